This design comes from an exercise in tuning for small area, a short achievable clock period and few clock cycles per item on the open sky130 flow, not from production work. RTL that was checked went through simulation tests only; none was proved equivalent to the original. Runs are listed by start time; runs that overlapped did not see each other's results, and the first one shown may already differ from the original design. The series may have gaps, and a smaller design here may also do less where the tests do not look. For runs 2 to 5, 8 to 11, 13 and 15, only the layout was checked, not whether the RTL still works.

==> design/flow/run.sh <==
#!/bin/bash
# synth_recipe.tcl (not shown) runs the flow's synth.tcl, then flattens the netlist and writes it again
# the make line also repeats each setting of config.mk as NAME=value (left out here)
make -C /OpenROAD-flow-scripts/flow DESIGN_CONFIG=/design/flow/config.mk WORK_HOME=/design/flow/orfs CLKGATE_MAP_FILE= SYNTH_SCRIPT=/design/flow/synth_recipe.tcl finish
==> design/flow/config.mk <==
export PLATFORM = sky130hd
export DESIGN_NAME = hbridge_current_integral_loop_core
export DESIGN_NICKNAME = hbridge_current_integral_loop_core
export VERILOG_FILES = /design/flow/design.v
export SDC_FILE = /design/flow/constraint.sdc
export NUM_CORES = 4
export LEC_CHECK = 0
export CAP_MARGIN = 20
export CORE_MARGIN = 2
export CORE_UTILIZATION = 40
export SLEW_MARGIN = 20
==> design/flow/constraint.sdc <==
create_clock -name core_clock -period 10.0 [get_ports {clk}]
set_input_delay 2.0000 -clock core_clock [delete_from_list [all_inputs] [get_ports {clk}]]
set_output_delay 2.0000 -clock core_clock [all_outputs]
set_load 0.01 [all_outputs]
==> design/flow/design.v <==
package hcil_pkg;
  localparam int REG_W     = 12;
  localparam int GAIN_W    = 16;
  localparam int INT_FRAC  = 16;
  localparam int CFG_W     = 16;
  localparam int CFG_ADR_W = 3;
  localparam int PC_W      = 3;
  localparam int OUT_W     = ((4 * REG_W + 1 + 7) / 8) * 8;
  localparam logic [REG_W-1:0]  CENTER_RST = 12'd3077;
  localparam logic [GAIN_W-1:0] SCALE_RST  = 16'd39322;
  localparam logic [REG_W-1:0]  OFFSET_RST = 12'd0;
  localparam logic [GAIN_W-1:0] GAIN_RST   = 16'd1638;
  localparam logic [REG_W-1:0]  BAND_RST   = 12'd50;
  localparam logic [REG_W-1:0]  LIMIT_RST  = 12'd2300;
  typedef enum logic [CFG_ADR_W-1:0] {
    REG_CURRENT_CENTER   = 3'd0,
    REG_REFERENCE_SCALE  = 3'd1,
    REG_REFERENCE_OFFSET = 3'd2,
    REG_INTEGRAL_GAIN    = 3'd3,
    REG_BAND_LIMIT       = 3'd4,
    REG_DUTY_LIMIT       = 3'd5
  } reg_index_t;
  typedef enum logic [1:0] {
    HOLD_NONE = 2'd0,
    HOLD_IN   = 2'd1,
    HOLD_OUT  = 2'd2
  } hold_t;
  typedef struct packed {
    logic            accept;
    logic            ld_cur;
    logic            mul_ref;
    logic            ld_ref;
    logic            ld_err;
    logic            mul_err;
    logic            ld_int;
    logic            emit;
    hold_t           hold;
    logic            jump;
    logic [PC_W-1:0] target;
  } ucode_t;
  typedef struct packed {
    logic ready;
    logic ld_cur;
    logic mul_ref;
    logic ld_ref;
    logic ld_err;
    logic mul_err;
    logic ld_int;
    logic emit;
  } ctl_t;
  typedef struct packed {
    logic [REG_W-1:0]  center;
    logic [GAIN_W-1:0] scale;
    logic [REG_W-1:0]  offset;
    logic [GAIN_W-1:0] gain;
    logic [REG_W-1:0]  band;
    logic [REG_W-1:0]  limit;
  } cfg_t;
  typedef struct packed {
    logic             in_band;
    logic [REG_W-1:0] reverse_duty_high;
    logic [REG_W-1:0] reverse_duty_low;
    logic [REG_W-1:0] forward_duty_high;
    logic [REG_W-1:0] forward_duty_low;
  } result_t;
endpackage
module hcil_seq
(
  input  logic clk,
  input  logic rst,
  input  logic in_valid,
  input  logic out_busy,
  output hcil_pkg::ctl_t ctl
);
  localparam int PC_W = hcil_pkg::PC_W;
  logic [PC_W-1:0]  pc;
  logic [PC_W-1:0]  pc_next;
  hcil_pkg::ucode_t word;
  logic             hold;
  always_comb begin
    case (pc)
      3'd0:    word = {1'b1, 1'b1, 1'b1, 1'b0, 1'b0, 1'b0, 1'b0, 1'b0, hcil_pkg::HOLD_IN,   1'b0, 3'd0};
      3'd1:    word = {1'b0, 1'b0, 1'b0, 1'b1, 1'b0, 1'b0, 1'b0, 1'b0, hcil_pkg::HOLD_NONE, 1'b0, 3'd0};
      3'd2:    word = {1'b0, 1'b0, 1'b0, 1'b0, 1'b1, 1'b0, 1'b0, 1'b0, hcil_pkg::HOLD_NONE, 1'b0, 3'd0};
      3'd3:    word = {1'b0, 1'b0, 1'b0, 1'b0, 1'b0, 1'b1, 1'b0, 1'b0, hcil_pkg::HOLD_NONE, 1'b0, 3'd0};
      3'd4:    word = {1'b0, 1'b0, 1'b0, 1'b0, 1'b0, 1'b0, 1'b1, 1'b1, hcil_pkg::HOLD_OUT,  1'b1, 3'd0};
      default: word = {1'b0, 1'b0, 1'b0, 1'b0, 1'b0, 1'b0, 1'b0, 1'b0, hcil_pkg::HOLD_NONE, 1'b1, 3'd0};
    endcase
  end
  always_comb begin
    case (word.hold)
      hcil_pkg::HOLD_NONE: hold = 1'b0;
      hcil_pkg::HOLD_IN:   hold = !in_valid;
      hcil_pkg::HOLD_OUT:  hold = out_busy;
      default:             hold = 1'b0;
    endcase
  end
  always_comb begin
    if (hold) begin
      pc_next = pc;
    end else if (word.jump) begin
      pc_next = word.target;
    end else begin
      pc_next = pc + PC_W'(1);
    end
  end
  always_ff @(posedge clk) begin
    if (rst) begin
      pc <= '0;
    end else begin
      pc <= pc_next;
    end
  end
  assign ctl.ready   = word.accept;
  assign ctl.ld_cur  = word.ld_cur  && !hold;
  assign ctl.mul_ref = word.mul_ref && !hold;
  assign ctl.ld_ref  = word.ld_ref  && !hold;
  assign ctl.ld_err  = word.ld_err  && !hold;
  assign ctl.mul_err = word.mul_err && !hold;
  assign ctl.ld_int  = word.ld_int  && !hold;
  assign ctl.emit    = word.emit    && !hold;
endmodule
import hcil_pkg::*;
module hcil_datapath
#(
  parameter int SAMPLE_BITS   = 12,
  parameter int FRACTION_BITS = 8
) (
  input  logic                   clk,
  input  logic                   rst,
  input  hcil_pkg::ctl_t                   ctl,
  input  hcil_pkg::cfg_t                   cfg,
  input  logic [SAMPLE_BITS-1:0] current_sample_a,
  input  logic [SAMPLE_BITS-1:0] reference_sample_a,
  input  logic [SAMPLE_BITS-1:0] current_sample_b,
  input  logic [SAMPLE_BITS-1:0] reference_sample_b,
  input  logic                   drive_enable,
  input  logic                   direction_forward,
  output hcil_pkg::result_t                result
);
  localparam int S      = SAMPLE_BITS;
  localparam int F      = FRACTION_BITS;
  localparam int W_IN   = (S > REG_W) ? S : REG_W;
  localparam int CUR_W  = W_IN + F + 2;
  localparam int FC_W   = REG_W + F;
  localparam int REF_W  = W_IN + F + 2;
  localparam int ERR_W  = REF_W + 1;
  localparam int MA_W   = ERR_W;
  localparam int MB_W   = GAIN_W + 1;
  localparam int P_W    = MA_W + MB_W;
  localparam int SH_REF = GAIN_W + 1 - F;
  localparam int INT_W  = REG_W + INT_FRAC;
  logic [FC_W-1:0]         filtered_current;
  logic signed [REF_W-1:0] filtered_reference;
  logic [INT_W-1:0]        duty_integrator;
  logic signed [ERR_W-1:0] err;
  logic                    in_band_q;
  logic signed [P_W-1:0]   prod;
  logic                    enable_q;
  logic                    forward_q;
  logic [S:0]              sum_c;
  logic [S:0]              sum_r;
  logic signed [CUR_W-1:0] cur_new;
  logic signed [CUR_W:0]   cur_sum;
  logic signed [CUR_W:0]   cur_avg;
  logic [FC_W-1:0]         filtered_current_next;
  logic signed [P_W-1:0]   prod_sh;
  logic signed [REF_W-1:0] ref_new;
  logic signed [REF_W:0]   ref_sum;
  logic signed [REF_W:0]   ref_avg;
  logic signed [ERR_W-1:0] err_next;
  logic [ERR_W-1:0]        mag;
  logic [ERR_W-1:0]        band_q;
  logic signed [MA_W-1:0]  mul_a;
  logic signed [MB_W-1:0]  mul_b;
  logic signed [P_W-1:0]   inc;
  logic signed [P_W:0]     int_sum;
  logic [INT_W-1:0]        limit_q;
  logic [INT_W-1:0]        duty_integrator_next;
  logic [REG_W-1:0]        duty;
  assign sum_c = {1'b0, current_sample_a} + {1'b0, current_sample_b};
  assign sum_r = {1'b0, reference_sample_a} + {1'b0, reference_sample_b};
  assign cur_new = $signed({{(CUR_W-REG_W-F){1'b0}}, cfg.center, {F{1'b0}}})
                 - $signed({{(CUR_W-S-F){1'b0}}, sum_c, {(F-1){1'b0}}});
  assign cur_sum = $signed({{(CUR_W+1-FC_W){1'b0}}, filtered_current})
                 + $signed({cur_new[CUR_W-1], cur_new});
  assign cur_avg = cur_sum >>> 1;
  assign filtered_current_next = cur_avg[CUR_W] ? '0 : cur_avg[FC_W-1:0];
  assign prod_sh = prod >>> SH_REF;
  assign ref_new = $signed(prod_sh[REF_W-1:0])
                 - $signed({{(REF_W-REG_W-F){1'b0}}, cfg.offset, {F{1'b0}}});
  assign ref_sum = $signed({filtered_reference[REF_W-1], filtered_reference})
                 + $signed({ref_new[REF_W-1], ref_new});
  assign ref_avg = ref_sum >>> 1;
  assign err_next = $signed({filtered_reference[REF_W-1], filtered_reference})
                  - $signed({{(ERR_W-FC_W){1'b0}}, filtered_current});
  assign mag      = err_next[ERR_W-1] ? ERR_W'(-err_next) : ERR_W'(err_next);
  assign band_q   = {{(ERR_W-REG_W-F){1'b0}}, cfg.band, {F{1'b0}}};
  assign mul_a = ctl.mul_ref ? $signed({{(MA_W-S-1){1'b0}}, sum_r}) : err;
  assign mul_b = ctl.mul_ref ? $signed({1'b0, cfg.scale}) : $signed({1'b0, cfg.gain});
  assign inc     = prod >>> F;
  assign int_sum = $signed({inc[P_W-1], inc})
                 + $signed({{(P_W+1-INT_W){1'b0}}, duty_integrator});
  assign limit_q = {cfg.limit, {INT_FRAC{1'b0}}};
  always_comb begin
    if (int_sum[P_W]) begin
      duty_integrator_next = '0;
    end else if (int_sum > $signed({{(P_W+1-INT_W){1'b0}}, limit_q})) begin
      duty_integrator_next = limit_q;
    end else begin
      duty_integrator_next = int_sum[INT_W-1:0];
    end
  end
  assign duty = duty_integrator_next[INT_W-1 -: REG_W];
  always_ff @(posedge clk) begin
    if (rst) begin
      filtered_current   <= '0;
      filtered_reference <= '0;
      duty_integrator    <= '0;
    end else begin
      if (ctl.ld_cur) begin
        filtered_current <= filtered_current_next;
      end
      if (ctl.ld_ref) begin
        filtered_reference <= ref_avg[REF_W-1:0];
      end
      if (ctl.ld_int) begin
        duty_integrator <= duty_integrator_next;
      end
    end
  end
  always_ff @(posedge clk) begin
    if (ctl.ld_cur) begin
      enable_q  <= drive_enable;
      forward_q <= direction_forward;
    end
    if (ctl.mul_ref || ctl.mul_err) begin
      prod <= mul_a * mul_b;
    end
    if (ctl.ld_err) begin
      err       <= err_next;
      in_band_q <= (mag < band_q);
    end
  end
  always_comb begin
    result                   = '0;
    result.in_band           = in_band_q;
    if (enable_q && forward_q) begin
      result.forward_duty_low  = duty;
      result.forward_duty_high = duty;
    end
    if (enable_q && !forward_q) begin
      result.reverse_duty_low  = duty;
      result.reverse_duty_high = duty;
    end
  end
endmodule
import hcil_pkg::*;
module hbridge_current_integral_loop_core
#(
  parameter int SAMPLE_BITS   = 12,
  parameter int FRACTION_BITS = 8,
  localparam int IN_W = ((4 * SAMPLE_BITS + 2 + 7) / 8) * 8
) (
  input  logic                 clk,
  input  logic                 rst,
  input  logic                 s_axis_tvalid,
  output logic                 s_axis_tready,
  input  logic [IN_W-1:0]      s_axis_tdata,
  output logic                 m_axis_tvalid,
  input  logic                 m_axis_tready,
  output logic [OUT_W-1:0]     m_axis_tdata,
  input  logic                 cfg_wr_en,
  input  logic [CFG_ADR_W-1:0] cfg_addr,
  input  logic [CFG_W-1:0]     cfg_wdata
);
  localparam int S = SAMPLE_BITS;
  hcil_pkg::cfg_t    cfg;
  hcil_pkg::ctl_t    ctl;
  hcil_pkg::result_t result;
  logic    out_busy;
  always_ff @(posedge clk) begin
    if (rst) begin
      cfg.center <= CENTER_RST;
      cfg.scale  <= SCALE_RST;
      cfg.offset <= OFFSET_RST;
      cfg.gain   <= GAIN_RST;
      cfg.band   <= BAND_RST;
      cfg.limit  <= LIMIT_RST;
    end else if (cfg_wr_en) begin
      case (cfg_addr)
        REG_CURRENT_CENTER:   cfg.center <= cfg_wdata[REG_W-1:0];
        REG_REFERENCE_SCALE:  cfg.scale  <= cfg_wdata[GAIN_W-1:0];
        REG_REFERENCE_OFFSET: cfg.offset <= cfg_wdata[REG_W-1:0];
        REG_INTEGRAL_GAIN:    cfg.gain   <= cfg_wdata[GAIN_W-1:0];
        REG_BAND_LIMIT:       cfg.band   <= cfg_wdata[REG_W-1:0];
        REG_DUTY_LIMIT:       cfg.limit  <= cfg_wdata[REG_W-1:0];
        default: ;
      endcase
    end
  end
  assign out_busy      = m_axis_tvalid && !m_axis_tready;
  assign s_axis_tready = ctl.ready;
  hcil_seq u_seq (
    .clk      (clk),
    .rst      (rst),
    .in_valid (s_axis_tvalid),
    .out_busy (out_busy),
    .ctl      (ctl)
  );
  hcil_datapath #(
    .SAMPLE_BITS   (SAMPLE_BITS),
    .FRACTION_BITS (FRACTION_BITS)
  ) u_datapath (
    .clk                (clk),
    .rst                (rst),
    .ctl                (ctl),
    .cfg                (cfg),
    .current_sample_a   (s_axis_tdata[S-1:0]),
    .reference_sample_a (s_axis_tdata[2*S-1:S]),
    .current_sample_b   (s_axis_tdata[3*S-1:2*S]),
    .reference_sample_b (s_axis_tdata[4*S-1:3*S]),
    .drive_enable       (s_axis_tdata[4*S]),
    .direction_forward  (s_axis_tdata[4*S+1]),
    .result             (result)
  );
  always_ff @(posedge clk) begin
    if (rst) begin
      m_axis_tvalid <= 1'b0;
    end else if (ctl.emit) begin
      m_axis_tvalid <= 1'b1;
    end else if (m_axis_tready) begin
      m_axis_tvalid <= 1'b0;
    end
  end
  always_ff @(posedge clk) begin
    if (ctl.emit) begin
      m_axis_tdata <= OUT_W'(result);
    end
  end
endmodule
==> results of run 1 <==
-- path summary, 6_finish.rpt --
kind,startpoint,end,slack (ns),depth (start not counted)
worst min-delay path,cfg[14]$_SDFFE_PP0P_,cfg[14]$_SDFFE_PP0P_,0.45,2
worst max-delay path,s_axis_tdata[36],u_datapath.prod[38]$_DFFE_PP_,0.36,39
worst max register to register,u_seq.pc[0]$_SDFFE_PP0N_,u_datapath.prod[38]$_DFFE_PP_,2.04,32
worst min register to register,cfg[14]$_SDFFE_PP0P_,cfg[14]$_SDFFE_PP0P_,0.45,2
-- worst register-to-register path, delay by kind of cell, from the launching register on --
kind	cells	cell delay [ns]
adders and majority gates	8	3.69
and+or+nand+nor	10	1.89
buffers and inverters	11	1.16
AOI/OAI and AO/OA	2	0.47
DFF	1	0.35
xor gates and xnor gates	1	0.14
-- kinds of logic after synthesis --
logic type               Yosys count  synth area share (%)
multiplexers                      40                  1.40
adder cells (fa/ha/maj)          624                  36.5
buffers and inverters            688                  9.37
AO/OA/AOI/OAI                    532                  11.7
AND/OR/NAND/NOR                 1139                  17.5
flip-flops                       237                  19.2
XOR/XNOR                         141                  4.31
other                              1                0.0129
-- per-stage QoR --
step,utilization [%],std cells,area [um2]
finish,46.8,4584,33500
global route,46.8,4583,33500
CTS,46.5,4578,33300
detailed placement,45.1,4522,32300
global placement,45.1,4522,32300
floorplan,-,3408,29000
-- per-layer routing --
metal | up-vias | global-route usage (%)
met3 | 114 | 2.37
li1 | 11400 | -
met4 | 0 | 7.42
met1 | 11500 | 29.6
met2 | 562 | 35.3
met5 | - | 0
-- timing repair --
action / CTS / global route
setup endpoints to repair: 13 / 14
cloned: 0 / 0
endpoints found under the hold margin: 0 / 0
pin swaps: 31 / 54
resized for setup: 24 / 43
setup buffers: 8 / 4
-- layout by cell type (no fill, tap or decap), drive strengths merged, types with 11 or more instances in the layout --
cell and count:
nand2 557, inv 545, fa 369, nor2 266
ha 255, a21oi 216, buf 197, dfxtp 154
clkdlybuf4s50 117, xnor2 92, edfxtp 83, o21ai 82
and3 62, xor2 49, nand3 48, nor3 42
a21o 39, mux2i 36, clkbuf 36, nand3b 31
nor2b 28, o21a 27, nand2b 23, and2 20
a211oi 20, o21bai 20, a22o 17, or2 15
o31a 13, a31oi 12, o211ai 11
-- registers in the layout, indices dropped and copies added, names as in the netlist --
register and flops:
cfg 80, m_axis_tdata 25, u_datapath.in_band_q 1, m_axis_tvalid 1
u_seq.pc 3, u_datapath.prod 32, u_datapath.err 23, u_datapath.filtered_reference 22
u_datapath.forward_q 1, u_datapath.filtered_current 20, u_datapath.enable_q 1, u_datapath.duty_integrator 28
-- final cells by class --
| class | instances | area (um2) |
|---|---|---|
| Clock inverter | 12 | 148 |
| Tap cell | 950 | 1190 |
| Timing Repair Buffer | 320 | 2820 |
| Multi-Input combinational cell | 2483 | 21000 |
| Clock buffer | 36 | 741 |
| Fill cell | 7044 | 38100 |
| Antenna cell | 1 | 2.50 |
| Sequential cell | 237 | 5580 |
| Inverter | 545 | 2050 |
==> impl_results.md, run 1 <==
- Worst slew pin tran: 1.01 ns
- Top FF cell, synth: dfxtp_1
- Run status: complete, no violations
- Fin crit period: 9.64 ns
- WL final: 79,400 um
- Clock root cell: clkbuf_16
- GRT overflow: 0
- Core area: 71,600 um2
- Top cell by count, worst path: fa_1
- Slew headroom: 32.6%
- Final WS setup: 0.361 ns
- Clock slew seen by the registers of the worst setup and hold paths: 0.06 ns
- Number of max-cap violations: 0
- CP Max Fanout: 5
- Seq/Total Area, Yosys: 19.2%
- Synth-to-layout area growth: 15.7%
- Synthesized area per cell: 8.52 um2
- Critical path's slowest cell: fa_1
- Leading cell types by count after synthesis: 557 x nand2_1, 542 x inv_1, 369 x fa_1
- Drt wl/cell: 17.3 um
- First-pass DRT Iterations: 5
- H-tree lvl count: 1
- Later-pin clock latency in the skew report: 0.55 ns
- DRT antenna net count: 0
- Via density: 5.13
- Vias in the first global route: 23,200
- Worst path required time: 10.30 ns
- Slew Viols, Final: 0
- Initial antenna violation count: 0
- Netlist cell types: 90
- Gp weighted congestion: 0.919
- Post-synthesis register bit count: 237
- Post-Synthesis Cells: 3,402
- Worst setup SP type: input port
- Post-synth EDFFs: 83
- DRT met1 WL: 35,400 um
- I/O pins: 138
- Nets: 4,317
- CTS Buffer Depth: 3
- CTS tree: built
- Die width: 273 um
- Setup WS pre-CTS: -1.07 ns
- Final setup fails: 0
- Residual DRC: 0
- CP bufs+invs: 9
- Unrepaired setup endpoints after global routing: false
- Post-synth top area share: 25.5%
- Port Buffers: 124
- Ys async rst share: 0%
- Die H: 273 um
- Met2 wire len: 36,700 um
- HP Class: register to register
- CP peak stage delay: 0.57 ns
- Ys Warns: 3
- Full die area: 74,600 um2
- Largest net degree at the start of global routing: 89
- Layout cell share with drive strength beyond 1: 8.95%
- Via Count: 23,500
- Top Metal Used: met4
- Sink Count: 237
- Fin. Hold Viols: 0
- Fmax: 104 MHz
- Area leader, netlist: fa_1
- Area contributors post-synth: fa_1 25%, ha_1 11%, dfxtp_1 11%
- Metal3 WL: 4260 um
- Post-DP HPWL: 65,300 um
- Crit path max-delay family: adder cells
- Hold_ws: 0.452 ns
- First-pass GRT wire length: 127,000 um
- Initial Utilization: 40.5%
- Most frequent cell after synthesis: nand2_1
- Mapped Area: 29,000 um2
- CP endpoint kind: register
- TNS Setup: 0 ns
- Gr usage total: 21.6%
- Setup skew after layout: 0.0259 ns
- Final period utilization: 96.4%
- Worst Path Arrival: 9.94 ns
- CTS buffer count: 26
- 1st-iter DRT viols: 1,503
- FP Rows: 98
- Hold_buf cts: 0
- Kind of critical path: input port to register
Testbench counts, summed over its fixed seeds: cycles 9,608, items 1,920.
Power of run 1 is not shown: default switching activity piles up to over one toggle a cycle in this logic, so the estimate is an artifact.
==> inputs of run 2 (changes only) <==
==> design/flow/design.v (replaced) <==
package hcil_pkg;
  localparam int REG_W     = 12;
  localparam int GAIN_W    = 16;
  localparam int INT_FRAC  = 16;
  localparam int CFG_W     = 16;
  localparam int CFG_ADR_W = 3;
  localparam int PC_W      = 3;
  localparam int OUT_W     = ((4 * REG_W + 1 + 7) / 8) * 8;
  localparam logic [REG_W-1:0]  CENTER_RST = 12'd3077;
  localparam logic [GAIN_W-1:0] SCALE_RST  = 16'd39322;
  localparam logic [REG_W-1:0]  OFFSET_RST = 12'd0;
  localparam logic [GAIN_W-1:0] GAIN_RST   = 16'd1638;
  localparam logic [REG_W-1:0]  BAND_RST   = 12'd50;
  localparam logic [REG_W-1:0]  LIMIT_RST  = 12'd2300;
  typedef enum logic [CFG_ADR_W-1:0] {
    REG_CURRENT_CENTER   = 3'd0,
    REG_REFERENCE_SCALE  = 3'd1,
    REG_REFERENCE_OFFSET = 3'd2,
    REG_INTEGRAL_GAIN    = 3'd3,
    REG_BAND_LIMIT       = 3'd4,
    REG_DUTY_LIMIT       = 3'd5
  } reg_index_t;
  typedef enum logic [1:0] {
    HOLD_NONE = 2'd0,
    HOLD_IN   = 2'd1,
    HOLD_OUT  = 2'd2
  } hold_t;
  typedef struct packed {
    logic            accept;
    logic            ld_cur;
    logic            mul_ref;
    logic            ld_ref;
    logic            ld_err;
    logic            mul_err;
    logic            ld_int;
    logic            emit;
    hold_t           hold;
    logic            jump;
    logic [PC_W-1:0] target;
  } ucode_t;
  typedef struct packed {
    logic ready;
    logic ld_cur;
    logic mul_ref;
    logic ld_ref;
    logic ld_err;
    logic mul_err;
    logic ld_int;
    logic emit;
  } ctl_t;
  typedef struct packed {
    logic [REG_W-1:0]  center;
    logic [GAIN_W-1:0] scale;
    logic [REG_W-1:0]  offset;
    logic [GAIN_W-1:0] gain;
    logic [REG_W-1:0]  band;
    logic [REG_W-1:0]  limit;
  } cfg_t;
  typedef struct packed {
    logic             in_band;
    logic [REG_W-1:0] reverse_duty_high;
    logic [REG_W-1:0] reverse_duty_low;
    logic [REG_W-1:0] forward_duty_high;
    logic [REG_W-1:0] forward_duty_low;
  } result_t;
endpackage
module hcil_seq
(
  input  logic                     clk,
  input  logic                     rst,
  input  logic                     item_valid,
  input  logic [hcil_pkg::REG_W-1:0] item_duty,
  input  logic                     item_fwd,
  input  logic                     item_rev,
  input  logic                     item_inb,
  output logic                     run,
  output logic                     s_axis_tready,
  output logic                     m_axis_tvalid,
  input  logic                     m_axis_tready,
  output logic [hcil_pkg::OUT_W-1:0] m_axis_tdata
);
  localparam int W = hcil_pkg::REG_W;
  logic         sk_full;
  logic [W-1:0] sk_duty;
  logic         sk_fwd;
  logic         sk_rev;
  logic         sk_inb;
  logic [W-1:0] out_fwd;
  logic [W-1:0] out_rev;
  logic         out_inb;
  logic         out_free;
  logic         sk_next;
  assign run      = !sk_full;
  assign out_free = !m_axis_tvalid || m_axis_tready;
  always_comb begin
    if (sk_full) begin
      sk_next = !m_axis_tready;
    end else begin
      sk_next = !out_free && item_valid;
    end
  end
  always_ff @(posedge clk) begin
    if (rst) begin
      sk_full       <= 1'b0;
      s_axis_tready <= 1'b1;
    end else begin
      sk_full       <= sk_next;
      s_axis_tready <= !sk_next;
    end
  end
  always_ff @(posedge clk) begin
    if (rst) begin
      m_axis_tvalid <= 1'b0;
    end else if (!sk_full && out_free) begin
      m_axis_tvalid <= item_valid;
    end
  end
  always_ff @(posedge clk) begin
    if (!sk_full && !out_free) begin
      sk_duty <= item_duty;
      sk_fwd  <= item_fwd;
      sk_rev  <= item_rev;
      sk_inb  <= item_inb;
    end
  end
  always_ff @(posedge clk) begin
    if (sk_full) begin
      if (m_axis_tready) begin
        out_fwd <= sk_fwd ? sk_duty : '0;
        out_rev <= sk_rev ? sk_duty : '0;
        out_inb <= sk_inb;
      end
    end else if (out_free) begin
      out_fwd <= item_fwd ? item_duty : '0;
      out_rev <= item_rev ? item_duty : '0;
      out_inb <= item_inb;
    end
  end
  assign m_axis_tdata = {7'd0, out_inb, out_rev, out_rev, out_fwd, out_fwd};
endmodule
import hcil_pkg::*;
module hcil_datapath
#(
  parameter int SAMPLE_BITS = 12
) (
  input  logic                   clk,
  input  logic                   rst,
  input  logic                   run,
  input  hcil_pkg::cfg_t         cfg,
  input  logic                   in_valid,
  input  logic [SAMPLE_BITS-1:0] current_sample_a,
  input  logic [SAMPLE_BITS-1:0] reference_sample_a,
  input  logic [SAMPLE_BITS-1:0] current_sample_b,
  input  logic [SAMPLE_BITS-1:0] reference_sample_b,
  input  logic                   drive_enable,
  input  logic                   direction_forward,
  output logic                   out_valid,
  output logic [REG_W-1:0]       duty,
  output logic                   fwd,
  output logic                   rev,
  output logic                   in_band
);
  localparam int S     = SAMPLE_BITS;
  localparam int FC_W  = 20;    
  localparam int FR_W  = 21;    
  localparam int ERR_W = 22;
  localparam int RN_W  = 23;    
  localparam int INC_W = 31;    
  localparam int ACC_W = REG_W + INT_FRAC;
  logic             v1;
  logic [S:0]       sc1;
  logic [S:0]       sr1;
  logic             en1, fw1;
  always_ff @(posedge clk) begin
    if (rst) begin
      v1 <= 1'b0;
    end else if (run) begin
      v1 <= in_valid;
    end
  end
  always_ff @(posedge clk) begin
    if (run) begin
      sc1 <= {1'b0, current_sample_a} + {1'b0, current_sample_b};
      sr1 <= {1'b0, reference_sample_a} + {1'b0, reference_sample_b};
      en1 <= drive_enable;
      fw1 <= direction_forward;
    end
  end
  logic                    v2;
  logic [FC_W-1:0]         fc;
  logic signed [FC_W+1:0]  fc_sum;
  logic [RN_W-1:0]         rs, rc, rs2, rc2;
  logic                    rcy, rcy2;
  logic                    en2, fw2;
  assign fc_sum = $signed({2'b00, fc})
                + $signed({2'b00, cfg.center, 8'd0})
                - $signed({2'b00, sc1, 7'd0});
  hcil_mul_ref u_mul_ref (
    .a  ({1'b0, sr1}),
    .b  (cfg.scale),
    .o  (cfg.offset),
    .s  (rs),
    .c  (rc),
    .cy (rcy)
  );
  always_ff @(posedge clk) begin
    if (rst) begin
      v2 <= 1'b0;
      fc <= '0;
    end else if (run) begin
      v2 <= v1;
      if (v1) begin
        fc <= fc_sum[FC_W+1] ? '0 : fc_sum[FC_W:1];
      end
    end
  end
  always_ff @(posedge clk) begin
    if (run) begin
      rs2  <= rs;
      rc2  <= rc;
      rcy2 <= rcy;
      en2  <= en1;
      fw2  <= fw1;
    end
  end
  logic                    v3;
  logic signed [FR_W-1:0]  fr;
  logic [FR_W:0]           fr_sum;
  logic [ERR_W:0]          err_x;
  logic signed [ERR_W-1:0] err3;
  logic                    en3, fw3;
  assign fr_sum = {fr[FR_W-1], fr} + rs2[FR_W:0] + rc2[FR_W:0] + {{FR_W{1'b0}}, rcy2};
  assign err_x  = {{2{fr[FR_W-1]}}, fr} + rs2 + rc2 + {{ERR_W{1'b0}}, rcy2}
                - {2'b00, fc, 1'b0};
  always_ff @(posedge clk) begin
    if (rst) begin
      v3 <= 1'b0;
      fr <= '0;
    end else if (run) begin
      v3 <= v2;
      if (v2) begin
        fr <= fr_sum[FR_W:1];
      end
    end
  end
  always_ff @(posedge clk) begin
    if (run) begin
      err3 <= err_x[ERR_W:1];
      en3  <= en2;
      fw3  <= fw2;
    end
  end
  logic                    v4;
  logic [INC_W-1:0]        es, ec, es4, ec4;
  logic                    ecy, ecy4;
  logic signed [ERR_W-1:0] band_p;
  logic                    inb4;
  logic                    en4, fw4;
  hcil_mul_err u_mul_err (
    .a  (err3),
    .b  (cfg.gain),
    .s  (es),
    .c  (ec),
    .cy (ecy)
  );
  assign band_p = $signed({2'b00, cfg.band, 8'd0});
  always_ff @(posedge clk) begin
    if (rst) begin
      v4 <= 1'b0;
    end else if (run) begin
      v4 <= v3;
    end
  end
  always_ff @(posedge clk) begin
    if (run) begin
      es4  <= es;
      ec4  <= ec;
      ecy4 <= ecy;
      inb4 <= (err3 < band_p) && (-err3 < band_p);
      en4  <= en3;
      fw4  <= fw3;
    end
  end
  logic [ACC_W-1:0]        acc;
  logic [INC_W-1:0]        acc_sum;
  logic [INC_W-1:0]        acc_over;
  logic [ACC_W-1:0]        acc_lim;
  logic [ACC_W-1:0]        acc_new;
  assign acc_lim  = {cfg.limit, 16'd0};
  assign acc_sum  = {3'b000, acc} + es4 + ec4 + {{(INC_W-1){1'b0}}, ecy4};
  assign acc_over = {3'b000, acc} + es4 + ec4 + {{(INC_W-1){1'b0}}, ecy4}
                  + ~{3'b000, acc_lim};
  always_comb begin
    if (acc_sum[INC_W-1]) begin
      acc_new = '0;
    end else if (!acc_over[INC_W-1]) begin
      acc_new = acc_lim;
    end else begin
      acc_new = acc_sum[ACC_W-1:0];
    end
  end
  always_ff @(posedge clk) begin
    if (rst) begin
      acc <= '0;
    end else if (run && v4) begin
      acc <= acc_new;
    end
  end
  assign out_valid = v4 && run;
  assign duty      = acc_new[ACC_W-1 -: REG_W];
  assign fwd       = en4 && fw4;
  assign rev       = en4 && !fw4;
  assign in_band   = inb4;
endmodule
module hcil_mul_err (
  input  logic [21:0] a,
  input  logic [15:0] b,
  output logic [38:8] s,
  output logic [38:8] c,
  output logic cy
);
  logic one0, two0, neg0;
  assign one0 = b[0] ^ 1'b0;
  assign two0 = (b[1] & ~b[0] & ~1'b0) | (~b[1] & b[0] & 1'b0);
  assign neg0 = b[1];
  logic [22:0] pp0;
  assign pp0[0] = (one0 & a[0]) ^ neg0;
  assign pp0[1] = ((one0 & a[1]) | (two0 & a[0])) ^ neg0;
  assign pp0[2] = ((one0 & a[2]) | (two0 & a[1])) ^ neg0;
  assign pp0[3] = ((one0 & a[3]) | (two0 & a[2])) ^ neg0;
  assign pp0[4] = ((one0 & a[4]) | (two0 & a[3])) ^ neg0;
  assign pp0[5] = ((one0 & a[5]) | (two0 & a[4])) ^ neg0;
  assign pp0[6] = ((one0 & a[6]) | (two0 & a[5])) ^ neg0;
  assign pp0[7] = ((one0 & a[7]) | (two0 & a[6])) ^ neg0;
  assign pp0[8] = ((one0 & a[8]) | (two0 & a[7])) ^ neg0;
  assign pp0[9] = ((one0 & a[9]) | (two0 & a[8])) ^ neg0;
  assign pp0[10] = ((one0 & a[10]) | (two0 & a[9])) ^ neg0;
  assign pp0[11] = ((one0 & a[11]) | (two0 & a[10])) ^ neg0;
  assign pp0[12] = ((one0 & a[12]) | (two0 & a[11])) ^ neg0;
  assign pp0[13] = ((one0 & a[13]) | (two0 & a[12])) ^ neg0;
  assign pp0[14] = ((one0 & a[14]) | (two0 & a[13])) ^ neg0;
  assign pp0[15] = ((one0 & a[15]) | (two0 & a[14])) ^ neg0;
  assign pp0[16] = ((one0 & a[16]) | (two0 & a[15])) ^ neg0;
  assign pp0[17] = ((one0 & a[17]) | (two0 & a[16])) ^ neg0;
  assign pp0[18] = ((one0 & a[18]) | (two0 & a[17])) ^ neg0;
  assign pp0[19] = ((one0 & a[19]) | (two0 & a[18])) ^ neg0;
  assign pp0[20] = ((one0 & a[20]) | (two0 & a[19])) ^ neg0;
  assign pp0[21] = ((one0 & a[21]) | (two0 & a[20])) ^ neg0;
  assign pp0[22] = ((one0 & a[21]) | (two0 & a[21])) ^ neg0;
  logic one1, two1, neg1;
  assign one1 = b[2] ^ b[1];
  assign two1 = (b[3] & ~b[2] & ~b[1]) | (~b[3] & b[2] & b[1]);
  assign neg1 = b[3];
  logic [22:0] pp1;
  assign pp1[0] = (one1 & a[0]) ^ neg1;
  assign pp1[1] = ((one1 & a[1]) | (two1 & a[0])) ^ neg1;
  assign pp1[2] = ((one1 & a[2]) | (two1 & a[1])) ^ neg1;
  assign pp1[3] = ((one1 & a[3]) | (two1 & a[2])) ^ neg1;
  assign pp1[4] = ((one1 & a[4]) | (two1 & a[3])) ^ neg1;
  assign pp1[5] = ((one1 & a[5]) | (two1 & a[4])) ^ neg1;
  assign pp1[6] = ((one1 & a[6]) | (two1 & a[5])) ^ neg1;
  assign pp1[7] = ((one1 & a[7]) | (two1 & a[6])) ^ neg1;
  assign pp1[8] = ((one1 & a[8]) | (two1 & a[7])) ^ neg1;
  assign pp1[9] = ((one1 & a[9]) | (two1 & a[8])) ^ neg1;
  assign pp1[10] = ((one1 & a[10]) | (two1 & a[9])) ^ neg1;
  assign pp1[11] = ((one1 & a[11]) | (two1 & a[10])) ^ neg1;
  assign pp1[12] = ((one1 & a[12]) | (two1 & a[11])) ^ neg1;
  assign pp1[13] = ((one1 & a[13]) | (two1 & a[12])) ^ neg1;
  assign pp1[14] = ((one1 & a[14]) | (two1 & a[13])) ^ neg1;
  assign pp1[15] = ((one1 & a[15]) | (two1 & a[14])) ^ neg1;
  assign pp1[16] = ((one1 & a[16]) | (two1 & a[15])) ^ neg1;
  assign pp1[17] = ((one1 & a[17]) | (two1 & a[16])) ^ neg1;
  assign pp1[18] = ((one1 & a[18]) | (two1 & a[17])) ^ neg1;
  assign pp1[19] = ((one1 & a[19]) | (two1 & a[18])) ^ neg1;
  assign pp1[20] = ((one1 & a[20]) | (two1 & a[19])) ^ neg1;
  assign pp1[21] = ((one1 & a[21]) | (two1 & a[20])) ^ neg1;
  assign pp1[22] = ((one1 & a[21]) | (two1 & a[21])) ^ neg1;
  logic one2, two2, neg2;
  assign one2 = b[4] ^ b[3];
  assign two2 = (b[5] & ~b[4] & ~b[3]) | (~b[5] & b[4] & b[3]);
  assign neg2 = b[5];
  logic [22:0] pp2;
  assign pp2[0] = (one2 & a[0]) ^ neg2;
  assign pp2[1] = ((one2 & a[1]) | (two2 & a[0])) ^ neg2;
  assign pp2[2] = ((one2 & a[2]) | (two2 & a[1])) ^ neg2;
  assign pp2[3] = ((one2 & a[3]) | (two2 & a[2])) ^ neg2;
  assign pp2[4] = ((one2 & a[4]) | (two2 & a[3])) ^ neg2;
  assign pp2[5] = ((one2 & a[5]) | (two2 & a[4])) ^ neg2;
  assign pp2[6] = ((one2 & a[6]) | (two2 & a[5])) ^ neg2;
  assign pp2[7] = ((one2 & a[7]) | (two2 & a[6])) ^ neg2;
  assign pp2[8] = ((one2 & a[8]) | (two2 & a[7])) ^ neg2;
  assign pp2[9] = ((one2 & a[9]) | (two2 & a[8])) ^ neg2;
  assign pp2[10] = ((one2 & a[10]) | (two2 & a[9])) ^ neg2;
  assign pp2[11] = ((one2 & a[11]) | (two2 & a[10])) ^ neg2;
  assign pp2[12] = ((one2 & a[12]) | (two2 & a[11])) ^ neg2;
  assign pp2[13] = ((one2 & a[13]) | (two2 & a[12])) ^ neg2;
  assign pp2[14] = ((one2 & a[14]) | (two2 & a[13])) ^ neg2;
  assign pp2[15] = ((one2 & a[15]) | (two2 & a[14])) ^ neg2;
  assign pp2[16] = ((one2 & a[16]) | (two2 & a[15])) ^ neg2;
  assign pp2[17] = ((one2 & a[17]) | (two2 & a[16])) ^ neg2;
  assign pp2[18] = ((one2 & a[18]) | (two2 & a[17])) ^ neg2;
  assign pp2[19] = ((one2 & a[19]) | (two2 & a[18])) ^ neg2;
  assign pp2[20] = ((one2 & a[20]) | (two2 & a[19])) ^ neg2;
  assign pp2[21] = ((one2 & a[21]) | (two2 & a[20])) ^ neg2;
  assign pp2[22] = ((one2 & a[21]) | (two2 & a[21])) ^ neg2;
  logic one3, two3, neg3;
  assign one3 = b[6] ^ b[5];
  assign two3 = (b[7] & ~b[6] & ~b[5]) | (~b[7] & b[6] & b[5]);
  assign neg3 = b[7];
  logic [22:0] pp3;
  assign pp3[0] = (one3 & a[0]) ^ neg3;
  assign pp3[1] = ((one3 & a[1]) | (two3 & a[0])) ^ neg3;
  assign pp3[2] = ((one3 & a[2]) | (two3 & a[1])) ^ neg3;
  assign pp3[3] = ((one3 & a[3]) | (two3 & a[2])) ^ neg3;
  assign pp3[4] = ((one3 & a[4]) | (two3 & a[3])) ^ neg3;
  assign pp3[5] = ((one3 & a[5]) | (two3 & a[4])) ^ neg3;
  assign pp3[6] = ((one3 & a[6]) | (two3 & a[5])) ^ neg3;
  assign pp3[7] = ((one3 & a[7]) | (two3 & a[6])) ^ neg3;
  assign pp3[8] = ((one3 & a[8]) | (two3 & a[7])) ^ neg3;
  assign pp3[9] = ((one3 & a[9]) | (two3 & a[8])) ^ neg3;
  assign pp3[10] = ((one3 & a[10]) | (two3 & a[9])) ^ neg3;
  assign pp3[11] = ((one3 & a[11]) | (two3 & a[10])) ^ neg3;
  assign pp3[12] = ((one3 & a[12]) | (two3 & a[11])) ^ neg3;
  assign pp3[13] = ((one3 & a[13]) | (two3 & a[12])) ^ neg3;
  assign pp3[14] = ((one3 & a[14]) | (two3 & a[13])) ^ neg3;
  assign pp3[15] = ((one3 & a[15]) | (two3 & a[14])) ^ neg3;
  assign pp3[16] = ((one3 & a[16]) | (two3 & a[15])) ^ neg3;
  assign pp3[17] = ((one3 & a[17]) | (two3 & a[16])) ^ neg3;
  assign pp3[18] = ((one3 & a[18]) | (two3 & a[17])) ^ neg3;
  assign pp3[19] = ((one3 & a[19]) | (two3 & a[18])) ^ neg3;
  assign pp3[20] = ((one3 & a[20]) | (two3 & a[19])) ^ neg3;
  assign pp3[21] = ((one3 & a[21]) | (two3 & a[20])) ^ neg3;
  assign pp3[22] = ((one3 & a[21]) | (two3 & a[21])) ^ neg3;
  logic one4, two4, neg4;
  assign one4 = b[8] ^ b[7];
  assign two4 = (b[9] & ~b[8] & ~b[7]) | (~b[9] & b[8] & b[7]);
  assign neg4 = b[9];
  logic [22:0] pp4;
  assign pp4[0] = (one4 & a[0]) ^ neg4;
  assign pp4[1] = ((one4 & a[1]) | (two4 & a[0])) ^ neg4;
  assign pp4[2] = ((one4 & a[2]) | (two4 & a[1])) ^ neg4;
  assign pp4[3] = ((one4 & a[3]) | (two4 & a[2])) ^ neg4;
  assign pp4[4] = ((one4 & a[4]) | (two4 & a[3])) ^ neg4;
  assign pp4[5] = ((one4 & a[5]) | (two4 & a[4])) ^ neg4;
  assign pp4[6] = ((one4 & a[6]) | (two4 & a[5])) ^ neg4;
  assign pp4[7] = ((one4 & a[7]) | (two4 & a[6])) ^ neg4;
  assign pp4[8] = ((one4 & a[8]) | (two4 & a[7])) ^ neg4;
  assign pp4[9] = ((one4 & a[9]) | (two4 & a[8])) ^ neg4;
  assign pp4[10] = ((one4 & a[10]) | (two4 & a[9])) ^ neg4;
  assign pp4[11] = ((one4 & a[11]) | (two4 & a[10])) ^ neg4;
  assign pp4[12] = ((one4 & a[12]) | (two4 & a[11])) ^ neg4;
  assign pp4[13] = ((one4 & a[13]) | (two4 & a[12])) ^ neg4;
  assign pp4[14] = ((one4 & a[14]) | (two4 & a[13])) ^ neg4;
  assign pp4[15] = ((one4 & a[15]) | (two4 & a[14])) ^ neg4;
  assign pp4[16] = ((one4 & a[16]) | (two4 & a[15])) ^ neg4;
  assign pp4[17] = ((one4 & a[17]) | (two4 & a[16])) ^ neg4;
  assign pp4[18] = ((one4 & a[18]) | (two4 & a[17])) ^ neg4;
  assign pp4[19] = ((one4 & a[19]) | (two4 & a[18])) ^ neg4;
  assign pp4[20] = ((one4 & a[20]) | (two4 & a[19])) ^ neg4;
  assign pp4[21] = ((one4 & a[21]) | (two4 & a[20])) ^ neg4;
  assign pp4[22] = ((one4 & a[21]) | (two4 & a[21])) ^ neg4;
  logic one5, two5, neg5;
  assign one5 = b[10] ^ b[9];
  assign two5 = (b[11] & ~b[10] & ~b[9]) | (~b[11] & b[10] & b[9]);
  assign neg5 = b[11];
  logic [22:0] pp5;
  assign pp5[0] = (one5 & a[0]) ^ neg5;
  assign pp5[1] = ((one5 & a[1]) | (two5 & a[0])) ^ neg5;
  assign pp5[2] = ((one5 & a[2]) | (two5 & a[1])) ^ neg5;
  assign pp5[3] = ((one5 & a[3]) | (two5 & a[2])) ^ neg5;
  assign pp5[4] = ((one5 & a[4]) | (two5 & a[3])) ^ neg5;
  assign pp5[5] = ((one5 & a[5]) | (two5 & a[4])) ^ neg5;
  assign pp5[6] = ((one5 & a[6]) | (two5 & a[5])) ^ neg5;
  assign pp5[7] = ((one5 & a[7]) | (two5 & a[6])) ^ neg5;
  assign pp5[8] = ((one5 & a[8]) | (two5 & a[7])) ^ neg5;
  assign pp5[9] = ((one5 & a[9]) | (two5 & a[8])) ^ neg5;
  assign pp5[10] = ((one5 & a[10]) | (two5 & a[9])) ^ neg5;
  assign pp5[11] = ((one5 & a[11]) | (two5 & a[10])) ^ neg5;
  assign pp5[12] = ((one5 & a[12]) | (two5 & a[11])) ^ neg5;
  assign pp5[13] = ((one5 & a[13]) | (two5 & a[12])) ^ neg5;
  assign pp5[14] = ((one5 & a[14]) | (two5 & a[13])) ^ neg5;
  assign pp5[15] = ((one5 & a[15]) | (two5 & a[14])) ^ neg5;
  assign pp5[16] = ((one5 & a[16]) | (two5 & a[15])) ^ neg5;
  assign pp5[17] = ((one5 & a[17]) | (two5 & a[16])) ^ neg5;
  assign pp5[18] = ((one5 & a[18]) | (two5 & a[17])) ^ neg5;
  assign pp5[19] = ((one5 & a[19]) | (two5 & a[18])) ^ neg5;
  assign pp5[20] = ((one5 & a[20]) | (two5 & a[19])) ^ neg5;
  assign pp5[21] = ((one5 & a[21]) | (two5 & a[20])) ^ neg5;
  assign pp5[22] = ((one5 & a[21]) | (two5 & a[21])) ^ neg5;
  logic one6, two6, neg6;
  assign one6 = b[12] ^ b[11];
  assign two6 = (b[13] & ~b[12] & ~b[11]) | (~b[13] & b[12] & b[11]);
  assign neg6 = b[13];
  logic [22:0] pp6;
  assign pp6[0] = (one6 & a[0]) ^ neg6;
  assign pp6[1] = ((one6 & a[1]) | (two6 & a[0])) ^ neg6;
  assign pp6[2] = ((one6 & a[2]) | (two6 & a[1])) ^ neg6;
  assign pp6[3] = ((one6 & a[3]) | (two6 & a[2])) ^ neg6;
  assign pp6[4] = ((one6 & a[4]) | (two6 & a[3])) ^ neg6;
  assign pp6[5] = ((one6 & a[5]) | (two6 & a[4])) ^ neg6;
  assign pp6[6] = ((one6 & a[6]) | (two6 & a[5])) ^ neg6;
  assign pp6[7] = ((one6 & a[7]) | (two6 & a[6])) ^ neg6;
  assign pp6[8] = ((one6 & a[8]) | (two6 & a[7])) ^ neg6;
  assign pp6[9] = ((one6 & a[9]) | (two6 & a[8])) ^ neg6;
  assign pp6[10] = ((one6 & a[10]) | (two6 & a[9])) ^ neg6;
  assign pp6[11] = ((one6 & a[11]) | (two6 & a[10])) ^ neg6;
  assign pp6[12] = ((one6 & a[12]) | (two6 & a[11])) ^ neg6;
  assign pp6[13] = ((one6 & a[13]) | (two6 & a[12])) ^ neg6;
  assign pp6[14] = ((one6 & a[14]) | (two6 & a[13])) ^ neg6;
  assign pp6[15] = ((one6 & a[15]) | (two6 & a[14])) ^ neg6;
  assign pp6[16] = ((one6 & a[16]) | (two6 & a[15])) ^ neg6;
  assign pp6[17] = ((one6 & a[17]) | (two6 & a[16])) ^ neg6;
  assign pp6[18] = ((one6 & a[18]) | (two6 & a[17])) ^ neg6;
  assign pp6[19] = ((one6 & a[19]) | (two6 & a[18])) ^ neg6;
  assign pp6[20] = ((one6 & a[20]) | (two6 & a[19])) ^ neg6;
  assign pp6[21] = ((one6 & a[21]) | (two6 & a[20])) ^ neg6;
  assign pp6[22] = ((one6 & a[21]) | (two6 & a[21])) ^ neg6;
  logic one7, two7, neg7;
  assign one7 = b[14] ^ b[13];
  assign two7 = (b[15] & ~b[14] & ~b[13]) | (~b[15] & b[14] & b[13]);
  assign neg7 = b[15];
  logic [22:0] pp7;
  assign pp7[0] = (one7 & a[0]) ^ neg7;
  assign pp7[1] = ((one7 & a[1]) | (two7 & a[0])) ^ neg7;
  assign pp7[2] = ((one7 & a[2]) | (two7 & a[1])) ^ neg7;
  assign pp7[3] = ((one7 & a[3]) | (two7 & a[2])) ^ neg7;
  assign pp7[4] = ((one7 & a[4]) | (two7 & a[3])) ^ neg7;
  assign pp7[5] = ((one7 & a[5]) | (two7 & a[4])) ^ neg7;
  assign pp7[6] = ((one7 & a[6]) | (two7 & a[5])) ^ neg7;
  assign pp7[7] = ((one7 & a[7]) | (two7 & a[6])) ^ neg7;
  assign pp7[8] = ((one7 & a[8]) | (two7 & a[7])) ^ neg7;
  assign pp7[9] = ((one7 & a[9]) | (two7 & a[8])) ^ neg7;
  assign pp7[10] = ((one7 & a[10]) | (two7 & a[9])) ^ neg7;
  assign pp7[11] = ((one7 & a[11]) | (two7 & a[10])) ^ neg7;
  assign pp7[12] = ((one7 & a[12]) | (two7 & a[11])) ^ neg7;
  assign pp7[13] = ((one7 & a[13]) | (two7 & a[12])) ^ neg7;
  assign pp7[14] = ((one7 & a[14]) | (two7 & a[13])) ^ neg7;
  assign pp7[15] = ((one7 & a[15]) | (two7 & a[14])) ^ neg7;
  assign pp7[16] = ((one7 & a[16]) | (two7 & a[15])) ^ neg7;
  assign pp7[17] = ((one7 & a[17]) | (two7 & a[16])) ^ neg7;
  assign pp7[18] = ((one7 & a[18]) | (two7 & a[17])) ^ neg7;
  assign pp7[19] = ((one7 & a[19]) | (two7 & a[18])) ^ neg7;
  assign pp7[20] = ((one7 & a[20]) | (two7 & a[19])) ^ neg7;
  assign pp7[21] = ((one7 & a[21]) | (two7 & a[20])) ^ neg7;
  assign pp7[22] = ((one7 & a[21]) | (two7 & a[21])) ^ neg7;
  logic one8, two8, neg8;
  assign one8 = 1'b0 ^ b[15];
  assign two8 = (1'b0 & ~1'b0 & ~b[15]) | (~1'b0 & 1'b0 & b[15]);
  assign neg8 = 1'b0;
  logic [22:0] pp8;
  assign pp8[0] = (one8 & a[0]) ^ neg8;
  assign pp8[1] = ((one8 & a[1]) | (two8 & a[0])) ^ neg8;
  assign pp8[2] = ((one8 & a[2]) | (two8 & a[1])) ^ neg8;
  assign pp8[3] = ((one8 & a[3]) | (two8 & a[2])) ^ neg8;
  assign pp8[4] = ((one8 & a[4]) | (two8 & a[3])) ^ neg8;
  assign pp8[5] = ((one8 & a[5]) | (two8 & a[4])) ^ neg8;
  assign pp8[6] = ((one8 & a[6]) | (two8 & a[5])) ^ neg8;
  assign pp8[7] = ((one8 & a[7]) | (two8 & a[6])) ^ neg8;
  assign pp8[8] = ((one8 & a[8]) | (two8 & a[7])) ^ neg8;
  assign pp8[9] = ((one8 & a[9]) | (two8 & a[8])) ^ neg8;
  assign pp8[10] = ((one8 & a[10]) | (two8 & a[9])) ^ neg8;
  assign pp8[11] = ((one8 & a[11]) | (two8 & a[10])) ^ neg8;
  assign pp8[12] = ((one8 & a[12]) | (two8 & a[11])) ^ neg8;
  assign pp8[13] = ((one8 & a[13]) | (two8 & a[12])) ^ neg8;
  assign pp8[14] = ((one8 & a[14]) | (two8 & a[13])) ^ neg8;
  assign pp8[15] = ((one8 & a[15]) | (two8 & a[14])) ^ neg8;
  assign pp8[16] = ((one8 & a[16]) | (two8 & a[15])) ^ neg8;
  assign pp8[17] = ((one8 & a[17]) | (two8 & a[16])) ^ neg8;
  assign pp8[18] = ((one8 & a[18]) | (two8 & a[17])) ^ neg8;
  assign pp8[19] = ((one8 & a[19]) | (two8 & a[18])) ^ neg8;
  assign pp8[20] = ((one8 & a[20]) | (two8 & a[19])) ^ neg8;
  assign pp8[21] = ((one8 & a[21]) | (two8 & a[20])) ^ neg8;
  assign pp8[22] = ((one8 & a[21]) | (two8 & a[21])) ^ neg8;
  logic s1;
  logic c2;
  assign s1 = pp0[16] ^ pp1[14];
  assign c2 = pp0[16] & pp1[14];
  logic s3;
  logic c4;
  assign s3 = pp0[17] ^ pp1[15];
  assign c4 = pp0[17] & pp1[15];
  logic s5;
  logic c6;
  assign s5 = pp0[18] ^ pp1[16];
  assign c6 = pp0[18] & pp1[16];
  logic s7;
  logic c8;
  assign s7 = pp0[19] ^ pp1[17];
  assign c8 = pp0[19] & pp1[17];
  logic s9;
  logic c10;
  assign s9 = pp0[20] ^ pp1[18];
  assign c10 = pp0[20] & pp1[18];
  logic s11;
  logic c12;
  assign s11 = pp0[21] ^ pp1[19];
  assign c12 = pp0[21] & pp1[19];
  logic s13;
  logic c14;
  assign s13 = ~pp0[22] ^ pp1[20] ^ pp2[18];
  assign c14 = (~pp0[22] & pp1[20]) | (~pp0[22] & pp2[18]) | (pp1[20] & pp2[18]);
  logic s15;
  logic c16;
  assign s15 = pp1[21] ^ pp2[19];
  assign c16 = pp1[21] & pp2[19];
  logic s17;
  logic c18;
  assign s17 = pp0[10] ^ pp1[8];
  assign c18 = pp0[10] & pp1[8];
  logic s19;
  logic c20;
  assign s19 = pp0[11] ^ pp1[9];
  assign c20 = pp0[11] & pp1[9];
  logic s21;
  logic c22;
  assign s21 = pp0[12] ^ pp1[10] ^ pp2[8];
  assign c22 = (pp0[12] & pp1[10]) | (pp0[12] & pp2[8]) | (pp1[10] & pp2[8]);
  logic s23;
  logic c24;
  assign s23 = pp3[6] ^ pp4[4];
  assign c24 = pp3[6] & pp4[4];
  logic s25;
  logic c26;
  assign s25 = pp0[13] ^ pp1[11] ^ pp2[9];
  assign c26 = (pp0[13] & pp1[11]) | (pp0[13] & pp2[9]) | (pp1[11] & pp2[9]);
  logic s27;
  logic c28;
  assign s27 = pp3[7] ^ pp4[5];
  assign c28 = pp3[7] & pp4[5];
  logic s29;
  logic c30;
  assign s29 = pp0[14] ^ pp1[12] ^ pp2[10];
  assign c30 = (pp0[14] & pp1[12]) | (pp0[14] & pp2[10]) | (pp1[12] & pp2[10]);
  logic s31;
  logic c32;
  assign s31 = pp3[8] ^ pp4[6] ^ pp5[4];
  assign c32 = (pp3[8] & pp4[6]) | (pp3[8] & pp5[4]) | (pp4[6] & pp5[4]);
  logic s33;
  logic c34;
  assign s33 = pp6[2] ^ pp7[0];
  assign c34 = pp6[2] & pp7[0];
  logic s35;
  logic c36;
  assign s35 = pp0[15] ^ pp1[13] ^ pp2[11];
  assign c36 = (pp0[15] & pp1[13]) | (pp0[15] & pp2[11]) | (pp1[13] & pp2[11]);
  logic s37;
  logic c38;
  assign s37 = pp3[9] ^ pp4[7] ^ pp5[5];
  assign c38 = (pp3[9] & pp4[7]) | (pp3[9] & pp5[5]) | (pp4[7] & pp5[5]);
  logic s39;
  logic c40;
  assign s39 = pp6[3] ^ pp7[1];
  assign c40 = pp6[3] & pp7[1];
  logic s41;
  logic c42;
  assign s41 = s1 ^ pp2[12] ^ pp3[10];
  assign c42 = (s1 & pp2[12]) | (s1 & pp3[10]) | (pp2[12] & pp3[10]);
  logic s43;
  logic c44;
  assign s43 = pp4[8] ^ pp5[6] ^ pp6[4];
  assign c44 = (pp4[8] & pp5[6]) | (pp4[8] & pp6[4]) | (pp5[6] & pp6[4]);
  logic s45;
  logic c46;
  assign s45 = pp7[2] ^ pp8[0] ^ neg8;
  assign c46 = (pp7[2] & pp8[0]) | (pp7[2] & neg8) | (pp8[0] & neg8);
  logic s47;
  logic c48;
  assign s47 = s3 ^ pp2[13] ^ pp3[11];
  assign c48 = (s3 & pp2[13]) | (s3 & pp3[11]) | (pp2[13] & pp3[11]);
  logic s49;
  logic c50;
  assign s49 = pp4[9] ^ pp5[7] ^ pp6[5];
  assign c50 = (pp4[9] & pp5[7]) | (pp4[9] & pp6[5]) | (pp5[7] & pp6[5]);
  logic s51;
  logic c52;
  assign s51 = pp7[3] ^ pp8[1] ^ c2;
  assign c52 = (pp7[3] & pp8[1]) | (pp7[3] & c2) | (pp8[1] & c2);
  logic s53;
  logic c54;
  assign s53 = s5 ^ pp2[14] ^ pp3[12];
  assign c54 = (s5 & pp2[14]) | (s5 & pp3[12]) | (pp2[14] & pp3[12]);
  logic s55;
  logic c56;
  assign s55 = pp4[10] ^ pp5[8] ^ pp6[6];
  assign c56 = (pp4[10] & pp5[8]) | (pp4[10] & pp6[6]) | (pp5[8] & pp6[6]);
  logic s57;
  logic c58;
  assign s57 = pp7[4] ^ pp8[2] ^ c4;
  assign c58 = (pp7[4] & pp8[2]) | (pp7[4] & c4) | (pp8[2] & c4);
  logic s59;
  logic c60;
  assign s59 = s7 ^ pp2[15] ^ pp3[13];
  assign c60 = (s7 & pp2[15]) | (s7 & pp3[13]) | (pp2[15] & pp3[13]);
  logic s61;
  logic c62;
  assign s61 = pp4[11] ^ pp5[9] ^ pp6[7];
  assign c62 = (pp4[11] & pp5[9]) | (pp4[11] & pp6[7]) | (pp5[9] & pp6[7]);
  logic s63;
  logic c64;
  assign s63 = pp7[5] ^ pp8[3] ^ c6;
  assign c64 = (pp7[5] & pp8[3]) | (pp7[5] & c6) | (pp8[3] & c6);
  logic s65;
  logic c66;
  assign s65 = s9 ^ pp2[16] ^ pp3[14];
  assign c66 = (s9 & pp2[16]) | (s9 & pp3[14]) | (pp2[16] & pp3[14]);
  logic s67;
  logic c68;
  assign s67 = pp4[12] ^ pp5[10] ^ pp6[8];
  assign c68 = (pp4[12] & pp5[10]) | (pp4[12] & pp6[8]) | (pp5[10] & pp6[8]);
  logic s69;
  logic c70;
  assign s69 = pp7[6] ^ pp8[4] ^ c8;
  assign c70 = (pp7[6] & pp8[4]) | (pp7[6] & c8) | (pp8[4] & c8);
  logic s71;
  logic c72;
  assign s71 = s11 ^ pp2[17] ^ pp3[15];
  assign c72 = (s11 & pp2[17]) | (s11 & pp3[15]) | (pp2[17] & pp3[15]);
  logic s73;
  logic c74;
  assign s73 = pp4[13] ^ pp5[11] ^ pp6[9];
  assign c74 = (pp4[13] & pp5[11]) | (pp4[13] & pp6[9]) | (pp5[11] & pp6[9]);
  logic s75;
  logic c76;
  assign s75 = pp7[7] ^ pp8[5] ^ c10;
  assign c76 = (pp7[7] & pp8[5]) | (pp7[7] & c10) | (pp8[5] & c10);
  logic s77;
  logic c78;
  assign s77 = s13 ^ pp3[16] ^ pp4[14];
  assign c78 = (s13 & pp3[16]) | (s13 & pp4[14]) | (pp3[16] & pp4[14]);
  logic s79;
  logic c80;
  assign s79 = pp5[12] ^ pp6[10] ^ pp7[8];
  assign c80 = (pp5[12] & pp6[10]) | (pp5[12] & pp7[8]) | (pp6[10] & pp7[8]);
  logic s81;
  logic c82;
  assign s81 = ~(pp8[6] ^ c12);
  assign c82 = pp8[6] | c12;
  logic s83;
  logic c84;
  assign s83 = s15 ^ pp3[17] ^ pp4[15];
  assign c84 = (s15 & pp3[17]) | (s15 & pp4[15]) | (pp3[17] & pp4[15]);
  logic s85;
  logic c86;
  assign s85 = pp5[13] ^ pp6[11] ^ pp7[9];
  assign c86 = (pp5[13] & pp6[11]) | (pp5[13] & pp7[9]) | (pp6[11] & pp7[9]);
  logic s87;
  logic c88;
  assign s87 = ~(pp8[7] ^ c14);
  assign c88 = pp8[7] | c14;
  logic s89;
  logic c90;
  assign s89 = ~pp1[22] ^ pp2[20] ^ pp3[18];
  assign c90 = (~pp1[22] & pp2[20]) | (~pp1[22] & pp3[18]) | (pp2[20] & pp3[18]);
  logic s91;
  logic c92;
  assign s91 = pp4[16] ^ pp5[14] ^ pp6[12];
  assign c92 = (pp4[16] & pp5[14]) | (pp4[16] & pp6[12]) | (pp5[14] & pp6[12]);
  logic s93;
  logic c94;
  assign s93 = pp7[10] ^ pp8[8] ^ c16;
  assign c94 = (pp7[10] & pp8[8]) | (pp7[10] & c16) | (pp8[8] & c16);
  logic s95;
  logic c96;
  assign s95 = pp2[21] ^ pp3[19] ^ pp4[17];
  assign c96 = (pp2[21] & pp3[19]) | (pp2[21] & pp4[17]) | (pp3[19] & pp4[17]);
  logic s97;
  logic c98;
  assign s97 = pp5[15] ^ pp6[13] ^ pp7[11];
  assign c98 = (pp5[15] & pp6[13]) | (pp5[15] & pp7[11]) | (pp6[13] & pp7[11]);
  logic s99;
  logic c100;
  assign s99 = ~pp8[9];
  assign c100 = pp8[9];
  logic s101;
  logic c102;
  assign s101 = ~pp2[22] ^ pp3[20] ^ pp4[18];
  assign c102 = (~pp2[22] & pp3[20]) | (~pp2[22] & pp4[18]) | (pp3[20] & pp4[18]);
  logic s103;
  logic c104;
  assign s103 = pp5[16] ^ pp6[14] ^ pp7[12];
  assign c104 = (pp5[16] & pp6[14]) | (pp5[16] & pp7[12]) | (pp6[14] & pp7[12]);
  logic s105;
  logic c106;
  assign s105 = pp3[21] ^ pp4[19] ^ pp5[17];
  assign c106 = (pp3[21] & pp4[19]) | (pp3[21] & pp5[17]) | (pp4[19] & pp5[17]);
  logic s107;
  logic c108;
  assign s107 = pp6[15] ^ pp7[13];
  assign c108 = pp6[15] & pp7[13];
  logic s109;
  logic c110;
  assign s109 = ~pp3[22] ^ pp4[20] ^ pp5[18];
  assign c110 = (~pp3[22] & pp4[20]) | (~pp3[22] & pp5[18]) | (pp4[20] & pp5[18]);
  logic s111;
  logic c112;
  assign s111 = pp4[21] ^ pp5[19];
  assign c112 = pp4[21] & pp5[19];
  logic s113;
  logic c114;
  assign s113 = pp0[6] ^ pp1[4];
  assign c114 = pp0[6] & pp1[4];
  logic s115;
  logic c116;
  assign s115 = pp0[7] ^ pp1[5];
  assign c116 = pp0[7] & pp1[5];
  logic s117;
  logic c118;
  assign s117 = pp0[8] ^ pp1[6] ^ pp2[4];
  assign c118 = (pp0[8] & pp1[6]) | (pp0[8] & pp2[4]) | (pp1[6] & pp2[4]);
  logic s119;
  logic c120;
  assign s119 = pp3[2] ^ pp4[0];
  assign c120 = pp3[2] & pp4[0];
  logic s121;
  logic c122;
  assign s121 = pp0[9] ^ pp1[7] ^ pp2[5];
  assign c122 = (pp0[9] & pp1[7]) | (pp0[9] & pp2[5]) | (pp1[7] & pp2[5]);
  logic s123;
  logic c124;
  assign s123 = pp3[3] ^ pp4[1];
  assign c124 = pp3[3] & pp4[1];
  logic s125;
  logic c126;
  assign s125 = s17 ^ pp2[6] ^ pp3[4];
  assign c126 = (s17 & pp2[6]) | (s17 & pp3[4]) | (pp2[6] & pp3[4]);
  logic s127;
  logic c128;
  assign s127 = pp4[2] ^ pp5[0] ^ neg5;
  assign c128 = (pp4[2] & pp5[0]) | (pp4[2] & neg5) | (pp5[0] & neg5);
  logic s129;
  logic c130;
  assign s129 = s19 ^ pp2[7] ^ pp3[5];
  assign c130 = (s19 & pp2[7]) | (s19 & pp3[5]) | (pp2[7] & pp3[5]);
  logic s131;
  logic c132;
  assign s131 = pp4[3] ^ pp5[1] ^ c18;
  assign c132 = (pp4[3] & pp5[1]) | (pp4[3] & c18) | (pp5[1] & c18);
  logic s133;
  logic c134;
  assign s133 = s21 ^ s23 ^ pp5[2];
  assign c134 = (s21 & s23) | (s21 & pp5[2]) | (s23 & pp5[2]);
  logic s135;
  logic c136;
  assign s135 = pp6[0] ^ neg6 ^ c20;
  assign c136 = (pp6[0] & neg6) | (pp6[0] & c20) | (neg6 & c20);
  logic s137;
  logic c138;
  assign s137 = s25 ^ s27 ^ pp5[3];
  assign c138 = (s25 & s27) | (s25 & pp5[3]) | (s27 & pp5[3]);
  logic s139;
  logic c140;
  assign s139 = pp6[1] ^ c22 ^ c24;
  assign c140 = (pp6[1] & c22) | (pp6[1] & c24) | (c22 & c24);
  logic s141;
  logic c142;
  assign s141 = s29 ^ s31 ^ s33;
  assign c142 = (s29 & s31) | (s29 & s33) | (s31 & s33);
  logic s143;
  logic c144;
  assign s143 = neg7 ^ c26 ^ c28;
  assign c144 = (neg7 & c26) | (neg7 & c28) | (c26 & c28);
  logic s145;
  logic c146;
  assign s145 = s35 ^ s37 ^ s39;
  assign c146 = (s35 & s37) | (s35 & s39) | (s37 & s39);
  logic s147;
  logic c148;
  assign s147 = c30 ^ c32 ^ c34;
  assign c148 = (c30 & c32) | (c30 & c34) | (c32 & c34);
  logic s149;
  logic c150;
  assign s149 = s41 ^ s43 ^ s45;
  assign c150 = (s41 & s43) | (s41 & s45) | (s43 & s45);
  logic s151;
  logic c152;
  assign s151 = c36 ^ c38 ^ c40;
  assign c152 = (c36 & c38) | (c36 & c40) | (c38 & c40);
  logic s153;
  logic c154;
  assign s153 = s47 ^ s49 ^ s51;
  assign c154 = (s47 & s49) | (s47 & s51) | (s49 & s51);
  logic s155;
  logic c156;
  assign s155 = c42 ^ c44 ^ c46;
  assign c156 = (c42 & c44) | (c42 & c46) | (c44 & c46);
  logic s157;
  logic c158;
  assign s157 = s53 ^ s55 ^ s57;
  assign c158 = (s53 & s55) | (s53 & s57) | (s55 & s57);
  logic s159;
  logic c160;
  assign s159 = c48 ^ c50 ^ c52;
  assign c160 = (c48 & c50) | (c48 & c52) | (c50 & c52);
  logic s161;
  logic c162;
  assign s161 = s59 ^ s61 ^ s63;
  assign c162 = (s59 & s61) | (s59 & s63) | (s61 & s63);
  logic s163;
  logic c164;
  assign s163 = c54 ^ c56 ^ c58;
  assign c164 = (c54 & c56) | (c54 & c58) | (c56 & c58);
  logic s165;
  logic c166;
  assign s165 = s65 ^ s67 ^ s69;
  assign c166 = (s65 & s67) | (s65 & s69) | (s67 & s69);
  logic s167;
  logic c168;
  assign s167 = c60 ^ c62 ^ c64;
  assign c168 = (c60 & c62) | (c60 & c64) | (c62 & c64);
  logic s169;
  logic c170;
  assign s169 = s71 ^ s73 ^ s75;
  assign c170 = (s71 & s73) | (s71 & s75) | (s73 & s75);
  logic s171;
  logic c172;
  assign s171 = c66 ^ c68 ^ c70;
  assign c172 = (c66 & c68) | (c66 & c70) | (c68 & c70);
  logic s173;
  logic c174;
  assign s173 = s77 ^ s79 ^ s81;
  assign c174 = (s77 & s79) | (s77 & s81) | (s79 & s81);
  logic s175;
  logic c176;
  assign s175 = c72 ^ c74 ^ c76;
  assign c176 = (c72 & c74) | (c72 & c76) | (c74 & c76);
  logic s177;
  logic c178;
  assign s177 = s83 ^ s85 ^ s87;
  assign c178 = (s83 & s85) | (s83 & s87) | (s85 & s87);
  logic s179;
  logic c180;
  assign s179 = c78 ^ c80 ^ c82;
  assign c180 = (c78 & c80) | (c78 & c82) | (c80 & c82);
  logic s181;
  logic c182;
  assign s181 = s89 ^ s91 ^ s93;
  assign c182 = (s89 & s91) | (s89 & s93) | (s91 & s93);
  logic s183;
  logic c184;
  assign s183 = c84 ^ c86 ^ c88;
  assign c184 = (c84 & c86) | (c84 & c88) | (c86 & c88);
  logic s185;
  logic c186;
  assign s185 = s95 ^ s97 ^ s99;
  assign c186 = (s95 & s97) | (s95 & s99) | (s97 & s99);
  logic s187;
  logic c188;
  assign s187 = c90 ^ c92 ^ c94;
  assign c188 = (c90 & c92) | (c90 & c94) | (c92 & c94);
  logic s189;
  logic c190;
  assign s189 = s101 ^ s103 ^ pp8[10];
  assign c190 = (s101 & s103) | (s101 & pp8[10]) | (s103 & pp8[10]);
  logic s191;
  logic c192;
  assign s191 = c96 ^ c98 ^ c100;
  assign c192 = (c96 & c98) | (c96 & c100) | (c98 & c100);
  logic s193;
  logic c194;
  assign s193 = s105 ^ s107 ^ pp8[11];
  assign c194 = (s105 & s107) | (s105 & pp8[11]) | (s107 & pp8[11]);
  logic s195;
  logic c196;
  assign s195 = ~(c102 ^ c104);
  assign c196 = c102 | c104;
  logic s197;
  logic c198;
  assign s197 = s109 ^ pp6[16] ^ pp7[14];
  assign c198 = (s109 & pp6[16]) | (s109 & pp7[14]) | (pp6[16] & pp7[14]);
  logic s199;
  logic c200;
  assign s199 = pp8[12] ^ c106 ^ c108;
  assign c200 = (pp8[12] & c106) | (pp8[12] & c108) | (c106 & c108);
  logic s201;
  logic c202;
  assign s201 = s111 ^ pp6[17] ^ pp7[15];
  assign c202 = (s111 & pp6[17]) | (s111 & pp7[15]) | (pp6[17] & pp7[15]);
  logic s203;
  logic c204;
  assign s203 = ~(pp8[13] ^ c110);
  assign c204 = pp8[13] | c110;
  logic s205;
  logic c206;
  assign s205 = ~pp4[22] ^ pp5[20] ^ pp6[18];
  assign c206 = (~pp4[22] & pp5[20]) | (~pp4[22] & pp6[18]) | (pp5[20] & pp6[18]);
  logic s207;
  logic c208;
  assign s207 = pp7[16] ^ pp8[14] ^ c112;
  assign c208 = (pp7[16] & pp8[14]) | (pp7[16] & c112) | (pp8[14] & c112);
  logic s209;
  logic c210;
  assign s209 = pp5[21] ^ pp6[19] ^ pp7[17];
  assign c210 = (pp5[21] & pp6[19]) | (pp5[21] & pp7[17]) | (pp6[19] & pp7[17]);
  logic s211;
  logic c212;
  assign s211 = ~pp8[15];
  assign c212 = pp8[15];
  logic s213;
  logic c214;
  assign s213 = ~pp5[22] ^ pp6[20] ^ pp7[18];
  assign c214 = (~pp5[22] & pp6[20]) | (~pp5[22] & pp7[18]) | (pp6[20] & pp7[18]);
  logic s215;
  logic c216;
  assign s215 = pp6[21] ^ pp7[19];
  assign c216 = pp6[21] & pp7[19];
  logic s217;
  logic c218;
  assign s217 = pp0[4] ^ pp1[2];
  assign c218 = pp0[4] & pp1[2];
  logic s219;
  logic c220;
  assign s219 = pp0[5] ^ pp1[3];
  assign c220 = pp0[5] & pp1[3];
  logic s221;
  logic c222;
  assign s221 = s113 ^ pp2[2] ^ pp3[0];
  assign c222 = (s113 & pp2[2]) | (s113 & pp3[0]) | (pp2[2] & pp3[0]);
  logic s223;
  logic c224;
  assign s223 = s115 ^ pp2[3] ^ pp3[1];
  assign c224 = (s115 & pp2[3]) | (s115 & pp3[1]) | (pp2[3] & pp3[1]);
  logic s225;
  logic c226;
  assign s225 = s117 ^ s119 ^ neg4;
  assign c226 = (s117 & s119) | (s117 & neg4) | (s119 & neg4);
  logic s227;
  logic c228;
  assign s227 = s121 ^ s123 ^ c118;
  assign c228 = (s121 & s123) | (s121 & c118) | (s123 & c118);
  logic s229;
  logic c230;
  assign s229 = s125 ^ s127 ^ c122;
  assign c230 = (s125 & s127) | (s125 & c122) | (s127 & c122);
  logic s231;
  logic c232;
  assign s231 = s129 ^ s131 ^ c126;
  assign c232 = (s129 & s131) | (s129 & c126) | (s131 & c126);
  logic s233;
  logic c234;
  assign s233 = s133 ^ s135 ^ c130;
  assign c234 = (s133 & s135) | (s133 & c130) | (s135 & c130);
  logic s235;
  logic c236;
  assign s235 = s137 ^ s139 ^ c134;
  assign c236 = (s137 & s139) | (s137 & c134) | (s139 & c134);
  logic s237;
  logic c238;
  assign s237 = s141 ^ s143 ^ c138;
  assign c238 = (s141 & s143) | (s141 & c138) | (s143 & c138);
  logic s239;
  logic c240;
  assign s239 = s145 ^ s147 ^ c142;
  assign c240 = (s145 & s147) | (s145 & c142) | (s147 & c142);
  logic s241;
  logic c242;
  assign s241 = s149 ^ s151 ^ c146;
  assign c242 = (s149 & s151) | (s149 & c146) | (s151 & c146);
  logic s243;
  logic c244;
  assign s243 = s153 ^ s155 ^ c150;
  assign c244 = (s153 & s155) | (s153 & c150) | (s155 & c150);
  logic s245;
  logic c246;
  assign s245 = s157 ^ s159 ^ c154;
  assign c246 = (s157 & s159) | (s157 & c154) | (s159 & c154);
  logic s247;
  logic c248;
  assign s247 = s161 ^ s163 ^ c158;
  assign c248 = (s161 & s163) | (s161 & c158) | (s163 & c158);
  logic s249;
  logic c250;
  assign s249 = s165 ^ s167 ^ c162;
  assign c250 = (s165 & s167) | (s165 & c162) | (s167 & c162);
  logic s251;
  logic c252;
  assign s251 = s169 ^ s171 ^ c166;
  assign c252 = (s169 & s171) | (s169 & c166) | (s171 & c166);
  logic s253;
  logic c254;
  assign s253 = s173 ^ s175 ^ c170;
  assign c254 = (s173 & s175) | (s173 & c170) | (s175 & c170);
  logic s255;
  logic c256;
  assign s255 = s177 ^ s179 ^ c174;
  assign c256 = (s177 & s179) | (s177 & c174) | (s179 & c174);
  logic s257;
  logic c258;
  assign s257 = s181 ^ s183 ^ c178;
  assign c258 = (s181 & s183) | (s181 & c178) | (s183 & c178);
  logic s259;
  logic c260;
  assign s259 = s185 ^ s187 ^ c182;
  assign c260 = (s185 & s187) | (s185 & c182) | (s187 & c182);
  logic s261;
  logic c262;
  assign s261 = s189 ^ s191 ^ c186;
  assign c262 = (s189 & s191) | (s189 & c186) | (s191 & c186);
  logic s263;
  logic c264;
  assign s263 = s193 ^ s195 ^ c190;
  assign c264 = (s193 & s195) | (s193 & c190) | (s195 & c190);
  logic s265;
  logic c266;
  assign s265 = s197 ^ s199 ^ c194;
  assign c266 = (s197 & s199) | (s197 & c194) | (s199 & c194);
  logic s267;
  logic c268;
  assign s267 = s201 ^ s203 ^ c198;
  assign c268 = (s201 & s203) | (s201 & c198) | (s203 & c198);
  logic s269;
  logic c270;
  assign s269 = s205 ^ s207 ^ c202;
  assign c270 = (s205 & s207) | (s205 & c202) | (s207 & c202);
  logic s271;
  logic c272;
  assign s271 = s209 ^ s211 ^ c206;
  assign c272 = (s209 & s211) | (s209 & c206) | (s211 & c206);
  logic s273;
  logic c274;
  assign s273 = s213 ^ pp8[16] ^ c210;
  assign c274 = (s213 & pp8[16]) | (s213 & c210) | (pp8[16] & c210);
  logic s275;
  logic c276;
  assign s275 = ~(s215 ^ pp8[17]);
  assign c276 = s215 | pp8[17];
  logic s277;
  logic c278;
  assign s277 = ~pp6[22] ^ pp7[20] ^ pp8[18];
  assign c278 = (~pp6[22] & pp7[20]) | (~pp6[22] & pp8[18]) | (pp7[20] & pp8[18]);
  logic s279;
  logic c280;
  assign s279 = pp7[21] ^ pp8[19];
  assign c280 = pp7[21] & pp8[19];
  logic s281;
  logic c282;
  assign s281 = pp0[2] ^ pp1[0];
  assign c282 = pp0[2] & pp1[0];
  logic s283;
  logic c284;
  assign s283 = pp0[3] ^ pp1[1];
  assign c284 = pp0[3] & pp1[1];
  logic s285;
  logic c286;
  assign s285 = s217 ^ pp2[0] ^ neg2;
  assign c286 = (s217 & pp2[0]) | (s217 & neg2) | (pp2[0] & neg2);
  logic s287;
  logic c288;
  assign s287 = s219 ^ pp2[1] ^ c218;
  assign c288 = (s219 & pp2[1]) | (s219 & c218) | (pp2[1] & c218);
  logic s289;
  logic c290;
  assign s289 = s221 ^ neg3 ^ c220;
  assign c290 = (s221 & neg3) | (s221 & c220) | (neg3 & c220);
  logic s291;
  logic c292;
  assign s291 = s223 ^ c114 ^ c222;
  assign c292 = (s223 & c114) | (s223 & c222) | (c114 & c222);
  logic s293;
  logic c294;
  assign s293 = s225 ^ c116 ^ c224;
  assign c294 = (s225 & c116) | (s225 & c224) | (c116 & c224);
  logic s295;
  logic c296;
  assign s295 = s227 ^ c120 ^ c226;
  assign c296 = (s227 & c120) | (s227 & c226) | (c120 & c226);
  logic s297;
  logic c298;
  assign s297 = s229 ^ c124 ^ c228;
  assign c298 = (s229 & c124) | (s229 & c228) | (c124 & c228);
  logic s299;
  logic c300;
  assign s299 = s231 ^ c128 ^ c230;
  assign c300 = (s231 & c128) | (s231 & c230) | (c128 & c230);
  logic s301;
  logic c302;
  assign s301 = s233 ^ c132 ^ c232;
  assign c302 = (s233 & c132) | (s233 & c232) | (c132 & c232);
  logic s303;
  logic c304;
  assign s303 = s235 ^ c136 ^ c234;
  assign c304 = (s235 & c136) | (s235 & c234) | (c136 & c234);
  logic s305;
  logic c306;
  assign s305 = s237 ^ c140 ^ c236;
  assign c306 = (s237 & c140) | (s237 & c236) | (c140 & c236);
  logic s307;
  logic c308;
  assign s307 = s239 ^ c144 ^ c238;
  assign c308 = (s239 & c144) | (s239 & c238) | (c144 & c238);
  logic s309;
  logic c310;
  assign s309 = s241 ^ c148 ^ c240;
  assign c310 = (s241 & c148) | (s241 & c240) | (c148 & c240);
  logic s311;
  logic c312;
  assign s311 = s243 ^ c152 ^ c242;
  assign c312 = (s243 & c152) | (s243 & c242) | (c152 & c242);
  logic s313;
  logic c314;
  assign s313 = s245 ^ c156 ^ c244;
  assign c314 = (s245 & c156) | (s245 & c244) | (c156 & c244);
  logic s315;
  logic c316;
  assign s315 = s247 ^ c160 ^ c246;
  assign c316 = (s247 & c160) | (s247 & c246) | (c160 & c246);
  logic s317;
  logic c318;
  assign s317 = s249 ^ c164 ^ c248;
  assign c318 = (s249 & c164) | (s249 & c248) | (c164 & c248);
  logic s319;
  logic c320;
  assign s319 = s251 ^ c168 ^ c250;
  assign c320 = (s251 & c168) | (s251 & c250) | (c168 & c250);
  logic s321;
  logic c322;
  assign s321 = s253 ^ c172 ^ c252;
  assign c322 = (s253 & c172) | (s253 & c252) | (c172 & c252);
  logic s323;
  logic c324;
  assign s323 = s255 ^ c176 ^ c254;
  assign c324 = (s255 & c176) | (s255 & c254) | (c176 & c254);
  logic s325;
  logic c326;
  assign s325 = s257 ^ c180 ^ c256;
  assign c326 = (s257 & c180) | (s257 & c256) | (c180 & c256);
  logic s327;
  logic c328;
  assign s327 = s259 ^ c184 ^ c258;
  assign c328 = (s259 & c184) | (s259 & c258) | (c184 & c258);
  logic s329;
  logic c330;
  assign s329 = s261 ^ c188 ^ c260;
  assign c330 = (s261 & c188) | (s261 & c260) | (c188 & c260);
  logic s331;
  logic c332;
  assign s331 = s263 ^ c192 ^ c262;
  assign c332 = (s263 & c192) | (s263 & c262) | (c192 & c262);
  logic s333;
  logic c334;
  assign s333 = s265 ^ c196 ^ c264;
  assign c334 = (s265 & c196) | (s265 & c264) | (c196 & c264);
  logic s335;
  logic c336;
  assign s335 = s267 ^ c200 ^ c266;
  assign c336 = (s267 & c200) | (s267 & c266) | (c200 & c266);
  logic s337;
  logic c338;
  assign s337 = s269 ^ c204 ^ c268;
  assign c338 = (s269 & c204) | (s269 & c268) | (c204 & c268);
  logic s339;
  logic c340;
  assign s339 = s271 ^ c208 ^ c270;
  assign c340 = (s271 & c208) | (s271 & c270) | (c208 & c270);
  logic s341;
  logic c342;
  assign s341 = s273 ^ c212 ^ c272;
  assign c342 = (s273 & c212) | (s273 & c272) | (c212 & c272);
  logic s343;
  logic c344;
  assign s343 = s275 ^ c214 ^ c274;
  assign c344 = (s275 & c214) | (s275 & c274) | (c214 & c274);
  logic s345;
  logic c346;
  assign s345 = s277 ^ c216 ^ c276;
  assign c346 = (s277 & c216) | (s277 & c276) | (c216 & c276);
  logic s347;
  logic c348;
  assign s347 = ~(s279 ^ c278);
  assign c348 = s279 | c278;
  logic s349;
  logic c350;
  assign s349 = ~pp7[22] ^ pp8[20] ^ c280;
  assign c350 = (~pp7[22] & pp8[20]) | (~pp7[22] & c280) | (pp8[20] & c280);
  logic s351;
  logic c352;
  assign s351 = ~pp8[21];
  assign c352 = pp8[21];
  logic [38:0] r0, r1;
  logic [8:0] low;
  assign r0 = {~pp8[22], s351, s349, s347, s345, s343, s341, s339, s337, s335, s333, s331, s329, s327, s325, s323, s321, s319, s317, s315, s313, s311, s309, s307, s305, s303, s301, s299, s297, s295, s293, s291, s289, s287, s285, s283, s281, pp0[1], pp0[0]};
  assign r1 = {c352, c350, c348, c346, c344, c342, c340, c338, c336, c334, c332, c330, c328, c326, c324, c322, c320, c318, c316, c314, c312, c310, c308, c306, c304, c302, c300, c298, c296, c294, c292, c290, c288, c286, c284, c282, neg1, 1'b0, neg0};
  assign low = {1'b0, r0[7:0]} + {1'b0, r1[7:0]};
  assign s = r0[38:8];
  assign c = r1[38:8];
  assign cy = low[8];
endmodule
module hcil_mul_ref (
  input  logic [13:0] a,
  input  logic [15:0] b,
  input  logic [11:0] o,
  output logic [31:9] s,
  output logic [31:9] c,
  output logic cy
);
  logic one0, two0, neg0;
  assign one0 = b[0] ^ 1'b0;
  assign two0 = (b[1] & ~b[0] & ~1'b0) | (~b[1] & b[0] & 1'b0);
  assign neg0 = b[1];
  logic [14:0] pp0;
  assign pp0[0] = (one0 & a[0]) ^ neg0;
  assign pp0[1] = ((one0 & a[1]) | (two0 & a[0])) ^ neg0;
  assign pp0[2] = ((one0 & a[2]) | (two0 & a[1])) ^ neg0;
  assign pp0[3] = ((one0 & a[3]) | (two0 & a[2])) ^ neg0;
  assign pp0[4] = ((one0 & a[4]) | (two0 & a[3])) ^ neg0;
  assign pp0[5] = ((one0 & a[5]) | (two0 & a[4])) ^ neg0;
  assign pp0[6] = ((one0 & a[6]) | (two0 & a[5])) ^ neg0;
  assign pp0[7] = ((one0 & a[7]) | (two0 & a[6])) ^ neg0;
  assign pp0[8] = ((one0 & a[8]) | (two0 & a[7])) ^ neg0;
  assign pp0[9] = ((one0 & a[9]) | (two0 & a[8])) ^ neg0;
  assign pp0[10] = ((one0 & a[10]) | (two0 & a[9])) ^ neg0;
  assign pp0[11] = ((one0 & a[11]) | (two0 & a[10])) ^ neg0;
  assign pp0[12] = ((one0 & a[12]) | (two0 & a[11])) ^ neg0;
  assign pp0[13] = ((one0 & a[13]) | (two0 & a[12])) ^ neg0;
  assign pp0[14] = ((one0 & a[13]) | (two0 & a[13])) ^ neg0;
  logic one1, two1, neg1;
  assign one1 = b[2] ^ b[1];
  assign two1 = (b[3] & ~b[2] & ~b[1]) | (~b[3] & b[2] & b[1]);
  assign neg1 = b[3];
  logic [14:0] pp1;
  assign pp1[0] = (one1 & a[0]) ^ neg1;
  assign pp1[1] = ((one1 & a[1]) | (two1 & a[0])) ^ neg1;
  assign pp1[2] = ((one1 & a[2]) | (two1 & a[1])) ^ neg1;
  assign pp1[3] = ((one1 & a[3]) | (two1 & a[2])) ^ neg1;
  assign pp1[4] = ((one1 & a[4]) | (two1 & a[3])) ^ neg1;
  assign pp1[5] = ((one1 & a[5]) | (two1 & a[4])) ^ neg1;
  assign pp1[6] = ((one1 & a[6]) | (two1 & a[5])) ^ neg1;
  assign pp1[7] = ((one1 & a[7]) | (two1 & a[6])) ^ neg1;
  assign pp1[8] = ((one1 & a[8]) | (two1 & a[7])) ^ neg1;
  assign pp1[9] = ((one1 & a[9]) | (two1 & a[8])) ^ neg1;
  assign pp1[10] = ((one1 & a[10]) | (two1 & a[9])) ^ neg1;
  assign pp1[11] = ((one1 & a[11]) | (two1 & a[10])) ^ neg1;
  assign pp1[12] = ((one1 & a[12]) | (two1 & a[11])) ^ neg1;
  assign pp1[13] = ((one1 & a[13]) | (two1 & a[12])) ^ neg1;
  assign pp1[14] = ((one1 & a[13]) | (two1 & a[13])) ^ neg1;
  logic one2, two2, neg2;
  assign one2 = b[4] ^ b[3];
  assign two2 = (b[5] & ~b[4] & ~b[3]) | (~b[5] & b[4] & b[3]);
  assign neg2 = b[5];
  logic [14:0] pp2;
  assign pp2[0] = (one2 & a[0]) ^ neg2;
  assign pp2[1] = ((one2 & a[1]) | (two2 & a[0])) ^ neg2;
  assign pp2[2] = ((one2 & a[2]) | (two2 & a[1])) ^ neg2;
  assign pp2[3] = ((one2 & a[3]) | (two2 & a[2])) ^ neg2;
  assign pp2[4] = ((one2 & a[4]) | (two2 & a[3])) ^ neg2;
  assign pp2[5] = ((one2 & a[5]) | (two2 & a[4])) ^ neg2;
  assign pp2[6] = ((one2 & a[6]) | (two2 & a[5])) ^ neg2;
  assign pp2[7] = ((one2 & a[7]) | (two2 & a[6])) ^ neg2;
  assign pp2[8] = ((one2 & a[8]) | (two2 & a[7])) ^ neg2;
  assign pp2[9] = ((one2 & a[9]) | (two2 & a[8])) ^ neg2;
  assign pp2[10] = ((one2 & a[10]) | (two2 & a[9])) ^ neg2;
  assign pp2[11] = ((one2 & a[11]) | (two2 & a[10])) ^ neg2;
  assign pp2[12] = ((one2 & a[12]) | (two2 & a[11])) ^ neg2;
  assign pp2[13] = ((one2 & a[13]) | (two2 & a[12])) ^ neg2;
  assign pp2[14] = ((one2 & a[13]) | (two2 & a[13])) ^ neg2;
  logic one3, two3, neg3;
  assign one3 = b[6] ^ b[5];
  assign two3 = (b[7] & ~b[6] & ~b[5]) | (~b[7] & b[6] & b[5]);
  assign neg3 = b[7];
  logic [14:0] pp3;
  assign pp3[0] = (one3 & a[0]) ^ neg3;
  assign pp3[1] = ((one3 & a[1]) | (two3 & a[0])) ^ neg3;
  assign pp3[2] = ((one3 & a[2]) | (two3 & a[1])) ^ neg3;
  assign pp3[3] = ((one3 & a[3]) | (two3 & a[2])) ^ neg3;
  assign pp3[4] = ((one3 & a[4]) | (two3 & a[3])) ^ neg3;
  assign pp3[5] = ((one3 & a[5]) | (two3 & a[4])) ^ neg3;
  assign pp3[6] = ((one3 & a[6]) | (two3 & a[5])) ^ neg3;
  assign pp3[7] = ((one3 & a[7]) | (two3 & a[6])) ^ neg3;
  assign pp3[8] = ((one3 & a[8]) | (two3 & a[7])) ^ neg3;
  assign pp3[9] = ((one3 & a[9]) | (two3 & a[8])) ^ neg3;
  assign pp3[10] = ((one3 & a[10]) | (two3 & a[9])) ^ neg3;
  assign pp3[11] = ((one3 & a[11]) | (two3 & a[10])) ^ neg3;
  assign pp3[12] = ((one3 & a[12]) | (two3 & a[11])) ^ neg3;
  assign pp3[13] = ((one3 & a[13]) | (two3 & a[12])) ^ neg3;
  assign pp3[14] = ((one3 & a[13]) | (two3 & a[13])) ^ neg3;
  logic one4, two4, neg4;
  assign one4 = b[8] ^ b[7];
  assign two4 = (b[9] & ~b[8] & ~b[7]) | (~b[9] & b[8] & b[7]);
  assign neg4 = b[9];
  logic [14:0] pp4;
  assign pp4[0] = (one4 & a[0]) ^ neg4;
  assign pp4[1] = ((one4 & a[1]) | (two4 & a[0])) ^ neg4;
  assign pp4[2] = ((one4 & a[2]) | (two4 & a[1])) ^ neg4;
  assign pp4[3] = ((one4 & a[3]) | (two4 & a[2])) ^ neg4;
  assign pp4[4] = ((one4 & a[4]) | (two4 & a[3])) ^ neg4;
  assign pp4[5] = ((one4 & a[5]) | (two4 & a[4])) ^ neg4;
  assign pp4[6] = ((one4 & a[6]) | (two4 & a[5])) ^ neg4;
  assign pp4[7] = ((one4 & a[7]) | (two4 & a[6])) ^ neg4;
  assign pp4[8] = ((one4 & a[8]) | (two4 & a[7])) ^ neg4;
  assign pp4[9] = ((one4 & a[9]) | (two4 & a[8])) ^ neg4;
  assign pp4[10] = ((one4 & a[10]) | (two4 & a[9])) ^ neg4;
  assign pp4[11] = ((one4 & a[11]) | (two4 & a[10])) ^ neg4;
  assign pp4[12] = ((one4 & a[12]) | (two4 & a[11])) ^ neg4;
  assign pp4[13] = ((one4 & a[13]) | (two4 & a[12])) ^ neg4;
  assign pp4[14] = ((one4 & a[13]) | (two4 & a[13])) ^ neg4;
  logic one5, two5, neg5;
  assign one5 = b[10] ^ b[9];
  assign two5 = (b[11] & ~b[10] & ~b[9]) | (~b[11] & b[10] & b[9]);
  assign neg5 = b[11];
  logic [14:0] pp5;
  assign pp5[0] = (one5 & a[0]) ^ neg5;
  assign pp5[1] = ((one5 & a[1]) | (two5 & a[0])) ^ neg5;
  assign pp5[2] = ((one5 & a[2]) | (two5 & a[1])) ^ neg5;
  assign pp5[3] = ((one5 & a[3]) | (two5 & a[2])) ^ neg5;
  assign pp5[4] = ((one5 & a[4]) | (two5 & a[3])) ^ neg5;
  assign pp5[5] = ((one5 & a[5]) | (two5 & a[4])) ^ neg5;
  assign pp5[6] = ((one5 & a[6]) | (two5 & a[5])) ^ neg5;
  assign pp5[7] = ((one5 & a[7]) | (two5 & a[6])) ^ neg5;
  assign pp5[8] = ((one5 & a[8]) | (two5 & a[7])) ^ neg5;
  assign pp5[9] = ((one5 & a[9]) | (two5 & a[8])) ^ neg5;
  assign pp5[10] = ((one5 & a[10]) | (two5 & a[9])) ^ neg5;
  assign pp5[11] = ((one5 & a[11]) | (two5 & a[10])) ^ neg5;
  assign pp5[12] = ((one5 & a[12]) | (two5 & a[11])) ^ neg5;
  assign pp5[13] = ((one5 & a[13]) | (two5 & a[12])) ^ neg5;
  assign pp5[14] = ((one5 & a[13]) | (two5 & a[13])) ^ neg5;
  logic one6, two6, neg6;
  assign one6 = b[12] ^ b[11];
  assign two6 = (b[13] & ~b[12] & ~b[11]) | (~b[13] & b[12] & b[11]);
  assign neg6 = b[13];
  logic [14:0] pp6;
  assign pp6[0] = (one6 & a[0]) ^ neg6;
  assign pp6[1] = ((one6 & a[1]) | (two6 & a[0])) ^ neg6;
  assign pp6[2] = ((one6 & a[2]) | (two6 & a[1])) ^ neg6;
  assign pp6[3] = ((one6 & a[3]) | (two6 & a[2])) ^ neg6;
  assign pp6[4] = ((one6 & a[4]) | (two6 & a[3])) ^ neg6;
  assign pp6[5] = ((one6 & a[5]) | (two6 & a[4])) ^ neg6;
  assign pp6[6] = ((one6 & a[6]) | (two6 & a[5])) ^ neg6;
  assign pp6[7] = ((one6 & a[7]) | (two6 & a[6])) ^ neg6;
  assign pp6[8] = ((one6 & a[8]) | (two6 & a[7])) ^ neg6;
  assign pp6[9] = ((one6 & a[9]) | (two6 & a[8])) ^ neg6;
  assign pp6[10] = ((one6 & a[10]) | (two6 & a[9])) ^ neg6;
  assign pp6[11] = ((one6 & a[11]) | (two6 & a[10])) ^ neg6;
  assign pp6[12] = ((one6 & a[12]) | (two6 & a[11])) ^ neg6;
  assign pp6[13] = ((one6 & a[13]) | (two6 & a[12])) ^ neg6;
  assign pp6[14] = ((one6 & a[13]) | (two6 & a[13])) ^ neg6;
  logic one7, two7, neg7;
  assign one7 = b[14] ^ b[13];
  assign two7 = (b[15] & ~b[14] & ~b[13]) | (~b[15] & b[14] & b[13]);
  assign neg7 = b[15];
  logic [14:0] pp7;
  assign pp7[0] = (one7 & a[0]) ^ neg7;
  assign pp7[1] = ((one7 & a[1]) | (two7 & a[0])) ^ neg7;
  assign pp7[2] = ((one7 & a[2]) | (two7 & a[1])) ^ neg7;
  assign pp7[3] = ((one7 & a[3]) | (two7 & a[2])) ^ neg7;
  assign pp7[4] = ((one7 & a[4]) | (two7 & a[3])) ^ neg7;
  assign pp7[5] = ((one7 & a[5]) | (two7 & a[4])) ^ neg7;
  assign pp7[6] = ((one7 & a[6]) | (two7 & a[5])) ^ neg7;
  assign pp7[7] = ((one7 & a[7]) | (two7 & a[6])) ^ neg7;
  assign pp7[8] = ((one7 & a[8]) | (two7 & a[7])) ^ neg7;
  assign pp7[9] = ((one7 & a[9]) | (two7 & a[8])) ^ neg7;
  assign pp7[10] = ((one7 & a[10]) | (two7 & a[9])) ^ neg7;
  assign pp7[11] = ((one7 & a[11]) | (two7 & a[10])) ^ neg7;
  assign pp7[12] = ((one7 & a[12]) | (two7 & a[11])) ^ neg7;
  assign pp7[13] = ((one7 & a[13]) | (two7 & a[12])) ^ neg7;
  assign pp7[14] = ((one7 & a[13]) | (two7 & a[13])) ^ neg7;
  logic one8, two8, neg8;
  assign one8 = 1'b0 ^ b[15];
  assign two8 = (1'b0 & ~1'b0 & ~b[15]) | (~1'b0 & 1'b0 & b[15]);
  assign neg8 = 1'b0;
  logic [14:0] pp8;
  assign pp8[0] = (one8 & a[0]) ^ neg8;
  assign pp8[1] = ((one8 & a[1]) | (two8 & a[0])) ^ neg8;
  assign pp8[2] = ((one8 & a[2]) | (two8 & a[1])) ^ neg8;
  assign pp8[3] = ((one8 & a[3]) | (two8 & a[2])) ^ neg8;
  assign pp8[4] = ((one8 & a[4]) | (two8 & a[3])) ^ neg8;
  assign pp8[5] = ((one8 & a[5]) | (two8 & a[4])) ^ neg8;
  assign pp8[6] = ((one8 & a[6]) | (two8 & a[5])) ^ neg8;
  assign pp8[7] = ((one8 & a[7]) | (two8 & a[6])) ^ neg8;
  assign pp8[8] = ((one8 & a[8]) | (two8 & a[7])) ^ neg8;
  assign pp8[9] = ((one8 & a[9]) | (two8 & a[8])) ^ neg8;
  assign pp8[10] = ((one8 & a[10]) | (two8 & a[9])) ^ neg8;
  assign pp8[11] = ((one8 & a[11]) | (two8 & a[10])) ^ neg8;
  assign pp8[12] = ((one8 & a[12]) | (two8 & a[11])) ^ neg8;
  assign pp8[13] = ((one8 & a[13]) | (two8 & a[12])) ^ neg8;
  assign pp8[14] = ((one8 & a[13]) | (two8 & a[13])) ^ neg8;
  logic s1;
  logic c2;
  assign s1 = ~pp0[14] ^ pp1[12];
  assign c2 = ~pp0[14] & pp1[12];
  logic s3;
  logic c4;
  assign s3 = pp0[10] ^ pp1[8];
  assign c4 = pp0[10] & pp1[8];
  logic s5;
  logic c6;
  assign s5 = pp0[11] ^ pp1[9];
  assign c6 = pp0[11] & pp1[9];
  logic s7;
  logic c8;
  assign s7 = pp0[12] ^ pp1[10] ^ pp2[8];
  assign c8 = (pp0[12] & pp1[10]) | (pp0[12] & pp2[8]) | (pp1[10] & pp2[8]);
  logic s9;
  logic c10;
  assign s9 = pp3[6] ^ pp4[4];
  assign c10 = pp3[6] & pp4[4];
  logic s11;
  logic c12;
  assign s11 = pp0[13] ^ pp1[11] ^ pp2[9];
  assign c12 = (pp0[13] & pp1[11]) | (pp0[13] & pp2[9]) | (pp1[11] & pp2[9]);
  logic s13;
  logic c14;
  assign s13 = pp3[7] ^ pp4[5];
  assign c14 = pp3[7] & pp4[5];
  logic s15;
  logic c16;
  assign s15 = s1 ^ pp2[10] ^ pp3[8];
  assign c16 = (s1 & pp2[10]) | (s1 & pp3[8]) | (pp2[10] & pp3[8]);
  logic s17;
  logic c18;
  assign s17 = pp4[6] ^ pp5[4] ^ pp6[2];
  assign c18 = (pp4[6] & pp5[4]) | (pp4[6] & pp6[2]) | (pp5[4] & pp6[2]);
  logic s19;
  logic c20;
  assign s19 = pp7[0] ^ neg7;
  assign c20 = pp7[0] & neg7;
  logic s21;
  logic c22;
  assign s21 = pp1[13] ^ pp2[11] ^ pp3[9];
  assign c22 = (pp1[13] & pp2[11]) | (pp1[13] & pp3[9]) | (pp2[11] & pp3[9]);
  logic s23;
  logic c24;
  assign s23 = pp4[7] ^ pp5[5] ^ pp6[3];
  assign c24 = (pp4[7] & pp5[5]) | (pp4[7] & pp6[3]) | (pp5[5] & pp6[3]);
  logic s25;
  logic c26;
  assign s25 = ~(pp7[1] ^ c2);
  assign c26 = pp7[1] | c2;
  logic s27;
  logic c28;
  assign s27 = ~pp1[14] ^ pp2[12] ^ pp3[10];
  assign c28 = (~pp1[14] & pp2[12]) | (~pp1[14] & pp3[10]) | (pp2[12] & pp3[10]);
  logic s29;
  logic c30;
  assign s29 = pp4[8] ^ pp5[6] ^ pp6[4];
  assign c30 = (pp4[8] & pp5[6]) | (pp4[8] & pp6[4]) | (pp5[6] & pp6[4]);
  logic s31;
  logic c32;
  assign s31 = pp7[2] ^ pp8[0] ^ neg8;
  assign c32 = (pp7[2] & pp8[0]) | (pp7[2] & neg8) | (pp8[0] & neg8);
  logic s33;
  logic c34;
  assign s33 = pp2[13] ^ pp3[11] ^ pp4[9];
  assign c34 = (pp2[13] & pp3[11]) | (pp2[13] & pp4[9]) | (pp3[11] & pp4[9]);
  logic s35;
  logic c36;
  assign s35 = pp5[7] ^ pp6[5] ^ pp7[3];
  assign c36 = (pp5[7] & pp6[5]) | (pp5[7] & pp7[3]) | (pp6[5] & pp7[3]);
  logic s37;
  logic c38;
  assign s37 = pp8[1] ^ ~o[0];
  assign c38 = pp8[1] & ~o[0];
  logic s39;
  logic c40;
  assign s39 = ~pp2[14] ^ pp3[12] ^ pp4[10];
  assign c40 = (~pp2[14] & pp3[12]) | (~pp2[14] & pp4[10]) | (pp3[12] & pp4[10]);
  logic s41;
  logic c42;
  assign s41 = pp5[8] ^ pp6[6] ^ pp7[4];
  assign c42 = (pp5[8] & pp6[6]) | (pp5[8] & pp7[4]) | (pp6[6] & pp7[4]);
  logic s43;
  logic c44;
  assign s43 = ~(pp8[2] ^ ~o[1]);
  assign c44 = pp8[2] | ~o[1];
  logic s45;
  logic c46;
  assign s45 = pp3[13] ^ pp4[11] ^ pp5[9];
  assign c46 = (pp3[13] & pp4[11]) | (pp3[13] & pp5[9]) | (pp4[11] & pp5[9]);
  logic s47;
  logic c48;
  assign s47 = pp6[7] ^ pp7[5] ^ pp8[3];
  assign c48 = (pp6[7] & pp7[5]) | (pp6[7] & pp8[3]) | (pp7[5] & pp8[3]);
  logic s49;
  logic c50;
  assign s49 = o[2];
  assign c50 = ~o[2];
  logic s51;
  logic c52;
  assign s51 = ~pp3[14] ^ pp4[12] ^ pp5[10];
  assign c52 = (~pp3[14] & pp4[12]) | (~pp3[14] & pp5[10]) | (pp4[12] & pp5[10]);
  logic s53;
  logic c54;
  assign s53 = pp6[8] ^ pp7[6] ^ pp8[4];
  assign c54 = (pp6[8] & pp7[6]) | (pp6[8] & pp8[4]) | (pp7[6] & pp8[4]);
  logic s55;
  logic c56;
  assign s55 = pp4[13] ^ pp5[11] ^ pp6[9];
  assign c56 = (pp4[13] & pp5[11]) | (pp4[13] & pp6[9]) | (pp5[11] & pp6[9]);
  logic s57;
  logic c58;
  assign s57 = pp7[7] ^ pp8[5];
  assign c58 = pp7[7] & pp8[5];
  logic s59;
  logic c60;
  assign s59 = ~pp4[14] ^ pp5[12] ^ pp6[10];
  assign c60 = (~pp4[14] & pp5[12]) | (~pp4[14] & pp6[10]) | (pp5[12] & pp6[10]);
  logic s61;
  logic c62;
  assign s61 = pp5[13] ^ pp6[11];
  assign c62 = pp5[13] & pp6[11];
  logic s63;
  logic c64;
  assign s63 = pp0[6] ^ pp1[4];
  assign c64 = pp0[6] & pp1[4];
  logic s65;
  logic c66;
  assign s65 = pp0[7] ^ pp1[5];
  assign c66 = pp0[7] & pp1[5];
  logic s67;
  logic c68;
  assign s67 = pp0[8] ^ pp1[6] ^ pp2[4];
  assign c68 = (pp0[8] & pp1[6]) | (pp0[8] & pp2[4]) | (pp1[6] & pp2[4]);
  logic s69;
  logic c70;
  assign s69 = pp3[2] ^ pp4[0];
  assign c70 = pp3[2] & pp4[0];
  logic s71;
  logic c72;
  assign s71 = pp0[9] ^ pp1[7] ^ pp2[5];
  assign c72 = (pp0[9] & pp1[7]) | (pp0[9] & pp2[5]) | (pp1[7] & pp2[5]);
  logic s73;
  logic c74;
  assign s73 = pp3[3] ^ pp4[1];
  assign c74 = pp3[3] & pp4[1];
  logic s75;
  logic c76;
  assign s75 = s3 ^ pp2[6] ^ pp3[4];
  assign c76 = (s3 & pp2[6]) | (s3 & pp3[4]) | (pp2[6] & pp3[4]);
  logic s77;
  logic c78;
  assign s77 = pp4[2] ^ pp5[0] ^ neg5;
  assign c78 = (pp4[2] & pp5[0]) | (pp4[2] & neg5) | (pp5[0] & neg5);
  logic s79;
  logic c80;
  assign s79 = s5 ^ pp2[7] ^ pp3[5];
  assign c80 = (s5 & pp2[7]) | (s5 & pp3[5]) | (pp2[7] & pp3[5]);
  logic s81;
  logic c82;
  assign s81 = pp4[3] ^ pp5[1] ^ c4;
  assign c82 = (pp4[3] & pp5[1]) | (pp4[3] & c4) | (pp5[1] & c4);
  logic s83;
  logic c84;
  assign s83 = s7 ^ s9 ^ pp5[2];
  assign c84 = (s7 & s9) | (s7 & pp5[2]) | (s9 & pp5[2]);
  logic s85;
  logic c86;
  assign s85 = pp6[0] ^ neg6 ^ c6;
  assign c86 = (pp6[0] & neg6) | (pp6[0] & c6) | (neg6 & c6);
  logic s87;
  logic c88;
  assign s87 = s11 ^ s13 ^ pp5[3];
  assign c88 = (s11 & s13) | (s11 & pp5[3]) | (s13 & pp5[3]);
  logic s89;
  logic c90;
  assign s89 = pp6[1] ^ c8 ^ c10;
  assign c90 = (pp6[1] & c8) | (pp6[1] & c10) | (c8 & c10);
  logic s91;
  logic c92;
  assign s91 = s15 ^ s17 ^ s19;
  assign c92 = (s15 & s17) | (s15 & s19) | (s17 & s19);
  logic s93;
  logic c94;
  assign s93 = ~(c12 ^ c14);
  assign c94 = c12 | c14;
  logic s95;
  logic c96;
  assign s95 = s21 ^ s23 ^ s25;
  assign c96 = (s21 & s23) | (s21 & s25) | (s23 & s25);
  logic s97;
  logic c98;
  assign s97 = c16 ^ c18 ^ c20;
  assign c98 = (c16 & c18) | (c16 & c20) | (c18 & c20);
  logic s99;
  logic c100;
  assign s99 = s27 ^ s29 ^ s31;
  assign c100 = (s27 & s29) | (s27 & s31) | (s29 & s31);
  logic s101;
  logic c102;
  assign s101 = c22 ^ c24 ^ c26;
  assign c102 = (c22 & c24) | (c22 & c26) | (c24 & c26);
  logic s103;
  logic c104;
  assign s103 = s33 ^ s35 ^ s37;
  assign c104 = (s33 & s35) | (s33 & s37) | (s35 & s37);
  logic s105;
  logic c106;
  assign s105 = c28 ^ c30 ^ c32;
  assign c106 = (c28 & c30) | (c28 & c32) | (c30 & c32);
  logic s107;
  logic c108;
  assign s107 = s39 ^ s41 ^ s43;
  assign c108 = (s39 & s41) | (s39 & s43) | (s41 & s43);
  logic s109;
  logic c110;
  assign s109 = c34 ^ c36 ^ c38;
  assign c110 = (c34 & c36) | (c34 & c38) | (c36 & c38);
  logic s111;
  logic c112;
  assign s111 = s45 ^ s47 ^ s49;
  assign c112 = (s45 & s47) | (s45 & s49) | (s47 & s49);
  logic s113;
  logic c114;
  assign s113 = c40 ^ c42 ^ c44;
  assign c114 = (c40 & c42) | (c40 & c44) | (c42 & c44);
  logic s115;
  logic c116;
  assign s115 = s51 ^ s53 ^ ~o[3];
  assign c116 = (s51 & s53) | (s51 & ~o[3]) | (s53 & ~o[3]);
  logic s117;
  logic c118;
  assign s117 = c46 ^ c48 ^ c50;
  assign c118 = (c46 & c48) | (c46 & c50) | (c48 & c50);
  logic s119;
  logic c120;
  assign s119 = s55 ^ s57 ^ ~o[4];
  assign c120 = (s55 & s57) | (s55 & ~o[4]) | (s57 & ~o[4]);
  logic s121;
  logic c122;
  assign s121 = ~(c52 ^ c54);
  assign c122 = c52 | c54;
  logic s123;
  logic c124;
  assign s123 = s59 ^ pp7[8] ^ pp8[6];
  assign c124 = (s59 & pp7[8]) | (s59 & pp8[6]) | (pp7[8] & pp8[6]);
  logic s125;
  logic c126;
  assign s125 = ~o[5] ^ c56 ^ c58;
  assign c126 = (~o[5] & c56) | (~o[5] & c58) | (c56 & c58);
  logic s127;
  logic c128;
  assign s127 = s61 ^ pp7[9] ^ pp8[7];
  assign c128 = (s61 & pp7[9]) | (s61 & pp8[7]) | (pp7[9] & pp8[7]);
  logic s129;
  logic c130;
  assign s129 = ~(~o[6] ^ c60);
  assign c130 = ~o[6] | c60;
  logic s131;
  logic c132;
  assign s131 = ~pp5[14] ^ pp6[12] ^ pp7[10];
  assign c132 = (~pp5[14] & pp6[12]) | (~pp5[14] & pp7[10]) | (pp6[12] & pp7[10]);
  logic s133;
  logic c134;
  assign s133 = pp8[8] ^ ~o[7] ^ c62;
  assign c134 = (pp8[8] & ~o[7]) | (pp8[8] & c62) | (~o[7] & c62);
  logic s135;
  logic c136;
  assign s135 = pp6[13] ^ pp7[11] ^ pp8[9];
  assign c136 = (pp6[13] & pp7[11]) | (pp6[13] & pp8[9]) | (pp7[11] & pp8[9]);
  logic s137;
  logic c138;
  assign s137 = o[8];
  assign c138 = ~o[8];
  logic s139;
  logic c140;
  assign s139 = ~pp6[14] ^ pp7[12] ^ pp8[10];
  assign c140 = (~pp6[14] & pp7[12]) | (~pp6[14] & pp8[10]) | (pp7[12] & pp8[10]);
  logic s141;
  logic c142;
  assign s141 = pp7[13] ^ pp8[11];
  assign c142 = pp7[13] & pp8[11];
  logic s143;
  logic c144;
  assign s143 = pp0[4] ^ pp1[2];
  assign c144 = pp0[4] & pp1[2];
  logic s145;
  logic c146;
  assign s145 = pp0[5] ^ pp1[3];
  assign c146 = pp0[5] & pp1[3];
  logic s147;
  logic c148;
  assign s147 = s63 ^ pp2[2] ^ pp3[0];
  assign c148 = (s63 & pp2[2]) | (s63 & pp3[0]) | (pp2[2] & pp3[0]);
  logic s149;
  logic c150;
  assign s149 = s65 ^ pp2[3] ^ pp3[1];
  assign c150 = (s65 & pp2[3]) | (s65 & pp3[1]) | (pp2[3] & pp3[1]);
  logic s151;
  logic c152;
  assign s151 = s67 ^ s69 ^ neg4;
  assign c152 = (s67 & s69) | (s67 & neg4) | (s69 & neg4);
  logic s153;
  logic c154;
  assign s153 = s71 ^ s73 ^ c68;
  assign c154 = (s71 & s73) | (s71 & c68) | (s73 & c68);
  logic s155;
  logic c156;
  assign s155 = s75 ^ s77 ^ c72;
  assign c156 = (s75 & s77) | (s75 & c72) | (s77 & c72);
  logic s157;
  logic c158;
  assign s157 = s79 ^ s81 ^ c76;
  assign c158 = (s79 & s81) | (s79 & c76) | (s81 & c76);
  logic s159;
  logic c160;
  assign s159 = s83 ^ s85 ^ c80;
  assign c160 = (s83 & s85) | (s83 & c80) | (s85 & c80);
  logic s161;
  logic c162;
  assign s161 = s87 ^ s89 ^ c84;
  assign c162 = (s87 & s89) | (s87 & c84) | (s89 & c84);
  logic s163;
  logic c164;
  assign s163 = s91 ^ s93 ^ c88;
  assign c164 = (s91 & s93) | (s91 & c88) | (s93 & c88);
  logic s165;
  logic c166;
  assign s165 = s95 ^ s97 ^ c92;
  assign c166 = (s95 & s97) | (s95 & c92) | (s97 & c92);
  logic s167;
  logic c168;
  assign s167 = s99 ^ s101 ^ c96;
  assign c168 = (s99 & s101) | (s99 & c96) | (s101 & c96);
  logic s169;
  logic c170;
  assign s169 = s103 ^ s105 ^ c100;
  assign c170 = (s103 & s105) | (s103 & c100) | (s105 & c100);
  logic s171;
  logic c172;
  assign s171 = s107 ^ s109 ^ c104;
  assign c172 = (s107 & s109) | (s107 & c104) | (s109 & c104);
  logic s173;
  logic c174;
  assign s173 = s111 ^ s113 ^ c108;
  assign c174 = (s111 & s113) | (s111 & c108) | (s113 & c108);
  logic s175;
  logic c176;
  assign s175 = s115 ^ s117 ^ c112;
  assign c176 = (s115 & s117) | (s115 & c112) | (s117 & c112);
  logic s177;
  logic c178;
  assign s177 = s119 ^ s121 ^ c116;
  assign c178 = (s119 & s121) | (s119 & c116) | (s121 & c116);
  logic s179;
  logic c180;
  assign s179 = s123 ^ s125 ^ c120;
  assign c180 = (s123 & s125) | (s123 & c120) | (s125 & c120);
  logic s181;
  logic c182;
  assign s181 = s127 ^ s129 ^ c124;
  assign c182 = (s127 & s129) | (s127 & c124) | (s129 & c124);
  logic s183;
  logic c184;
  assign s183 = s131 ^ s133 ^ c128;
  assign c184 = (s131 & s133) | (s131 & c128) | (s133 & c128);
  logic s185;
  logic c186;
  assign s185 = s135 ^ s137 ^ c132;
  assign c186 = (s135 & s137) | (s135 & c132) | (s137 & c132);
  logic s187;
  logic c188;
  assign s187 = s139 ^ ~o[9] ^ c136;
  assign c188 = (s139 & ~o[9]) | (s139 & c136) | (~o[9] & c136);
  logic s189;
  logic c190;
  assign s189 = ~(s141 ^ ~o[10]);
  assign c190 = s141 | ~o[10];
  logic s191;
  logic c192;
  assign s191 = ~pp7[14] ^ pp8[12] ^ ~o[11];
  assign c192 = (~pp7[14] & pp8[12]) | (~pp7[14] & ~o[11]) | (pp8[12] & ~o[11]);
  logic s193;
  logic c194;
  assign s193 = pp0[2] ^ pp1[0];
  assign c194 = pp0[2] & pp1[0];
  logic s195;
  logic c196;
  assign s195 = pp0[3] ^ pp1[1];
  assign c196 = pp0[3] & pp1[1];
  logic s197;
  logic c198;
  assign s197 = s143 ^ pp2[0] ^ neg2;
  assign c198 = (s143 & pp2[0]) | (s143 & neg2) | (pp2[0] & neg2);
  logic s199;
  logic c200;
  assign s199 = s145 ^ pp2[1] ^ c144;
  assign c200 = (s145 & pp2[1]) | (s145 & c144) | (pp2[1] & c144);
  logic s201;
  logic c202;
  assign s201 = s147 ^ neg3 ^ c146;
  assign c202 = (s147 & neg3) | (s147 & c146) | (neg3 & c146);
  logic s203;
  logic c204;
  assign s203 = s149 ^ c64 ^ c148;
  assign c204 = (s149 & c64) | (s149 & c148) | (c64 & c148);
  logic s205;
  logic c206;
  assign s205 = s151 ^ c66 ^ c150;
  assign c206 = (s151 & c66) | (s151 & c150) | (c66 & c150);
  logic s207;
  logic c208;
  assign s207 = s153 ^ c70 ^ c152;
  assign c208 = (s153 & c70) | (s153 & c152) | (c70 & c152);
  logic s209;
  logic c210;
  assign s209 = s155 ^ c74 ^ c154;
  assign c210 = (s155 & c74) | (s155 & c154) | (c74 & c154);
  logic s211;
  logic c212;
  assign s211 = s157 ^ c78 ^ c156;
  assign c212 = (s157 & c78) | (s157 & c156) | (c78 & c156);
  logic s213;
  logic c214;
  assign s213 = s159 ^ c82 ^ c158;
  assign c214 = (s159 & c82) | (s159 & c158) | (c82 & c158);
  logic s215;
  logic c216;
  assign s215 = s161 ^ c86 ^ c160;
  assign c216 = (s161 & c86) | (s161 & c160) | (c86 & c160);
  logic s217;
  logic c218;
  assign s217 = s163 ^ c90 ^ c162;
  assign c218 = (s163 & c90) | (s163 & c162) | (c90 & c162);
  logic s219;
  logic c220;
  assign s219 = s165 ^ c94 ^ c164;
  assign c220 = (s165 & c94) | (s165 & c164) | (c94 & c164);
  logic s221;
  logic c222;
  assign s221 = s167 ^ c98 ^ c166;
  assign c222 = (s167 & c98) | (s167 & c166) | (c98 & c166);
  logic s223;
  logic c224;
  assign s223 = s169 ^ c102 ^ c168;
  assign c224 = (s169 & c102) | (s169 & c168) | (c102 & c168);
  logic s225;
  logic c226;
  assign s225 = s171 ^ c106 ^ c170;
  assign c226 = (s171 & c106) | (s171 & c170) | (c106 & c170);
  logic s227;
  logic c228;
  assign s227 = s173 ^ c110 ^ c172;
  assign c228 = (s173 & c110) | (s173 & c172) | (c110 & c172);
  logic s229;
  logic c230;
  assign s229 = s175 ^ c114 ^ c174;
  assign c230 = (s175 & c114) | (s175 & c174) | (c114 & c174);
  logic s231;
  logic c232;
  assign s231 = s177 ^ c118 ^ c176;
  assign c232 = (s177 & c118) | (s177 & c176) | (c118 & c176);
  logic s233;
  logic c234;
  assign s233 = s179 ^ c122 ^ c178;
  assign c234 = (s179 & c122) | (s179 & c178) | (c122 & c178);
  logic s235;
  logic c236;
  assign s235 = s181 ^ c126 ^ c180;
  assign c236 = (s181 & c126) | (s181 & c180) | (c126 & c180);
  logic s237;
  logic c238;
  assign s237 = s183 ^ c130 ^ c182;
  assign c238 = (s183 & c130) | (s183 & c182) | (c130 & c182);
  logic s239;
  logic c240;
  assign s239 = s185 ^ c134 ^ c184;
  assign c240 = (s185 & c134) | (s185 & c184) | (c134 & c184);
  logic s241;
  logic c242;
  assign s241 = s187 ^ c138 ^ c186;
  assign c242 = (s187 & c138) | (s187 & c186) | (c138 & c186);
  logic s243;
  logic c244;
  assign s243 = s189 ^ c140 ^ c188;
  assign c244 = (s189 & c140) | (s189 & c188) | (c140 & c188);
  logic s245;
  logic c246;
  assign s245 = s191 ^ c142 ^ c190;
  assign c246 = (s191 & c142) | (s191 & c190) | (c142 & c190);
  logic s247;
  logic c248;
  assign s247 = pp8[13] ^ c192;
  assign c248 = pp8[13] & c192;
  logic [31:0] r0, r1;
  logic [9:0] low;
  assign r0 = {1'b1, ~pp8[14], s247, s245, s243, s241, s239, s237, s235, s233, s231, s229, s227, s225, s223, s221, s219, s217, s215, s213, s211, s209, s207, s205, s203, s201, s199, s197, s195, s193, pp0[1], pp0[0]};
  assign r1 = {1'b0, c248, c246, c244, c242, c240, c238, c236, c234, c232, c230, c228, c226, c224, c222, c220, c218, c216, c214, c212, c210, c208, c206, c204, c202, c200, c198, c196, c194, neg1, 1'b0, neg0};
  assign low = {1'b0, r0[8:0]} + {1'b0, r1[8:0]};
  assign s = r0[31:9];
  assign c = r1[31:9];
  assign cy = low[9];
endmodule
import hcil_pkg::*;
module hbridge_current_integral_loop_core
#(
  parameter int SAMPLE_BITS   = 12,
  parameter int FRACTION_BITS = 8,
  localparam int IN_W = ((4 * SAMPLE_BITS + 2 + 7) / 8) * 8
) (
  input  logic                 clk,
  input  logic                 rst,
  input  logic                 s_axis_tvalid,
  output logic                 s_axis_tready,
  input  logic [IN_W-1:0]      s_axis_tdata,
  output logic                 m_axis_tvalid,
  input  logic                 m_axis_tready,
  output logic [OUT_W-1:0]     m_axis_tdata,
  input  logic                 cfg_wr_en,
  input  logic [CFG_ADR_W-1:0] cfg_addr,
  input  logic [CFG_W-1:0]     cfg_wdata
);
  localparam int S = SAMPLE_BITS;
  hcil_pkg::cfg_t cfg;
  logic           run;
  logic           item_valid;
  logic [REG_W-1:0] item_duty;
  logic           item_fwd;
  logic           item_rev;
  logic           item_inb;
  always_ff @(posedge clk) begin
    if (rst) begin
      cfg.center <= CENTER_RST;
      cfg.scale  <= SCALE_RST;
      cfg.offset <= OFFSET_RST;
      cfg.gain   <= GAIN_RST;
      cfg.band   <= BAND_RST;
      cfg.limit  <= LIMIT_RST;
    end else if (cfg_wr_en) begin
      case (cfg_addr)
        REG_CURRENT_CENTER:   cfg.center <= cfg_wdata[REG_W-1:0];
        REG_REFERENCE_SCALE:  cfg.scale  <= cfg_wdata[GAIN_W-1:0];
        REG_REFERENCE_OFFSET: cfg.offset <= cfg_wdata[REG_W-1:0];
        REG_INTEGRAL_GAIN:    cfg.gain   <= cfg_wdata[GAIN_W-1:0];
        REG_BAND_LIMIT:       cfg.band   <= cfg_wdata[REG_W-1:0];
        REG_DUTY_LIMIT:       cfg.limit  <= cfg_wdata[REG_W-1:0];
        default: ;
      endcase
    end
  end
  hcil_datapath #(
    .SAMPLE_BITS (SAMPLE_BITS)
  ) u_datapath (
    .clk                (clk),
    .rst                (rst),
    .run                (run),
    .cfg                (cfg),
    .in_valid           (s_axis_tvalid),
    .current_sample_a   (s_axis_tdata[S-1:0]),
    .reference_sample_a (s_axis_tdata[2*S-1:S]),
    .current_sample_b   (s_axis_tdata[3*S-1:2*S]),
    .reference_sample_b (s_axis_tdata[4*S-1:3*S]),
    .drive_enable       (s_axis_tdata[4*S]),
    .direction_forward  (s_axis_tdata[4*S+1]),
    .out_valid          (item_valid),
    .duty               (item_duty),
    .fwd                (item_fwd),
    .rev                (item_rev),
    .in_band            (item_inb)
  );
  hcil_seq u_seq (
    .clk           (clk),
    .rst           (rst),
    .item_valid    (item_valid),
    .item_duty     (item_duty),
    .item_fwd      (item_fwd),
    .item_rev      (item_rev),
    .item_inb      (item_inb),
    .run           (run),
    .s_axis_tready (s_axis_tready),
    .m_axis_tvalid (m_axis_tvalid),
    .m_axis_tready (m_axis_tready),
    .m_axis_tdata  (m_axis_tdata)
  );
endmodule
==> run 2 against run 1 <==
Net effect:
- still clean
- count of clock-buffer cells in the layout is 17 higher
- fmax is 23% higher
- wire length is 36% higher
- design area is 24% higher
==> impl_results.md, run 2 <==
- Run status: complete, no violations
- Die H: 313 um
- H-tree lvl count: 2
- Netlist cell types: 76
- Most frequent cells in the layout: 526 x nand2_1, 519 x a21oi_1, 445 x inv_1
- Ant diodes: 0
- Post-DP HPWL: 77,200 um
- Critical path's slowest cell: nor3_1
- Seq/Total Area, Yosys: 24.0%
- Critical Path End: u_datapath.acc[5]$_SDFFE_PP0P_
- First-pass GRT wire length: 173,000 um
- Fmax: 128 MHz
- CP bufs+invs: 2
- Post-CTS Resized: 0
- Post-Synthesis Cells: 4,705
- Synthesized area per cell: 8.13 um2
- Adder-cell area share of the yosys netlist: 26.2%
- Multiplexer area fraction after synthesis: 0.670%
- Nets: 5,164
- Vias in the first global route: 30,500
- Residual DRC: 0
- CP Max Fanout: 13
- Via Count: 32,500
- CTS tree: built
- Mapped Area: 38,300 um2
- Commonest non-fill, non-tap cell in the layout: nand2_1
- Port Buffers: 124
- Top FF cell, synth: edfxtp_1
- Kind of critical path: register to register
- CP peak stage delay: 0.64 ns
- Crit path cell chain: fa_1, ha_1, fa_1, a211o_1, a211oi_2, nor3_1, o22ai_1, o21bai_1, and2_1, a221oi_1, xnor2_1, ha_1, and4_1, a221oi_1, o21a_1, nand4b_1, or4_1, or4_1, nor3_1, o2111ai_2, buf_4, nor4_4, buf_4, a22o_1
- Layout cell share with drive strength beyond 1: 4.53%
- First-pass DRT Iterations: 6
- DRT antenna net count: 0
- Hold_buf cts: 0
- Slew Viols, Final: 0
- Crit. path cell count: 24
- Initial Utilization: 40.3%
- Drt wl/cell: 18.6 um
- Worst slew pin tran: 1.13 ns
- Crit path max-delay family: simple AND/OR/NAND/NOR gates
- I/O pins: 138
- Fin. Hold Viols: 0
- CTS buffer count: 43
- Setup skew after layout: 0.0297 ns
- Top reg by flops: cfg
- HP Class: register to register
- Hold_ws: 0.422 ns
- R2R Setup Slk: 2.17 ns
- Sink Count: 358
- Die width: 313 um
- Crit path from: u_datapath.ecy4$_DFFE_PN_
- Fin area: 41,400 um2
- Gr usage total: 21.8%
- Synth-to-layout area growth: 8.29%
- Final period utilization: 78.3%
- Ys Warns: 3
- Area contributors post-synth: fa_1 17%, edfxtp_1 16%, dfxtp_1 8.2%
- Post-layout util: 43.7%
- Post-CTS setup buffer count: 0
- Full die area: 98,100 um2
- Leading cell types by count after synthesis: 527 x nand2_1, 519 x a21oi_1, 446 x inv_1
- Crit Reg-Reg Startpoint: u_datapath.ecy4$_DFFE_PN_
- Cell Area, Placed: 40,100 um2
- Compound-Gate Fraction of Synth Area: 23.1%
- R2R Path End: u_datapath.acc[5]$_SDFFE_PP0P_
- R2r worst-path depth: 24
- Area leader, netlist: fa_1
- Post-synthesis xor/xnor area fraction: 3.64%
- Via density: 5.58
- WL final: 108,000 um
- Ys async rst share: 0%
- Gp weighted congestion: 0.885
- Unrepaired setup endpoints after global routing: false
- Clock root cell: clkbuf_16
- Core area: 94,900 um2
- Number of fill cells: 9,385
- Largest family of logic cells by synthesized area: adder cells
- TNS Setup: 0 ns
- Most frequent cell after synthesis: nand2_1
- Worst path required time: 10.51 ns
- Worst setup SP type: register
- Worst Path Arrival: 8.34 ns
- Clock slew seen by the registers of the worst setup and hold paths: 0.08 ns
- CTS Buffer Depth: 3
- GRT overflow: 0
- Post-synth EDFFs: 202
- Post-synthesis register bit count: 358
- Largest net degree at the start of global routing: 86
- Post-synth top area share: 17.1%
- Fraction of the mapped netlist area in simple logic gates: 13.2%
- Largest register FFs: 80
- Initial antenna violation count: 0
- Later-pin clock latency in the skew report: 0.59 ns
- Final setup fails: 0
- CP endpoint kind: register
- Slew headroom: 24.3%
- Biggest regs: cfg (80), u_datapath.ec4 (31), u_datapath.es4 (30)
- Number of max-cap violations: 0
- Fin crit period: 7.83 ns
- 1st-iter DRT viols: 3,031
- FP Rows: 113
==> run 2: worst reg2reg max path: stages (launching register included) <==
cell and delay, ns:
edfxtp_1 0.41, fa_1 0.47, ha_1 0.26, fa_1 0.42, a211o_1 0.35, a211oi_2 0.28, nor3_1 0.15, o22ai_1 0.24
o21bai_1 0.12, and2_1 0.19, a221oi_1 0.37, xnor2_1 0.20, ha_1 0.30, and4_1 0.23, a221oi_1 0.35, o21a_1 0.28
nand4b_1 0.15, or4_1 0.47, or4_1 0.50, nor3_1 0.64, o2111ai_2 0.19, buf_4 0.25, nor4_4 0.46, buf_4 0.30
a22o_1 0.16
==> run 2: how the worst min path moves through the flow <==
stage,startpoint,endpoint,cells past startpoint,slack (ns)
final,u_datapath.fw3$_DFFE_PN_,u_datapath.fw4$_DFFE_PN_,0,0.42
after global placement,u_datapath.fw3$_DFFE_PN_,u_datapath.fw4$_DFFE_PN_,0,0.40
after global routing,u_datapath.en1$_DFFE_PN_,u_datapath.en2$_DFFE_PN_,0,0.43
after CTS,u_datapath.fw3$_DFFE_PN_,u_datapath.fw4$_DFFE_PN_,0,0.42
after floorplan,u_datapath.en1$_DFFE_PN_,u_datapath.en2$_DFFE_PN_,0,0.40
after detailed placement,u_datapath.fw3$_DFFE_PN_,u_datapath.fw4$_DFFE_PN_,0,0.41
==> run 2: final cells by class <==
type	instances	area (um2)	area share (%)
Timing Repair Buffer	215	1920	4.64
Sequential cell	358	9210	22.2
Inverter	457	1720	4.15
Multi-Input combinational cell	3455	25600	61.9
Clock inverter	27	206	0.498
Tap cell	1265	1580	3.82
Clock buffer	53	1150	2.79
==> run 2: logic make-up (layout without fill, tap and decap cells) <==
family,after synthesis,after routing
XOR/XNOR,159,159
flip-flops,358,358
AO/OA/AOI/OAI,1465,1465
AND/OR/NAND/NOR,1180,1180
multiplexers,25,25
adder cells (fa/ha/maj),619,619
other,1,7
buffers and inverters,898,752
==> run 2: per-stage QoR <==
stage	setup slack (ns)	std cells
after CTS	1.96	5830
after floorplan	3.73	4711
after global routing	1.85	5830
final	2.17	5830
after global placement	1.88	5749
after detailed placement	2.02	5750
==> run 2: metal layers <==
metal	vias up	share of wire [%]	track usage [%]	wire, um
met1	15500	45	30.9	48800
met3	173	6.7	2.81	7240
li1	15800	-	-	-
met5	-	0	0	0
met4	0	2.7	6.14	2900
met2	1060	46	34.9	49300
Power of run 2 is not shown: the default activity estimate is doubtful for this run.
==> inputs of run 3 (changes only) <==
--- a/design/flow/config.mk
+++ b/design/flow/config.mk
@@ -10,2 +10,3 @@
 export CORE_UTILIZATION = 40
+export SETUP_SLACK_MARGIN = 5
 export SLEW_MARGIN = 20
==> run 3 against run 2 <==
Net effect:
- still clean on timing, DRC and antenna
- clock skew increased by 0.0014 ns
- global-route usage down 0.24 points
- worst setup slack better by 1.5 ns
- non-clock buffer count up 19
- synthesized cell count did not move
- sequential cell count did not move
- via count up 0.67%
- fmax rose by 24%
- core utilization grew 0.71 points
- critical path depth is the same
- final cell count is 0.38% higher
- die area is the same
- critical endpoint is now u_seq.out_fwd[3]$_DFFE_PP_
==> impl_results.md, run 3 <==
- Critical path's slowest cell: fa_1
- WL final: 107,000 um
- FP Rows: 113
- Unrepaired setup endpoints after global routing: true
- R2R Path End: u_seq.out_fwd[3]$_DFFE_PP_
- Layout cell share with drive strength beyond 1: 6.02%
- Area leader, netlist: fa_1
- Top FF cell, synth: edfxtp_1
- Leading cell types by count after synthesis: 527 x nand2_1, 519 x a21oi_1, 446 x inv_1
- Drt wl/cell: 18.3 um
- Crit Reg-Reg Startpoint: u_datapath.es4[0]$_DFFE_PN_
- First-pass GRT wire length: 172,000 um
- CTS tree: built
- Die width: 313 um
- DRT antenna net count: 0
- Hold path startpoint: u_datapath.en1$_DFFE_PN_
- Post-synth EDFFs: 202
- Ys Warns: 3
- Clock slew seen by the registers of the worst setup and hold paths: 0.06 ns
- Fin crit period: 6.31 ns
- Post-synthesis register bit count: 358
- WHS Endpoint: u_datapath.en2$_DFFE_PN_
- Post-Synthesis Cells: 4,705
- 1st-iter DRT viols: 3,274
- CP Max Fanout: 6
- Top cell by count, worst path: nor3_4
- Post-DP HPWL: 76,500 um
- Number of max-cap violations: 0
- CP peak stage delay: 0.52 ns
- Area contributors post-synth: fa_1 17%, edfxtp_1 16%, dfxtp_1 8.2%
- Number of fill cells: 9,302
- H-tree lvl count: 2
- Synth-to-layout area growth: 10.0%
- Slew Viols, Final: 0
- Largest register FFs: 80
- R2r worst-path depth: 24
- GRT overflow: 0
- Residual DRC: 0
- Worst Hold Depth: 0
- Worst slew pin tran: 1.15 ns
- Kind of critical path: register to register
- Commonest non-fill, non-tap cell in the layout: nand2_1
- Final setup fails: 0
- TNS Setup: 0 ns
- Die H: 313 um
- Top reg by flops: cfg
- Core area: 94,900 um2
- CTS buffer count: 44
- Crit path cell chain: fa_1, ha_4, fa_2, a211o_1, a211oi_4, nor3_4, o22ai_2, o21bai_1, and2_4, o21a_1, nor2_2, xnor2_2, ha_1, and4_1, a221oi_2, o21a_2, nand4b_1, or4_1, or4_4, nor3_4, o2111ai_4, clkbuf_16, mux2i_4, o21ai_1
- Gp weighted congestion: 0.865
- CP bufs+invs: 1
- Post-synth top area share: 17.1%
- Ys async rst share: 0%
- Crit path max-delay family: compound AO/OA/AOI/OAI gates
- Setup skew after layout: 0.0311 ns
- Largest net degree at the start of global routing: 95
- HP Class: register to register
- First-pass DRT Iterations: 6
- Clock root cell: clkbuf_16
- Worst Path Arrival: 6.61 ns
- Via Count: 32,800
- Later-pin clock latency in the skew report: 0.60 ns
- Worst setup SP type: register
- Seq/Total Area, Yosys: 24.0%
- Mapped Area: 38,300 um2
- CP endpoint kind: register
- Full die area: 98,100 um2
- Port Buffers: 124
- Initial antenna violation count: 1
- Fmax: 159 MHz
- Gr usage total: 21.5%
- Synthesized area per cell: 8.13 um2
- Worst path required time: 10.31 ns
- I/O pins: 138
- Most frequent cells in the layout: 527 x nand2_1, 515 x a21oi_1, 445 x inv_1
- Netlist cell types: 76
- Most frequent cell after synthesis: nand2_1
- Nets: 5,184
- CTS Buffer Depth: 3
- Biggest regs: cfg (80), u_datapath.ec4 (31), u_datapath.es4 (30)
- Run status: complete, no violations
- Sink Count: 358
- Slew headroom: 23.5%
- Fin. Hold Viols: 0
- Initial Utilization: 40.3%
- R2R Setup Slk: 3.69 ns
- Vias in the first global route: 30,400
- Final period utilization: 63.1%
- Via density: 5.60
run 3: cell counts after synthesis:
Identical to the previous run, type by type.
run 3: routing by layer:
layer | GRT usage, % | wire, um | share of wire (%) | vias up
li1 | - | - | - | 15800
met1 | 30.7 | 48400 | 45 | 15800
met2 | 34.5 | 49300 | 46 | 1026
met3 | 2.72 | 6840 | 6.4 | 147
met4 | 5.63 | 2630 | 2.5 | 0
met5 | 0 | 0 | 0 | -
run 3: worst max path at each step:
stage | start | to | slack [ns] | cells past startpoint
after global routing | u_datapath.es4[0]$_DFFE_PN_ | u_seq.out_fwd[3]$_DFFE_PP_ | 3.46 | 24
after floorplan | u_datapath.es4[0]$_DFFE_PN_ | u_seq.out_fwd[1]$_DFFE_PP_ | 4.22 | 23
after detailed placement | u_datapath.ec4[1]$_DFFE_PN_ | u_datapath.acc[2]$_SDFFE_PP0P_ | 2.96 | 24
after CTS | u_datapath.ecy4$_DFFE_PN_ | u_seq.out_fwd[0]$_DFFE_PP_ | 3.58 | 23
final | u_datapath.es4[0]$_DFFE_PN_ | u_seq.out_fwd[3]$_DFFE_PP_ | 3.69 | 24
after global placement | u_datapath.ec4[1]$_DFFE_PN_ | u_datapath.acc[1]$_SDFFE_PP0P_ | 2.69 | 23
run 3: worst register-to-register path, cell delays in order, from the launching register on:
cell	delay, ns
edfxtp_1	0.39
fa_1	0.52
ha_4	0.19
fa_2	0.34
a211o_1	0.31
a211oi_4	0.33
nor3_4	0.08
o22ai_2	0.19
o21bai_1	0.12
and2_4	0.17
o21a_1	0.18
nor2_2	0.16
xnor2_2	0.15
ha_1	0.26
and4_1	0.22
a221oi_2	0.23
o21a_2	0.21
nand4b_1	0.09
or4_1	0.40
or4_4	0.44
nor3_4	0.27
o2111ai_4	0.22
clkbuf_16	0.25
mux2i_4	0.24
o21ai_1	0.09
run 3: repair_timing:
action / in CTS / in global routing
cloned: 2 / 0
gates resized for setup: 44 / 8
hold buffers: 0 / 0
endpoints found under the setup margin: 64 / 67
pin swaps: 27 / 25
setup buffers: 14 / 4
run 3: through the flow:
step | instances | worst slack, ns | hold slack, ns | instance area (um2) | util, %
global placement | 5748 | 2.69 | 0.403 | 40200 | 42.4
finish | 5852 | 3.69 | 0.421 | 42100 | 44.4
floorplan | 4711 | 4.22 | 0.400 | 38500 | -
global route | 5851 | 3.46 | 0.429 | 42100 | 44.4
detailed placement | 5749 | 2.96 | 0.416 | 40200 | 42.4
CTS | 5847 | 3.58 | 0.422 | 42000 | 44.3
run 3: cell type report:
type,instances,area [um2],area share [%]
multi-input cells,3455,26000,61.7
flip-flops and latches,358,9210,21.9
repair buffers,234,2150,5.10
inverters,457,1720,4.09
well taps,1265,1580,3.76
clock buffers,58,1230,2.92
clock inverters,24,219,0.520
diodes,1,2.50,0.00594
run 3: cells by family (layout without fill, tap and decap cells):
kind of cell	count (synthesis)	count (layout)	synth area share [%]
AND/OR/NAND/NOR	1180	1180	13.2
XOR/XNOR	159	159	3.64
multiplexers	25	25	0.670
flip-flops	358	358	24.0
AO/OA/AOI/OAI	1465	1465	23.1
other	1	8	0.00980
adder cells (fa/ha/maj)	619	619	26.2
buffers and inverters	898	773	9.15
Power of run 3 is not shown: the default activity estimate is doubtful for this run.
==> inputs of run 4 (changes only) <==
--- a/design/flow/design.v
+++ b/design/flow/design.v
@@ -231,5 +231,13 @@
   logic                    en3, fw3;
-  assign fr_sum = {fr[FR_W-1], fr} + rs2[FR_W:0] + rc2[FR_W:0] + {{FR_W{1'b0}}, rcy2};
-  assign err_x  = {{2{fr[FR_W-1]}}, fr} + rs2 + rc2 + {{ERR_W{1'b0}}, rcy2}
-                - {2'b00, fc, 1'b0};
+  logic [ERR_W:0]          fx, k1s, k1c, nfc, k2s, k2c;
+  assign fx     = {{2{fr[FR_W-1]}}, fr};
+  assign k1s    = fx ^ rs2 ^ rc2;
+  assign k1c    = {(fx[ERR_W-1:0] & rs2[ERR_W-1:0]) | (fx[ERR_W-1:0] & rc2[ERR_W-1:0])
+                   | (rs2[ERR_W-1:0] & rc2[ERR_W-1:0]), rcy2};
+  assign nfc    = ~{2'b00, fc, 1'b0};
+  assign k2s    = k1s ^ k1c ^ nfc;
+  assign k2c    = {(k1s[ERR_W-1:0] & k1c[ERR_W-1:0]) | (k1s[ERR_W-1:0] & nfc[ERR_W-1:0])
+                   | (k1c[ERR_W-1:0] & nfc[ERR_W-1:0]), 1'b1};
+  assign fr_sum = k1s[FR_W:0] + k1c[FR_W:0];
+  assign err_x  = k2s + k2c;
   always_ff @(posedge clk) begin
@@ -283,3 +291,5 @@
   end
+  logic                    v5;
   logic [ACC_W-1:0]        acc;
+  logic [INC_W-1:0]        ax, a1s, a1c, nlim, a2s, a2c;
   logic [INC_W-1:0]        acc_sum;
@@ -288,6 +298,14 @@
   logic [ACC_W-1:0]        acc_new;
+  logic                    inb5, en5, fw5;
   assign acc_lim  = {cfg.limit, 16'd0};
-  assign acc_sum  = {3'b000, acc} + es4 + ec4 + {{(INC_W-1){1'b0}}, ecy4};
-  assign acc_over = {3'b000, acc} + es4 + ec4 + {{(INC_W-1){1'b0}}, ecy4}
-                  + ~{3'b000, acc_lim};
+  assign ax       = {3'b000, acc};
+  assign a1s      = ax ^ es4 ^ ec4;
+  assign a1c      = {(ax[INC_W-2:0] & es4[INC_W-2:0]) | (ax[INC_W-2:0] & ec4[INC_W-2:0])
+                     | (es4[INC_W-2:0] & ec4[INC_W-2:0]), ecy4};
+  assign nlim     = ~{3'b000, acc_lim};
+  assign a2s      = a1s ^ a1c ^ nlim;
+  assign a2c      = {(a1s[INC_W-2:0] & a1c[INC_W-2:0]) | (a1s[INC_W-2:0] & nlim[INC_W-2:0])
+                     | (a1c[INC_W-2:0] & nlim[INC_W-2:0]), 1'b0};
+  assign acc_sum  = a1s + a1c;
+  assign acc_over = a2s + a2c;
   always_comb begin
@@ -303,12 +321,23 @@
     if (rst) begin
+      v5  <= 1'b0;
       acc <= '0;
-    end else if (run && v4) begin
-      acc <= acc_new;
+    end else if (run) begin
+      v5 <= v4;
+      if (v4) begin
+        acc <= acc_new;
+      end
+    end
+  end
+  always_ff @(posedge clk) begin
+    if (run) begin
+      inb5 <= inb4;
+      en5  <= en4;
+      fw5  <= fw4;
     end
   end
-  assign out_valid = v4 && run;
-  assign duty      = acc_new[ACC_W-1 -: REG_W];
-  assign fwd       = en4 && fw4;
-  assign rev       = en4 && !fw4;
-  assign in_band   = inb4;
+  assign out_valid = v5 && run;
+  assign duty      = acc[ACC_W-1 -: REG_W];
+  assign fwd       = en5 && fw5;
+  assign rev       = en5 && !fw5;
+  assign in_band   = inb5;
 endmodule
--- a/design/flow/config.mk
+++ b/design/flow/config.mk
@@ -10,3 +10,2 @@
 export CORE_UTILIZATION = 40
-export SETUP_SLACK_MARGIN = 5
 export SLEW_MARGIN = 20
==> run 4 against run 3 <==
Net effect:
- critical endpoint is now u_datapath.es4[14]$_DFFE_PN_
- non-clock buffer count decreased by 26
- sequential cell count increased by 4
- worst setup slack improved by 0.90 ns
- register-to-register slack improved by 0.90 ns
- design area decreased by 1.2%
- global-route usage increased by 0.12 points
- area after synthesis decreased by 0.26%
- critical path depth decreased by 11
- fmax increased by 17%
- sequential share of layout area increased by 0.51 points
==> impl_results.md, run 4 <==
- Core area: 94,700 um2
- HP Class: register to register
- H-tree lvl count: 2
- CTS tree: built
- TNS Setup: 0 ns
- Post-CTS setup buffer count: 0
- Fin area: 41,600 um2
- Synthesized area per cell: 8.33 um2
- Met1 Usage GRT: 30.0%
- Leading cell types by count after synthesis: 513 x inv_1, 499 x a21oi_1, 454 x nand2_1
- Clock root cell: clkbuf_16
- Via density: 5.61
- Die width: 313 um
- CTS buffer count: 44
- Largest net degree at the start of global routing: 103
- Ys async rst share: 0%
- Nets: 5,096
- Slew headroom: 26.4%
- Met3 global-route usage: 2.92%
- Top reg by flops: cfg
- 1st-iter DRT viols: 3,090
- GRT overflow: 0
- Seq/Total Area, Yosys: 24.4%
- Post-synth top area share: 16.7%
- Clock slew seen by the registers of the worst setup and hold paths: 0.06 ns
- Fin. Hold Viols: 0
- Gr usage total: 21.7%
- CP Max Fanout: 59
- Cell Area, Placed: 40,000 um2
- Commonest non-fill, non-tap cell in the layout: inv_1
- Netlist cell types: 76
- Ys Warns: 3
- Grt met2 use: 35.0%
- Final setup fails: 0
- First-pass GRT wire length: 171,000 um
- Ant diodes: 0
- Final period utilization: 54.1%
- Unrepaired setup endpoints after global routing: false
- Vias in the first global route: 30,300
- Placed cell count: 5,654
- Worst path required time: 10.32 ns
- Initial Utilization: 40.3%
- CP endpoint kind: register
- Initial antenna violation count: 0
- Drt wl/cell: 18.8 um
- Kind of critical path: register to register
- Area contributors post-synth: fa_1 17%, edfxtp_1 16%, ha_1 8.6%
- Setup skew after layout: 0.0362 ns
- Number of max-cap violations: 0
- Residual DRC: 0
- Hold_buf cts: 0
- Post-CTS Resized: 0
- Post-Synthesis Cells: 4,581
- Area leader, netlist: fa_1
- WL final: 108,000 um
- Slew Viols, Final: 0
- Layout cell share with drive strength beyond 1: 4.41%
- Synth-to-layout area growth: 8.96%
- Finished Layout Cells: 5,735
- CTS Buffer Depth: 3
- Post-DP HPWL: 77,200 um
- Later-pin clock latency in the skew report: 0.60 ns
- Port Buffers: 124
- Final WS setup: 4.59 ns
- Setup WS pre-CTS: 4.62 ns
- Most frequent cell after synthesis: inv_1
- Post-synth EDFFs: 205
- Worst Path Arrival: 5.73 ns
- Worst setup SP type: register
- Post-synthesis register bit count: 362
- Largest register FFs: 80
- Worst slew pin tran: 1.10 ns
- Full die area: 97,900 um2
- R2r worst-path depth: 13
- Most frequent cells in the layout: 513 x inv_1, 498 x a21oi_1, 453 x nand2_1
- Die H: 313 um
- Fin crit period: 5.41 ns
- Busiest grt layer: met2
- Gp weighted congestion: 0.905
- Biggest regs: cfg (80), u_datapath.ec4 (31), u_datapath.es4 (30)
- First-pass DRT Iterations: 6
- Run status: complete, no violations
- DRT antenna net count: 0
- Mapped Area: 38,200 um2
- FP Rows: 113
- Sink Count: 362
- Top FF cell, synth: edfxtp_1
- Number of fill cells: 9,423
- R2R Setup Slk: 4.59 ns
- I/O pins: 138
- Fmax: 185 MHz
- Worst Hold Depth: 0
- Via Count: 32,200
==> run 4: changes by cell type after synthesis, sizes merged, moves of 18 or more <==
cell    before  now
inv        448  513
ha         228  263
a21oi      519  499
a211oi      66   97
o21ai      372  274
nand3b      26    3
a221oi      43   61
nand3       55   75
nand2      527  454
maj3        65   40
nor2       392  315
clkbuf     355  311
==> run 4: metrics by stage <==
step                      utilization [%]  hold WS [ns]
final                                43.9         0.418
after global placement               42.2         0.402
after CTS                            43.9         0.418
after detailed placement             42.2         0.405
after floorplan                         -         0.400
after global routing                 43.9         0.426
==> run 4: critical path, stage by stage (launching register included) <==
cell and delay [ns]:
dfxtp_2 0.63, buf_4 0.57, nand2_1 0.70, o22ai_1 0.29, nor2_1 0.07, nor2_1 0.08
a221oi_1 0.08, fa_1 0.51, inv_1 0.08, fa_1 0.54, fa_1 0.55, inv_1 0.05
fa_1 0.50, fa_1 0.47
==> run 4: final timing paths <==
path / from / endpoint
worst min register to register: u_datapath.fw3$_DFFE_PN_ / u_datapath.fw4$_DFFE_PN_
worst max-delay path: cfg[27]$_SDFFE_PP0P_ / u_datapath.es4[14]$_DFFE_PN_
worst min-delay path: u_datapath.fw3$_DFFE_PN_ / u_datapath.fw4$_DFFE_PN_
worst max register to register: cfg[27]$_SDFFE_PP0P_ / u_datapath.es4[14]$_DFFE_PN_
==> run 4: area by class of cell <==
cell class / instances / area, um2 / share of cell area, %
clock buffer: 56 / 1220 / 2.93
timing repair buffer: 208 / 1870 / 4.50
clock inverter: 25 / 343 / 0.824
sequential: 362 / 9310 / 22.4
inverter: 528 / 1990 / 4.78
tap: 1265 / 1580 / 3.81
multi-input combinational: 3291 / 25300 / 60.8
==> run 4: per-layer routing <==
| metal | up-vias | wire, um |
|---|---|---|
| li1 | 15500 | - |
| met1 | 15300 | 48000 |
| met2 | 1132 | 49200 |
| met3 | 181 | 7170 |
| met4 | 0 | 3280 |
| met5 | - | 0 |
==> run 4: logic make-up after synthesis <==
| logic type | synth area share (%) |
|---|---|
| buf+inv | 9.55 |
| simple gates | 12.3 |
| mux | 0.672 |
| xor+xnor | 3.74 |
| compound gates | 23.0 |
| fa+ha+maj | 26.4 |
| flops | 24.4 |
| other cells | 0.00983 |
Power of run 4 is not shown: the default activity estimate is doubtful for this run.
==> inputs of run 5 (changes only) <==
--- a/design/flow/config.mk
+++ b/design/flow/config.mk
@@ -10,2 +10,3 @@
 export CORE_UTILIZATION = 40
+export SETUP_SLACK_MARGIN = 5
 export SLEW_MARGIN = 20
==> run 5 against run 4 <==
Net effect:
- still clean
- hold slack hardly changed
- design area hardly changed
- wire length is 1.1% higher
- critical path depth is 3 lower
- synthesized cell count stayed put
- clock skew is 0.0045 ns lower
- sequential share of layout area hardly changed
- fmax is 13% higher
- via count is 0.54% higher
- non-clock buffer count stayed put
- core utilization hardly changed
- sequential cell count stayed put
- critical endpoint is now u_datapath.es4[19]$_DFFE_PN_
- largest cell class unchanged
- highest routed layer is now met5
==> impl_results.md, run 5 <==
- CTS Buffer Depth: 3
- Post-synth EDFFs: 205
- Residual DRC: 0
- Die H: 313 um
- Compound-Gate Fraction of Synth Area: 23.0%
- First-pass GRT wire length: 172,000 um
- Clock slew seen by the registers of the worst setup and hold paths: 0.07 ns
- GRT overflow: 0
- Layout cell share with drive strength beyond 1: 4.47%
- Nets: 5,096
- Via Count: 32,300
- Worst Path Arrival: 5.13 ns
- Fmax: 208 MHz
- Post-Synthesis Cells: 4,581
- Largest net degree at the start of global routing: 109
- Largest family of logic cells by synthesized area: adder cells
- FP Rows: 113
- Worst path required time: 10.32 ns
- Ys async rst share: 0%
- Area leader, netlist: fa_1
- Unrepaired setup endpoints after global routing: true
- Hold_buf cts: 0
- CP Max Fanout: 36
- TNS Setup: 0 ns
- Vias in the first global route: 30,400
- Worst setup SP type: register
- CP endpoint kind: register
- Kind of critical path: register to register
- Clock root cell: clkbuf_16
- Slew Viols, Final: 0
- Post-synthesis register bit count: 362
- Run status: complete, no violations
- Synthesized area per cell: 8.33 um2
- Worst slew pin tran: 1.07 ns
- Ant diodes: 0
- Post-synth top area share: 16.7%
- Fraction of the mapped netlist area in simple logic gates: 12.3%
- Most frequent cell after synthesis: inv_1
- WL final: 109,000 um
- Fin crit period: 4.81 ns
- Fin. Hold Viols: 0
- CTS buffer count: 44
- Gr usage total: 21.8%
- Number of fill cells: 9,427
- Slew headroom: 28.5%
- Biggest regs: cfg (80), u_datapath.ec4 (31), u_datapath.es4 (30)
- CTS tree: built
- Sink Count: 362
- H-tree lvl count: 2
- Final period utilization: 48.1%
- Final setup fails: 0
- Later-pin clock latency in the skew report: 0.59 ns
- Adder-cell area share of the yosys netlist: 26.4%
- Leading cell types by count after synthesis: 513 x inv_1, 499 x a21oi_1, 454 x nand2_1
- Largest register FFs: 80
- Initial antenna violation count: 1
- Initial Utilization: 40.3%
- Ys Warns: 3
- Port Buffers: 124
- DRT antenna net count: 0
- Core area: 94,700 um2
- HP Class: register to register
- Mapped Area: 38,200 um2
- First-pass DRT Iterations: 5
- Top FF cell, synth: edfxtp_1
- Number of max-cap violations: 0
- 1st-iter DRT viols: 2,744
- Top reg by flops: cfg
- Drt wl/cell: 19.0 um
- Post-DP HPWL: 77,600 um
- Multiplexer area fraction after synthesis: 0.672%
- Via density: 5.64
- Setup skew after layout: 0.0318 ns
- Die width: 313 um
- Full die area: 97,900 um2
- Seq/Total Area, Yosys: 24.4%
- Netlist cell types: 76
- Gp weighted congestion: 0.907
- Commonest non-fill, non-tap cell in the layout: inv_1
- Post-synthesis xor/xnor area fraction: 3.74%
- Most frequent cells in the layout: 513 x inv_1, 497 x a21oi_1, 453 x nand2_1
- Synth-to-layout area growth: 8.95%
- I/O pins: 138
- Area contributors post-synth: fa_1 17%, edfxtp_1 16%, ha_1 8.6%
run 5: final cells by class:
| type | count | area [um2] | share of cell area [%] |
|---|---|---|---|
| Multi-Input combinational cell | 3291 | 25300 | 60.9 |
| Tap cell | 1265 | 1580 | 3.81 |
| Clock buffer | 59 | 1230 | 2.96 |
| Sequential cell | 362 | 9310 | 22.4 |
| Clock inverter | 23 | 245 | 0.590 |
| Inverter | 528 | 1990 | 4.80 |
| Timing Repair Buffer | 208 | 1910 | 4.60 |
run 5: worst paths after layout:
check,start,to,slack [ns],depth (start not counted)
max,cfg[33]$_SDFFE_PP1P_,u_datapath.es4[19]$_DFFE_PN_,5.19,10
min,u_datapath.inb4$_DFFE_PN_,u_datapath.inb5$_DFFE_PN_,0.42,0
max reg2reg,cfg[33]$_SDFFE_PP1P_,u_datapath.es4[19]$_DFFE_PN_,5.19,10
min reg2reg,u_datapath.inb4$_DFFE_PN_,u_datapath.inb5$_DFFE_PN_,0.42,0
run 5: kinds of logic (layout without fill, tap and decap cells):
kind of cell               count (synthesis)  after routing
AOI/OAI and AO/OA                       1415           1415
and+or+nand+nor                         1061           1061
buffers and inverters                    934            818
adders and majority gates                621            621
DFF                                      362            362
xor gates and xnor gates                 162            162
muxes                                     25             25
other                                      1              7
run 5: timing repair:
item / CTS / global route
endpoints found under the setup margin: 21 / 34
pin swaps: 0 / 1
gates resized for setup: 4 / 8
setup buffers: 0 / 1
run 5: stage by stage:
step / utilization (%) / hold WS [ns] / cell area (um2) / instances / setup WS (ns)
global route: 43.9 / 0.424 / 41600 / 5736 / 4.98
finish: 43.9 / 0.418 / 41600 / 5736 / 5.19
CTS: 43.8 / 0.419 / 41500 / 5734 / 5.00
floorplan: - / 0.400 / 38200 / 4587 / 5.68
detailed placement: 42.2 / 0.405 / 40000 / 5652 / 4.60
global placement: 42.2 / 0.401 / 40000 / 5652 / 4.73
run 5: routing by layer:
layer / share of wire [%] / wire length [um] / up-vias / track usage (%)
li1: - / - / 15500 / -
met2: 46 / 49800 / 1116 / 35.4
met3: 6.4 / 7000 / 192 / 2.73
met1: 45 / 48600 / 15500 / 30.3
met4: 3.1 / 3420 / 2 / 6.97
met5: 0.0092 / 10 / - / 0
run 5: critical path: stages, from the launching register on:
cell and delay, ns:
dfxtp_1 0.30, buf_4 0.39, or2_2 0.48, and3_1 0.87, a221oi_1 0.21, fa_1 0.57
inv_1 0.07, fa_1 0.51, fa_1 0.56, inv_1 0.06, fa_1 0.46
Power of run 5 is not shown: the default activity estimate is doubtful for this run.
==> inputs of run 6 (changes only) <==
--- a/design/flow/design.v
+++ b/design/flow/design.v
@@ -51,6 +51,11 @@
   typedef struct packed {
+    logic [7:0] neg;
+    logic [7:0] two;
+    logic [7:0] one;
+  } booth_t;
+  typedef struct packed {
     logic [REG_W-1:0]  center;
-    logic [GAIN_W-1:0] scale;
+    booth_t            scale;
     logic [REG_W-1:0]  offset;
-    logic [GAIN_W-1:0] gain;
+    booth_t            gain;
     logic [REG_W-1:0]  band;
@@ -58,2 +63,4 @@
   } cfg_t;
+  localparam logic [23:0] SCALE_RST_ENC = 24'habfd02;   
+  localparam logic [23:0] GAIN_RST_ENC  = 24'h153f00;   
   typedef struct packed {
@@ -199,3 +206,5 @@
     .a  ({1'b0, sr1}),
-    .b  (cfg.scale),
+    .bo ({cfg.scale.neg[7], cfg.scale.one}),
+    .bt ({1'b0, cfg.scale.two}),
+    .bn ({1'b0, cfg.scale.neg}),
     .o  (cfg.offset),
@@ -268,3 +277,5 @@
     .a  (err3),
-    .b  (cfg.gain),
+    .bo ({cfg.gain.neg[7], cfg.gain.one}),
+    .bt ({1'b0, cfg.gain.two}),
+    .bn ({1'b0, cfg.gain.neg}),
     .s  (es),
@@ -345,3 +356,5 @@
   input  logic [21:0] a,
-  input  logic [15:0] b,
+  input  logic [8:0] bo,    
+  input  logic [8:0] bt,    
+  input  logic [8:0] bn,    
   output logic [38:8] s,
@@ -351,5 +364,5 @@
   logic one0, two0, neg0;
-  assign one0 = b[0] ^ 1'b0;
-  assign two0 = (b[1] & ~b[0] & ~1'b0) | (~b[1] & b[0] & 1'b0);
-  assign neg0 = b[1];
+  assign one0 = bo[0];
+  assign two0 = bt[0];
+  assign neg0 = bn[0];
   logic [22:0] pp0;
@@ -379,5 +392,5 @@
   logic one1, two1, neg1;
-  assign one1 = b[2] ^ b[1];
-  assign two1 = (b[3] & ~b[2] & ~b[1]) | (~b[3] & b[2] & b[1]);
-  assign neg1 = b[3];
+  assign one1 = bo[1];
+  assign two1 = bt[1];
+  assign neg1 = bn[1];
   logic [22:0] pp1;
@@ -407,5 +420,5 @@
   logic one2, two2, neg2;
-  assign one2 = b[4] ^ b[3];
-  assign two2 = (b[5] & ~b[4] & ~b[3]) | (~b[5] & b[4] & b[3]);
-  assign neg2 = b[5];
+  assign one2 = bo[2];
+  assign two2 = bt[2];
+  assign neg2 = bn[2];
   logic [22:0] pp2;
@@ -435,5 +448,5 @@
   logic one3, two3, neg3;
-  assign one3 = b[6] ^ b[5];
-  assign two3 = (b[7] & ~b[6] & ~b[5]) | (~b[7] & b[6] & b[5]);
-  assign neg3 = b[7];
+  assign one3 = bo[3];
+  assign two3 = bt[3];
+  assign neg3 = bn[3];
   logic [22:0] pp3;
@@ -463,5 +476,5 @@
   logic one4, two4, neg4;
-  assign one4 = b[8] ^ b[7];
-  assign two4 = (b[9] & ~b[8] & ~b[7]) | (~b[9] & b[8] & b[7]);
-  assign neg4 = b[9];
+  assign one4 = bo[4];
+  assign two4 = bt[4];
+  assign neg4 = bn[4];
   logic [22:0] pp4;
@@ -491,5 +504,5 @@
   logic one5, two5, neg5;
-  assign one5 = b[10] ^ b[9];
-  assign two5 = (b[11] & ~b[10] & ~b[9]) | (~b[11] & b[10] & b[9]);
-  assign neg5 = b[11];
+  assign one5 = bo[5];
+  assign two5 = bt[5];
+  assign neg5 = bn[5];
   logic [22:0] pp5;
@@ -519,5 +532,5 @@
   logic one6, two6, neg6;
-  assign one6 = b[12] ^ b[11];
-  assign two6 = (b[13] & ~b[12] & ~b[11]) | (~b[13] & b[12] & b[11]);
-  assign neg6 = b[13];
+  assign one6 = bo[6];
+  assign two6 = bt[6];
+  assign neg6 = bn[6];
   logic [22:0] pp6;
@@ -547,5 +560,5 @@
   logic one7, two7, neg7;
-  assign one7 = b[14] ^ b[13];
-  assign two7 = (b[15] & ~b[14] & ~b[13]) | (~b[15] & b[14] & b[13]);
-  assign neg7 = b[15];
+  assign one7 = bo[7];
+  assign two7 = bt[7];
+  assign neg7 = bn[7];
   logic [22:0] pp7;
@@ -575,5 +588,5 @@
   logic one8, two8, neg8;
-  assign one8 = 1'b0 ^ b[15];
-  assign two8 = (1'b0 & ~1'b0 & ~b[15]) | (~1'b0 & 1'b0 & b[15]);
-  assign neg8 = 1'b0;
+  assign one8 = bo[8];
+  assign two8 = bt[8];
+  assign neg8 = bn[8];
   logic [22:0] pp8;
@@ -1317,3 +1330,5 @@
   input  logic [13:0] a,
-  input  logic [15:0] b,
+  input  logic [8:0] bo,    
+  input  logic [8:0] bt,    
+  input  logic [8:0] bn,    
   input  logic [11:0] o,
@@ -1324,5 +1339,5 @@
   logic one0, two0, neg0;
-  assign one0 = b[0] ^ 1'b0;
-  assign two0 = (b[1] & ~b[0] & ~1'b0) | (~b[1] & b[0] & 1'b0);
-  assign neg0 = b[1];
+  assign one0 = bo[0];
+  assign two0 = bt[0];
+  assign neg0 = bn[0];
   logic [14:0] pp0;
@@ -1344,5 +1359,5 @@
   logic one1, two1, neg1;
-  assign one1 = b[2] ^ b[1];
-  assign two1 = (b[3] & ~b[2] & ~b[1]) | (~b[3] & b[2] & b[1]);
-  assign neg1 = b[3];
+  assign one1 = bo[1];
+  assign two1 = bt[1];
+  assign neg1 = bn[1];
   logic [14:0] pp1;
@@ -1364,5 +1379,5 @@
   logic one2, two2, neg2;
-  assign one2 = b[4] ^ b[3];
-  assign two2 = (b[5] & ~b[4] & ~b[3]) | (~b[5] & b[4] & b[3]);
-  assign neg2 = b[5];
+  assign one2 = bo[2];
+  assign two2 = bt[2];
+  assign neg2 = bn[2];
   logic [14:0] pp2;
@@ -1384,5 +1399,5 @@
   logic one3, two3, neg3;
-  assign one3 = b[6] ^ b[5];
-  assign two3 = (b[7] & ~b[6] & ~b[5]) | (~b[7] & b[6] & b[5]);
-  assign neg3 = b[7];
+  assign one3 = bo[3];
+  assign two3 = bt[3];
+  assign neg3 = bn[3];
   logic [14:0] pp3;
@@ -1404,5 +1419,5 @@
   logic one4, two4, neg4;
-  assign one4 = b[8] ^ b[7];
-  assign two4 = (b[9] & ~b[8] & ~b[7]) | (~b[9] & b[8] & b[7]);
-  assign neg4 = b[9];
+  assign one4 = bo[4];
+  assign two4 = bt[4];
+  assign neg4 = bn[4];
   logic [14:0] pp4;
@@ -1424,5 +1439,5 @@
   logic one5, two5, neg5;
-  assign one5 = b[10] ^ b[9];
-  assign two5 = (b[11] & ~b[10] & ~b[9]) | (~b[11] & b[10] & b[9]);
-  assign neg5 = b[11];
+  assign one5 = bo[5];
+  assign two5 = bt[5];
+  assign neg5 = bn[5];
   logic [14:0] pp5;
@@ -1444,5 +1459,5 @@
   logic one6, two6, neg6;
-  assign one6 = b[12] ^ b[11];
-  assign two6 = (b[13] & ~b[12] & ~b[11]) | (~b[13] & b[12] & b[11]);
-  assign neg6 = b[13];
+  assign one6 = bo[6];
+  assign two6 = bt[6];
+  assign neg6 = bn[6];
   logic [14:0] pp6;
@@ -1464,5 +1479,5 @@
   logic one7, two7, neg7;
-  assign one7 = b[14] ^ b[13];
-  assign two7 = (b[15] & ~b[14] & ~b[13]) | (~b[15] & b[14] & b[13]);
-  assign neg7 = b[15];
+  assign one7 = bo[7];
+  assign two7 = bt[7];
+  assign neg7 = bn[7];
   logic [14:0] pp7;
@@ -1484,5 +1499,5 @@
   logic one8, two8, neg8;
-  assign one8 = 1'b0 ^ b[15];
-  assign two8 = (1'b0 & ~1'b0 & ~b[15]) | (~1'b0 & 1'b0 & b[15]);
-  assign neg8 = 1'b0;
+  assign one8 = bo[8];
+  assign two8 = bt[8];
+  assign neg8 = bn[8];
   logic [14:0] pp8;
@@ -2029,2 +2044,7 @@
   hcil_pkg::cfg_t cfg;
+  hcil_pkg::booth_t wdata_enc;
+  hcil_booth_enc u_wdata_enc (
+    .b (cfg_wdata[GAIN_W-1:0]),
+    .e (wdata_enc)
+  );
   logic           run;
@@ -2038,5 +2058,5 @@
       cfg.center <= CENTER_RST;
-      cfg.scale  <= SCALE_RST;
+      cfg.scale  <= SCALE_RST_ENC;
       cfg.offset <= OFFSET_RST;
-      cfg.gain   <= GAIN_RST;
+      cfg.gain   <= GAIN_RST_ENC;
       cfg.band   <= BAND_RST;
@@ -2046,5 +2066,5 @@
         REG_CURRENT_CENTER:   cfg.center <= cfg_wdata[REG_W-1:0];
-        REG_REFERENCE_SCALE:  cfg.scale  <= cfg_wdata[GAIN_W-1:0];
+        REG_REFERENCE_SCALE:  cfg.scale  <= wdata_enc;
         REG_REFERENCE_OFFSET: cfg.offset <= cfg_wdata[REG_W-1:0];
-        REG_INTEGRAL_GAIN:    cfg.gain   <= cfg_wdata[GAIN_W-1:0];
+        REG_INTEGRAL_GAIN:    cfg.gain   <= wdata_enc;
         REG_BAND_LIMIT:       cfg.band   <= cfg_wdata[REG_W-1:0];
@@ -2090 +2110,14 @@
 endmodule
+module hcil_booth_enc (
+  input  logic [hcil_pkg::GAIN_W-1:0] b,
+  output hcil_pkg::booth_t            e
+);
+  logic [hcil_pkg::GAIN_W:0] bx;
+  assign bx = {b, 1'b0};
+  for (genvar i = 0; i < 8; i++) begin : g_digit
+    assign e.one[i] = bx[2*i+1] ^ bx[2*i];
+    assign e.two[i] = (bx[2*i+2] & ~bx[2*i+1] & ~bx[2*i])
+                    | (~bx[2*i+2] & bx[2*i+1] & bx[2*i]);
+    assign e.neg[i] = bx[2*i+2];
+  end
+endmodule
--- a/design/flow/config.mk
+++ b/design/flow/config.mk
@@ -9,3 +9,3 @@
 export CORE_MARGIN = 2
-export CORE_UTILIZATION = 40
+export CORE_UTILIZATION = 60
 export SETUP_SLACK_MARGIN = 5
==> run 6 against run 5 <==
Net effect:
- sequential share of layout area increased by 3.6 points
- first-iteration DRC count down 28%
- worst setup slack improved by 0.096 ns
- clock skew is 0.0071 ns higher
- register-to-register slack better by 0.096 ns
- wire length shrank 21%
- critical path depth up 6
- area after synthesis is 11% lower
==> impl_results.md, run 6 <==
- Fin. Hold Viols: 0
- Clock slew seen by the registers of the worst setup and hold paths: 0.06 ns
- Drt wl/cell: 19.9 um
- Worst Hold Depth: 0
- Worst slew pin tran: 1.11 ns
- Core area: 56,300 um2
- Gp weighted congestion: 0.890
- CP Max Fanout: 10
- Mapped Area: 34,000 um2
- Gr usage total: 29.2%
- Die width: 242 um
- Sink Count: 378
- Most frequent cells in the layout: 526 x inv_1, 318 x fa_1, 292 x nand2_1
- Biggest regs: cfg (96), u_datapath.ec4 (31), u_datapath.es4 (30)
- Kind of critical path: register to register
- Seq/Total Area, Yosys: 28.3%
- FP Rows: 87
- Setup skew after layout: 0.0389 ns
- FF+latch area: 9620 um2
- Largest register FFs: 96
- Ys async rst share: 0%
- Post-DP HPWL: 63,200 um
- DRT antenna net count: 0
- Ys Warns: 3
- CP endpoint kind: register
- Via density: 5.87
- Top FF cell, synth: edfxtp_1
- Hold_ws: 0.412 ns
- H-tree lvl count: 2
- First-pass DRT Iterations: 6
- Commonest non-fill, non-tap cell in the layout: inv_1
- Final setup fails: 0
- Fin area: 37,000 um2
- Fin crit period: 4.71 ns
- Area leader, netlist: fa_1
- R2R Setup Slk: 5.29 ns
- Nets: 4,161
- Multi-input logic area: 21,400 um2
- Slew Viols, Final: 0
- Ant diodes: 0
- Post-Synthesis Cells: 3,541
- Post-synth top area share: 18.7%
- Final period utilization: 47.1%
- WHS Endpoint: u_datapath.fw3$_DFFE_PN_
- Post-CTS setup buffer count: 0
- Hold path startpoint: u_datapath.fw2$_DFFE_PN_
- I/O pins: 138
- 1st-iter DRT viols: 1,986
- Later-pin clock latency in the skew report: 0.60 ns
- First-pass GRT wire length: 137,000 um
- Setup WS pre-CTS: 4.88 ns
- Critical path's slowest cell: and3_1
- Cell Area, Placed: 35,500 um2
- Post-synthesis register bit count: 378
- CTS buffer count: 44
- Final WS setup: 5.29 ns
- Hold_buf cts: 0
- R2r worst-path depth: 16
- Largest net degree at the start of global routing: 68
- TNS Setup: 0 ns
- Port Buffers: 124
- Clock root cell: clkbuf_16
- Slew headroom: 25.7%
- Synthesized area per cell: 9.61 um2
- Crit path cell chain: ha_1, fa_1, a21o_1, a21oi_1, o21bai_1, a21oi_1, xnor2_1, ha_1, a21o_1, a21o_1, a21o_1, a21o_1, o31ai_1, o211ai_1, and3_1, a32o_1
- Top reg by flops: cfg
- Number of max-cap violations: 0
- Fmax: 212 MHz
- Layout cell share with drive strength beyond 1: 3.93%
- Die H: 242 um
- CP peak stage delay: 0.47 ns
- Crit Reg-Reg Startpoint: u_datapath.fc[8]$_SDFFE_PP0P_
- Full die area: 58,700 um2
- Initial antenna violation count: 0
- WL final: 85,500 um
- CTS tree: built
- Worst path required time: 10.49 ns
- Residual DRC: 0
- Via Count: 25,200
- R2R Path End: u_datapath.fc[18]$_SDFFE_PP0P_
- Synth-to-layout area growth: 8.56%
- Number of fill cells: 4,645
- GRT overflow: 0
- HP Class: register to register
- Post-synth EDFFs: 205
- Post-CTS Resized: 0
- Initial Utilization: 60.5%
- Vias in the first global route: 25,600
- Worst Path Arrival: 5.20 ns
- Top cell by count, worst path: a21o_1
- Unrepaired setup endpoints after global routing: false
- Worst setup SP type: register
- CTS Buffer Depth: 3
- Netlist cell types: 68
- Leading cell types by count after synthesis: 526 x inv_1, 318 x fa_1, 292 x nand2_1
- Run status: complete, no violations
- Most frequent cell after synthesis: inv_1
- Area contributors post-synth: fa_1 19%, edfxtp_1 18%, dfxtp_1 10%
run 6: cell types whose count changed after synthesis, sizes merged, moves of 31 or more:
cell / previous run / this run
a211oi: 97 / 27
a21oi: 499 / 164
a221oi: 61 / 4
a22oi: 99 / 262
buf: 95 / 61
clkbuf: 311 / 188
maj3: 40 / 0
nand2: 454 / 293
nand3: 75 / 44
nor2: 315 / 135
o21ai: 274 / 72
o22ai: 103 / 1
xnor2: 113 / 279
xor2: 49 / 114
run 6: worst max path at each step:
| stage | from | cells past startpoint | to | slack, ns |
|---|---|---|---|---|
| CTS | u_datapath.fc[8]$_SDFFE_PP0P_ | 16 | u_datapath.fc[18]$_SDFFE_PP0P_ | 5.02 |
| floorplan | s_axis_tdata[0] | 12 | u_datapath.sc1[10]$_DFFE_PN_ | 5.84 |
| finish | u_datapath.fc[8]$_SDFFE_PP0P_ | 16 | u_datapath.fc[18]$_SDFFE_PP0P_ | 5.29 |
| global route | u_datapath.fc[8]$_SDFFE_PP0P_ | 16 | u_datapath.fc[18]$_SDFFE_PP0P_ | 5.04 |
| detailed placement | s_axis_tdata[0] | 13 | u_datapath.sc1[10]$_DFFE_PN_ | 4.88 |
| global placement | s_axis_tdata[0] | 13 | u_datapath.sc1[10]$_DFFE_PN_ | 5.01 |
run 6: metrics by stage:
stage / cells / util (%)
after floorplan: 3547 / -
after global placement: 4210 / 63.0
after detailed placement: 4210 / 63.0
after CTS: 4292 / 65.6
after global routing: 4293 / 65.7
final: 4293 / 65.7
run 6: routing by layer:
layer  GRT usage, %  wire length (um)
met1           37.8             34600
met2           50.5             42400
met3           3.93              5820
met4           9.95              2690
met5              0                 0
run 6: cell families after synthesis:
group / synth area share [%]
AOI/OAI and AO/OA: 15.7
xor gates and xnor gates: 10.1
adders and majority gates: 28.3
buffers and inverters: 8.99
DFF: 28.3
muxes: 0.492
other: 0.0110
and+or+nand+nor: 8.14
run 6: cell type report:
cell class / instances / share of cell area (%)
Multi-Input combinational cell: 2389 / 58.0
Sequential cell: 378 / 26.0
Inverter: 531 / 5.41
Timing Repair Buffer: 157 / 4.02
Clock buffer: 56 / 3.21
Tap cell: 756 / 2.56
Clock inverter: 26 / 0.758
run 6: critical path: cells and delay by family (launching register included):
kind	cells	cell delay (ns)
AOI/OAI and AO/OA	11	2.64
and+or+nand+nor	1	0.47
adders and majority gates	3	1.03
xor gates and xnor gates	1	0.10
DFF	1	0.36
Testbench counts for the RTL of run 6, summed over its fixed seeds: cycles 1,968, items 1,920.
Power of run 6 is not shown: the default activity estimate is doubtful for this run.
==> inputs of run 7 (changes only) <==
--- a/design/flow/config.mk
+++ b/design/flow/config.mk
@@ -9,3 +9,3 @@
 export CORE_MARGIN = 2
-export CORE_UTILIZATION = 60
+export CORE_UTILIZATION = 40
 export SETUP_SLACK_MARGIN = 5
==> run 7 against run 6 <==
Net effect:
- critical endpoint unchanged
- register-to-register slack gained 0.09 ns
- critical path type unchanged
- via count fell by 4.3%
- fmax increased by 1.9%
- clock skew rose by 0.017 ns
- highest routed layer is now met5
- global-route usage shrank 10 points
==> impl_results.md, run 7 <==
- Grt met2 use: 32.2%
- Crit path cell chain: ha_1, fa_1, a21o_1, a21oi_1, o21bai_1, a21oi_1, xnor2_1, ha_1, a21o_1, a21o_1, a21o_1, a21o_1, o31ai_1, o211ai_1, buf_4, and3_1, a32o_1
- Busiest grt layer: met2
- Post-synth EDFFs: 205
- Final WS setup: 5.38 ns
- Netlist cell types: 68
- First-pass GRT wire length: 133,000 um
- Cell Area, Placed: 36,000 um2
- Commonest non-fill, non-tap cell in the layout: inv_1
- Die H: 296 um
- Crit path from: u_datapath.fc[8]$_SDFFE_PP0P_
- CTS buffer count: 46
- Post-CTS Resized: 0
- Hold path startpoint: u_datapath.en3$_DFFE_PN_
- Leading cell types by count after synthesis: 526 x inv_1, 318 x fa_1, 292 x nand2_1
- Initial Utilization: 40.6%
- First-pass DRT Iterations: 5
- WL final: 83,500 um
- Final setup fails: 0
- Slew Viols, Final: 0
- R2R Setup Slk: 5.38 ns
- Post-DP HPWL: 62,100 um
- Most frequent cell after synthesis: inv_1
- Full die area: 87,500 um2
- Ys Warns: 3
- Residual DRC: 0
- Post-synthesis register bit count: 378
- Hold_buf cts: 0
- Nets: 4,173
- DRT antenna net count: 0
- Worst slew pin tran: 1.10 ns
- Gp weighted congestion: 0.894
- CTS Buffer Depth: 3
- Most frequent cells in the layout: 526 x inv_1, 318 x fa_1, 292 x nand2_1
- Worst Path Arrival: 5.12 ns
- Area leader, netlist: fa_1
- CTS tree: built
- H-tree lvl count: 2
- Worst setup SP type: register
- Die width: 296 um
- Final period utilization: 46.2%
- Setup skew after layout: 0.0558 ns
- Run status: complete, no violations
- Post-Synthesis Cells: 3,541
- Fin crit period: 4.62 ns
- Number of max-cap violations: 0
- HP Class: register to register
- Synth-to-layout area growth: 10.5%
- Ys async rst share: 0%
- Layout cell share with drive strength beyond 1: 4.36%
- Port Buffers: 124
- FP Rows: 106
- Vias in the first global route: 24,100
- TNS Setup: 0 ns
- Top reg by flops: cfg
- 1st-iter DRT viols: 1,511
- Post-CTS setup buffer count: 0
- Gr usage total: 19.2%
- Fin. Hold Viols: 0
- I/O pins: 138
- Via density: 5.15
- Setup WS pre-CTS: 4.95 ns
- CP peak stage delay: 0.44 ns
- Core area: 84,000 um2
- Top FF cell, synth: edfxtp_1
- Initial antenna violation count: 3
- Via Count: 24,100
- Met3 global-route usage: 2.25%
- Worst path required time: 10.50 ns
- Later-pin clock latency in the skew report: 0.60 ns
- Slew headroom: 26.3%
- Biggest regs: cfg (96), u_datapath.ec4 (31), u_datapath.es4 (30)
- Post-synth top area share: 18.7%
- Unrepaired setup endpoints after global routing: false
- Fin area: 37,600 um2
- Top cell by count, worst path: a21o_1
- Hold_ws: 0.418 ns
- Mapped Area: 34,000 um2
- Largest net degree at the start of global routing: 64
- Met1 Usage GRT: 26.2%
- Clock root cell: clkbuf_16
- Fmax: 216 MHz
- Critical path's slowest cell: fa_1
- GRT overflow: 0
- CP Max Fanout: 10
- Seq/Total Area, Yosys: 28.3%
- Clock slew seen by the registers of the worst setup and hold paths: 0.06 ns
- Area contributors post-synth: fa_1 19%, edfxtp_1 18%, dfxtp_1 10%
- Kind of critical path: register to register
- Largest register FFs: 96
- Synthesized area per cell: 9.61 um2
- Sink Count: 378
- CP endpoint kind: register
- Crit Reg-Reg Startpoint: u_datapath.fc[8]$_SDFFE_PP0P_
- Drt wl/cell: 17.8 um
## run 7: cell counts after synthesis
No cell type changed its count.
## run 7: final cells by class
class	instances	area, um2
Clock buffer	55	1210
Antenna cell	1	2.50
Clock inverter	31	370
Sequential cell	378	9620
Inverter	531	2000
Multi-Input combinational cell	2389	21400
Fill cell	8038	46300
Timing Repair Buffer	167	1560
Tap cell	1134	1420
## run 7: routing by layer
| metal | vias up | routed length (um) |
|---|---|---|
| li1 | 11700 | - |
| met1 | 11700 | 38500 |
| met2 | 545 | 39000 |
| met3 | 115 | 3960 |
| met4 | 2 | 1930 |
| met5 | - | 13 |
## run 7: final timing paths
check                                                      end  cells past startpoint
worst min-delay path                  u_datapath.en4$_DFFE_PN_                      0
worst max register to register  u_datapath.fc[18]$_SDFFE_PP0P_                     17
worst min register to register        u_datapath.en4$_DFFE_PN_                      0
worst max-delay path            u_datapath.fc[18]$_SDFFE_PP0P_                     17
## run 7: worst max-delay path, delay by kind of cell, from the launching register on
kind                       cells  cell delay [ns]
AOI/OAI and AO/OA             11             2.40
xor gates and xnor gates       1             0.13
adders and majority gates      3             1.07
buffers and inverters          1             0.22
DFF                            1             0.38
and+or+nand+nor                1             0.34
## run 7: metrics by stage
stage	util (%)	cells
after floorplan	-	3547
after global placement	42.9	4599
after detailed placement	42.9	4599
after CTS	44.8	4685
after global routing	44.8	4685
final	44.8	4686
## run 7: cells by family after synthesis
kind of cell	Yosys count	synth area share (%)
fa+ha+maj	580	28.3
flops	378	28.3
buf+inv	780	8.99
other cells	1	0.0110
mux	16	0.492
simple gates	619	8.14
compound gates	774	15.7
xor+xnor	393	10.1
Power of run 7 is not shown: the default activity estimate is doubtful for this run.
==> inputs of run 8 (changes only) <==
--- a/design/flow/design.v
+++ b/design/flow/design.v
@@ -201,5 +201,10 @@
   logic                    en2, fw2;
-  assign fc_sum = $signed({2'b00, fc})
-                + $signed({2'b00, cfg.center, 8'd0})
-                - $signed({2'b00, sc1, 7'd0});
+  logic [14:0]             fx_, fy_, fz_, fs_, fcy_, fu_;
+  assign fx_    = {2'b00, fc[FC_W-1:7]};
+  assign fy_    = {2'b00, cfg.center, 1'b0};
+  assign fz_    = ~{2'b00, sc1};
+  assign fs_    = fx_ ^ fy_ ^ fz_;
+  assign fcy_   = {(fx_[13:0] & fy_[13:0]) | (fx_[13:0] & fz_[13:0]) | (fy_[13:0] & fz_[13:0]), 1'b1};
+  assign fu_    = fs_ + fcy_;
+  assign fc_sum = {fu_, fc[6:0]};
   hcil_mul_ref u_mul_ref (
==> design/flow/flow/run.sh (new file) <==
#!/bin/bash
# The standard layout, with timing repair aimed at a tighter period than the
# 10 ns clock (the clock and constraints are unchanged). Synthesis is the
# standard one, run on its own first.
set -euo pipefail
MARGIN=$(cat flow/margin.txt)
bash standard.sh synth > synth.log 2>&1
bash standard.sh SETUP_SLACK_MARGIN=$MARGIN finish > layout.log 2>&1
==> design/flow/flow/margin.txt (new file) <==
6.5
==> design/flow/standard.sh (new file) <==
#!/bin/bash
# synth_recipe.tcl (not shown) runs the flow's synth.tcl, then flattens the netlist and writes it again
# the make line also repeats each setting of config.mk as NAME=value (left out here)
make -C /OpenROAD-flow-scripts/flow DESIGN_CONFIG=/design/flow/config.mk WORK_HOME=/design/flow/orfs CLKGATE_MAP_FILE= SYNTH_SCRIPT=/design/flow/synth_recipe.tcl "${@:-finish}"
--- a/design/flow/config.mk
+++ b/design/flow/config.mk
@@ -10,3 +10,2 @@
 export CORE_UTILIZATION = 40
-export SETUP_SLACK_MARGIN = 5
 export SLEW_MARGIN = 20
removed: design/flow/run.sh
==> run 8 against run 7 <==
Net effect:
- non-clock buffer count increased by 199
- fmax up 11%
- hold slack lost 0.0018 ns
- synthesized cell count shrank 1.4%
- global-route usage rose by 1.1 points
- register-to-register slack gained 0.45 ns
- die area decreased by 0.21%
- critical endpoint is now u_datapath.inb4$_DFFE_PN_
==> impl_results.md, run 8 <==
- Mapped Area: 34,000 um2
- Post-synth EDFFs: 205
- CTS Buffer Depth: 3
- Top cell by count, worst path: a21o_1
- First-pass GRT wire length: 140,000 um
- R2R Setup Slk: 5.83 ns
- Nets: 4,322
- Layout cell share with drive strength beyond 1: 18.7%
- Seq/Total Area, Yosys: 28.3%
- Number of fill cells: 7,816
- Post-Synthesis Cells: 3,491
- H-tree lvl count: 2
- Port Buffers: 124
- Slew headroom: 37.6%
- Post-synth top area share: 19.4%
- Drt wl/cell: 18.4 um
- CP peak stage delay: 0.54 ns
- Synth-to-layout area growth: 21.4%
- Crit path cell chain: buf_8, or4_4, or4_4, nor4_4, nand2b_2, or3_4, and2_4, ha_4, a21o_1, a21o_1, a21o_1, a21o_1, a221oi_2, o21a_1, nand3_2, o21ai_2, o2bb2ai_2
- Residual DRC: 0
- Run status: complete, no violations
- Hold_buf cts: 0
- Top reg by flops: cfg
- CP bufs+invs: 1
- Worst Path Arrival: 4.61 ns
- WL final: 88,800 um
- DRT antenna net count: 0
- Ys Warns: 3
- CTS buffer count: 47
- First-pass DRT Iterations: 7
- Worst setup SP type: register
- Full die area: 87,300 um2
- Unrepaired setup endpoints after global routing: true
- Post-DP HPWL: 61,100 um
- Gp weighted congestion: 0.906
- I/O pins: 138
- Commonest non-fill, non-tap cell in the layout: inv_1
- 1st-iter DRT viols: 1,610
- Most frequent cells in the layout: 485 x inv_1, 297 x fa_1, 248 x xnor2_1
- Ant diodes: 0
- Compound-Gate Fraction of Synth Area: 15.2%
- Via Count: 25,200
- Clock root cell: clkbuf_16
- Number of max-cap violations: 0
- HP Class: register to register
- Setup skew after layout: 0.0254 ns
- Worst slew pin tran: 0.934 ns
- Die H: 295 um
- Top FF cell, synth: edfxtp_1
- Adder-cell area share of the yosys netlist: 28.6%
- Slew Viols, Final: 0
- Critical path's slowest cell: or4_4
- CP endpoint kind: register
- Multi-input logic area: 22,800 um2
- Die width: 295 um
- Via density: 5.20
- Kind of critical path: register to register
- Multiplexer area fraction after synthesis: 0.549%
- Final period utilization: 41.7%
- CP Max Fanout: 5
- Largest register FFs: 96
- CTS tree: built
- Largest family of logic cells by synthesized area: adder cells
- Leading cell types by count after synthesis: 543 x inv_1, 329 x fa_1, 281 x a22oi_1
- Vias in the first global route: 25,400
- Final setup fails: 0
- Largest net degree at the start of global routing: 81
- Fraction of the mapped netlist area in simple logic gates: 7.90%
- FF+latch area: 9710 um2
- FP Rows: 106
- Biggest regs: cfg (96), u_datapath.ec4 (31), u_datapath.es4 (30)
- Fmax: 240 MHz
- Area contributors post-synth: fa_1 19%, edfxtp_1 18%, dfxtp_1 10%
- Sink Count: 378
- GRT overflow: 0
- Worst path required time: 10.44 ns
- Synthesized area per cell: 9.73 um2
- Most frequent cell after synthesis: inv_1
- Ys async rst share: 0%
- Netlist cell types: 75
- Area leader, netlist: fa_1
- Initial Utilization: 40.5%
- Core area: 83,800 um2
- Fin. Hold Viols: 0
- Fin crit period: 4.17 ns
- Clock slew seen by the registers of the worst setup and hold paths: 0.06 ns
- Gr usage total: 20.3%
- TNS Setup: 0 ns
- Initial antenna violation count: 0
- Post-synthesis xor/xnor area fraction: 10.2%
- Later-pin clock latency in the skew report: 0.60 ns
- Post-synthesis register bit count: 378
- Crit path max-delay family: simple AND/OR/NAND/NOR gates
==> run 8: path summary, 6_finish.rpt <==
| path | start | cells after the start | to |
|---|---|---|---|
| worst min-delay path | u_datapath.en1$_DFFE_PN_ | 0 | u_datapath.en2$_DFFE_PN_ |
| worst max-delay path | u_datapath.err3[0]$_DFFE_PN_ | 17 | u_datapath.inb4$_DFFE_PN_ |
| worst max register to register | u_datapath.err3[0]$_DFFE_PN_ | 17 | u_datapath.inb4$_DFFE_PN_ |
| worst min register to register | u_datapath.en1$_DFFE_PN_ | 0 | u_datapath.en2$_DFFE_PN_ |
==> run 8: kinds of logic after synthesis <==
family                     Yosys count
buffers and inverters              798
AOI/OAI and AO/OA                  741
and+or+nand+nor                    582
adders and majority gates          579
xor gates and xnor gates           394
DFF                                378
muxes                               18
other                                1
==> run 8: through the flow <==
step / hold slack [ns] / instance area [um2] / util, % / cells / setup slack [ns]
2_1_floorplan: 0.400 / 34500 / - / 3497 / 5.85
3_3_place_gp: 0.402 / 36200 / 43.2 / 4550 / 5.29
3_5_place_dp: 0.405 / 36200 / 43.2 / 4550 / 5.27
4_1_cts: 0.417 / 40100 / 47.9 / 4786 / 5.83
5_1_grt: 0.421 / 41200 / 49.2 / 4836 / 5.69
6_report: 0.416 / 41200 / 49.2 / 4836 / 5.83
==> run 8: metal layers <==
metal,routed length (um),vias up,track usage [%]
li1,-,11900,-
met1,38900,12300,27.0
met2,42000,720,33.7
met3,4870,184,2.82
met4,3050,0,7.32
met5,0,-,0
==> run 8: worst register-to-register path: cells and delay by family (launching register included) <==
kind	cells	cell delay, ns
buffers and inverters	1	0.14
and+or+nand+nor	7	2.01
DFF	1	0.39
adders and majority gates	1	0.23
AOI/OAI and AO/OA	8	1.25
==> run 8: timing repair <==
| item | 4_1_cts | 5_1_grt |
|---|---|---|
| resized for setup | 293 | 212 |
| endpoints found under the setup margin | 196 | 162 |
| cloned | 8 | 0 |
| setup buffers | 140 | 50 |
| pin swaps | 158 | 163 |
==> run 8: cell type report <==
| type | count | share of cell area, % |
|---|---|---|
| sequential | 378 | 23.6 |
| clock buffer | 61 | 3.15 |
| tap | 1134 | 3.44 |
| inverter | 547 | 5.00 |
| multi-input combinational | 2323 | 55.3 |
| clock inverter | 27 | 0.780 |
| timing repair buffer | 366 | 8.79 |
Power of run 8 is not shown: the default activity estimate is doubtful for this run.
==> inputs of run 9 (changes only) <==
==> design/flow/flow/margin.txt (replaced) <==
7.5
==> run 9 against run 8 <==
Net effect:
- count of clock-buffer cells in the layout grew 5
- first-iteration DRC count shrank 4.9%
- hold slack gained 0.0024 ns
- highest routed layer unchanged
- core utilization grew 2.6 points
- non-clock buffer count grew 59
- still clean on timing, DRC and antenna
- register-to-register slack lost 0.02 ns
- critical path depth is the same
- clock skew grew 0.022 ns
- area after synthesis is the same
- global-route usage grew 1.1 points
- fmax shrank 0.43%
- die area is the same
==> impl_results.md, run 9 <==
- Run status: complete, no violations
- HP Class: register to register
- Kind of critical path: register to register
- Via density: 5.25
- Unrepaired setup endpoints after global routing: true
- Worst slew pin tran: 0.974 ns
- FF+latch area: 9770 um2
- WHS Endpoint: u_datapath.en2$_DFFE_PN_
- Post-synthesis register bit count: 378
- Post-synth EDFFs: 205
- Clock root cell: clkbuf_16
- Most frequent cells in the layout: 455 x inv_1, 235 x nand2_1, 231 x xnor2_1
- Number of fill cells: 7,529
- Synth-to-layout area growth: 27.9%
- Full die area: 87,300 um2
- Die width: 295 um
- 1st-iter DRT viols: 1,531
- Mapped Area: 34,000 um2
- Later-pin clock latency in the skew report: 0.61 ns
- Ant diodes: 0
- Critical path's slowest cell: or4_4
- Initial Utilization: 40.5%
- Ys Warns: 3
- Clock slew seen by the registers of the worst setup and hold paths: 0.06 ns
- Final period utilization: 41.9%
- Area contributors post-synth: fa_1 19%, edfxtp_1 18%, dfxtp_1 10%
- Post-Synthesis Cells: 3,491
- Fmax: 239 MHz
- Initial antenna violation count: 0
- Crit path max-delay family: simple AND/OR/NAND/NOR gates
- Top FF cell, synth: edfxtp_1
- Crit path cell chain: buf_12, or4_4, or4_4, nor4_4, nand2b_2, or3_4, and2_4, ha_4, a21o_1, a21o_1, a21o_1, a21o_1, a221oi_2, o21a_1, nand3_2, o21ai_2, o2bb2ai_2
- Worst Hold Depth: 0
- Gp weighted congestion: 0.905
- Die H: 295 um
- Worst path required time: 10.47 ns
- Worst setup SP type: register
- Largest register FFs: 96
- DRT antenna net count: 0
- GRT overflow: 0
- Area leader, netlist: fa_1
- Fin. Hold Viols: 0
- Hold path startpoint: u_datapath.en1$_DFFE_PN_
- Leading cell types by count after synthesis: 543 x inv_1, 329 x fa_1, 281 x a22oi_1
- Synthesized area per cell: 9.73 um2
- Core area: 83,800 um2
- CP endpoint kind: register
- R2R Path End: u_datapath.inb4$_DFFE_PN_
- TNS Setup: 0 ns
- Worst Path Arrival: 4.66 ns
- FP Rows: 106
- Largest net degree at the start of global routing: 81
- Most frequent cell after synthesis: inv_1
- Crit Reg-Reg Startpoint: u_datapath.err3[4]$_DFFE_PN_
- Ys async rst share: 0%
- Biggest regs: cfg (96), u_datapath.ec4 (31), u_datapath.es4 (30)
- Number of max-cap violations: 0
- Multi-input logic area: 24,200 um2
- CP peak stage delay: 0.55 ns
- Port Buffers: 124
- R2r worst-path depth: 17
- First-pass DRT Iterations: 5
- Top reg by flops: cfg
- Setup skew after layout: 0.0477 ns
- Commonest non-fill, non-tap cell in the layout: inv_1
- Nets: 4,390
- CP bufs+invs: 1
- CTS Buffer Depth: 3
- H-tree lvl count: 2
- Drt wl/cell: 19.2 um
- Final setup fails: 0
- Hold_buf cts: 0
- WL final: 94,300 um
- Layout cell share with drive strength beyond 1: 30.2%
- Via Count: 25,700
- Post-DP HPWL: 62,500 um
- CTS buffer count: 46
- I/O pins: 138
- Slew Viols, Final: 0
- CP Max Fanout: 6
- Seq/Total Area, Yosys: 28.3%
- Slew headroom: 35.0%
- Netlist cell types: 75
- R2R Setup Slk: 5.81 ns
- Residual DRC: 0
- Vias in the first global route: 26,000
- Gr usage total: 21.4%
- Post-synth top area share: 19.4%
- CTS tree: built
- First-pass GRT wire length: 147,000 um
- Sink Count: 378
- Fin crit period: 4.19 ns
- Top cell by count, worst path: a21o_1
-- run 9: cell count changes in the layout (fill, tap and decap cells not counted), sizes merged, moves of 2 or more --
| cell | delta |
|---|---|
| bufbuf | -2 |
| buf | +130 |
| clkdlybuf4s50 | -23 |
| clkinv | -6 |
| nor2 | +2 |
| dlymetal6s2s | -19 |
| clkbuf | +6 |
| nand3 | +5 |
| dlygate4sd2 | -32 |
| clkdlybuf4s15 | +4 |
-- run 9: what timing repair did --
action,in CTS,in global routing
gates resized for setup,764,190
setup buffers,194,56
endpoints found under the setup margin,480,335
cloned,16,5
pin swaps,238,179
-- run 9: metrics by stage --
stage | instances | setup WS (ns) | area (um2) | utilization, % | hold WS [ns]
global route | 4903 | 5.66 | 43500 | 51.9 | 0.425
CTS | 4842 | 5.63 | 42300 | 50.4 | 0.419
floorplan | 3497 | 5.85 | 36700 | - | 0.400
global placement | 4544 | 5.33 | 37300 | 44.5 | 0.403
finish | 4903 | 5.81 | 43500 | 51.9 | 0.418
detailed placement | 4546 | 5.31 | 37400 | 44.6 | 0.405
-- run 9: metal layers --
| layer | wire [um] | vias to the layer above | part of all wire, % | GRT usage, % |
|---|---|---|---|---|
| met4 | 2970 | 0 | 3.1 | 7.04 |
| met1 | 40200 | 12700 | 43 | 27.5 |
| met5 | 0 | - | 0 | 0 |
| met2 | 46200 | 701 | 49 | 37.2 |
| met3 | 4950 | 183 | 5.2 | 2.86 |
| li1 | - | 12100 | - | - |
-- run 9: worst register-to-register path, delay by kind of cell (launching register included) --
family / cells / cell delay [ns]
simple gates: 7 / 2.04
compound gates: 8 / 1.26
flops: 1 / 0.42
fa+ha+maj: 1 / 0.23
buf+inv: 1 / 0.15
-- run 9: logic make-up after synthesis --
kind of cell | after synthesis | share of synthesized area (%)
buffers and inverters | 798 | 9.25
XOR/XNOR | 394 | 10.2
AND/OR/NAND/NOR | 582 | 7.90
flip-flops | 378 | 28.3
AO/OA/AOI/OAI | 741 | 15.2
adder cells (fa/ha/maj) | 579 | 28.6
multiplexers | 18 | 0.549
other | 1 | 0.0110
-- run 9: area by class of cell --
class	instances	area share, %
clock buffer	66	3.17
clock inverter	20	0.630
inverter	547	4.80
multi-input combinational	2333	55.8
sequential	378	22.5
tap	1134	3.26
timing repair buffer	425	9.88
-- run 9: worst max-delay path by stage --
stage,start,to,cells past startpoint
6_report,u_datapath.err3[4]$_DFFE_PN_,u_datapath.inb4$_DFFE_PN_,17
5_1_grt,u_datapath.err3[4]$_DFFE_PN_,u_datapath.inb4$_DFFE_PN_,17
4_1_cts,u_datapath.err3[4]$_DFFE_PN_,u_datapath.inb4$_DFFE_PN_,17
3_5_place_dp,s_axis_tdata[0],u_datapath.sc1[10]$_DFFE_PN_,13
3_3_place_gp,s_axis_tdata[0],u_datapath.sc1[10]$_DFFE_PN_,13
2_1_floorplan,u_datapath.err3[1]$_DFFE_PN_,u_datapath.inb4$_DFFE_PN_,18
Power of run 9 is not shown: the default activity estimate is doubtful for this run.
==> inputs of run 10 (changes only) <==
--- a/design/flow/design.v
+++ b/design/flow/design.v
@@ -277,3 +277,2 @@
   logic                    ecy, ecy4;
-  logic signed [ERR_W-1:0] band_p;
   logic                    inb4;
@@ -289,3 +288,12 @@
   );
-  assign band_p = $signed({2'b00, cfg.band, 8'd0});
+  logic signed [14:0]      bh;
+  logic [14:0]             bb, bs, bc, bt;
+  logic                    inb_lo, inb_hi;
+  assign bh     = {err3[ERR_W-1], err3[ERR_W-1:8]};
+  assign bb     = {3'b000, cfg.band};
+  assign bs     = ~(bh ^ bb);
+  assign bc     = {bh[13:0] | bb[13:0], |err3[7:0]};
+  assign bt     = bs + bc;
+  assign inb_lo = bh < $signed(bb);
+  assign inb_hi = !bt[14];
   always_ff @(posedge clk) begin
@@ -302,3 +310,3 @@
       ecy4 <= ecy;
-      inb4 <= (err3 < band_p) && (-err3 < band_p);
+      inb4 <= inb_lo && inb_hi;
       en4  <= en3;
==> design/flow/flow/margin.txt (replaced) <==
6.5
--- a/design/flow/config.mk
+++ b/design/flow/config.mk
@@ -7,2 +7,3 @@
 export LEC_CHECK = 0
+export ABC_AREA = 1
 export CAP_MARGIN = 20
==> run 10 against run 9 <==
Net effect:
- worst setup slack better by 0.39 ns
- wire length up 14%
- via count grew 14%
- core utilization is 4.0 points lower
- hold slack about the same
- non-clock buffer count down 57
- final cell count increased by 15%
- sequential share of layout area is 0.46 points higher
- sequential cell count did not move
- die area up 5.0%
- register-to-register slack better by 0.39 ns
- critical path depth fell by 7
- critical path type unchanged
- critical endpoint is now u_datapath.es4[14]$_DFFE_PN_
- highest routed layer is now met5
==> impl_results.md, run 10 <==
- Netlist cell types: 52
- CP endpoint kind: register
- Ys async rst share: 0%
- Final setup fails: 0
- Via Count: 29,400
- Largest net degree at the start of global routing: 91
- Grt met2 use: 36.1%
- Crit path max-delay family: adder cells
- Full die area: 91,700 um2
- First-pass GRT wire length: 163,000 um
- Final period utilization: 38.0%
- Biggest regs: cfg (96), u_datapath.ec4 (31), u_datapath.es4 (30)
- CTS Buffer Depth: 3
- Hold_buf cts: 0
- Synthesized area per cell: 8.53 um2
- Gp weighted congestion: 0.937
- Leading cell types by count after synthesis: 875 x inv_1, 594 x nand2_1, 340 x xor2_1
- Core area: 88,400 um2
- Number of fill cells: 8,364
- GRT overflow: 0
- Mapped Area: 35,700 um2
- Number of max-cap violations: 0
- WHS Endpoint: u_datapath.fw5$_DFFE_PN_
- TNS Setup: 0 ns
- Worst path required time: 10.32 ns
- Worst Hold Depth: 0
- Run status: complete, no violations
- CP Max Fanout: 7
- Post-synthesis register bit count: 378
- H-tree lvl count: 2
- Synth-to-layout area growth: 18.4%
- Post-DP HPWL: 75,100 um
- CTS tree: built
- Worst Path Arrival: 4.13 ns
- CTS buffer count: 43
- Nets: 5,097
- Area contributors post-synth: fa_1 18%, edfxtp_1 17%, dfxtp_1 9.7%
- CP bufs+invs: 3
- Fin crit period: 3.80 ns
- R2r worst-path depth: 10
- Residual DRC: 0
- Most frequent cells in the layout: 793 x inv_1, 586 x nand2_1, 329 x xor2_1
- Drt wl/cell: 19.2 um
- Slew headroom: 20.6%
- Layout cell share with drive strength beyond 1: 15.4%
- Gr usage total: 23.0%
- Top FF cell, synth: edfxtp_1
- Vias in the first global route: 28,400
- Fmax: 263 MHz
- FP Rows: 109
- I/O pins: 138
- Port Buffers: 124
- Die H: 303 um
- Critical path's slowest cell: fa_2
- Hold path startpoint: u_datapath.fw4$_DFFE_PN_
- CP peak stage delay: 0.56 ns
- Via density: 5.22
- Seq/Total Area, Yosys: 26.9%
- Top cell by count, worst path: fa_2
- Ys Warns: 3
- Clock root cell: clkbuf_16
- Post-synth EDFFs: 205
- Crit Reg-Reg Startpoint: cfg[25]$_SDFFE_PP0P_
- Top reg by flops: cfg
- Busiest grt layer: met2
- First-pass DRT Iterations: 6
- R2R Setup Slk: 6.20 ns
- Slew Viols, Final: 0
- Later-pin clock latency in the skew report: 0.60 ns
- Fin. Hold Viols: 0
- Met1 Usage GRT: 31.6%
- HP Class: register to register
- Met3 global-route usage: 3.45%
- Initial Utilization: 40.4%
- 1st-iter DRT viols: 2,731
- Initial antenna violation count: 3
- Worst slew pin tran: 1.19 ns
- Kind of critical path: register to register
- R2R Path End: u_datapath.es4[14]$_DFFE_PN_
- Area leader, netlist: fa_1
- Unrepaired setup endpoints after global routing: true
- Crit path cell chain: clkinvlp_4, o22ai_2, xor2_1, fa_1, fa_2, inv_2, fa_2, fa_1, inv_2, fa_2
- Largest register FFs: 96
- DRT antenna net count: 0
- Commonest non-fill, non-tap cell in the layout: inv_1
- Post-synth top area share: 18.4%
- Clock slew seen by the registers of the worst setup and hold paths: 0.07 ns
- WL final: 108,000 um
- Most frequent cell after synthesis: inv_1
- Sink Count: 378
- Die width: 303 um
- Worst setup SP type: register
- Post-Synthesis Cells: 4,184
- Setup skew after layout: 0.0155 ns
-- run 10: cell count changes after synthesis, moves of 26 or more --
cell	before	now
a21o_1	49	15
clkbuf_1	187	132
a211o_1	26	0
inv_1	543	875
xor2_1	138	340
o22ai_1	1	288
a22o_1	38	0
o21ai_0	71	138
nand2_1	248	594
nor2_1	149	176
a22oi_1	281	1
xnor2_1	256	23
a21oi_1	146	218
nand3_1	24	103
-- run 10: worst max-delay path by stage --
stage | startpoint | endpoint | slack (ns) | depth (start not counted)
finish | cfg[25]$_SDFFE_PP0P_ | u_datapath.es4[14]$_DFFE_PN_ | 6.20 | 10
global route | cfg[25]$_SDFFE_PP0P_ | u_datapath.es4[8]$_DFFE_PN_ | 6.11 | 14
CTS | cfg[25]$_SDFFE_PP0P_ | u_datapath.es4[14]$_DFFE_PN_ | 6.26 | 10
detailed placement | s_axis_tdata[12] | u_datapath.sr1[12]$_DFFE_PN_ | 5.81 | 9
global placement | s_axis_tdata[12] | u_datapath.sr1[12]$_DFFE_PN_ | 5.83 | 9
floorplan | u_datapath.err3[19]$_DFFE_PN_ | u_datapath.es4[14]$_DFFE_PN_ | 6.45 | 11
-- run 10: cells by family after synthesis --
family,share of synthesized area [%]
AND/OR/NAND/NOR,11.6
multiplexers,0.252
other,0.0105
AO/OA/AOI/OAI,12.4
flip-flops,26.9
XOR/XNOR,8.90
adder cells (fa/ha/maj),27.8
buffers and inverters,12.1
-- run 10: what timing repair did --
action | in CTS | in global routing
cloned | 15 | 6
endpoints found under the setup margin | 142 | 141
resized for setup | 208 | 181
pin swaps | 58 | 103
setup buffers | 142 | 75
-- run 10: metal layers --
| metal | vias to the layer above | share of wire [%] |
|---|---|---|
| met4 | 2 | 5.0 |
| met5 | - | 0.012 |
| li1 | 13800 | - |
| met1 | 14000 | 42 |
| met3 | 316 | 8.0 |
| met2 | 1292 | 45 |
-- run 10: worst reg2reg max path: cells and delay by family, from the launching register on --
kind                       cells  cell delay, ns
DFF                            1            0.36
AOI/OAI and AO/OA              1            0.23
buffers and inverters          3            0.34
xor gates and xnor gates       1            0.19
adders and majority gates      5            2.41
-- run 10: final cells by class --
| class | instances | area (um2) | area share [%] |
|---|---|---|---|
| multi-input cells | 2704 | 22500 | 53.3 |
| diodes | 1 | 2.50 | 0.00592 |
| repair inverters | 20 | 148 | 0.349 |
| repair buffers | 368 | 3390 | 8.02 |
| flip-flops and latches | 378 | 9690 | 22.9 |
| clock buffers | 55 | 1160 | 2.75 |
| clock inverters | 24 | 245 | 0.580 |
| inverters | 906 | 3660 | 8.67 |
| well taps | 1165 | 1460 | 3.45 |
-- run 10: per-stage QoR --
step / cells / hold slack [ns] / utilization [%] / area (um2) / worst slack, ns
after global placement: 5302 / 0.402 / 42.8 / 37800 / 5.83
final: 5621 / 0.418 / 47.8 / 42300 / 6.20
after detailed placement: 5302 / 0.405 / 42.8 / 37800 / 5.81
after global routing: 5620 / 0.434 / 47.8 / 42300 / 6.11
after CTS: 5538 / 0.418 / 46.3 / 40900 / 6.26
after floorplan: 4190 / 0.400 / - / 35900 / 6.45
Power of run 10 is not shown: the default activity estimate is doubtful for this run.
==> inputs of run 11 (changes only) <==
--- a/design/flow/config.mk
+++ b/design/flow/config.mk
@@ -7,3 +7,2 @@
 export LEC_CHECK = 0
-export ABC_AREA = 1
 export CAP_MARGIN = 20
==> run 11 against run 10 <==
Net effect:
- count of clock-buffer cells in the layout grew 6
- design area shrank 2.2%
- worst setup slack lost 0.15 ns
- via count shrank 13%
- first-iteration DRC count shrank 41%
- synthesized cell count shrank 15%
- register-to-register slack lost 0.15 ns
- sequential cell count is the same
- wire length shrank 17%
- clock skew grew 0.023 ns
- die area shrank 4.2%
- critical path depth grew 5
- critical endpoint is now u_datapath.acc[27]$_SDFFE_PP0P_
==> impl_results.md, run 11 <==
- Post-synth top area share: 19.3%
- I/O pins: 138
- Worst slew pin tran: 1.02 ns
- CTS buffer count: 48
- Port Buffers: 124
- Ys async rst share: 0%
- Gr usage total: 20.4%
- Most frequent cell after synthesis: inv_1
- Largest register FFs: 96
- Run status: complete, no violations
- Seq/Total Area, Yosys: 28.1%
- Critical path's slowest cell: fa_1
- Worst path required time: 10.49 ns
- Final setup fails: 0
- Via Count: 25,500
- Clock slew seen by the registers of the worst setup and hold paths: 0.06 ns
- R2R Setup Slk: 6.04 ns
- Fmax: 253 MHz
- Most frequent cells in the layout: 552 x inv_1, 299 x fa_1, 268 x nand2_1
- Initial Utilization: 40.3%
- Post-Synthesis Cells: 3,569
- Area contributors post-synth: fa_1 19%, edfxtp_1 18%, dfxtp_1 10%
- Die H: 296 um
- Worst Path Arrival: 4.44 ns
- H-tree lvl count: 2
- Hold_buf cts: 0
- WL final: 89,500 um
- Crit Reg-Reg Startpoint: u_datapath.ec4[2]$_DFFE_PN_
- FP Rows: 107
- Post-synthesis xor/xnor area fraction: 9.81%
- Drt wl/cell: 18.1 um
- Area leader, netlist: fa_1
- Full die area: 87,800 um2
- Fin crit period: 3.96 ns
- Top FF cell, synth: edfxtp_1
- Post-synthesis register bit count: 378
- Top cell by count, worst path: ha_4
- Biggest regs: cfg (96), u_datapath.ec4 (31), u_datapath.es4 (30)
- CP bufs+invs: 2
- Largest net degree at the start of global routing: 67
- Synthesized area per cell: 9.57 um2
- GRT overflow: 0
- Multi-input logic area: 22,700 um2
- Crit path max-delay family: compound AO/OA/AOI/OAI gates
- Post-synth EDFFs: 205
- Setup skew after layout: 0.0390 ns
- CP endpoint kind: register
- Via density: 5.16
- Residual DRC: 0
- Layout cell share with drive strength beyond 1: 18.3%
- Kind of critical path: register to register
- Ant diodes: 0
- Core area: 84,900 um2
- Largest family of logic cells by synthesized area: adder cells
- Hold path startpoint: u_datapath.fw4$_DFFE_PN_
- DRT antenna net count: 0
- Crit path cell chain: fa_1, ha_4, inv_4, ha_4, nor4bb_4, o311a_4, a2111oi_4, nor3_4, a31oi_4, xor2_4, buf_12, xnor2_4, mux2i_1, o21ai_1, a32o_1
- Number of max-cap violations: 0
- Worst setup SP type: register
- R2r worst-path depth: 15
- Initial antenna violation count: 0
- Nets: 4,434
- Die width: 296 um
- Later-pin clock latency in the skew report: 0.60 ns
- Compound-Gate Fraction of Synth Area: 14.9%
- Clock root cell: clkbuf_16
- Commonest non-fill, non-tap cell in the layout: inv_1
- Ys Warns: 3
- CP Max Fanout: 4
- Number of fill cells: 7,916
- FF+latch area: 9720 um2
- Fraction of the mapped netlist area in simple logic gates: 7.88%
- Post-DP HPWL: 62,300 um
- Slew Viols, Final: 0
- HP Class: register to register
- Worst Hold Depth: 0
- CP peak stage delay: 0.53 ns
- Vias in the first global route: 25,500
- WHS Endpoint: u_datapath.fw5$_DFFE_PN_
- Adder-cell area share of the yosys netlist: 29.0%
- First-pass GRT wire length: 141,000 um
- Multiplexer area fraction after synthesis: 0.428%
- Sink Count: 378
- Final period utilization: 39.6%
- 1st-iter DRT viols: 1,615
- CTS Buffer Depth: 3
- Unrepaired setup endpoints after global routing: true
- First-pass DRT Iterations: 7
- TNS Setup: 0 ns
- Top reg by flops: cfg
- Fin. Hold Viols: 0
- Gp weighted congestion: 0.899
- Netlist cell types: 74
- Leading cell types by count after synthesis: 596 x inv_1, 329 x fa_1, 281 x a22oi_1
- Mapped Area: 34,200 um2
- R2R Path End: u_datapath.acc[27]$_SDFFE_PP0P_
- CTS tree: built
- Synth-to-layout area growth: 20.9%
- Slew headroom: 31.7%
run 11: cell types whose count changed after synthesis, moves of 217 or more:
cell,previous run,this run
nand2_1,594,271
xnor2_1,23,258
a22oi_1,1,281
xor2_1,340,123
inv_1,875,596
o22ai_1,288,1
run 11: area by class of cell:
type,instances,share of cell area [%]
well taps,1144,3.46
clock inverters,27,0.572
flip-flops and latches,378,23.5
repair buffers,383,8.70
inverters,599,5.49
multi-input cells,2348,55.0
clock buffers,61,3.30
run 11: cells by family after synthesis:
kind of cell / after synthesis
DFF: 378
buffers and inverters: 850
adders and majority gates: 596
AOI/OAI and AO/OA: 748
xor gates and xnor gates: 382
and+or+nand+nor: 600
muxes: 14
other: 1
run 11: worst max path at each step:
stage	start	to	slack, ns	depth (start not counted)
global placement	u_datapath.ec4[0]$_DFFE_PN_	u_datapath.acc[11]$_SDFFE_PP0P_	5.23	14
floorplan	s_axis_tdata[12]	u_datapath.sr1[10]$_DFFE_PN_	6.19	13
detailed placement	u_datapath.ec4[0]$_DFFE_PN_	u_datapath.acc[11]$_SDFFE_PP0P_	5.22	14
CTS	u_datapath.es4[10]$_DFFE_PN_	u_datapath.acc[27]$_SDFFE_PP0P_	5.93	16
finish	u_datapath.ec4[2]$_DFFE_PN_	u_datapath.acc[27]$_SDFFE_PP0P_	6.04	15
global route	u_datapath.ec4[21]$_DFFE_PN_	u_datapath.acc[27]$_SDFFE_PP0P_	5.88	16
run 11: per-stage QoR:
stage                     hold WS [ns]  area, um2  instances  utilization [%]  setup WS (ns)
final                            0.418      41300       4940             48.7           6.04
after global routing             0.430      41300       4940             48.7           5.88
after CTS                        0.418      40100       4887             47.2           5.93
after detailed placement         0.405      36500       4632             43.0           5.22
after global placement           0.404      36500       4632             43.0           5.23
after floorplan                  0.400      34800       3575                -           6.19
run 11: timing repair:
action / 4_1_cts / 5_1_grt
gates resized for setup: 241 / 223
endpoints found under the setup margin: 193 / 140
setup buffers: 166 / 52
cloned: 1 / 1
pin swaps: 128 / 178
run 11: per-layer routing:
metal | GRT usage [%] | share of wire [%] | up-vias
li1 | - | - | 12100
met1 | 26.7 | 43 | 12500
met2 | 34.3 | 47 | 739
met3 | 2.92 | 5.8 | 187
met4 | 7.14 | 3.7 | 0
met5 | 0 | 0 | -
run 11: worst reg2reg max path: stages (launching register included):
cell and delay, ns:
edfxtp_1 0.39, fa_1 0.53, ha_4 0.33, inv_4 0.05, ha_4 0.22, nor4bb_4 0.16
o311a_4 0.32, a2111oi_4 0.39, nor3_4 0.12, a31oi_4 0.27, xor2_4 0.29, buf_12 0.15
xnor2_4 0.13, mux2i_1 0.20, o21ai_1 0.08, a32o_1 0.25
Power of run 11 is not shown: the default activity estimate is doubtful for this run.
==> inputs of run 12 (changes only) <==
--- a/design/flow/design.v
+++ b/design/flow/design.v
@@ -201,10 +201,5 @@
   logic                    en2, fw2;
-  logic [14:0]             fx_, fy_, fz_, fs_, fcy_, fu_;
-  assign fx_    = {2'b00, fc[FC_W-1:7]};
-  assign fy_    = {2'b00, cfg.center, 1'b0};
-  assign fz_    = ~{2'b00, sc1};
-  assign fs_    = fx_ ^ fy_ ^ fz_;
-  assign fcy_   = {(fx_[13:0] & fy_[13:0]) | (fx_[13:0] & fz_[13:0]) | (fy_[13:0] & fz_[13:0]), 1'b1};
-  assign fu_    = fs_ + fcy_;
-  assign fc_sum = {fu_, fc[6:0]};
+  assign fc_sum = $signed({2'b00, fc})
+                + $signed({2'b00, cfg.center, 8'd0})
+                - $signed({2'b00, sc1, 7'd0});
   hcil_mul_ref u_mul_ref (
@@ -277,2 +272,3 @@
   logic                    ecy, ecy4;
+  logic signed [ERR_W-1:0] band_p;
   logic                    inb4;
@@ -288,12 +284,3 @@
   );
-  logic signed [14:0]      bh;
-  logic [14:0]             bb, bs, bc, bt;
-  logic                    inb_lo, inb_hi;
-  assign bh     = {err3[ERR_W-1], err3[ERR_W-1:8]};
-  assign bb     = {3'b000, cfg.band};
-  assign bs     = ~(bh ^ bb);
-  assign bc     = {bh[13:0] | bb[13:0], |err3[7:0]};
-  assign bt     = bs + bc;
-  assign inb_lo = bh < $signed(bb);
-  assign inb_hi = !bt[14];
+  assign band_p = $signed({2'b00, cfg.band, 8'd0});
   always_ff @(posedge clk) begin
@@ -310,3 +297,3 @@
       ecy4 <= ecy;
-      inb4 <= inb_lo && inb_hi;
+      inb4 <= (err3 < band_p) && (-err3 < band_p);
       en4  <= en3;
==> run 12 against run 11 <==
Net effect:
- still clean on timing, DRC and antenna
- area after synthesis shrank 0.38%
- final cell count shrank 1.8%
- core utilization is essentially flat
- via count grew 0.29%
- hold slack lost 0.0016 ns
- non-clock buffer count shrank 52
- fmax grew 3.3%
- register-to-register slack gained 0.12 ns
- count of clock-buffer cells in the layout grew 4
- global-route usage grew 0.50 points
- first-iteration DRC count shrank 5.5%
- critical path type unchanged
- largest cell class unchanged
==> impl_results.md, run 12 <==
- Fin crit period: 3.83 ns
- Hold_buf cts: 0
- Commonest non-fill, non-tap cell in the layout: inv_1
- Gp weighted congestion: 0.893
- Vias in the first global route: 25,700
- CTS tree: built
- R2R Setup Slk: 6.17 ns
- Drt wl/cell: 18.7 um
- Post-DP HPWL: 62,800 um
- Most frequent cells in the layout: 493 x inv_1, 298 x fa_1, 291 x nand2_1
- CP endpoint kind: register
- Nets: 4,340
- Post-synthesis register bit count: 378
- First-pass GRT wire length: 144,000 um
- First-pass DRT Iterations: 5
- CP Max Fanout: 3
- Leading cell types by count after synthesis: 526 x inv_1, 318 x fa_1, 292 x nand2_1
- Netlist cell types: 68
- Post-synth EDFFs: 205
- Hold_ws: 0.416 ns
- Ys Warns: 3
- Post-Synthesis Cells: 3,541
- Post-synth top area share: 18.7%
- Initial Utilization: 40.6%
- Fmax: 261 MHz
- H-tree lvl count: 2
- Worst Path Arrival: 4.17 ns
- Via Count: 25,600
- CTS buffer count: 46
- Area contributors post-synth: fa_1 19%, edfxtp_1 18%, dfxtp_1 10%
- Full die area: 87,500 um2
- Final setup fails: 0
- Port Buffers: 124
- 1st-iter DRT viols: 1,526
- WL final: 90,600 um
- WHS Endpoint: u_datapath.fw5$_DFFE_PN_
- Synth-to-layout area growth: 20.1%
- Largest net degree at the start of global routing: 79
- Kind of critical path: register to register
- Placed cell count: 4,597
- Clock root cell: clkbuf_16
- Worst slew pin tran: 1.08 ns
- Slew headroom: 28.1%
- Ys async rst share: 0%
- HP Class: register to register
- DRT antenna net count: 0
- Most frequent cell after synthesis: inv_1
- Initial antenna violation count: 3
- Sink Count: 378
- Core area: 84,000 um2
- Crit Reg-Reg Startpoint: u_datapath.err3[2]$_DFFE_PN_
- Gr usage total: 20.9%
- Worst setup SP type: register
- Die width: 296 um
- CTS Buffer Depth: 3
- TNS Setup: 0 ns
- Area leader, netlist: fa_1
- Seq/Total Area, Yosys: 28.3%
- GRT overflow: 0
- Hold path startpoint: u_datapath.fw4$_DFFE_PN_
- Largest register FFs: 96
- FP Rows: 106
- Worst path required time: 10.34 ns
- Clock slew seen by the registers of the worst setup and hold paths: 0.06 ns
- Biggest regs: cfg (96), u_datapath.ec4 (31), u_datapath.es4 (30)
- Top FF cell, synth: edfxtp_1
- Worst Hold Depth: 0
- I/O pins: 138
- FF+latch area: 9730 um2
- Finished Layout Cells: 4,852
- Die H: 296 um
- Final period utilization: 38.3%
- Layout cell share with drive strength beyond 1: 16.8%
- Synthesized area per cell: 9.61 um2
- Multi-input logic area: 22,800 um2
- Post-layout util: 48.7%
- Residual DRC: 0
- R2R Path End: u_datapath.inb4$_DFFE_PN_
- Unrepaired setup endpoints after global routing: true
- Setup skew after layout: 0.0588 ns
- Via density: 5.27
- Slew Viols, Final: 0
- Later-pin clock latency in the skew report: 0.60 ns
- Top reg by flops: cfg
- Run status: complete, no violations
- Number of max-cap violations: 0
- Mapped Area: 34,000 um2
- R2r worst-path depth: 14
- Fin. Hold Viols: 0
- Number of fill cells: 7,770
-- run 12: changes by cell type in the layout (fill, tap and decap cells not counted), sizes merged, moves of 23 or more --
cell and delta:
inv -70, o211ai +27, nand3 +24, buf -55
a22o +23
-- run 12: worst max path at each step --
stage | startpoint | to | slack (ns) | cells after the start
global placement | s_axis_tdata[0] | u_datapath.sc1[10]$_DFFE_PN_ | 5.34 | 13
floorplan | s_axis_tdata[13] | u_datapath.sr1[11]$_DFFE_PN_ | 6.12 | 10
CTS | u_datapath.err3[6]$_DFFE_PN_ | u_datapath.inb4$_DFFE_PN_ | 6.20 | 14
global route | u_datapath.err3[2]$_DFFE_PN_ | u_datapath.inb4$_DFFE_PN_ | 6.02 | 14
finish | u_datapath.err3[2]$_DFFE_PN_ | u_datapath.inb4$_DFFE_PN_ | 6.17 | 14
detailed placement | s_axis_tdata[0] | u_datapath.sc1[10]$_DFFE_PN_ | 5.31 | 13
-- run 12: metal layers --
layer	global-route usage [%]	share of wire, %
met5	0	0.0088
met4	6.72	3.0
met1	27.5	43
met3	2.77	5.6
met2	35.4	48
-- run 12: area by class of cell --
cell class	instances	area share (%)
multi-input cells	2392	55.8
flip-flops and latches	378	23.8
repair buffers	331	8.24
inverters	531	4.90
well taps	1134	3.47
clock buffers	65	3.29
clock inverters	20	0.514
diodes	1	0.00612
-- run 12: per-stage QoR --
step | instance area (um2) | setup slack, ns
floorplan | 34600 | 6.12
global placement | 36300 | 5.34
CTS | 40100 | 6.20
global route | 40900 | 6.02
detailed placement | 36300 | 5.31
finish | 40900 | 6.17
-- run 12: critical path: stages, from the launching register on --
cell and delay (ns):
edfxtp_1 0.41, or4_4 0.60, nor4_4 0.31, nand2_2 0.09, or4_4 0.43, or2_4 0.27, xor2_1 0.15, ha_1 0.32
nand4_1 0.11, a21oi_2 0.15, nand2_1 0.08, o21ai_2 0.13, a31o_2 0.18, nor2_1 0.04, a211o_1 0.26
-- run 12: timing repair --
item                                    4_1_cts  5_1_grt
gates resized for setup                     269      191
pin swaps                                   155      145
setup buffers                               139       21
cloned                                        9        0
endpoints found under the hold margin         0        0
endpoints found under the setup margin      177      152
-- run 12: cells by family (layout without fill, tap and decap cells) --
kind of cell,Yosys count,count (layout),synth area share [%]
and+or+nand+nor,619,620,8.14
xor gates and xnor gates,393,395,10.1
adders and majority gates,580,580,28.3
other,1,8,0.0110
muxes,16,16,0.492
DFF,378,378,28.3
AOI/OAI and AO/OA,774,774,15.7
buffers and inverters,780,947,8.99
Testbench counts for the RTL of run 12, summed over its fixed seeds: cycles 1,968, items 1,920.
Power of run 12 is not shown: the default activity estimate is doubtful for this run.
==> inputs of run 13 (changes only) <==
--- a/design/flow/design.v
+++ b/design/flow/design.v
@@ -201,5 +201,10 @@
   logic                    en2, fw2;
-  assign fc_sum = $signed({2'b00, fc})
-                + $signed({2'b00, cfg.center, 8'd0})
-                - $signed({2'b00, sc1, 7'd0});
+  logic [14:0]             fx_, fy_, fz_, fs_, fcy_, fu_;
+  assign fx_    = {2'b00, fc[FC_W-1:7]};
+  assign fy_    = {2'b00, cfg.center, 1'b0};
+  assign fz_    = ~{2'b00, sc1};
+  assign fs_    = fx_ ^ fy_ ^ fz_;
+  assign fcy_   = {(fx_[13:0] & fy_[13:0]) | (fx_[13:0] & fz_[13:0]) | (fy_[13:0] & fz_[13:0]), 1'b1};
+  assign fu_    = fs_ + fcy_;
+  assign fc_sum = {fu_, fc[6:0]};
   hcil_mul_ref u_mul_ref (
@@ -272,3 +277,2 @@
   logic                    ecy, ecy4;
-  logic signed [ERR_W-1:0] band_p;
   logic                    inb4;
@@ -284,3 +288,12 @@
   );
-  assign band_p = $signed({2'b00, cfg.band, 8'd0});
+  logic signed [14:0]      bh;
+  logic [14:0]             bb, bs, bc, bt;
+  logic                    inb_lo, inb_hi;
+  assign bh     = {err3[ERR_W-1], err3[ERR_W-1:8]};
+  assign bb     = {3'b000, cfg.band};
+  assign bs     = ~(bh ^ bb);
+  assign bc     = {bh[13:0] | bb[13:0], |err3[7:0]};
+  assign bt     = bs + bc;
+  assign inb_lo = bh < $signed(bb);
+  assign inb_hi = !bt[14];
   always_ff @(posedge clk) begin
@@ -297,3 +310,3 @@
       ecy4 <= ecy;
-      inb4 <= (err3 < band_p) && (-err3 < band_p);
+      inb4 <= inb_lo && inb_hi;
       en4  <= en3;
==> design/flow/flow/run.sh (replaced) <==
#!/bin/bash
# The standard layout with extra ORFS make settings from flow/args.txt (one
# VAR=VALUE per line): timing repair aimed at a tighter period than the 10 ns
# clock (the clock and constraints are unchanged) and a smaller port buffer.
# Synthesis is the standard one, run on its own first.
set -euo pipefail
mapfile -t ARGS < <(grep -v '^#' flow/args.txt | grep .)
bash standard.sh synth > synth.log 2>&1
bash standard.sh "${ARGS[@]}" finish > layout.log 2>&1
==> design/flow/flow/args.txt (new file) <==
SETUP_SLACK_MARGIN=6.5
BUFFER_PORTS_ARGS=-buffer_cell sky130_fd_sc_hd__buf_1
--- a/design/flow/config.mk
+++ b/design/flow/config.mk
@@ -9,3 +9,3 @@
 export CORE_MARGIN = 2
-export CORE_UTILIZATION = 40
+export CORE_UTILIZATION = 55
 export SLEW_MARGIN = 20
removed: design/flow/flow/margin.txt
==> run 13 against run 12 <==
Net effect:
- still clean
- die area down 27%
- core utilization is 16 points higher
- sequential cell count did not move
- fmax shrank 6.4%
- critical endpoint is now u_datapath.acc[23]$_SDFFE_PP0P_
==> impl_results.md, run 13 <==
- Run status: complete, no violations
- Seq/Total Area, Yosys: 28.1%
- Final period utilization: 40.9%
- Port Buffers: 124
- Initial antenna violation count: 2
- First-pass GRT wire length: 142,000 um
- Gp weighted congestion: 0.872
- Number of fill cells: 5,039
- Hold path startpoint: u_datapath.en3$_DFFE_PN_
- DRT antenna net count: 0
- Crit Reg-Reg Startpoint: u_datapath.ec4[3]$_DFFE_PN_
- Crit path max-delay family: compound AO/OA/AOI/OAI gates
- Top FF cell, synth: edfxtp_1
- Area leader, netlist: fa_1
- H-tree lvl count: 2
- Post-Synthesis Cells: 3,569
- Ys async rst share: 0%
- Hold_buf cts: 0
- Slew Viols, Final: 0
- Via density: 5.59
- Largest register FFs: 96
- CTS Buffer Depth: 3
- Synthesized area per cell: 9.57 um2
- Unrepaired setup endpoints after global routing: true
- Post-synthesis register bit count: 378
- First-pass DRT Iterations: 10
- Gr usage total: 28.3%
- CP Max Fanout: 5
- GRT overflow: 0
- Residual DRC: 0
- Clock slew seen by the registers of the worst setup and hold paths: 0.06 ns
- Post-synth EDFFs: 205
- CTS tree: built
- CP endpoint kind: register
- 1st-iter DRT viols: 1,609
- Crit path cell chain: fa_2, ha_4, inv_4, ha_4, nor4bb_4, o311a_1, a2111oi_4, nor3_4, a31oi_4, xor2_4, buf_4, buf_6, xnor2_4, buf_4, a21oi_2, o21ai_1
- Nets: 4,386
- Area contributors post-synth: fa_1 19%, edfxtp_1 18%, dfxtp_1 10%
- Commonest non-fill, non-tap cell in the layout: inv_1
- Kind of critical path: register to register
- Post-synth top area share: 19.3%
- Netlist cell types: 74
- Layout cell share with drive strength beyond 1: 16.9%
- Drt wl/cell: 19.6 um
- Later-pin clock latency in the skew report: 0.60 ns
- Initial Utilization: 55.5%
- I/O pins: 138
- Slew headroom: 12.4%
- CP bufs+invs: 4
- Critical path's slowest cell: fa_2
- WL final: 89,700 um
- CTS buffer count: 46
- Worst path required time: 10.47 ns
- Fin crit period: 4.09 ns
- Ys Warns: 3
- HP Class: register to register
- Crit path from: u_datapath.ec4[3]$_DFFE_PN_
- Largest net degree at the start of global routing: 80
- Worst setup SP type: register
- Number of max-cap violations: 0
- Via Count: 25,600
- Mapped Area: 34,200 um2
- Clock root cell: clkbuf_16
- Worst Path Arrival: 4.56 ns
- Vias in the first global route: 26,200
- Core area: 61,600 um2
- Most frequent cells in the layout: 552 x inv_1, 297 x fa_1, 267 x nand2_1
- Worst slew pin tran: 1.31 ns
- Leading cell types by count after synthesis: 596 x inv_1, 329 x fa_1, 281 x a22oi_1
- Final setup fails: 0
- Top reg by flops: cfg
- FP Rows: 91
- Full die area: 64,100 um2
- Setup skew after layout: 0.0294 ns
- CP peak stage delay: 0.60 ns
- Sink Count: 378
- Die H: 253 um
- Biggest regs: cfg (96), u_datapath.ec4 (31), u_datapath.es4 (30)
- Fin. Hold Viols: 0
- Post-DP HPWL: 63,100 um
- Most frequent cell after synthesis: inv_1
- Fmax: 244 MHz
- Die width: 253 um
- TNS Setup: 0 ns
- Synth-to-layout area growth: 16.6%
==> run 13: cell families after synthesis <==
logic type | count (synthesis) | share of synthesized area (%)
xor+xnor | 382 | 9.81
buf+inv | 850 | 9.72
fa+ha+maj | 596 | 29.0
other cells | 1 | 0.0110
compound gates | 748 | 14.9
mux | 14 | 0.428
flops | 378 | 28.1
simple gates | 600 | 7.88
==> run 13: area by class of cell <==
type	instances	area, um2	share of cell area [%]
antenna	1	2.50	0.00628
clock buffer	70	1380	3.45
clock inverter	15	128	0.320
inverter	599	2270	5.70
multi-input combinational	2350	22700	57.0
sequential	378	9720	24.4
tap	837	1050	2.63
timing repair buffer	335	2560	6.43
==> run 13: metrics by stage <==
stage	setup WS (ns)	instances	utilization [%]	hold slack (ns)	instance area [um2]
after floorplan	6.19	3575	-	0.400	34800
after global placement	5.08	4327	57.4	0.401	35300
after detailed placement	5.04	4327	57.4	0.407	35300
after CTS	5.85	4545	62.6	0.420	38600
after global routing	5.73	4584	64.7	0.425	39800
final	5.91	4585	64.7	0.418	39800
==> run 13: metal layers <==
layer	global-route usage, %	vias to the layer above	share of wire (%)	wire (um)
met5	0	-	0.014	13
met4	12.3	2	4.3	3870
met3	3.56	208	4.6	4160
met1	35.9	12700	42	37300
li1	-	12000	-	-
met2	48.5	700	49	44400
==> run 13: repair_timing <==
action,4_1_cts,5_1_grt
resized for setup,148,237
setup buffers,130,38
endpoints found under the setup margin,129,118
gates cloned,3,0
pin swaps,91,159
==> run 13: path summary, 6_finish.rpt <==
path,to,slack [ns],cells after the start
max,u_datapath.acc[23]$_SDFFE_PP0P_,5.91,16
min,u_datapath.en4$_DFFE_PN_,0.42,0
max reg2reg,u_datapath.acc[23]$_SDFFE_PP0P_,5.91,16
min reg2reg,u_datapath.en4$_DFFE_PN_,0.42,0
Power of run 13 is not shown: default switching activity piles up to over one toggle a cycle in this logic, so the estimate is an artifact.
==> inputs of run 14 (changes only) <==
--- a/design/flow/design.v
+++ b/design/flow/design.v
@@ -94,4 +94,5 @@
   logic         sk_inb;
-  logic [W-1:0] out_fwd;
-  logic [W-1:0] out_rev;
+  logic [W-1:0] out_duty;
+  logic         out_fwd;
+  logic         out_rev;
   logic         out_inb;
@@ -135,13 +136,19 @@
       if (m_axis_tready) begin
-        out_fwd <= sk_fwd ? sk_duty : '0;
-        out_rev <= sk_rev ? sk_duty : '0;
-        out_inb <= sk_inb;
+        out_duty <= sk_duty;
+        out_fwd  <= sk_fwd;
+        out_rev  <= sk_rev;
+        out_inb  <= sk_inb;
       end
     end else if (out_free) begin
-      out_fwd <= item_fwd ? item_duty : '0;
-      out_rev <= item_rev ? item_duty : '0;
-      out_inb <= item_inb;
+      out_duty <= item_duty;
+      out_fwd  <= item_fwd;
+      out_rev  <= item_rev;
+      out_inb  <= item_inb;
     end
   end
-  assign m_axis_tdata = {7'd0, out_inb, out_rev, out_rev, out_fwd, out_fwd};
+  logic [W-1:0] duty_fwd;
+  logic [W-1:0] duty_rev;
+  assign duty_fwd     = out_fwd ? out_duty : '0;
+  assign duty_rev     = out_rev ? out_duty : '0;
+  assign m_axis_tdata = {7'd0, out_inb, duty_rev, duty_rev, duty_fwd, duty_fwd};
 endmodule
==> run 14 against run 13 <==
Net effect:
- synthesized cell count is 0.14% lower
- critical path type unchanged
- first-iteration DRC count is 16% higher
- clock skew hardly changed
- largest cell class unchanged
- hold slack better by 0.0010 ns
==> impl_results.md, run 14 <==
- Metal3 WL: 5990 um
- 1st-iter DRT viols: 1,865
- Post-Synthesis Cells: 3,564
- First-pass GRT wire length: 146,000 um
- Area contributors post-synth: fa_1 19%, edfxtp_1 17%, dfxtp_1 10%
- First-pass DRT Iterations: 7
- Layout cell share with drive strength beyond 1: 18.9%
- Die H: 253 um
- Slew Viols, Final: 0
- Nets: 4,404
- Initial Utilization: 55.4%
- Core area: 61,400 um2
- Worst setup SP type: register
- FP Rows: 91
- Fin. Hold Viols: 0
- Most frequent cell after synthesis: inv_1
- HP Class: register to register
- Worst Path Arrival: 4.25 ns
- Slew headroom: 24.5%
- Kind of critical path: register to register
- Commonest non-fill, non-tap cell in the layout: inv_1
- I/O pins: 138
- Top Metal Used: met5
- Number of max-cap violations: 0
- Synth-to-layout area growth: 17.8%
- Via Count: 26,100
- Die width: 253 um
- CTS tree: built
- Post-synth EDFFs: 195
- GRT overflow: 0
- Gr usage total: 29.2%
- Vias in the first global route: 26,600
- Top reg by flops: cfg
- Clock root cell: clkbuf_16
- Fmax: 256 MHz
- Most frequent cells in the layout: 544 x inv_1, 297 x fa_1, 280 x nand2_1
- CTS buffer count: 46
- Top FF cell, synth: edfxtp_1
- Residual DRC: 0
- Met2 wire len: 45,600 um
- Ys Warns: 3
- Post-synthesis register bit count: 368
- Setup skew after layout: 0.0296 ns
- Netlist cell types: 75
- Largest register FFs: 96
- Biggest regs: cfg (96), u_datapath.ec4 (31), u_datapath.es4 (30)
- Ys async rst share: 0%
- Initial antenna violation count: 4
- Fin crit period: 3.90 ns
- Port Buffers: 124
- Largest net degree at the start of global routing: 83
- Run status: complete, no violations
- Final period utilization: 39.0%
- Full die area: 63,800 um2
- DRT antenna net count: 0
- Multiplexer area fraction after synthesis: 1.10%
- Synthesized area per cell: 9.54 um2
- CP endpoint kind: register
- Final setup fails: 0
- WL final: 94,000 um
- Worst slew pin tran: 1.13 ns
- Post-synth top area share: 19.4%
- Unrepaired setup endpoints after global routing: true
- Compound-Gate Fraction of Synth Area: 14.8%
- Later-pin clock latency in the skew report: 0.61 ns
- H-tree lvl count: 2
- Seq/Total Area, Yosys: 27.4%
- Mapped Area: 34,000 um2
- Adder-cell area share of the yosys netlist: 29.2%
- CTS Buffer Depth: 3
- Gp weighted congestion: 0.880
- Via density: 5.72
- CP Max Fanout: 2
- TNS Setup: 0 ns
- Area leader, netlist: fa_1
- Hold_buf cts: 0
- Post-DP HPWL: 64,100 um
- Leading cell types by count after synthesis: 595 x inv_1, 329 x fa_1, 281 x nand2_1
- Largest family of logic cells by synthesized area: adder cells
- Clock slew seen by the registers of the worst setup and hold paths: 0.06 ns
- Drt wl/cell: 20.6 um
- Sink Count: 368
- Worst path required time: 10.35 ns
- DRT met1 WL: 38,900 um
- Fraction of the mapped netlist area in simple logic gates: 7.89%
- Ant diodes: 0
- Post-synthesis xor/xnor area fraction: 9.86%
[run 14: cell types whose count changed after synthesis, moves of 24 or more]
cell      delta
o21ai_1     -48
o21ai_0     +40
nor2_1      -30
a22o_1      -26
o211ai_1    +24
[run 14: area by class of cell]
cell class | instances | area, um2
multi-input cells | 2351 | 22900
fillers | 4860 | 21300
flip-flops and latches | 368 | 9410
repair buffers | 363 | 3040
inverters | 598 | 2260
clock buffers | 63 | 1310
well taps | 790 | 988
clock inverters | 22 | 216
[run 14: repair_timing]
item / CTS / global route
endpoints found under the setup margin: 178 / 140
resized for setup: 213 / 265
pin swaps: 122 / 194
cloned: 1 / 3
setup buffers: 153 / 37
[run 14: worst paths after layout]
kind	to	from	depth (start not counted)	slack, ns
worst max-delay path	u_datapath.err3[21]$_DFFE_PN_	u_datapath.rc2[1]$_DFFE_PN_	14	6.10
worst min-delay path	u_datapath.en2$_DFFE_PN_	u_datapath.en1$_DFFE_PN_	0	0.42
worst max register to register	u_datapath.err3[21]$_DFFE_PN_	u_datapath.rc2[1]$_DFFE_PN_	14	6.10
worst min register to register	u_datapath.en2$_DFFE_PN_	u_datapath.en1$_DFFE_PN_	0	0.42
[run 14: per-layer routing]
metal  up-vias  global-route usage (%)
li1      12100                       -
met1     12900                    38.0
met2       848                    49.0
met3       206                    4.46
met4         8                    11.1
met5         -                       0
[run 14: worst max-delay path, stage by stage, from the launching register on]
cell	delay, ns
edfxtp_1	0.39
fa_1	0.56
inv_2	0.06
fa_1	0.54
inv_2	0.05
fa_2	0.37
a211oi_2	0.19
o21bai_1	0.10
a21oi_2	0.18
o21a_2	0.19
o211ai_1	0.11
or4_1	0.41
a31o_2	0.28
a31oi_2	0.15
xor2_1	0.08
[run 14: metrics by stage]
step                      cells  hold WS, ns  setup slack (ns)  cell area [um2]  util (%)
after CTS                  4513        0.422              6.05            38800      63.2
after global routing       4555        0.423              5.95            40100      65.3
final                      4555        0.419              6.10            40100      65.3
after detailed placement   4274        0.408              5.42            35000      57.0
after floorplan            3570        0.400              6.16            34400         -
after global placement     4274        0.401              5.45            35000      57.0
[run 14: kinds of logic after synthesis]
| family | count (synthesis) |
|---|---|
| AOI/OAI and AO/OA | 731 |
| xor gates and xnor gates | 383 |
| adders and majority gates | 596 |
| buffers and inverters | 852 |
| DFF | 368 |
| muxes | 35 |
| other | 1 |
| and+or+nand+nor | 598 |
Testbench counts for the RTL of run 14, summed over its fixed seeds: cycles 1,968, items 1,920.
Power of run 14 is not shown: the default activity estimate is doubtful for this run.
==> inputs of run 15 (changes only) <==
--- a/design/flow/design.v
+++ b/design/flow/design.v
@@ -94,5 +94,4 @@
   logic         sk_inb;
-  logic [W-1:0] out_duty;
-  logic         out_fwd;
-  logic         out_rev;
+  logic [W-1:0] out_fwd;
+  logic [W-1:0] out_rev;
   logic         out_inb;
@@ -136,19 +135,13 @@
       if (m_axis_tready) begin
-        out_duty <= sk_duty;
-        out_fwd  <= sk_fwd;
-        out_rev  <= sk_rev;
-        out_inb  <= sk_inb;
+        out_fwd <= sk_fwd ? sk_duty : '0;
+        out_rev <= sk_rev ? sk_duty : '0;
+        out_inb <= sk_inb;
       end
     end else if (out_free) begin
-      out_duty <= item_duty;
-      out_fwd  <= item_fwd;
-      out_rev  <= item_rev;
-      out_inb  <= item_inb;
+      out_fwd <= item_fwd ? item_duty : '0;
+      out_rev <= item_rev ? item_duty : '0;
+      out_inb <= item_inb;
     end
   end
-  logic [W-1:0] duty_fwd;
-  logic [W-1:0] duty_rev;
-  assign duty_fwd     = out_fwd ? out_duty : '0;
-  assign duty_rev     = out_rev ? out_duty : '0;
-  assign m_axis_tdata = {7'd0, out_inb, duty_rev, duty_rev, duty_fwd, duty_fwd};
+  assign m_axis_tdata = {7'd0, out_inb, out_rev, out_rev, out_fwd, out_fwd};
 endmodule
==> design/flow/flow/args.txt (replaced) <==
SETUP_SLACK_MARGIN=7
BUFFER_PORTS_ARGS=-buffer_cell sky130_fd_sc_hd__buf_1
==> run 15 against run 14 <==
Net effect:
- design area grew 6.5%
- critical path depth is the same
- core utilization grew 4.0 points
- highest routed layer unchanged
- sequential share of layout area shrank 0.62 points
- final cell count grew 3.5%
- hold slack lost 0.00089 ns
- register-to-register slack lost 0.07 ns
- critical path type unchanged
- count of clock-buffer cells in the layout grew 3
- critical endpoint is now u_datapath.acc[25]$_SDFFE_PP0P_
- first-iteration DRC count shrank 11%
- non-clock buffer count grew 103
- sequential cell count grew 10
==> impl_results.md, run 15 <==
- Area contributors post-synth: fa_1 19%, edfxtp_1 18%, dfxtp_1 10%
- Slew headroom: 28.0%
- Gr usage total: 29.7%
- HP Class: register to register
- Clock root cell: clkbuf_16
- First-pass DRT Iterations: 5
- Synth-to-layout area growth: 24.9%
- Final setup fails: 0
- CP endpoint kind: register
- Netlist cell types: 74
- Port Buffers: 124
- Area leader, netlist: fa_1
- Fin area: 42,700 um2
- Residual DRC: 0
- TNS Setup: 0 ns
- Post-synthesis register bit count: 378
- Multi-input logic area: 23,800 um2
- Layout cell share with drive strength beyond 1: 27.6%
- Most frequent cells in the layout: 507 x inv_1, 259 x nand2_1, 251 x fa_1
- DRT antenna net count: 0
- CTS Buffer Depth: 3
- Die width: 253 um
- Most frequent cell after synthesis: inv_1
- Nets: 4,515
- H-tree lvl count: 2
- Placed cell count: 4,328
- Worst slew pin tran: 1.08 ns
- Worst setup SP type: register
- Top FF cell, synth: edfxtp_1
- Setup skew after layout: 0.0297 ns
- Worst Path Arrival: 4.46 ns
- Setup WS pre-CTS: 5.04 ns
- Largest net degree at the start of global routing: 172
- First-pass GRT wire length: 148,000 um
- GRT overflow: 0
- Biggest regs: cfg (96), u_datapath.ec4 (31), u_datapath.es4 (30)
- Commonest non-fill, non-tap cell in the layout: inv_1
- Die H: 253 um
- CTS buffer count: 46
- Via density: 5.63
- Final period utilization: 39.7%
- Via Count: 26,500
- Later-pin clock latency in the skew report: 0.60 ns
- Synthesized area per cell: 9.57 um2
- Initial antenna violation count: 4
- Vias in the first global route: 27,200
- Post-synth top area share: 19.3%
- I/O pins: 138
- Number of max-cap violations: 0
- Fin. Hold Viols: 0
- Ant diodes: 0
- Final WS setup: 6.03 ns
- Number of fill cells: 4,644
- WL final: 96,200 um
- CP Max Fanout: 4
- Drt wl/cell: 20.4 um
- Cell Area, Placed: 35,800 um2
- Post-DP HPWL: 63,600 um
- Fmax: 252 MHz
- Unrepaired setup endpoints after global routing: true
- Kind of critical path: register to register
- Ys async rst share: 0%
- Fin crit period: 3.97 ns
- Seq/Total Area, Yosys: 28.1%
- Top reg by flops: cfg
- Initial Utilization: 55.5%
- CTS tree: built
- Ys Warns: 3
- FF+latch area: 9760 um2
- Leading cell types by count after synthesis: 596 x inv_1, 329 x fa_1, 281 x a22oi_1
- Finished Layout Cells: 4,714
- Core area: 61,600 um2
- Slew Viols, Final: 0
- Post-synth EDFFs: 205
- Worst path required time: 10.49 ns
- Gp weighted congestion: 0.882
- 1st-iter DRT viols: 1,668
- Post-Synthesis Cells: 3,569
- Mapped Area: 34,200 um2
- Sink Count: 378
- Largest register FFs: 96
- Run status: complete, no violations
- FP Rows: 91
- Clock slew seen by the registers of the worst setup and hold paths: 0.06 ns
- Full die area: 64,100 um2
-- run 15: cells by family after synthesis --
logic type      share of synthesized area (%)
fa+ha+maj                                29.0
mux                                     0.428
flops                                    28.1
xor+xnor                                 9.81
compound gates                           14.9
simple gates                             7.88
buf+inv                                  9.72
other cells                            0.0110
-- run 15: routing by layer --
layer	up-vias	global-route usage [%]	wire [um]
met5	-	0	48
met2	751	52.1	48500
met1	13200	37.2	38600
met3	242	4.07	5240
met4	8	11.3	3780
li1	12300	-	-
-- run 15: area by class of cell --
| class | instances | share of cell area [%] |
|---|---|---|
| sequential | 378 | 22.9 |
| inverter | 599 | 5.30 |
| multi-input combinational | 2348 | 55.7 |
| clock buffer | 66 | 3.18 |
| timing repair buffer | 466 | 10.0 |
| clock inverter | 20 | 0.484 |
| tap | 837 | 2.45 |
-- run 15: worst paths after layout --
path	endpoint	from	slack, ns	cells after the start
setup / recovery	u_datapath.acc[25]$_SDFFE_PP0P_	u_datapath.es4[2]$_DFFE_PN_	6.03	14
hold / removal	u_datapath.en4$_DFFE_PN_	u_datapath.en3$_DFFE_PN_	0.42	0
setup reg to reg	u_datapath.acc[25]$_SDFFE_PP0P_	u_datapath.es4[2]$_DFFE_PN_	6.03	14
hold reg to reg	u_datapath.en4$_DFFE_PN_	u_datapath.en3$_DFFE_PN_	0.42	0
-- run 15: repair_timing --
action,in CTS,in global routing
endpoints found under the setup margin,288,230
gates cloned,10,3
hold buffers,0,0
hold endpoints to repair,0,0
setup buffers,208,79
pin swaps,270,230
resized for setup,373,331
-- run 15: critical path: stages, from the launching register on --
cell	delay, ns
edfxtp_1	0.38
fa_1	0.53
ha_4	0.30
buf_4	0.12
o21ai_0	0.11
o21a_1	0.24
nor4_1	0.48
o2111ai_1	0.31
a31oi_1	0.43
a211oi_2	0.12
buf_4	0.18
o21ai_1	0.14
a21oi_1	0.10
xnor2_1	0.14
a221o_1	0.29
-- run 15: stage by stage --
stage,util (%),hold WS [ns]
3_3_place_gp,58.2,0.402
2_1_floorplan,-,0.400
5_1_grt,69.3,0.430
6_report,69.3,0.418
4_1_cts,66.3,0.421
3_5_place_dp,58.2,0.405
Power of run 15 is not shown: the default activity estimate is doubtful for this run.
==> inputs of run 16 (changes only) <==
--- a/design/flow/design.v
+++ b/design/flow/design.v
@@ -94,4 +94,5 @@
   logic         sk_inb;
-  logic [W-1:0] out_fwd;
-  logic [W-1:0] out_rev;
+  logic [W-1:0] out_duty;
+  logic         out_fwd;
+  logic         out_rev;
   logic         out_inb;
@@ -135,13 +136,19 @@
       if (m_axis_tready) begin
-        out_fwd <= sk_fwd ? sk_duty : '0;
-        out_rev <= sk_rev ? sk_duty : '0;
-        out_inb <= sk_inb;
+        out_duty <= sk_duty;
+        out_fwd  <= sk_fwd;
+        out_rev  <= sk_rev;
+        out_inb  <= sk_inb;
       end
     end else if (out_free) begin
-      out_fwd <= item_fwd ? item_duty : '0;
-      out_rev <= item_rev ? item_duty : '0;
-      out_inb <= item_inb;
+      out_duty <= item_duty;
+      out_fwd  <= item_fwd;
+      out_rev  <= item_rev;
+      out_inb  <= item_inb;
     end
   end
-  assign m_axis_tdata = {7'd0, out_inb, out_rev, out_rev, out_fwd, out_fwd};
+  logic [W-1:0] duty_fwd;
+  logic [W-1:0] duty_rev;
+  assign duty_fwd     = out_fwd ? out_duty : '0;
+  assign duty_rev     = out_rev ? out_duty : '0;
+  assign m_axis_tdata = {7'd0, out_inb, duty_rev, duty_rev, duty_fwd, duty_fwd};
 endmodule
==> design/flow/flow/args.txt (replaced) <==
SETUP_SLACK_MARGIN=6.5
BUFFER_PORTS_ARGS=-buffer_cell sky130_fd_sc_hd__buf_1
--- a/design/flow/config.mk
+++ b/design/flow/config.mk
@@ -9,3 +9,3 @@
 export CORE_MARGIN = 2
-export CORE_UTILIZATION = 55
+export CORE_UTILIZATION = 65
 export SLEW_MARGIN = 20
==> run 16 against run 15 <==
Net effect:
- first-iteration DRC count rose by 40%
- critical path depth did not move
- non-clock buffer count fell by 109
- count of clock-buffer cells in the layout fell by 7
- synthesized cell count fell by 0.14%
- via count rose by 1.3%
- sequential share of layout area rose by 0.73 points
- die area fell by 16%
- global-route usage rose by 4.7 points
- fmax fell by 1.1%
- design area fell by 6.4%
==> impl_results.md, run 16 <==
- Multi-input logic area: 22,900 um2
- Top reg by flops: cfg
- FP Rows: 83
- Gr usage total: 34.4%
- Via density: 6.06
- Fmax: 249 MHz
- Synth-to-layout area growth: 17.4%
- Full die area: 54,200 um2
- Run status: complete, no violations
- Layout cell share with drive strength beyond 1: 18.5%
- Residual DRC: 0
- Worst slew pin tran: 1.15 ns
- Most frequent cell after synthesis: inv_1
- Top FF cell, synth: edfxtp_1
- Worst setup SP type: register
- Synthesized area per cell: 9.54 um2
- Number of fill cells: 3,466
- DRT antenna net count: 0
- HP Class: register to register
- Post-synth EDFFs: 195
- GRT overflow: 0
- Biggest regs: cfg (96), u_datapath.ec4 (31), u_datapath.es4 (30)
- CTS Buffer Depth: 3
- Via Count: 26,900
- Ys Warns: 3
- Gp weighted congestion: 0.904
- Mapped Area: 34,000 um2
- Post-synthesis xor/xnor area fraction: 9.86%
- Vias in the first global route: 27,100
- Ys async rst share: 0%
- H-tree lvl count: 2
- FF+latch area: 9420 um2
- Fin crit period: 4.02 ns
- CTS tree: built
- CP Max Fanout: 2
- Final period utilization: 40.2%
- Area contributors post-synth: fa_1 19%, edfxtp_1 17%, dfxtp_1 10%
- R2R Setup Slk: 5.98 ns
- Worst path required time: 10.34 ns
- CTS buffer count: 45
- Nets: 4,399
- Core area: 51,500 um2
- WL final: 94,900 um
- Post-synthesis register bit count: 368
- I/O pins: 138
- CP endpoint kind: register
- Slew Viols, Final: 0
- Post-DP HPWL: 62,300 um
- Kind of critical path: register to register
- Largest net degree at the start of global routing: 77
- Most frequent cells in the layout: 550 x inv_1, 297 x fa_1, 279 x nand2_1
- Die H: 233 um
- Largest family of logic cells by synthesized area: adder cells
- Slew headroom: 23.5%
- Later-pin clock latency in the skew report: 0.59 ns
- Worst Path Arrival: 4.36 ns
- First-pass DRT Iterations: 6
- Die width: 233 um
- Clock root cell: clkbuf_16
- Post-synth top area share: 19.4%
- 1st-iter DRT viols: 2,339
- Sink Count: 368
- Commonest non-fill, non-tap cell in the layout: inv_1
- Adder-cell area share of the yosys netlist: 29.2%
- Multiplexer area fraction after synthesis: 1.10%
- First-pass GRT wire length: 146,000 um
- Port Buffers: 124
- Clock slew seen by the registers of the worst setup and hold paths: 0.06 ns
- Initial antenna violation count: 2
- Area leader, netlist: fa_1
- Fin. Hold Viols: 0
- Unrepaired setup endpoints after global routing: true
- Largest register FFs: 96
- Post-Synthesis Cells: 3,564
- Number of max-cap violations: 0
- Netlist cell types: 75
- Compound-Gate Fraction of Synth Area: 14.8%
- Setup skew after layout: 0.0194 ns
- Leading cell types by count after synthesis: 595 x inv_1, 329 x fa_1, 281 x nand2_1
- Final setup fails: 0
- Drt wl/cell: 21.4 um
- Initial Utilization: 66.0%
- TNS Setup: 0 ns
- Seq/Total Area, Yosys: 27.4%
- Fraction of the mapped netlist area in simple logic gates: 7.89%
[run 16: final timing paths]
check / startpoint / end / depth (start not counted)
hold reg to reg: u_datapath.fw1$_DFFE_PN_ / u_datapath.fw2$_DFFE_PN_ / 0
setup / recovery: u_datapath.rc2[1]$_DFFE_PN_ / u_datapath.err3[21]$_DFFE_PN_ / 14
hold / removal: u_datapath.fw1$_DFFE_PN_ / u_datapath.fw2$_DFFE_PN_ / 0
setup reg to reg: u_datapath.rc2[1]$_DFFE_PN_ / u_datapath.err3[21]$_DFFE_PN_ / 14
[run 16: cell type report]
| type | count | area share [%] |
|---|---|---|
| multi-input cells | 2353 | 57.4 |
| flip-flops and latches | 368 | 23.6 |
| repair buffers | 357 | 7.13 |
| inverters | 598 | 5.65 |
| clock buffers | 59 | 3.26 |
| well taps | 680 | 2.13 |
| clock inverters | 24 | 0.792 |
| diodes | 2 | 0.0125 |
[run 16: timing repair]
action,CTS,global route
hold buffers,0,0
resized for setup,221,233
setup endpoints to repair,134,163
setup buffers,151,45
pin swaps,153,192
cloned,3,3
[run 16: kinds of logic (layout without fill, tap and decap cells)]
group / Yosys count / after routing
buffers and inverters: 852 / 1038
XOR/XNOR: 383 / 383
multiplexers: 35 / 35
AND/OR/NAND/NOR: 598 / 598
other: 1 / 9
adder cells (fa/ha/maj): 596 / 596
flip-flops: 368 / 368
AO/OA/AOI/OAI: 731 / 734
[run 16: stage by stage]
step | hold WS (ns) | instance area (um2) | worst slack, ns | cells | utilization (%)
6_report | 0.420 | 39900 | 5.98 | 4441 | 77.6
3_5_place_dp | 0.409 | 34700 | 5.35 | 4154 | 67.5
5_1_grt | 0.434 | 39900 | 5.90 | 4441 | 77.6
3_3_place_gp | 0.402 | 34700 | 5.42 | 4154 | 67.5
4_1_cts | 0.420 | 38700 | 6.00 | 4391 | 75.1
2_1_floorplan | 0.400 | 34400 | 6.16 | 3570 | -
[run 16: metal layers]
| layer | part of all wire, % | global-route usage (%) |
|---|---|---|
| met5 | 0 | 0 |
| met4 | 5.3 | 17.1 |
| met3 | 7.3 | 4.87 |
| met2 | 49 | 58.8 |
| met1 | 39 | 42.8 |
[run 16: worst max-delay path, stage by stage, from the launching register on]
cell and delay (ns):
edfxtp_1 0.42, fa_1 0.56, inv_2 0.06, fa_1 0.54, inv_2 0.05, fa_2 0.35
a211oi_2 0.19, o21bai_1 0.11, a21oi_2 0.23, o21a_2 0.20, o211ai_1 0.12, or4_1 0.42
a31o_2 0.28, a31oi_2 0.14, xor2_1 0.09
Testbench counts for the RTL of run 16, summed over its fixed seeds: cycles 1,968, items 1,920.
Power of run 16 is left out: the tool's default activity adds up to more than one toggle a clock period on the data nets, which glitch-free logic cannot reach.
==> inputs of run 17 (changes only) <==
==> design/flow/flow/args.txt (replaced) <==
SETUP_SLACK_MARGIN=5.5
BUFFER_PORTS_ARGS=-buffer_cell sky130_fd_sc_hd__buf_1
--- a/design/flow/config.mk
+++ b/design/flow/config.mk
@@ -9,3 +9,3 @@
 export CORE_MARGIN = 2
-export CORE_UTILIZATION = 65
+export CORE_UTILIZATION = 55
 export SLEW_MARGIN = 20
==> run 17 against run 16 <==
Net effect:
- highest routed layer is now met5
- register-to-register slack worse by 0.36 ns
- fmax down 8.2%
- via count down 8.3%
- core utilization down 18 points
- sequential cell count unchanged
- global-route usage down 7.0 points
- count of clock-buffer cells in the layout up 3
- critical path depth unchanged
- hold slack worse by 0.0044 ns
- wire length down 9.5%
- critical path type unchanged
==> impl_results.md, run 17 <==
- Slew headroom: 20.9%
- Post-Synthesis Cells: 3,564
- Later-pin clock latency in the skew report: 0.60 ns
- Final setup fails: 0
- Post-synthesis register bit count: 368
- Ys Warns: 3
- CTS tree: built
- Core area: 61,400 um2
- Critical path's slowest cell: fa_1
- Clock slew seen by the registers of the worst setup and hold paths: 0.06 ns
- Fin crit period: 4.38 ns
- Layout cell share with drive strength beyond 1: 4.90%
- Port Buffers: 124
- Largest register FFs: 96
- Crit path max-delay family: adder cells
- Post-DP HPWL: 63,400 um
- First-pass GRT wire length: 138,000 um
- Leading cell types by count after synthesis: 595 x inv_1, 329 x fa_1, 281 x nand2_1
- GRT overflow: 0
- Post-synth EDFFs: 195
- CP bufs+invs: 2
- CTS buffer count: 46
- Post-synth top area share: 19.4%
- Worst path required time: 10.34 ns
- Critical Path End: u_datapath.err3[21]$_DFFE_PN_
- Synth-to-layout area growth: 6.97%
- Sink Count: 368
- R2R Setup Slk: 5.62 ns
- I/O pins: 138
- Number of fill cells: 5,361
- Nets: 4,207
- FP Rows: 91
- TNS Setup: 0 ns
- Area contributors post-synth: fa_1 19%, edfxtp_1 17%, dfxtp_1 10%
- Crit path cell chain: fa_1, inv_1, fa_1, inv_1, fa_1, a211oi_1, o21bai_1, a21oi_2, o21a_1, o211ai_1, or4_1, a31o_2, a31oi_1, xor2_1
- H-tree lvl count: 2
- 1st-iter DRT viols: 1,713
- Run status: complete, no violations
- Drt wl/cell: 19.7 um
- DRT antenna net count: 0
- Slew Viols, Final: 0
- Post-CTS setup buffer count: 0
- Top reg by flops: cfg
- Fmax: 228 MHz
- CP Max Fanout: 3
- Unrepaired setup endpoints after global routing: true
- R2r worst-path depth: 14
- Mapped Area: 34,000 um2
- HP Class: register to register
- WL final: 85,900 um
- Commonest non-fill, non-tap cell in the layout: inv_1
- CP endpoint kind: register
- Ys async rst share: 0%
- CTS Buffer Depth: 3
- Die width: 253 um
- Gr usage total: 27.4%
- Crit. path cell count: 14
- Final period utilization: 43.8%
- CP peak stage delay: 0.55 ns
- Via Count: 24,700
- Netlist cell types: 75
- Kind of critical path: register to register
- Die H: 253 um
- Setup skew after layout: 0.0246 ns
- Number of max-cap violations: 0
- Vias in the first global route: 25,400
- Most frequent cell after synthesis: inv_1
- Crit path from: u_datapath.rc2[1]$_DFFE_PN_
- Via density: 5.66
- Synthesized area per cell: 9.54 um2
- Worst slew pin tran: 1.18 ns
- Gp weighted congestion: 0.920
- First-pass DRT Iterations: 6
- Fin. Hold Viols: 0
- R2R Path End: u_datapath.err3[21]$_DFFE_PN_
- Full die area: 63,800 um2
- Largest net degree at the start of global routing: 77
- Area leader, netlist: fa_1
- Top FF cell, synth: edfxtp_1
- Seq/Total Area, Yosys: 27.4%
- Ant diodes: 0
- Initial antenna violation count: 4
- Residual DRC: 0
- Top cell by count, worst path: fa_1
- Crit Reg-Reg Startpoint: u_datapath.rc2[1]$_DFFE_PN_
- Worst setup SP type: register
- Initial Utilization: 55.4%
- Most frequent cells in the layout: 595 x inv_1, 329 x fa_1, 280 x nand2_1, 280 x a22oi_1, 267 x ha_1
- Biggest regs: cfg (96), u_datapath.ec4 (31), u_datapath.es4 (30)
- Worst Path Arrival: 4.71 ns
- Clock root cell: clkbuf_16
[run 17: logic make-up (layout without fill, tap and decap cells)]
logic type / Yosys count / after routing / share of synthesized area, %
xor+xnor: 383 / 383 / 9.86
simple gates: 598 / 598 / 7.89
mux: 35 / 35 / 1.10
flops: 368 / 368 / 27.4
other cells: 1 / 7 / 0.0110
buf+inv: 852 / 851 / 9.80
compound gates: 731 / 731 / 14.8
fa+ha+maj: 596 / 596 / 29.2
[run 17: metal layers]
| layer | up-vias | GRT usage, % | share of wire [%] |
|---|---|---|---|
| met2 | 681 | 46.0 | 48 |
| li1 | 11700 | - | - |
| met3 | 176 | 4.38 | 5.9 |
| met4 | 8 | 8.49 | 3.0 |
| met1 | 12100 | 36.6 | 43 |
| met5 | - | 0 | 0.059 |
[run 17: timing repair]
item                                    in CTS  in global routing
hold buffers                                 0                  0
gates resized for setup                      3                  3
endpoints found under the setup margin      16                 18
[run 17: worst min-delay path by stage]
| stage | start | endpoint | slack, ns | cells past startpoint |
|---|---|---|---|---|
| 2_1_floorplan | u_datapath.en1$_DFFE_PN_ | u_datapath.en2$_DFFE_PN_ | 0.40 | 0 |
| 3_3_place_gp | u_datapath.fw3$_DFFE_PN_ | u_datapath.fw4$_DFFE_PN_ | 0.40 | 0 |
| 3_5_place_dp | u_datapath.fw3$_DFFE_PN_ | u_datapath.fw4$_DFFE_PN_ | 0.41 | 0 |
| 4_1_cts | u_datapath.fw3$_DFFE_PN_ | u_datapath.fw4$_DFFE_PN_ | 0.42 | 0 |
| 5_1_grt | u_datapath.fw3$_DFFE_PN_ | u_datapath.fw4$_DFFE_PN_ | 0.44 | 0 |
| 6_report | u_datapath.fw3$_DFFE_PN_ | u_datapath.fw4$_DFFE_PN_ | 0.42 | 0 |
[run 17: area by class of cell]
| cell class | instances | area, um2 | share of cell area, % |
|---|---|---|---|
| Clock buffer | 62 | 1320 | 3.61 |
| Clock inverter | 24 | 279 | 0.767 |
| Inverter | 598 | 2250 | 6.18 |
| Multi-Input combinational cell | 2350 | 21400 | 58.9 |
| Sequential cell | 368 | 9320 | 25.6 |
| Tap cell | 790 | 988 | 2.72 |
| Timing Repair Buffer | 167 | 792 | 2.18 |
[run 17: metrics by stage]
stage / instance area, um2 / hold slack (ns) / setup slack [ns] / util (%) / std cells
6_report: 36400 / 0.416 / 5.62 / 59.3 / 4359
3_3_place_gp: 34800 / 0.402 / 5.49 / 56.6 / 4273
3_5_place_dp: 34800 / 0.407 / 5.41 / 56.6 / 4273
2_1_floorplan: 34000 / 0.400 / 5.92 / - / 3570
5_1_grt: 36400 / 0.436 / 5.41 / 59.3 / 4359
4_1_cts: 36400 / 0.417 / 5.53 / 59.2 / 4359
Power of run 17 is not shown: the default activity estimate is doubtful for this run.
==> inputs of run 18 (changes only) <==
==> design/flow/flow/args.txt (replaced) <==
SETUP_SLACK_MARGIN=5.75
BUFFER_PORTS_ARGS=-buffer_cell sky130_fd_sc_hd__buf_1
==> run 18 against run 17 <==
Net effect:
- still clean
- sequential share of layout area fell by 0.071 points
- clock skew shrank 0.0035 ns
- first-iteration DRC count up 6.6%
- worst setup slack improved by 0.18 ns
- die area unchanged
- fmax is 4.4% higher
- synthesized cell count is the same
- critical path type unchanged
- largest cell class unchanged
==> impl_results.md, run 18 <==
- Cell Area, Placed: 34,800 um2
- Sink Count: 368
- WL final: 86,300 um
- Worst slew pin tran: 1.16 ns
- GRT overflow: 0
- Most frequent cell after synthesis: inv_1
- CP endpoint kind: register
- 1st-iter DRT viols: 1,826
- Full die area: 63,800 um2
- Placed cell count: 4,273
- Area contributors post-synth: fa_1 19%, edfxtp_1 17%, dfxtp_1 10%
- Drt wl/cell: 19.8 um
- Top FF cell, synth: edfxtp_1
- First-pass GRT wire length: 139,000 um
- Post-Synthesis Cells: 3,564
- Clock slew seen by the registers of the worst setup and hold paths: 0.06 ns
- Ys Warns: 3
- R2R Path End: u_datapath.err3[21]$_DFFE_PN_
- TNS Setup: 0 ns
- Post-synth EDFFs: 195
- Fmax: 238 MHz
- Crit Reg-Reg Startpoint: u_datapath.rc2[1]$_DFFE_PN_
- Fin crit period: 4.19 ns
- R2r worst-path depth: 14
- Unrepaired setup endpoints after global routing: true
- Top reg by flops: cfg
- CTS Buffer Depth: 3
- Critical path's slowest cell: fa_1
- Biggest regs: cfg (96), u_datapath.ec4 (31), u_datapath.es4 (30)
- Worst path required time: 10.33 ns
- Gp weighted congestion: 0.920
- Critical Path End: u_datapath.err3[21]$_DFFE_PN_
- Core area: 61,400 um2
- Post-DP HPWL: 63,400 um
- Crit path from: u_datapath.rc2[1]$_DFFE_PN_
- Port Buffers: 124
- Worst setup SP type: register
- Final setup fails: 0
- CTS buffer count: 46
- Crit path max-delay family: adder cells
- Fin. Hold Viols: 0
- Synth-to-layout area growth: 7.29%
- Ys async rst share: 0%
- Die width: 253 um
- Area leader, netlist: fa_1
- Seq/Total Area, Yosys: 27.4%
- Post-synthesis register bit count: 368
- Mapped Area: 34,000 um2
- Worst Path Arrival: 4.53 ns
- Synthesized area per cell: 9.54 um2
- Gr usage total: 27.5%
- Finished Layout Cells: 4,367
- Clock root cell: clkbuf_16
- Slew Viols, Final: 0
- Crit. path cell count: 14
- Later-pin clock latency in the skew report: 0.59 ns
- Residual DRC: 0
- Leading cell types by count after synthesis: 595 x inv_1, 329 x fa_1, 281 x nand2_1
- CP bufs+invs: 2
- Vias in the first global route: 25,400
- Crit path cell chain: fa_1, inv_1, fa_1, inv_1, fa_2, a211oi_2, o21bai_1, a21oi_2, o21a_1, o211ai_1, or4_1, a31o_2, a31oi_1, xor2_1
- Layout cell share with drive strength beyond 1: 5.31%
- HP Class: register to register
- CTS tree: built
- R2R Setup Slk: 5.81 ns
- CP Max Fanout: 3
- Kind of critical path: register to register
- Number of max-cap violations: 0
- Slew headroom: 22.4%
- Initial antenna violation count: 4
- DRT antenna net count: 0
- Final period utilization: 41.9%
- Nets: 4,215
- Die H: 253 um
- Via Count: 24,800
- H-tree lvl count: 2
- Via density: 5.68
- Post-layout util: 59.5%
- First-pass DRT Iterations: 6
- Largest net degree at the start of global routing: 77
- Commonest non-fill, non-tap cell in the layout: inv_1
- Most frequent cells in the layout: 595 x inv_1, 328 x fa_1, 280 x nand2_1, 280 x a22oi_1, 267 x ha_1
- FP Rows: 91
- Run status: complete, no violations
- Number of fill cells: 5,356
- Ant diodes: 0
- Hold_buf cts: 0
- Fin area: 36,500 um2
- Largest register FFs: 96
- CP peak stage delay: 0.55 ns
- Setup skew after layout: 0.0211 ns
- Netlist cell types: 75
- I/O pins: 138
- Initial Utilization: 55.4%
- Post-synth top area share: 19.4%
[run 18: kinds of logic after synthesis]
logic type / Yosys count / share of synthesized area (%)
muxes: 35 / 1.10
other: 1 / 0.0110
xor gates and xnor gates: 383 / 9.86
AOI/OAI and AO/OA: 731 / 14.8
buffers and inverters: 852 / 9.80
DFF: 368 / 27.4
and+or+nand+nor: 598 / 7.89
adders and majority gates: 596 / 29.2
[run 18: repair_timing]
| item | 4_1_cts | 5_1_grt |
|---|---|---|
| pin swaps | 3 | 1 |
| resized for setup | 13 | 3 |
| endpoints found under the hold margin | 0 | 0 |
| setup buffers | 4 | 4 |
| endpoints found under the setup margin | 33 | 21 |
[run 18: area by class of cell]
class / instances / area [um2] / share of cell area [%]
repair buffers: 175 / 872 / 2.39
multi-input cells: 2350 / 21500 / 58.8
clock inverters: 24 / 279 / 0.765
inverters: 598 / 2250 / 6.16
clock buffers: 62 / 1320 / 3.60
flip-flops and latches: 368 / 9320 / 25.5
well taps: 790 / 988 / 2.71
[run 18: stage by stage]
| stage | hold slack, ns | setup WS, ns |
|---|---|---|
| 4_1_cts | 0.417 | 5.77 |
| 3_5_place_dp | 0.407 | 5.41 |
| 2_1_floorplan | 0.400 | 5.92 |
| 3_3_place_gp | 0.402 | 5.49 |
| 5_1_grt | 0.436 | 5.62 |
| 6_report | 0.416 | 5.81 |
[run 18: layer usage]
| layer | up-vias | global-route usage, % | part of all wire, % |
|---|---|---|---|
| li1 | 11700 | - | - |
| met1 | 12200 | 36.7 | 43 |
| met2 | 686 | 46.2 | 48 |
| met3 | 178 | 4.37 | 6.0 |
| met4 | 8 | 8.32 | 3.0 |
| met5 | - | 0 | 0.057 |
[run 18: how the worst min path moves through the flow]
stage / from / to / slack [ns] / depth (start not counted)
floorplan: u_datapath.en1$_DFFE_PN_ / u_datapath.en2$_DFFE_PN_ / 0.40 / 0
global placement: u_datapath.fw3$_DFFE_PN_ / u_datapath.fw4$_DFFE_PN_ / 0.40 / 0
detailed placement: u_datapath.fw3$_DFFE_PN_ / u_datapath.fw4$_DFFE_PN_ / 0.41 / 0
CTS: u_datapath.fw3$_DFFE_PN_ / u_datapath.fw4$_DFFE_PN_ / 0.42 / 0
global route: u_datapath.fw3$_DFFE_PN_ / u_datapath.fw4$_DFFE_PN_ / 0.44 / 0
finish: u_datapath.fw3$_DFFE_PN_ / u_datapath.fw4$_DFFE_PN_ / 0.42 / 0
Power of run 18 is not shown: the default activity estimate is doubtful for this run.
==> inputs of run 19 (changes only) <==
==> design/flow/flow/args.txt (replaced) <==
SETUP_SLACK_MARGIN=6
BUFFER_PORTS_ARGS=-buffer_cell sky130_fd_sc_hd__buf_1
==> run 19 against run 18 <==
Net effect:
- still clean
- sequential cell count stayed put
- worst setup slack better by 0.16 ns
- sequential share of layout area is 0.29 points lower
- clock skew is 0.0077 ns higher
- first-iteration DRC count is 7.8% lower
- non-clock buffer count is 31 higher
- wire length is 2.5% higher
- area after synthesis stayed put
- fmax is 4.0% higher
- highest routed layer unchanged
==> impl_results.md, run 19 <==
- Run status: complete, no violations
- Full die area: 63,800 um2
- Fin crit period: 4.03 ns
- Ys Warns: 3
- Unrepaired setup endpoints after global routing: true
- Gr usage total: 27.8%
- Post-DP HPWL: 63,900 um
- Top reg by flops: cfg
- Final WS setup: 5.97 ns
- Slew headroom: 27.1%
- Post-synthesis register bit count: 368
- Largest net degree at the start of global routing: 79
- TNS Setup: 0 ns
- Final period utilization: 40.3%
- Biggest regs: cfg (96), u_datapath.ec4 (31), u_datapath.es4 (30)
- DRT antenna net count: 0
- Port Buffers: 124
- Clock slew seen by the registers of the worst setup and hold paths: 0.06 ns
- Setup WS pre-CTS: 5.26 ns
- Largest register FFs: 96
- Number of fill cells: 5,280
- Via density: 5.69
- GRT overflow: 0
- Crit Reg-Reg Startpoint: u_datapath.rc2[1]$_DFFE_PN_
- Post-synth top area share: 19.4%
- R2r worst-path depth: 15
- Sink Count: 368
- WL final: 88,500 um
- Met3 global-route usage: 4.79%
- Critical Path End: u_datapath.err3[21]$_DFFE_PN_
- CTS buffer count: 46
- Ys async rst share: 0%
- Final setup fails: 0
- Hold_buf cts: 0
- R2R Path End: u_datapath.err3[21]$_DFFE_PN_
- Later-pin clock latency in the skew report: 0.61 ns
- Crit path from: u_datapath.rc2[1]$_DFFE_PN_
- Nets: 4,246
- HP Class: register to register
- Post-synth EDFFs: 195
- Met1 Usage GRT: 36.2%
- Leading cell types by count after synthesis: 595 x inv_1, 329 x fa_1, 281 x nand2_1
- Post-Synthesis Cells: 3,564
- Grt met2 use: 46.7%
- 1st-iter DRT viols: 1,683
- Layout cell share with drive strength beyond 1: 7.23%
- Die H: 253 um
- Synth-to-layout area growth: 8.76%
- Vias in the first global route: 25,600
- Synthesized area per cell: 9.54 um2
- Gp weighted congestion: 0.882
- Most frequent cell after synthesis: inv_1
- Worst slew pin tran: 1.09 ns
- Top FF cell, synth: edfxtp_1
- Commonest non-fill, non-tap cell in the layout: inv_1
- Die width: 253 um
- Area contributors post-synth: fa_1 19%, edfxtp_1 17%, dfxtp_1 10%
- Worst Path Arrival: 4.39 ns
- CP Max Fanout: 3
- Worst path required time: 10.36 ns
- CTS Buffer Depth: 3
- Fmax: 248 MHz
- Clock root cell: clkbuf_16
- Number of max-cap violations: 0
- Initial antenna violation count: 5
- Mapped Area: 34,000 um2
- Via Count: 25,000
- I/O pins: 138
- Busiest grt layer: met2
- Seq/Total Area, Yosys: 27.4%
- Hold_ws: 0.422 ns
- Fin. Hold Viols: 0
- Core area: 61,400 um2
- First-pass GRT wire length: 139,000 um
- FP Rows: 91
- Netlist cell types: 75
- R2R Setup Slk: 5.97 ns
- Initial Utilization: 55.4%
- CP endpoint kind: register
- CTS tree: built
- Worst setup SP type: register
- Setup skew after layout: 0.0288 ns
- Post-layout util: 60.3%
- Area leader, netlist: fa_1
- Kind of critical path: register to register
- Slew Viols, Final: 0
- Most frequent cells in the layout: 592 x inv_1, 327 x fa_1, 280 x nand2_1
- H-tree lvl count: 2
- Residual DRC: 0
- First-pass DRT Iterations: 5
- Drt wl/cell: 20.1 um
[run 19: cell counts after synthesis]
Identical to the previous run, type by type.
[run 19: kinds of logic after synthesis]
family | Yosys count | share of synthesized area (%)
DFF | 368 | 27.4
and+or+nand+nor | 598 | 7.89
adders and majority gates | 596 | 29.2
other | 1 | 0.0110
buffers and inverters | 852 | 9.80
xor gates and xnor gates | 383 | 9.86
AOI/OAI and AO/OA | 731 | 14.8
muxes | 35 | 1.10
[run 19: worst min path at each step]
stage / start / end / slack (ns) / depth (start not counted)
floorplan: u_datapath.en1$_DFFE_PN_ / u_datapath.en2$_DFFE_PN_ / 0.40 / 0
global placement: u_datapath.en3$_DFFE_PN_ / u_datapath.en4$_DFFE_PN_ / 0.40 / 0
detailed placement: u_datapath.en1$_DFFE_PN_ / u_datapath.en2$_DFFE_PN_ / 0.41 / 0
CTS: u_datapath.en1$_DFFE_PN_ / u_datapath.en2$_DFFE_PN_ / 0.42 / 0
global route: u_datapath.inb4$_DFFE_PN_ / u_datapath.inb5$_DFFE_PN_ / 0.43 / 0
finish: u_datapath.en1$_DFFE_PN_ / u_datapath.en2$_DFFE_PN_ / 0.42 / 0
[run 19: area by class of cell]
class                           instances  area (um2)  share of cell area [%]
Antenna cell                            2        5.00                  0.0135
Clock buffer                           57        1250                    3.39
Clock inverter                         29         298                   0.805
Inverter                              598        2260                    6.10
Multi-Input combinational cell       2350       21700                    58.5
Sequential cell                       368        9340                    25.3
Tap cell                              790         988                    2.67
Timing Repair Buffer                  206        1190                    3.21
[run 19: metrics by stage]
step	instance area [um2]	instances
final	37000	4400
after global routing	37000	4399
after CTS	36600	4375
after detailed placement	34700	4269
after global placement	34700	4269
after floorplan	34100	3570
[run 19: repair_timing]
item                                    CTS  global route
hold endpoints to repair                  0             0
pin swaps                                 9             5
setup buffers                            20            22
endpoints found under the setup margin   48            67
gates cloned                              0             1
gates resized for setup                  30            37
[run 19: layer usage]
metal | vias up | part of all wire (%)
met3 | 188 | 5.6
met5 | - | 0.057
met4 | 8 | 3.4
met2 | 713 | 48
met1 | 12400 | 43
li1 | 11800 | -
[run 19: worst max-delay path, cell delays in order, from the launching register on]
cell and delay [ns]:
edfxtp_1 0.40, fa_1 0.56, inv_2 0.06, fa_1 0.54, inv_2 0.05, fa_2 0.35, a211oi_2 0.18, o21bai_1 0.12
a21oi_2 0.15, buf_6 0.13, o21a_1 0.15, o211ai_1 0.17, or4_1 0.44, a31o_2 0.28, a31oi_2 0.14, xor2_1 0.08
Power of run 19 is not shown: the default activity estimate is doubtful for this run.
==> inputs of run 20 (changes only) <==
--- a/design/flow/config.mk
+++ b/design/flow/config.mk
@@ -9,3 +9,3 @@
 export CORE_MARGIN = 2
-export CORE_UTILIZATION = 55
+export CORE_UTILIZATION = 45
 export SLEW_MARGIN = 20
==> run 20 against run 19 <==
Net effect:
- via count decreased by 3.5%
- register-to-register slack better by 0.08 ns
- final cell count increased by 3.9%
- area after synthesis stayed put
- core utilization decreased by 11 points
- critical path depth did not move
- highest routed layer unchanged
==> impl_results.md, run 20 <==
- GRT overflow: 0
- Layout cell share with drive strength beyond 1: 6.89%
- Post-synth top area share: 19.4%
- HP Class: register to register
- Mapped Area: 34,000 um2
- Worst setup SP type: register
- Initial antenna violation count: 3
- CP bufs+invs: 3
- Synthesized area per cell: 9.54 um2
- Core area: 74,700 um2
- Port Buffers: 124
- Final period utilization: 39.6%
- Drt wl/cell: 18.2 um
- Seq/Total Area, Yosys: 27.4%
- TNS Setup: 0 ns
- Kind of critical path: register to register
- Number of max-cap violations: 0
- Compound-Gate Fraction of Synth Area: 14.8%
- Initial Utilization: 45.5%
- Commonest non-fill, non-tap cell in the layout: inv_1
- Worst slew pin tran: 1.10 ns
- Ant diodes: 0
- Top FF cell, synth: edfxtp_1
- Number of fill cells: 6,909
- Leading cell types by count after synthesis: 595 x inv_1, 329 x fa_1, 281 x nand2_1
- Die width: 279 um
- Fin. Hold Viols: 0
- Biggest regs: cfg (96), u_datapath.ec4 (31), u_datapath.es4 (30)
- Synth-to-layout area growth: 9.16%
- Top reg by flops: cfg
- Final setup fails: 0
- Multiplexer area fraction after synthesis: 1.10%
- FF+latch area: 9340 um2
- Fraction of the mapped netlist area in simple logic gates: 7.89%
- FP Rows: 100
- First-pass GRT wire length: 135,000 um
- Later-pin clock latency in the skew report: 0.60 ns
- Setup skew after layout: 0.0229 ns
- Post-DP HPWL: 61,600 um
- R2R Setup Slk: 6.04 ns
- Worst Path Arrival: 4.30 ns
- Via density: 5.29
- R2r worst-path depth: 15
- Most frequent cells in the layout: 591 x inv_1, 327 x fa_1, 280 x nand2_1
- Largest net degree at the start of global routing: 79
- Crit path max-delay family: adder cells
- Ys Warns: 3
- Multi-input logic area: 21,600 um2
- Unrepaired setup endpoints after global routing: true
- Crit path cell chain: fa_1, inv_2, fa_1, inv_2, fa_2, a211oi_2, o21bai_1, a21oi_2, buf_6, o21a_4, o211ai_1, or4_1, a31o_2, a31oi_2, xor2_1
- CP endpoint kind: register
- I/O pins: 138
- CP peak stage delay: 0.55 ns
- CTS buffer count: 45
- Nets: 4,240
- Post-synthesis register bit count: 368
- WL final: 83,300 um
- Clock slew seen by the registers of the worst setup and hold paths: 0.06 ns
- Critical path's slowest cell: fa_1
- Area contributors post-synth: fa_1 19%, edfxtp_1 17%, dfxtp_1 10%
- Die H: 279 um
- Gp weighted congestion: 0.912
- Via Count: 24,200
- Adder-cell area share of the yosys netlist: 29.2%
- Residual DRC: 0
- Clock root cell: clkbuf_16
- First-pass DRT Iterations: 5
- Largest register FFs: 96
- Crit. path cell count: 15
- Fin crit period: 3.96 ns
- Gr usage total: 21.8%
- Worst path required time: 10.35 ns
- Post-synthesis xor/xnor area fraction: 9.86%
- Fmax: 253 MHz
- Full die area: 77,800 um2
- Post-synth EDFFs: 195
- Sink Count: 368
- Slew headroom: 26.7%
- Largest family of logic cells by synthesized area: adder cells
- CTS Buffer Depth: 3
- 1st-iter DRT viols: 1,524
- Run status: complete, no violations
- Hold_buf cts: 0
- Worst Hold Depth: 0
- Most frequent cell after synthesis: inv_1
- Slew Viols, Final: 0
- Post-Synthesis Cells: 3,564
- DRT antenna net count: 0
- Netlist cell types: 75
- Area leader, netlist: fa_1
- H-tree lvl count: 2
- Ys async rst share: 0%
- CTS tree: built
- Vias in the first global route: 24,400
- CP Max Fanout: 3
run 20: changes by cell type in the layout (fill, tap and decap cells not counted), sizes merged:
cell	change
clkbuf	-3
buf	-4
clkinvlp	-4
clkinv	+1
diode	-2
bufinv	+3
run 20: cells by family after synthesis:
group,count (synthesis)
adder cells (fa/ha/maj),596
flip-flops,368
other,1
AND/OR/NAND/NOR,598
multiplexers,35
XOR/XNOR,383
buffers and inverters,852
AO/OA/AOI/OAI,731
run 20: worst reg2reg max path, delay by kind of cell (launching register included):
kind / cells / cell delay (ns)
flip-flops: 1 / 0.40
XOR/XNOR: 1 / 0.08
AO/OA/AOI/OAI: 7 / 1.19
buffers and inverters: 3 / 0.24
AND/OR/NAND/NOR: 1 / 0.41
adder cells (fa/ha/maj): 3 / 1.40
run 20: final cells by class:
class,instances,area share [%]
sequential,368,25.2
multi-input combinational,2350,58.2
tap,969,3.27
inverter,598,6.07
clock inverter,29,0.940
clock buffer,55,3.36
timing repair buffer,201,2.99
run 20: through the flow:
step / cell area [um2] / worst slack (ns) / hold slack, ns / cells / util (%)
5_1_grt: 37100 / 5.94 / 0.425 / 4570 / 49.7
6_report: 37100 / 6.04 / 0.422 / 4570 / 49.7
2_1_floorplan: 34100 / 6.00 / 0.400 / 3570 / -
3_3_place_gp: 35000 / 5.29 / 0.401 / 4453 / 46.9
4_1_cts: 36800 / 6.00 / 0.423 / 4550 / 49.3
3_5_place_dp: 35000 / 5.21 / 0.409 / 4453 / 46.9
run 20: final timing paths:
kind,endpoint,from
hold reg to reg,u_datapath.inb5$_DFFE_PN_,u_datapath.inb4$_DFFE_PN_
setup / recovery,u_datapath.err3[21]$_DFFE_PN_,u_datapath.rc2[1]$_DFFE_PN_
setup reg to reg,u_datapath.err3[21]$_DFFE_PN_,u_datapath.rc2[1]$_DFFE_PN_
hold / removal,u_datapath.inb5$_DFFE_PN_,u_datapath.inb4$_DFFE_PN_
run 20: what timing repair did:
action | in CTS | in global routing
resized for setup | 25 | 36
endpoints found under the setup margin | 49 | 44
setup buffers | 13 | 19
pin swaps | 9 | 13
run 20: routing by layer:
metal | vias up | part of all wire [%] | wire, um | GRT usage (%)
li1 | 11700 | - | - | -
met1 | 11700 | 44 | 36900 | 29.1
met2 | 581 | 48 | 40300 | 37.4
met3 | 117 | 5.3 | 4410 | 3.14
met4 | 4 | 2.0 | 1690 | 5.20
met5 | - | 0.028 | 23 | 0
Power of run 20 is not shown: the default activity estimate is doubtful for this run.

[what the ideal ports hide]
In the flow no input, the clock included, has a driving cell. The finished layouts below were timed again as built, in two steps. Step 1: set_driving_cell puts a clkbuf_16 on clk and a buf_2 on each other input, an assumption about the parent block. Step 2 also shifts input and output timing later by t, the mid clock arrival at the registers, as if the neighbouring blocks saw the same clock. Three values: ideal, step 1, step 2; two values: the first two.
| run | t, ns | setup WS [ns] | hold slack, ns | worst data-port slew with drivers (ns) |
|---|---|---|---|---|
| run 1 | 0.594 | 0.361 / 0.393 / -0.201 | 0.452 / 0.452 / 0.452 | 0.05 |
| run 2 | 0.639 | 2.165 / 2.165 / 2.165 | 0.422 / 0.422 / 0.422 | 0.06 |
| run 3 | 0.643 | 3.695 / 3.695 / 3.695 | 0.421 / 0.421 / 0.421 | 0.05 |
| run 4 | 0.648 | 4.590 / 4.590 / 4.590 | 0.418 / 0.418 / 0.418 | 0.06 |
| run 5 | 0.639 | 5.195 / 5.195 / 5.042 | 0.418 / 0.418 / 0.418 | 0.07 |
| run 6 | 0.646 | 5.290 / 5.290 / 4.878 | 0.412 / 0.412 / 0.412 | 0.04 |
| run 7 | 0.635 | 5.378 / 5.378 / 4.914 | 0.418 / 0.418 / 0.418 | 0.17 |
| run 8 | 0.646 | 5.830 / 5.830 / 5.830 | 0.416 / 0.416 / 0.416 | 0.05 |
| run 9 | 0.653 | 5.812 / 5.812 / 5.812 | 0.418 / 0.418 / 0.418 | 0.19 |
| run 10 | 0.652 | 6.197 / 6.197 / 5.888 | 0.418 / 0.418 / 0.418 | 0.07 |
| run 11 | 0.643 | 6.043 / 6.043 / 5.933 | 0.418 / 0.418 / 0.418 | 0.05 |
| run 12 | 0.637 | 6.168 / 6.168 / 5.849 | 0.416 / 0.416 / 0.416 | 0.14 |
| run 13 | 0.652 | 5.905 / 5.905 / 5.498 | 0.418 / 0.418 / 0.418 | 0.11 |
| run 14 | 0.651 | 6.100 / 6.100 / 5.925 | 0.419 / 0.419 / 0.419 | 0.12 |
| run 15 | 0.649 | 6.027 / 6.027 / 5.889 | 0.418 / 0.418 / 0.418 | 0.12 |
| run 16 | 0.643 | 5.981 / 5.981 / 5.849 | 0.420 / 0.420 / 0.420 | 0.08 |
| run 17 | 0.646 | 5.623 / 5.623 / 5.415 | 0.416 / 0.416 / 0.416 | 0.11 |
| run 18 | 0.645 | 5.807 / 5.807 / 5.412 | 0.416 / 0.416 / 0.416 | 0.11 |
| run 19 | 0.659 | 5.967 / 5.967 / 5.588 | 0.422 / 0.422 / 0.422 | 0.12 |
| run 20 | 0.659 | 6.045 / 6.045 / 5.657 | 0.422 / 0.422 / 0.422 | 0.12 |
With both steps, setup timing fails in run 1, where it was met with ideal ports. For run 1, which loses most, drivers alone change the setup slack by +0.032 ns; drivers and shift together by -0.562 ns.
